Context: an optimization exercise on an open-source flow, tuned for small area, a short achievable clock period and few clock cycles. The choices shown serve that exercise and are no tape-out recipe. Function was checked by simulation only, so behaviour that the tests miss may differ from the original. Runs are listed by start time; runs that overlapped did not see each other's results, and the first one shown may already differ from the original design. Some runs may be left out. An edit can pass the tests and still lose a function that they never use.

--- design/flow/run.sh ---
#!/bin/bash
# synth_recipe.tcl (not shown) runs the flow's synth.tcl, then flattens the netlist and writes it again
# the make line also repeats each setting of config.mk as NAME=value (left out here)
make -C /OpenROAD-flow-scripts/flow DESIGN_CONFIG=/design/flow/config.mk WORK_HOME=/design/flow/orfs CLKGATE_MAP_FILE= SYNTH_SCRIPT=/design/flow/synth_recipe.tcl finish
--- design/flow/config.mk ---
export PLATFORM = sky130hd
export DESIGN_NAME = fwd_core_top
export DESIGN_NICKNAME = fwd_core_top
export VERILOG_FILES = /design/flow/design.v
export SDC_FILE = /design/flow/constraint.sdc
export NUM_CORES = 4
export LEC_CHECK = 0
export CAP_MARGIN = 20
export CORE_MARGIN = 2
export CORE_UTILIZATION = 40
export SLEW_MARGIN = 20
--- design/flow/constraint.sdc ---
create_clock -name core_clock -period 12.0 [get_ports {clk_i}]
set_input_delay 2.4000 -clock core_clock [delete_from_list [all_inputs] [get_ports {clk_i}]]
set_output_delay 2.4000 -clock core_clock [all_outputs]
set_load 0.01 [all_outputs]
--- design/flow/design.v ---
package isa_pkg;
    typedef logic [31:0] word_t;
    typedef logic [31:0] instr_t;
    typedef logic [4:0]  reg_addr_t;
    localparam logic [6:0] OPC_OP     = 7'b0110011;
    localparam logic [6:0] OPC_OP_IMM = 7'b0010011;
    localparam logic [6:0] OPC_LOAD   = 7'b0000011;
    localparam logic [6:0] FUNCT7_MULDIV = 7'b0000001;
endpackage
package pipe_pkg;
    typedef logic [1:0] op_class_t;
    typedef logic [2:0] wb_dist_t;
    localparam op_class_t CLS_NONE = 2'd0;
    localparam op_class_t CLS_ALU  = 2'd1;
    localparam op_class_t CLS_MUL  = 2'd2;
    localparam op_class_t CLS_LOAD = 2'd3;
    localparam wb_dist_t ALU_WB_DIST  = 3'd2;
    localparam wb_dist_t LOAD_WB_DIST = 3'd4;
    localparam wb_dist_t MUL_WB_DIST  = 3'd6;
endpackage
`timescale 1ns/1ps
module decode_stage (
    input  logic      clk_i,
    input  logic      arst_n_i,
    input  isa_pkg::instr_t    instr_i,
    input  logic      instr_valid_i,
    input  logic      hazard_stall_i,
    input  logic      freeze_i,
    output logic      stall_o,
    output logic      dec_valid_o,
    output isa_pkg::reg_addr_t dec_rs1_o,
    output isa_pkg::reg_addr_t dec_rs2_o,
    output logic      dec_uses_b_o,
    output isa_pkg::reg_addr_t dec_rd_o,
    output logic      dec_wr_en_o,
    output pipe_pkg::op_class_t dec_class_o,
    output isa_pkg::word_t     dec_imm_o,
    output logic      dec_issue_o
);
    isa_pkg::instr_t    instr_q;
    logic      valid_q;
    logic      accept;
    pipe_pkg::op_class_t cls;
    assign stall_o     = valid_q && (hazard_stall_i || freeze_i);
    assign accept      = instr_valid_i && !stall_o;
    assign dec_issue_o = valid_q && !hazard_stall_i && !freeze_i;
    always_ff @(posedge clk_i or negedge arst_n_i) begin
        if (!arst_n_i) begin
            valid_q <= 1'b0;
        end else if (accept) begin
            valid_q <= 1'b1;
        end else if (dec_issue_o) begin
            valid_q <= 1'b0;
        end
    end
    always_ff @(posedge clk_i) begin
        if (accept) begin
            instr_q <= instr_i;
        end
    end
    always_comb begin
        cls = pipe_pkg::CLS_NONE;
        case (instr_q[6:0])
            isa_pkg::OPC_OP: begin
                if (instr_q[14:12] == 3'b000 && instr_q[31:25] == isa_pkg::FUNCT7_MULDIV) begin
                    cls = pipe_pkg::CLS_MUL;
                end else if (instr_q[14:12] == 3'b000 && instr_q[31:25] == 7'b0) begin
                    cls = pipe_pkg::CLS_ALU;
                end
            end
            isa_pkg::OPC_OP_IMM: cls = (instr_q[14:12] == 3'b000) ? pipe_pkg::CLS_ALU : pipe_pkg::CLS_NONE;
            isa_pkg::OPC_LOAD:   cls = (instr_q[14:12] == 3'b010) ? pipe_pkg::CLS_LOAD : pipe_pkg::CLS_NONE;
            default:    cls = pipe_pkg::CLS_NONE;
        endcase
    end
    assign dec_valid_o  = valid_q;
    assign dec_class_o  = cls;
    assign dec_uses_b_o = (instr_q[6:0] == isa_pkg::OPC_OP) && (cls != pipe_pkg::CLS_NONE);
    assign dec_rs1_o    = instr_q[19:15];
    assign dec_rd_o     = instr_q[11:7];
    assign dec_wr_en_o  = (cls != pipe_pkg::CLS_NONE) && (dec_rd_o != '0);
    assign dec_rs2_o = dec_uses_b_o ? instr_q[24:20] : '0;
    assign dec_imm_o = dec_uses_b_o ? '0 : {{20{instr_q[31]}}, instr_q[31:20]};
endmodule
`timescale 1ns/1ps
module exec_pipeline (
    input  logic      clk_i,
    input  logic      arst_n_i,
    input  logic      dec_issue_i,
    input  pipe_pkg::op_class_t dec_class_i,
    input  isa_pkg::reg_addr_t dec_rd_i,
    input  logic      dec_wr_en_i,
    input  isa_pkg::word_t     dec_imm_i,
    input  isa_pkg::word_t     rf_data_a_i,
    input  isa_pkg::word_t     rf_data_b_i,
    input  logic      bypass_a_en_i,
    input  logic      bypass_b_en_i,
    input  isa_pkg::word_t     bypass_data_a_i,
    input  isa_pkg::word_t     bypass_data_b_i,
    input  isa_pkg::word_t     cache_data_i,
    input  logic      cache_hit_i,
    output logic      cache_req_o,
    output isa_pkg::word_t     cache_addr_o,
    output logic      freeze_o,
    output logic      exe_wr_en_o,
    output isa_pkg::reg_addr_t exe_rd_o,
    output logic      exe_is_load_o,
    output isa_pkg::word_t     exe_data_o,
    output logic      m1_wr_en_o,
    output isa_pkg::reg_addr_t m1_rd_o,
    output logic      m2_wr_en_o,
    output isa_pkg::reg_addr_t m2_rd_o,
    output logic      m3_wr_en_o,
    output isa_pkg::reg_addr_t m3_rd_o,
    output logic      m4_wr_en_o,
    output isa_pkg::reg_addr_t m4_rd_o,
    output logic      m5_wr_en_o,
    output isa_pkg::reg_addr_t m5_rd_o,
    output isa_pkg::word_t     m5_data_o,
    output logic      tl_wr_en_o,
    output isa_pkg::reg_addr_t tl_rd_o,
    output logic      c_wr_en_o,
    output isa_pkg::reg_addr_t c_rd_o,
    output isa_pkg::word_t     c_data_o,
    output logic      wb_wr_en_o,
    output logic      wb_en_o,
    output isa_pkg::reg_addr_t wb_addr_o,
    output isa_pkg::word_t     wb_data_o
);
    logic      exe_v_q;
    logic      m1_v_q;
    logic      slot_ld_q;
    logic      slot_wr_q;
    isa_pkg::reg_addr_t slot_rd_q;
    isa_pkg::word_t     opa_q;
    isa_pkg::word_t     opb_q;
    isa_pkg::word_t     imm_q;
    logic      m_v_q    [2:5];
    logic      m_wr_q   [2:5];
    isa_pkg::reg_addr_t m_rd_q   [2:5];
    isa_pkg::word_t     m_data_q [2:5];
    logic      tl_v_q;
    logic      tl_wr_q;
    isa_pkg::reg_addr_t tl_rd_q;
    isa_pkg::word_t     tl_addr_q;
    logic      c_v_q;
    logic      c_wr_q;
    isa_pkg::reg_addr_t c_rd_q;
    isa_pkg::word_t     c_addr_q;
    logic      wb_v_q;
    isa_pkg::reg_addr_t wb_rd_q;
    isa_pkg::word_t     wb_data_q;
    isa_pkg::word_t     op_a;
    isa_pkg::word_t     op_b;
    isa_pkg::word_t     sum;
    logic      take_exe;
    logic      take_mul;
    logic      take_c;
    assign op_a = bypass_a_en_i ? bypass_data_a_i : rf_data_a_i;
    assign op_b = bypass_b_en_i ? bypass_data_b_i : rf_data_b_i;
    assign sum  = opa_q + opb_q + imm_q;
    assign take_exe = exe_v_q && !slot_ld_q && slot_wr_q;
    assign take_mul = m_v_q[5] && m_wr_q[5];
    assign take_c   = c_v_q && c_wr_q;
    always_ff @(posedge clk_i or negedge arst_n_i) begin
        if (!arst_n_i) begin
            exe_v_q <= 1'b0;
            m1_v_q  <= 1'b0;
            for (int k = 2; k <= 5; k++) begin
                m_v_q[k] <= 1'b0;
            end
            tl_v_q <= 1'b0;
            c_v_q  <= 1'b0;
            wb_v_q <= 1'b0;
        end else if (!freeze_o) begin
            exe_v_q  <= dec_issue_i && (dec_class_i == pipe_pkg::CLS_ALU || dec_class_i == pipe_pkg::CLS_LOAD);
            m1_v_q   <= dec_issue_i && (dec_class_i == pipe_pkg::CLS_MUL);
            m_v_q[2] <= m1_v_q;
            for (int k = 3; k <= 5; k++) begin
                m_v_q[k] <= m_v_q[k-1];
            end
            tl_v_q <= exe_v_q && slot_ld_q;
            c_v_q  <= tl_v_q;
            wb_v_q <= take_exe || take_mul || take_c;
        end
    end
    always_ff @(posedge clk_i) begin
        if (!freeze_o) begin
            if (dec_issue_i) begin
                slot_ld_q <= (dec_class_i == pipe_pkg::CLS_LOAD);
                slot_wr_q <= dec_wr_en_i;
                slot_rd_q <= dec_rd_i;
                opa_q     <= op_a;
                opb_q     <= op_b;
                imm_q     <= dec_imm_i;
            end
            m_wr_q[2]   <= slot_wr_q;
            m_rd_q[2]   <= slot_rd_q;
            m_data_q[2] <= opa_q * opb_q;
            for (int k = 3; k <= 5; k++) begin
                m_wr_q[k]   <= m_wr_q[k-1];
                m_rd_q[k]   <= m_rd_q[k-1];
                m_data_q[k] <= m_data_q[k-1];
            end
            tl_wr_q   <= slot_wr_q;
            tl_rd_q   <= slot_rd_q;
            tl_addr_q <= sum;
            c_wr_q    <= tl_wr_q;
            c_rd_q    <= tl_rd_q;
            c_addr_q  <= tl_addr_q;
            if (take_exe) begin
                wb_rd_q   <= slot_rd_q;
                wb_data_q <= sum;
            end else if (take_mul) begin
                wb_rd_q   <= m_rd_q[5];
                wb_data_q <= m_data_q[5];
            end else begin
                wb_rd_q   <= c_rd_q;
                wb_data_q <= cache_data_i;
            end
        end
    end
    assign freeze_o     = c_v_q && !cache_hit_i;
    assign cache_req_o  = c_v_q;
    assign cache_addr_o = c_addr_q;
    assign exe_wr_en_o   = exe_v_q && slot_wr_q;
    assign exe_rd_o      = slot_rd_q;
    assign exe_is_load_o = slot_ld_q;
    assign exe_data_o    = sum;
    assign m1_wr_en_o    = m1_v_q && slot_wr_q;
    assign m1_rd_o       = slot_rd_q;
    assign m2_wr_en_o    = m_v_q[2] && m_wr_q[2];
    assign m2_rd_o       = m_rd_q[2];
    assign m3_wr_en_o    = m_v_q[3] && m_wr_q[3];
    assign m3_rd_o       = m_rd_q[3];
    assign m4_wr_en_o    = m_v_q[4] && m_wr_q[4];
    assign m4_rd_o       = m_rd_q[4];
    assign m5_wr_en_o    = take_mul;
    assign m5_rd_o       = m_rd_q[5];
    assign m5_data_o     = m_data_q[5];
    assign tl_wr_en_o    = tl_v_q && tl_wr_q;
    assign tl_rd_o       = tl_rd_q;
    assign c_wr_en_o     = take_c;
    assign c_rd_o        = c_rd_q;
    assign c_data_o      = cache_data_i;
    assign wb_wr_en_o = wb_v_q;
    assign wb_en_o    = wb_v_q && !freeze_o;
    assign wb_addr_o  = wb_rd_q;
    assign wb_data_o  = wb_data_q;
endmodule
`timescale 1ns/1ps
module bypass_ctrl (
    input  logic      dec_valid_i,
    input  isa_pkg::reg_addr_t dec_rs1_i,
    input  isa_pkg::reg_addr_t dec_rs2_i,
    input  logic      dec_uses_b_i,
    input  logic      dec_wr_en_i,
    input  isa_pkg::reg_addr_t dec_rd_i,
    input  pipe_pkg::op_class_t dec_class_i,
    input  logic      exe_wr_en_i,
    input  isa_pkg::reg_addr_t exe_rd_i,
    input  logic      exe_is_load_i,
    input  isa_pkg::word_t     exe_data_i,
    input  logic      m1_wr_en_i,
    input  isa_pkg::reg_addr_t m1_rd_i,
    input  logic      m2_wr_en_i,
    input  isa_pkg::reg_addr_t m2_rd_i,
    input  logic      m3_wr_en_i,
    input  isa_pkg::reg_addr_t m3_rd_i,
    input  logic      m4_wr_en_i,
    input  isa_pkg::reg_addr_t m4_rd_i,
    input  logic      m5_wr_en_i,
    input  isa_pkg::reg_addr_t m5_rd_i,
    input  isa_pkg::word_t     m5_data_i,
    input  logic      tl_wr_en_i,
    input  isa_pkg::reg_addr_t tl_rd_i,
    input  logic      c_wr_en_i,
    input  isa_pkg::reg_addr_t c_rd_i,
    input  isa_pkg::word_t     c_data_i,
    input  logic      wb_wr_en_i,
    input  isa_pkg::reg_addr_t wb_rd_i,
    input  isa_pkg::word_t     wb_data_i,
    input  logic      cache_hit_i,
    output logic      bypass_a_en_o,
    output logic      bypass_b_en_o,
    output isa_pkg::word_t     bypass_data_a_o,
    output isa_pkg::word_t     bypass_data_b_o,
    output logic      hazard_stall_o
);
    localparam int NREC = 9;
    logic [NREC-1:0] rec_en;
    logic [NREC-1:0] rec_ready;
    isa_pkg::reg_addr_t       rec_rd   [NREC];
    pipe_pkg::wb_dist_t        rec_dist [NREC];
    isa_pkg::word_t           rec_data [NREC];
    pipe_pkg::wb_dist_t        own_dist;
    logic            stall_a;
    logic            stall_b;
    logic            struct_hzd;
    logic            waw_hzd;
    always_comb begin
        rec_en = {wb_wr_en_i, c_wr_en_i, tl_wr_en_i, m5_wr_en_i, m4_wr_en_i,
                  m3_wr_en_i, m2_wr_en_i, m1_wr_en_i, exe_wr_en_i};
        rec_ready = {1'b1, cache_hit_i, 1'b0, 1'b1, 4'b0000, !exe_is_load_i};
        rec_rd[0] = exe_rd_i;
        rec_rd[1] = m1_rd_i;
        rec_rd[2] = m2_rd_i;
        rec_rd[3] = m3_rd_i;
        rec_rd[4] = m4_rd_i;
        rec_rd[5] = m5_rd_i;
        rec_rd[6] = tl_rd_i;
        rec_rd[7] = c_rd_i;
        rec_rd[8] = wb_rd_i;
        rec_data[0] = exe_data_i;
        rec_data[1] = '0;
        rec_data[2] = '0;
        rec_data[3] = '0;
        rec_data[4] = '0;
        rec_data[5] = m5_data_i;
        rec_data[6] = '0;
        rec_data[7] = c_data_i;
        rec_data[8] = wb_data_i;
        rec_dist[0] = exe_is_load_i ? pipe_pkg::LOAD_WB_DIST - 3'd1 : pipe_pkg::ALU_WB_DIST - 3'd1;
        rec_dist[1] = pipe_pkg::MUL_WB_DIST - 3'd1;
        rec_dist[2] = pipe_pkg::MUL_WB_DIST - 3'd2;
        rec_dist[3] = pipe_pkg::MUL_WB_DIST - 3'd3;
        rec_dist[4] = pipe_pkg::MUL_WB_DIST - 3'd4;
        rec_dist[5] = pipe_pkg::MUL_WB_DIST - 3'd5;
        rec_dist[6] = pipe_pkg::LOAD_WB_DIST - 3'd2;
        rec_dist[7] = pipe_pkg::LOAD_WB_DIST - 3'd3;
        rec_dist[8] = 3'd0;
    end
    function automatic logic [33:0] resolve(input isa_pkg::reg_addr_t src, input logic used);
        logic     found;
        pipe_pkg::wb_dist_t best;
        int       sel;
        found = 1'b0;
        best  = '0;
        sel   = 0;
        for (int i = 0; i < NREC; i++) begin
            if (used && src != '0 && rec_en[i] && rec_rd[i] == src &&
                (!found || rec_dist[i] > best)) begin
                found = 1'b1;
                best  = rec_dist[i];
                sel   = i;
            end
        end
        if (!found) begin
            resolve = '0;
        end else if (rec_ready[sel]) begin
            resolve = {2'b01, rec_data[sel]};
        end else begin
            resolve = {2'b10, 32'b0};
        end
    endfunction
    always_comb begin
        {stall_a, bypass_a_en_o, bypass_data_a_o} =
            resolve(dec_rs1_i, dec_valid_i && dec_class_i != pipe_pkg::CLS_NONE);
        {stall_b, bypass_b_en_o, bypass_data_b_o} =
            resolve(dec_rs2_i, dec_valid_i && dec_uses_b_i);
    end
    always_comb begin
        case (dec_class_i)
            pipe_pkg::CLS_ALU:  own_dist = pipe_pkg::ALU_WB_DIST;
            pipe_pkg::CLS_LOAD: own_dist = pipe_pkg::LOAD_WB_DIST;
            pipe_pkg::CLS_MUL:  own_dist = pipe_pkg::MUL_WB_DIST;
            default:  own_dist = '0;
        endcase
    end
    always_comb begin
        struct_hzd = 1'b0;
        waw_hzd    = 1'b0;
        for (int i = 0; i < NREC; i++) begin
            if (dec_valid_i && dec_wr_en_i && rec_en[i]) begin
                if (rec_dist[i] == own_dist) begin
                    struct_hzd = 1'b1;
                end
                if (rec_rd[i] == dec_rd_i && rec_dist[i] > own_dist) begin
                    waw_hzd = 1'b1;
                end
            end
        end
    end
    assign hazard_stall_o = stall_a || stall_b || struct_hzd || waw_hzd;
endmodule
`timescale 1ns/1ps
module reg_file (
    input  logic      clk_i,
    input  logic      arst_n_i,
    input  isa_pkg::reg_addr_t rd_addr_a_i,
    input  isa_pkg::reg_addr_t rd_addr_b_i,
    output isa_pkg::word_t     rd_data_a_o,
    output isa_pkg::word_t     rd_data_b_o,
    input  logic      wr_en_i,
    input  isa_pkg::reg_addr_t wr_addr_i,
    input  isa_pkg::word_t     wr_data_i
);
    isa_pkg::word_t regs [32];
    always_ff @(posedge clk_i or negedge arst_n_i) begin
        if (!arst_n_i) begin
            for (int i = 0; i < 32; i++) begin
                regs[i] <= '0;
            end
        end else if (wr_en_i && wr_addr_i != '0) begin
            regs[wr_addr_i] <= wr_data_i;
        end
    end
    assign rd_data_a_o = (rd_addr_a_i == '0) ? '0 : regs[rd_addr_a_i];
    assign rd_data_b_o = (rd_addr_b_i == '0) ? '0 : regs[rd_addr_b_i];
endmodule
`timescale 1ns/1ps
module fwd_core_top (
    input  logic      clk_i,
    input  logic      arst_n_i,
    input  isa_pkg::instr_t    instr_i,
    input  logic      instr_valid_i,
    output logic      stall_o,
    output logic      cache_req_o,
    output isa_pkg::word_t     cache_addr_o,
    input  isa_pkg::word_t     cache_data_i,
    input  logic      cache_hit_i,
    output logic      wb_en_o,
    output isa_pkg::reg_addr_t wb_addr_o,
    output isa_pkg::word_t     wb_data_o
);
    logic      dec_valid, dec_uses_b, dec_wr_en, dec_issue, hazard_stall, freeze;
    isa_pkg::reg_addr_t dec_rs1, dec_rs2, dec_rd;
    pipe_pkg::op_class_t dec_class;
    isa_pkg::word_t     dec_imm, rf_data_a, rf_data_b, bypass_data_a, bypass_data_b;
    logic      bypass_a_en, bypass_b_en;
    logic      exe_wr_en, exe_is_load, m1_wr_en, m2_wr_en, m3_wr_en, m4_wr_en, m5_wr_en;
    logic      tl_wr_en, c_wr_en, wb_wr_en;
    isa_pkg::reg_addr_t exe_rd, m1_rd, m2_rd, m3_rd, m4_rd, m5_rd, tl_rd, c_rd;
    isa_pkg::word_t     exe_data, m5_data, c_data;
    decode_stage decode_i (
        .clk_i, .arst_n_i, .instr_i, .instr_valid_i, .stall_o,
        .hazard_stall_i(hazard_stall), .freeze_i(freeze),
        .dec_valid_o(dec_valid), .dec_rs1_o(dec_rs1), .dec_rs2_o(dec_rs2),
        .dec_uses_b_o(dec_uses_b), .dec_rd_o(dec_rd), .dec_wr_en_o(dec_wr_en),
        .dec_class_o(dec_class), .dec_imm_o(dec_imm), .dec_issue_o(dec_issue)
    );
    exec_pipeline exec_i (
        .clk_i, .arst_n_i, .cache_data_i, .cache_hit_i, .cache_req_o, .cache_addr_o,
        .dec_issue_i(dec_issue), .dec_class_i(dec_class), .dec_rd_i(dec_rd),
        .dec_wr_en_i(dec_wr_en), .dec_imm_i(dec_imm),
        .rf_data_a_i(rf_data_a), .rf_data_b_i(rf_data_b),
        .bypass_a_en_i(bypass_a_en), .bypass_b_en_i(bypass_b_en),
        .bypass_data_a_i(bypass_data_a), .bypass_data_b_i(bypass_data_b),
        .freeze_o(freeze), .exe_wr_en_o(exe_wr_en), .exe_rd_o(exe_rd),
        .exe_is_load_o(exe_is_load), .exe_data_o(exe_data),
        .m1_wr_en_o(m1_wr_en), .m1_rd_o(m1_rd), .m2_wr_en_o(m2_wr_en), .m2_rd_o(m2_rd),
        .m3_wr_en_o(m3_wr_en), .m3_rd_o(m3_rd), .m4_wr_en_o(m4_wr_en), .m4_rd_o(m4_rd),
        .m5_wr_en_o(m5_wr_en), .m5_rd_o(m5_rd), .m5_data_o(m5_data),
        .tl_wr_en_o(tl_wr_en), .tl_rd_o(tl_rd),
        .c_wr_en_o(c_wr_en), .c_rd_o(c_rd), .c_data_o(c_data),
        .wb_wr_en_o(wb_wr_en), .wb_en_o, .wb_addr_o, .wb_data_o
    );
    bypass_ctrl bypass_i (
        .dec_valid_i(dec_valid), .dec_rs1_i(dec_rs1), .dec_rs2_i(dec_rs2),
        .dec_uses_b_i(dec_uses_b), .dec_wr_en_i(dec_wr_en), .dec_rd_i(dec_rd),
        .dec_class_i(dec_class), .exe_wr_en_i(exe_wr_en), .exe_rd_i(exe_rd),
        .exe_is_load_i(exe_is_load), .exe_data_i(exe_data),
        .m1_wr_en_i(m1_wr_en), .m1_rd_i(m1_rd), .m2_wr_en_i(m2_wr_en), .m2_rd_i(m2_rd),
        .m3_wr_en_i(m3_wr_en), .m3_rd_i(m3_rd), .m4_wr_en_i(m4_wr_en), .m4_rd_i(m4_rd),
        .m5_wr_en_i(m5_wr_en), .m5_rd_i(m5_rd), .m5_data_i(m5_data),
        .tl_wr_en_i(tl_wr_en), .tl_rd_i(tl_rd),
        .c_wr_en_i(c_wr_en), .c_rd_i(c_rd), .c_data_i(c_data),
        .wb_wr_en_i(wb_wr_en), .wb_rd_i(wb_addr_o), .wb_data_i(wb_data_o), .cache_hit_i,
        .bypass_a_en_o(bypass_a_en), .bypass_b_en_o(bypass_b_en),
        .bypass_data_a_o(bypass_data_a), .bypass_data_b_o(bypass_data_b),
        .hazard_stall_o(hazard_stall)
    );
    reg_file rf_i (
        .clk_i, .arst_n_i,
        .rd_addr_a_i(dec_rs1), .rd_addr_b_i(dec_rs2),
        .rd_data_a_o(rf_data_a), .rd_data_b_o(rf_data_b),
        .wr_en_i(wb_en_o), .wr_addr_i(wb_addr_o), .wr_data_i(wb_data_o)
    );
endmodule
==> results of run 1 <==
==> worst paths after layout <==
check / from / endpoint / slack [ns] / depth (start not counted)
max: decode_i.instr_q[6] / stall_o / 2.14 / 17
max in group asynchronous: arst_n_i / decode_i.valid_q / 7.99 / 3
min: exec_i.m_data_q[4][28] / exec_i.m_data_q[5][28] / 0.40 / 0
min in group asynchronous: arst_n_i / rf_i.regs[11][18] / 1.57 / 1
min reg2reg: exec_i.m_data_q[4][28] / exec_i.m_data_q[5][28] / 0.40 / 0
max reg2reg: exec_i.opb_q[2] / exec_i.m_data_q[2][31] / 3.91 / 26
==> registers in the layout, summed over array words and instances (netlist names), 32 cells and up <==
name,count
decode_i.instr_q,32
exec_i.c_addr_q,32
exec_i.m_data_q,128
exec_i.opa_q,32
exec_i.opb_q,32
exec_i.tl_addr_q,32
exec_i.wb_data_q,32
rf_i.regs,992
==> synthesized netlist by cell type (all sizes together), types with 158 or more instances <==
| master | n | area (µm²) |
|---|---|---|
| dfrtp | 1002 | 25100 |
| a22o | 275 | 2410 |
| fa | 440 | 8810 |
| a221oi | 318 | 2790 |
| nand2 | 611 | 2290 |
| edfxtp | 368 | 11100 |
| a22oi | 328 | 2470 |
| inv | 556 | 2090 |
| clkbuf | 528 | 1980 |
| ha | 158 | 1980 |
| nor2 | 184 | 691 |
| mux2 | 998 | 11200 |
==> per-stage QoR <==
step,util,std cells
global placement,0.428,9643
global route,0.454,9938
detailed placement,0.428,9643
finish,0.455,9952
floorplan,-,7184
CTS,0.454,9927
==> worst max-delay path, stage by stage (launching register included) <==
cell             delay (ns)
edfxtp_1               0.53
nor4b_2                0.43
nand2_1                0.22
nor4_1                 0.56
inv_1                  0.18
ha_1                   0.32
and3b_1                0.30
nand3_1                0.72
o21a_1                 0.47
nor4_1                 0.61
o31a_1                 0.43
nor2_1                 0.11
and2_1                 0.17
buf_4                  0.29
nor2_1                 0.18
o211a_1                0.40
a21o_1                 0.15
clkdlybuf4s50_1        0.54
==> layer usage <==
metal / vias to the layer above / share of wire / global-route usage
met3: 1461 / 0.15 / 0.135
met2: 5984 / 0.40 / 0.462
met5: - / 0.00045 / 0.00299
met4: 18 / 0.072 / 0.195
li1: 26000 / - / -
met1: 34600 / 0.38 / 0.451
==> cells in the final DEF, fill, tap and decap left out, types with 14 or more instances in the layout <==
master	n
nand2_1	609
a222oi_1	61
inv_1	556
mux2_2	997
a21boi_0	28
a22o_1	275
nor2b_1	14
a221oi_1	318
xnor2_1	127
o31ai_1	15
nor4_1	26
nand3_1	81
fa_1	440
clkbuf_8	21
o221ai_1	34
mux2i_1	93
clkbuf_1	37
a22oi_1	327
xor2_1	54
and2_1	122
clkbuf_16	154
a31oi_1	17
o21ai_0	119
bufinv_16	16
nand3b_1	16
nand4_1	136
edfxtp_1	368
nor2_1	96
clkinv_2	20
a21oi_1	131
ha_1	158
a211oi_1	16
nor3_1	43
dfrtp_1	1002
nor2_4	87
buf_4	208
and3_1	39
clkdlybuf4s50_1	138
diode_2	15
a21o_1	23
==> cell families after synthesis <==
family | after synthesis | share of synthesized area
xor+xnor | 181 | 0.0191
compound gates | 1453 | 0.136
simple gates | 1355 | 0.0791
mux | 1091 | 0.147
fa+ha+maj | 598 | 0.130
flops | 1370 | 0.436
buf+inv | 1136 | 0.0520
==> cell type report <==
cell class | count | share of cell area
sequential | 1370 | 0.387
multi-input combinational | 4678 | 0.463
clock buffer | 212 | 0.0459
clock inverter | 72 | 0.0114
inverter | 557 | 0.0225
antenna | 15 | 0.000402
tap | 2688 | 0.0360
timing repair buffer | 360 | 0.0339
==> impl_metrics.env, run 1 <==
export IMPL_dr_pass1_iters=10
export IMPL_clkLatencyLatePin_ns=0.85
export IMPL_slew_headroom=0.152
export IMPL_fmax_ghz=0.101
export IMPL_async_flop_share=0.731
export IMPL_die_y_um=459
export IMPL_period_needed_ns=9.86
export IMPL_ys_ff_latch=1370
export IMPL_io_pins=140
export IMPL_cp_max_fo=31
export IMPL_routedWlPerCell_um=36.4
export IMPL_tightest_slew_ns=1.27
export IMPL_end_kind="primary output"
export IMPL_antenna_found_initial=17
export IMPL_grt_pass1_vias=66300
export IMPL_hold_path_class="reg2reg"
export IMPL_synth_cell_type_count=83
export IMPL_setup_tns_ns=0
export IMPL_post_route_period_util=0.822
export IMPL_placed_area_um2=87800
export IMPL_ctsLongestPathBuffers=3
export IMPL_synth_fp_nets=7850
export IMPL_num_nets_final=7787
export IMPL_grt_max_degree=166
export IMPL_drc=0
export IMPL_die_x_um=459
export IMPL_grt_remaining_overflow=0
export IMPL_grt_use_total=0.338
export IMPL_status="timing/DRC/antenna clean"
export IMPL_vias_per_cell=6.84
export IMPL_htree_levels=4
export IMPL_rsz0062_at_grt="no"
export IMPL_gp_congestion=0.954
export IMPL_clk_pin_slew_ns=0.06
export IMPL_clock_skew_ns=0.0615
export IMPL_finalSetupViolCount=0
export IMPL_ys_seq_area_frac=0.436
export IMPL_hold_buffers=0
export IMPL_hold_violations=0
export IMPL_row_count=166
export IMPL_cap_viol_max_count=0
export IMPL_cts_root_buffer="clkbuf_16"
export IMPL_dieArea_um2=211000
export IMPL_yosysWarnings=12
export IMPL_dp_hpwl_um=210000
export IMPL_drt_iter0_markers=12200
export IMPL_path_class="reg2out"
export IMPL_cts_tree="built"
export IMPL_crit_required_ns=9.60
export IMPL_fin_area_um2=93300
export IMPL_multi_input_area_um2=43200
export IMPL_cts_setup_buffers=0
export IMPL_syn_area_um2=82800
export IMPL_vias=68100
export IMPL_crit_arrival_ns=7.46
export IMPL_start_kind="register"
export IMPL_syn_area_per_cell_um2=11.5
export IMPL_ant_nets=0
export IMPL_cts_num_sinks=1370
export IMPL_fill_cells=18700
export IMPL_synthFlopType="dfrtp_1"
export IMPL_start_util=0.403
export IMPL_cts_resized=0
export IMPL_io_buffers=139
export IMPL_core_um2=205000
export IMPL_synth_edf_count=368
export IMPL_drive_gt1_frac=0.220
export IMPL_dpl_worst_slack_ns=3.09
export IMPL_synthCells=7184
export IMPL_cts_buffers=154
export IMPL_area_growth_pct=12.7
export IMPL_holdWs_ns=0.398
export IMPL_seq_area_um2=36100
export IMPL_routed_wl_um=363000
export IMPL_worst_slack_ns=2.14
export IMPL_final_max_slew_viol_count=0
export IMPL_grt_pass1_wl_um=508000
Testbench counts, summed over its fixed seeds: cycles 8,156.
Power of run 1 is not shown: the default activity estimate is doubtful for this run.
==> run 2, diff against run 1 <==
==> design/flow/design.v (replaced) <==
package isa_pkg;
    typedef logic [31:0] word_t;
    typedef logic [31:0] instr_t;
    typedef logic [4:0]  reg_addr_t;
    localparam logic [6:0] OPC_OP     = 7'b0110011;
    localparam logic [6:0] OPC_OP_IMM = 7'b0010011;
    localparam logic [6:0] OPC_LOAD   = 7'b0000011;
    localparam logic [6:0] FUNCT7_MULDIV = 7'b0000001;
endpackage
package pipe_pkg;
    typedef logic [1:0] op_class_t;
    localparam op_class_t CLS_NONE = 2'd0;
    localparam op_class_t CLS_ALU  = 2'd1;
    localparam op_class_t CLS_MUL  = 2'd2;
    localparam op_class_t CLS_LOAD = 2'd3;
endpackage
`timescale 1ns/1ps
module decode_stage (
    input  logic               clk_i,
    input  logic               arst_n_i,
    input  isa_pkg::instr_t    instr_i,
    input  logic               instr_valid_i,
    input  logic               issue_i,
    output logic               stall_o,
    output logic               h_valid_o,
    output isa_pkg::instr_t    h_instr_o
);
    logic            h_v_q, s_v_q;
    isa_pkg::instr_t h_q, s_q;
    logic            accept, h_take;
    assign stall_o = s_v_q;
    assign accept  = instr_valid_i && !s_v_q;
    assign h_take  = !h_v_q || issue_i;
    always_ff @(posedge clk_i or negedge arst_n_i) begin
        if (!arst_n_i) begin
            h_v_q <= 1'b0;
            s_v_q <= 1'b0;
        end else if (h_take) begin
            h_v_q <= s_v_q || accept;
            s_v_q <= 1'b0;
        end else begin
            s_v_q <= s_v_q || accept;
        end
    end
    always_ff @(posedge clk_i) begin
        if (h_take) begin
            h_q <= s_v_q ? s_q : instr_i;
        end
        if (!s_v_q) begin
            s_q <= instr_i;
        end
    end
    assign h_valid_o = h_v_q;
    assign h_instr_o = h_q;
endmodule
`timescale 1ns/1ps
module exec_pipeline (
    input  logic               clk_i,
    input  logic               arst_n_i,
    input  logic               issue_i,
    input  logic               d_alu_i,
    input  logic               d_mul_i,
    input  logic               d_ld_i,
    input  logic               d_wr_i,
    input  isa_pkg::reg_addr_t d_rd_i,
    input  isa_pkg::word_t     opa_i,
    input  isa_pkg::word_t     opb_i,
    input  isa_pkg::word_t     cache_data_i,
    input  logic               cache_hit_i,
    output logic               cache_req_o,
    output isa_pkg::word_t     cache_addr_o,
    output logic               freeze_o,
    output logic               e_wr_o,
    output logic               e_alu_o,
    output isa_pkg::reg_addr_t e_rd_o,
    output isa_pkg::word_t     e_sum_o,
    output logic               x2_wr_o,
    output logic               x2_alu_o,
    output logic               x2_mul_o,
    output logic               x2_ld_o,
    output isa_pkg::reg_addr_t x2_rd_o,
    output isa_pkg::word_t     x2_sum_o,
    output isa_pkg::word_t     x2_prod_o,
    output logic               wb_en_o,
    output isa_pkg::reg_addr_t wb_addr_o,
    output isa_pkg::word_t     wb_data_o,
    output isa_pkg::reg_addr_t w_rd_o,
    output isa_pkg::word_t     w_data_o
);
    localparam int MW = 122;
    logic               e_alu_q, e_mul_q, e_ld_q, e_wr_q;
    isa_pkg::reg_addr_t e_rd_q;
    isa_pkg::word_t     opa_q, opb_q, sum;
    logic [MW-1:0]      mul_d, mul_q;
    logic               x2_alu_q, x2_mul_q, x2_ld_q, x2_wr_q;
    isa_pkg::reg_addr_t x2_rd_q;
    isa_pkg::word_t     x2_q, prod;
    logic               wb_v_q;
    isa_pkg::reg_addr_t wb_rd_q, wbo_rd_q;
    isa_pkg::word_t     wb_q, wbo_q;
    logic               freeze;
    assign sum    = opa_q + opb_q;
    assign freeze = x2_ld_q && !cache_hit_i;
    mul_s1 mul_s1_i (.a_i(opa_q), .b_i(opb_q), .r(mul_d));
    mul_s2 mul_s2_i (.r(mul_q), .p_o(prod));
    always_ff @(posedge clk_i or negedge arst_n_i) begin
        if (!arst_n_i) begin
            e_alu_q  <= 1'b0;
            e_mul_q  <= 1'b0;
            e_ld_q   <= 1'b0;
            e_wr_q   <= 1'b0;
            x2_alu_q <= 1'b0;
            x2_mul_q <= 1'b0;
            x2_ld_q  <= 1'b0;
            x2_wr_q  <= 1'b0;
            wb_v_q   <= 1'b0;
        end else begin
            if (!freeze) begin
                e_alu_q  <= issue_i && d_alu_i;
                e_mul_q  <= issue_i && d_mul_i;
                e_ld_q   <= issue_i && d_ld_i;
                e_wr_q   <= issue_i && d_wr_i;
                x2_alu_q <= e_alu_q;
                x2_mul_q <= e_mul_q;
                x2_ld_q  <= e_ld_q;
                x2_wr_q  <= e_wr_q;
            end
            wb_v_q <= x2_wr_q && !freeze;
        end
    end
    always_ff @(posedge clk_i) begin
        if (!freeze) begin
            e_rd_q  <= d_rd_i;
            opa_q   <= opa_i;
            opb_q   <= opb_i;
            x2_rd_q <= e_rd_q;
            x2_q    <= sum;
        end
        mul_q   <= mul_d;
        wb_rd_q <= x2_rd_q;
        wb_q    <= x2_mul_q ? prod : x2_ld_q ? cache_data_i : x2_q;
        if (x2_wr_q && !freeze) begin
            wbo_rd_q <= x2_rd_q;
            wbo_q    <= x2_mul_q ? prod : x2_ld_q ? cache_data_i : x2_q;
        end
    end
    assign cache_req_o  = x2_ld_q;
    assign cache_addr_o = x2_q;
    assign freeze_o     = freeze;
    assign e_wr_o       = e_wr_q;
    assign e_alu_o      = e_alu_q;
    assign e_rd_o       = e_rd_q;
    assign e_sum_o      = sum;
    assign x2_wr_o      = x2_wr_q;
    assign x2_alu_o     = x2_alu_q;
    assign x2_mul_o     = x2_mul_q;
    assign x2_ld_o      = x2_ld_q;
    assign x2_rd_o      = x2_rd_q;
    assign x2_sum_o     = x2_q;
    assign x2_prod_o    = prod;
    assign wb_en_o      = wb_v_q;
    assign wb_addr_o    = wbo_rd_q;
    assign wb_data_o    = wbo_q;
    assign w_rd_o       = wb_rd_q;
    assign w_data_o     = wb_q;
endmodule
module mul_s1 (
    input  logic [31:0] a_i,
    input  logic [31:0] b_i,
    output logic [121:0] r
);
    logic [31:0] pp [32];
    always_comb for (int i = 0; i < 32; i++) pp[i] = a_i & {32{b_i[i]}};
    logic s1, c2, s3, c4, s5, c6, s7, c8, s9, c10, s11, c12, s13, s14, s15, s16, s17, c18, s19, c20, s21, c22, s23, c24, s25, c26, s27, c28, s29, c30, s31, c32, s33, c34, s35, c36, s37, c38, s39, c40, s41, c42, s43, c44, s45, c46, s47, c48, s49, c50, s51, c52, s53, c54, s55, c56, s57, c58, s59, c60, s61, c62, s63, c64, s65, c66, s67, c68, s69, c70, s71, c72, s73, c74, s75, c76, s77, c78, s79, c80, s81, c82, s83, c84, s85, c86, s87, c88, s89, c90, s91, c92, s93, c94, s95, c96, s97, c98, s99, c100, s101, c102, s103, c104, s105, c106, s107, c108, s109, c110, s111, c112, s113, c114, s115, c116, s117, c118, s119, c120, s121, c122, s123, c124, s125, c126, s127, c128, s129, c130, s131, c132, s133, c134, s135, c136, s137, c138, s139, c140, s141, c142, s143, c144, s145, c146, s147, c148, s149, c150, s151, c152, s153, c154, s155, c156, s157, c158, s159, c160, s161, s162, s163, s164, s165, s166, s167, s168, s169, s170, c171, s172, c173, s174, c175, s176, c177, s178, c179, s180, c181, s182, c183, s184, c185, s186, c187, s188, c189, s190, c191, s192, c193, s194, c195, s196, c197, s198, c199, s200, c201, s202, c203, s204, c205, s206, c207, s208, c209, s210, c211, s212, c213, s214, c215, s216, c217, s218, c219, s220, c221, s222, c223, s224, c225, s226, c227, s228, c229, s230, c231, s232, c233, s234, c235, s236, c237, s238, c239, s240, c241, s242, c243, s244, c245, s246, c247, s248, c249, s250, c251, s252, c253, s254, c255, s256, c257, s258, c259, s260, c261, s262, c263, s264, c265, s266, c267, s268, c269, s270, c271, s272, c273, s274, c275, s276, c277, s278, c279, s280, c281, s282, c283, s284, c285, s286, c287, s288, c289, s290, c291, s292, c293, s294, c295, s296, c297, s298, c299, s300, c301, s302, c303, s304, c305, s306, c307, s308, c309, s310, c311, s312, c313, s314, c315, s316, c317, s318, c319, s320, c321, s322, c323, s324, c325, s326, c327, s328, c329, s330, c331, s332, c333, s334, c335, s336, c337, s338, c339, s340, c341, s342, c343, s344, c345, s346, c347, s348, c349, s350, c351, s352, c353, s354, c355, s356, s357, s358, s359, s360, s361, s362, c363, s364, c365, s366, c367, s368, c369, s370, c371, s372, c373, s374, c375, s376, c377, s378, c379, s380, c381, s382, c383, s384, c385, s386, c387, s388, c389, s390, c391, s392, c393, s394, c395, s396, c397, s398, c399, s400, c401, s402, c403, s404, c405, s406, c407, s408, c409, s410, c411, s412, c413, s414, c415, s416, c417, s418, c419, s420, c421, s422, c423, s424, c425, s426, c427, s428, c429, s430, c431, s432, c433, s434, c435, s436, c437, s438, c439, s440, c441, s442, c443, s444, c445, s446, c447, s448, c449, s450, c451, s452, c453, s454, c455, s456, c457, s458, c459, s460, c461, s462, c463, s464, c465, s466, c467, s468, c469, s470, c471, s472, c473, s474, c475, s476, c477, s478, c479, s480, c481, s482, c483, s484, c485, s486, c487, s488, c489, s490, c491, s492, c493, s494, c495, s496, c497, s498, c499, s500, c501, s502, c503, s504, c505, s506, c507, s508, c509, s510, c511, s512, c513, s514, c515, s516, c517, s518, c519, s520, c521, s522, c523, s524, c525, s526, s527, s528, s529, s530, c531, s532, c533, s534, c535, s536, c537, s538, c539, s540, c541, s542, c543, s544, c545, s546, c547, s548, c549, s550, c551, s552, c553, s554, c555, s556, c557, s558, c559, s560, c561, s562, c563, s564, c565, s566, c567, s568, c569, s570, c571, s572, c573, s574, c575, s576, c577, s578, c579, s580, c581, s582, c583, s584, c585, s586, c587, s588, c589, s590, c591, s592, c593, s594, c595, s596, c597, s598, c599, s600, c601, s602, c603, s604, c605, s606, c607, s608, c609, s610, c611, s612, c613, s614, c615, s616, c617, s618, c619, s620, c621, s622, c623, s624, c625, s626, c627, s628, c629, s630, c631, s632, c633, s634, c635, s636, c637, s638, c639, s640, c641, s642, c643, s644, c645, s646, c647, s648, c649, s650, c651, s652, c653, s654, c655, s656, c657, s658, c659, s660, c661, s662, c663, s664, c665, s666, c667, s668, c669, s670, c671, s672, c673, s674, s675, s676, s677, c678, s679, c680, s681, c682, s683, c684, s685, c686, s687, c688, s689, c690, s691, c692, s693, c694, s695, c696, s697, c698, s699, c700, s701, c702, s703, c704, s705, c706, s707, c708, s709, c710, s711, c712, s713, c714, s715, c716, s717, c718, s719, c720, s721, c722, s723, c724, s725, c726, s727, c728, s729, c730, s731, c732, s733, c734, s735, c736, s737, c738, s739, c740, s741, c742, s743, c744, s745, c746, s747, c748, s749, c750, s751, c752, s753, c754, s755, c756, s757, c758, s759, c760, s761, c762, s763, c764, s765, c766, s767, c768, s769, c770, s771, c772, s773, c774, s775, c776, s777, c778, s779, c780, s781, c782, s783, s784;
    assign s1 = pp[0][28] ^ pp[1][27];
    assign c2 = pp[0][28] & pp[1][27];
    assign s3 = pp[0][29] ^ pp[1][28] ^ pp[2][27];
    assign c4 = (pp[0][29] & pp[1][28]) | (pp[0][29] & pp[2][27]) | (pp[1][28] & pp[2][27]);
    assign s5 = pp[3][26] ^ pp[4][25];
    assign c6 = pp[3][26] & pp[4][25];
    assign s7 = pp[0][30] ^ pp[1][29] ^ pp[2][28];
    assign c8 = (pp[0][30] & pp[1][29]) | (pp[0][30] & pp[2][28]) | (pp[1][29] & pp[2][28]);
    assign s9 = pp[3][27] ^ pp[4][26] ^ pp[5][25];
    assign c10 = (pp[3][27] & pp[4][26]) | (pp[3][27] & pp[5][25]) | (pp[4][26] & pp[5][25]);
    assign s11 = pp[6][24] ^ pp[7][23];
    assign c12 = pp[6][24] & pp[7][23];
    assign s13 = pp[0][31] ^ pp[1][30] ^ pp[2][29];
    assign s14 = pp[3][28] ^ pp[4][27] ^ pp[5][26];
    assign s15 = pp[6][25] ^ pp[7][24] ^ pp[8][23];
    assign s16 = pp[9][22] ^ pp[10][21];
    assign s17 = pp[0][19] ^ pp[1][18];
    assign c18 = pp[0][19] & pp[1][18];
    assign s19 = pp[0][20] ^ pp[1][19] ^ pp[2][18];
    assign c20 = (pp[0][20] & pp[1][19]) | (pp[0][20] & pp[2][18]) | (pp[1][19] & pp[2][18]);
    assign s21 = pp[3][17] ^ pp[4][16];
    assign c22 = pp[3][17] & pp[4][16];
    assign s23 = pp[0][21] ^ pp[1][20] ^ pp[2][19];
    assign c24 = (pp[0][21] & pp[1][20]) | (pp[0][21] & pp[2][19]) | (pp[1][20] & pp[2][19]);
    assign s25 = pp[3][18] ^ pp[4][17] ^ pp[5][16];
    assign c26 = (pp[3][18] & pp[4][17]) | (pp[3][18] & pp[5][16]) | (pp[4][17] & pp[5][16]);
    assign s27 = pp[6][15] ^ pp[7][14];
    assign c28 = pp[6][15] & pp[7][14];
    assign s29 = pp[0][22] ^ pp[1][21] ^ pp[2][20];
    assign c30 = (pp[0][22] & pp[1][21]) | (pp[0][22] & pp[2][20]) | (pp[1][21] & pp[2][20]);
    assign s31 = pp[3][19] ^ pp[4][18] ^ pp[5][17];
    assign c32 = (pp[3][19] & pp[4][18]) | (pp[3][19] & pp[5][17]) | (pp[4][18] & pp[5][17]);
    assign s33 = pp[6][16] ^ pp[7][15] ^ pp[8][14];
    assign c34 = (pp[6][16] & pp[7][15]) | (pp[6][16] & pp[8][14]) | (pp[7][15] & pp[8][14]);
    assign s35 = pp[9][13] ^ pp[10][12];
    assign c36 = pp[9][13] & pp[10][12];
    assign s37 = pp[0][23] ^ pp[1][22] ^ pp[2][21];
    assign c38 = (pp[0][23] & pp[1][22]) | (pp[0][23] & pp[2][21]) | (pp[1][22] & pp[2][21]);
    assign s39 = pp[3][20] ^ pp[4][19] ^ pp[5][18];
    assign c40 = (pp[3][20] & pp[4][19]) | (pp[3][20] & pp[5][18]) | (pp[4][19] & pp[5][18]);
    assign s41 = pp[6][17] ^ pp[7][16] ^ pp[8][15];
    assign c42 = (pp[6][17] & pp[7][16]) | (pp[6][17] & pp[8][15]) | (pp[7][16] & pp[8][15]);
    assign s43 = pp[9][14] ^ pp[10][13] ^ pp[11][12];
    assign c44 = (pp[9][14] & pp[10][13]) | (pp[9][14] & pp[11][12]) | (pp[10][13] & pp[11][12]);
    assign s45 = pp[12][11] ^ pp[13][10];
    assign c46 = pp[12][11] & pp[13][10];
    assign s47 = pp[0][24] ^ pp[1][23] ^ pp[2][22];
    assign c48 = (pp[0][24] & pp[1][23]) | (pp[0][24] & pp[2][22]) | (pp[1][23] & pp[2][22]);
    assign s49 = pp[3][21] ^ pp[4][20] ^ pp[5][19];
    assign c50 = (pp[3][21] & pp[4][20]) | (pp[3][21] & pp[5][19]) | (pp[4][20] & pp[5][19]);
    assign s51 = pp[6][18] ^ pp[7][17] ^ pp[8][16];
    assign c52 = (pp[6][18] & pp[7][17]) | (pp[6][18] & pp[8][16]) | (pp[7][17] & pp[8][16]);
    assign s53 = pp[9][15] ^ pp[10][14] ^ pp[11][13];
    assign c54 = (pp[9][15] & pp[10][14]) | (pp[9][15] & pp[11][13]) | (pp[10][14] & pp[11][13]);
    assign s55 = pp[12][12] ^ pp[13][11] ^ pp[14][10];
    assign c56 = (pp[12][12] & pp[13][11]) | (pp[12][12] & pp[14][10]) | (pp[13][11] & pp[14][10]);
    assign s57 = pp[15][9] ^ pp[16][8];
    assign c58 = pp[15][9] & pp[16][8];
    assign s59 = pp[0][25] ^ pp[1][24] ^ pp[2][23];
    assign c60 = (pp[0][25] & pp[1][24]) | (pp[0][25] & pp[2][23]) | (pp[1][24] & pp[2][23]);
    assign s61 = pp[3][22] ^ pp[4][21] ^ pp[5][20];
    assign c62 = (pp[3][22] & pp[4][21]) | (pp[3][22] & pp[5][20]) | (pp[4][21] & pp[5][20]);
    assign s63 = pp[6][19] ^ pp[7][18] ^ pp[8][17];
    assign c64 = (pp[6][19] & pp[7][18]) | (pp[6][19] & pp[8][17]) | (pp[7][18] & pp[8][17]);
    assign s65 = pp[9][16] ^ pp[10][15] ^ pp[11][14];
    assign c66 = (pp[9][16] & pp[10][15]) | (pp[9][16] & pp[11][14]) | (pp[10][15] & pp[11][14]);
    assign s67 = pp[12][13] ^ pp[13][12] ^ pp[14][11];
    assign c68 = (pp[12][13] & pp[13][12]) | (pp[12][13] & pp[14][11]) | (pp[13][12] & pp[14][11]);
    assign s69 = pp[15][10] ^ pp[16][9] ^ pp[17][8];
    assign c70 = (pp[15][10] & pp[16][9]) | (pp[15][10] & pp[17][8]) | (pp[16][9] & pp[17][8]);
    assign s71 = pp[18][7] ^ pp[19][6];
    assign c72 = pp[18][7] & pp[19][6];
    assign s73 = pp[0][26] ^ pp[1][25] ^ pp[2][24];
    assign c74 = (pp[0][26] & pp[1][25]) | (pp[0][26] & pp[2][24]) | (pp[1][25] & pp[2][24]);
    assign s75 = pp[3][23] ^ pp[4][22] ^ pp[5][21];
    assign c76 = (pp[3][23] & pp[4][22]) | (pp[3][23] & pp[5][21]) | (pp[4][22] & pp[5][21]);
    assign s77 = pp[6][20] ^ pp[7][19] ^ pp[8][18];
    assign c78 = (pp[6][20] & pp[7][19]) | (pp[6][20] & pp[8][18]) | (pp[7][19] & pp[8][18]);
    assign s79 = pp[9][17] ^ pp[10][16] ^ pp[11][15];
    assign c80 = (pp[9][17] & pp[10][16]) | (pp[9][17] & pp[11][15]) | (pp[10][16] & pp[11][15]);
    assign s81 = pp[12][14] ^ pp[13][13] ^ pp[14][12];
    assign c82 = (pp[12][14] & pp[13][13]) | (pp[12][14] & pp[14][12]) | (pp[13][13] & pp[14][12]);
    assign s83 = pp[15][11] ^ pp[16][10] ^ pp[17][9];
    assign c84 = (pp[15][11] & pp[16][10]) | (pp[15][11] & pp[17][9]) | (pp[16][10] & pp[17][9]);
    assign s85 = pp[18][8] ^ pp[19][7] ^ pp[20][6];
    assign c86 = (pp[18][8] & pp[19][7]) | (pp[18][8] & pp[20][6]) | (pp[19][7] & pp[20][6]);
    assign s87 = pp[21][5] ^ pp[22][4];
    assign c88 = pp[21][5] & pp[22][4];
    assign s89 = pp[0][27] ^ pp[1][26] ^ pp[2][25];
    assign c90 = (pp[0][27] & pp[1][26]) | (pp[0][27] & pp[2][25]) | (pp[1][26] & pp[2][25]);
    assign s91 = pp[3][24] ^ pp[4][23] ^ pp[5][22];
    assign c92 = (pp[3][24] & pp[4][23]) | (pp[3][24] & pp[5][22]) | (pp[4][23] & pp[5][22]);
    assign s93 = pp[6][21] ^ pp[7][20] ^ pp[8][19];
    assign c94 = (pp[6][21] & pp[7][20]) | (pp[6][21] & pp[8][19]) | (pp[7][20] & pp[8][19]);
    assign s95 = pp[9][18] ^ pp[10][17] ^ pp[11][16];
    assign c96 = (pp[9][18] & pp[10][17]) | (pp[9][18] & pp[11][16]) | (pp[10][17] & pp[11][16]);
    assign s97 = pp[12][15] ^ pp[13][14] ^ pp[14][13];
    assign c98 = (pp[12][15] & pp[13][14]) | (pp[12][15] & pp[14][13]) | (pp[13][14] & pp[14][13]);
    assign s99 = pp[15][12] ^ pp[16][11] ^ pp[17][10];
    assign c100 = (pp[15][12] & pp[16][11]) | (pp[15][12] & pp[17][10]) | (pp[16][11] & pp[17][10]);
    assign s101 = pp[18][9] ^ pp[19][8] ^ pp[20][7];
    assign c102 = (pp[18][9] & pp[19][8]) | (pp[18][9] & pp[20][7]) | (pp[19][8] & pp[20][7]);
    assign s103 = pp[21][6] ^ pp[22][5] ^ pp[23][4];
    assign c104 = (pp[21][6] & pp[22][5]) | (pp[21][6] & pp[23][4]) | (pp[22][5] & pp[23][4]);
    assign s105 = pp[24][3] ^ pp[25][2];
    assign c106 = pp[24][3] & pp[25][2];
    assign s107 = pp[2][26] ^ pp[3][25] ^ pp[4][24];
    assign c108 = (pp[2][26] & pp[3][25]) | (pp[2][26] & pp[4][24]) | (pp[3][25] & pp[4][24]);
    assign s109 = pp[5][23] ^ pp[6][22] ^ pp[7][21];
    assign c110 = (pp[5][23] & pp[6][22]) | (pp[5][23] & pp[7][21]) | (pp[6][22] & pp[7][21]);
    assign s111 = pp[8][20] ^ pp[9][19] ^ pp[10][18];
    assign c112 = (pp[8][20] & pp[9][19]) | (pp[8][20] & pp[10][18]) | (pp[9][19] & pp[10][18]);
    assign s113 = pp[11][17] ^ pp[12][16] ^ pp[13][15];
    assign c114 = (pp[11][17] & pp[12][16]) | (pp[11][17] & pp[13][15]) | (pp[12][16] & pp[13][15]);
    assign s115 = pp[14][14] ^ pp[15][13] ^ pp[16][12];
    assign c116 = (pp[14][14] & pp[15][13]) | (pp[14][14] & pp[16][12]) | (pp[15][13] & pp[16][12]);
    assign s117 = pp[17][11] ^ pp[18][10] ^ pp[19][9];
    assign c118 = (pp[17][11] & pp[18][10]) | (pp[17][11] & pp[19][9]) | (pp[18][10] & pp[19][9]);
    assign s119 = pp[20][8] ^ pp[21][7] ^ pp[22][6];
    assign c120 = (pp[20][8] & pp[21][7]) | (pp[20][8] & pp[22][6]) | (pp[21][7] & pp[22][6]);
    assign s121 = pp[23][5] ^ pp[24][4] ^ pp[25][3];
    assign c122 = (pp[23][5] & pp[24][4]) | (pp[23][5] & pp[25][3]) | (pp[24][4] & pp[25][3]);
    assign s123 = pp[26][2] ^ pp[27][1] ^ pp[28][0];
    assign c124 = (pp[26][2] & pp[27][1]) | (pp[26][2] & pp[28][0]) | (pp[27][1] & pp[28][0]);
    assign s125 = pp[5][24] ^ pp[6][23] ^ pp[7][22];
    assign c126 = (pp[5][24] & pp[6][23]) | (pp[5][24] & pp[7][22]) | (pp[6][23] & pp[7][22]);
    assign s127 = pp[8][21] ^ pp[9][20] ^ pp[10][19];
    assign c128 = (pp[8][21] & pp[9][20]) | (pp[8][21] & pp[10][19]) | (pp[9][20] & pp[10][19]);
    assign s129 = pp[11][18] ^ pp[12][17] ^ pp[13][16];
    assign c130 = (pp[11][18] & pp[12][17]) | (pp[11][18] & pp[13][16]) | (pp[12][17] & pp[13][16]);
    assign s131 = pp[14][15] ^ pp[15][14] ^ pp[16][13];
    assign c132 = (pp[14][15] & pp[15][14]) | (pp[14][15] & pp[16][13]) | (pp[15][14] & pp[16][13]);
    assign s133 = pp[17][12] ^ pp[18][11] ^ pp[19][10];
    assign c134 = (pp[17][12] & pp[18][11]) | (pp[17][12] & pp[19][10]) | (pp[18][11] & pp[19][10]);
    assign s135 = pp[20][9] ^ pp[21][8] ^ pp[22][7];
    assign c136 = (pp[20][9] & pp[21][8]) | (pp[20][9] & pp[22][7]) | (pp[21][8] & pp[22][7]);
    assign s137 = pp[23][6] ^ pp[24][5] ^ pp[25][4];
    assign c138 = (pp[23][6] & pp[24][5]) | (pp[23][6] & pp[25][4]) | (pp[24][5] & pp[25][4]);
    assign s139 = pp[26][3] ^ pp[27][2] ^ pp[28][1];
    assign c140 = (pp[26][3] & pp[27][2]) | (pp[26][3] & pp[28][1]) | (pp[27][2] & pp[28][1]);
    assign s141 = pp[29][0] ^ s3 ^ s5;
    assign c142 = (pp[29][0] & s3) | (pp[29][0] & s5) | (s3 & s5);
    assign s143 = pp[8][22] ^ pp[9][21] ^ pp[10][20];
    assign c144 = (pp[8][22] & pp[9][21]) | (pp[8][22] & pp[10][20]) | (pp[9][21] & pp[10][20]);
    assign s145 = pp[11][19] ^ pp[12][18] ^ pp[13][17];
    assign c146 = (pp[11][19] & pp[12][18]) | (pp[11][19] & pp[13][17]) | (pp[12][18] & pp[13][17]);
    assign s147 = pp[14][16] ^ pp[15][15] ^ pp[16][14];
    assign c148 = (pp[14][16] & pp[15][15]) | (pp[14][16] & pp[16][14]) | (pp[15][15] & pp[16][14]);
    assign s149 = pp[17][13] ^ pp[18][12] ^ pp[19][11];
    assign c150 = (pp[17][13] & pp[18][12]) | (pp[17][13] & pp[19][11]) | (pp[18][12] & pp[19][11]);
    assign s151 = pp[20][10] ^ pp[21][9] ^ pp[22][8];
    assign c152 = (pp[20][10] & pp[21][9]) | (pp[20][10] & pp[22][8]) | (pp[21][9] & pp[22][8]);
    assign s153 = pp[23][7] ^ pp[24][6] ^ pp[25][5];
    assign c154 = (pp[23][7] & pp[24][6]) | (pp[23][7] & pp[25][5]) | (pp[24][6] & pp[25][5]);
    assign s155 = pp[26][4] ^ pp[27][3] ^ pp[28][2];
    assign c156 = (pp[26][4] & pp[27][3]) | (pp[26][4] & pp[28][2]) | (pp[27][3] & pp[28][2]);
    assign s157 = pp[29][1] ^ pp[30][0] ^ s7;
    assign c158 = (pp[29][1] & pp[30][0]) | (pp[29][1] & s7) | (pp[30][0] & s7);
    assign s159 = s9 ^ s11 ^ c4;
    assign c160 = (s9 & s11) | (s9 & c4) | (s11 & c4);
    assign s161 = pp[11][20] ^ pp[12][19] ^ pp[13][18];
    assign s162 = pp[14][17] ^ pp[15][16] ^ pp[16][15];
    assign s163 = pp[17][14] ^ pp[18][13] ^ pp[19][12];
    assign s164 = pp[20][11] ^ pp[21][10] ^ pp[22][9];
    assign s165 = pp[23][8] ^ pp[24][7] ^ pp[25][6];
    assign s166 = pp[26][5] ^ pp[27][4] ^ pp[28][3];
    assign s167 = pp[29][2] ^ pp[30][1] ^ pp[31][0];
    assign s168 = s13 ^ s14 ^ s15;
    assign s169 = s16 ^ c8 ^ c10;
    assign s170 = pp[0][13] ^ pp[1][12];
    assign c171 = pp[0][13] & pp[1][12];
    assign s172 = pp[0][14] ^ pp[1][13] ^ pp[2][12];
    assign c173 = (pp[0][14] & pp[1][13]) | (pp[0][14] & pp[2][12]) | (pp[1][13] & pp[2][12]);
    assign s174 = pp[3][11] ^ pp[4][10];
    assign c175 = pp[3][11] & pp[4][10];
    assign s176 = pp[0][15] ^ pp[1][14] ^ pp[2][13];
    assign c177 = (pp[0][15] & pp[1][14]) | (pp[0][15] & pp[2][13]) | (pp[1][14] & pp[2][13]);
    assign s178 = pp[3][12] ^ pp[4][11] ^ pp[5][10];
    assign c179 = (pp[3][12] & pp[4][11]) | (pp[3][12] & pp[5][10]) | (pp[4][11] & pp[5][10]);
    assign s180 = pp[6][9] ^ pp[7][8];
    assign c181 = pp[6][9] & pp[7][8];
    assign s182 = pp[0][16] ^ pp[1][15] ^ pp[2][14];
    assign c183 = (pp[0][16] & pp[1][15]) | (pp[0][16] & pp[2][14]) | (pp[1][15] & pp[2][14]);
    assign s184 = pp[3][13] ^ pp[4][12] ^ pp[5][11];
    assign c185 = (pp[3][13] & pp[4][12]) | (pp[3][13] & pp[5][11]) | (pp[4][12] & pp[5][11]);
    assign s186 = pp[6][10] ^ pp[7][9] ^ pp[8][8];
    assign c187 = (pp[6][10] & pp[7][9]) | (pp[6][10] & pp[8][8]) | (pp[7][9] & pp[8][8]);
    assign s188 = pp[9][7] ^ pp[10][6];
    assign c189 = pp[9][7] & pp[10][6];
    assign s190 = pp[0][17] ^ pp[1][16] ^ pp[2][15];
    assign c191 = (pp[0][17] & pp[1][16]) | (pp[0][17] & pp[2][15]) | (pp[1][16] & pp[2][15]);
    assign s192 = pp[3][14] ^ pp[4][13] ^ pp[5][12];
    assign c193 = (pp[3][14] & pp[4][13]) | (pp[3][14] & pp[5][12]) | (pp[4][13] & pp[5][12]);
    assign s194 = pp[6][11] ^ pp[7][10] ^ pp[8][9];
    assign c195 = (pp[6][11] & pp[7][10]) | (pp[6][11] & pp[8][9]) | (pp[7][10] & pp[8][9]);
    assign s196 = pp[9][8] ^ pp[10][7] ^ pp[11][6];
    assign c197 = (pp[9][8] & pp[10][7]) | (pp[9][8] & pp[11][6]) | (pp[10][7] & pp[11][6]);
    assign s198 = pp[12][5] ^ pp[13][4];
    assign c199 = pp[12][5] & pp[13][4];
    assign s200 = pp[0][18] ^ pp[1][17] ^ pp[2][16];
    assign c201 = (pp[0][18] & pp[1][17]) | (pp[0][18] & pp[2][16]) | (pp[1][17] & pp[2][16]);
    assign s202 = pp[3][15] ^ pp[4][14] ^ pp[5][13];
    assign c203 = (pp[3][15] & pp[4][14]) | (pp[3][15] & pp[5][13]) | (pp[4][14] & pp[5][13]);
    assign s204 = pp[6][12] ^ pp[7][11] ^ pp[8][10];
    assign c205 = (pp[6][12] & pp[7][11]) | (pp[6][12] & pp[8][10]) | (pp[7][11] & pp[8][10]);
    assign s206 = pp[9][9] ^ pp[10][8] ^ pp[11][7];
    assign c207 = (pp[9][9] & pp[10][8]) | (pp[9][9] & pp[11][7]) | (pp[10][8] & pp[11][7]);
    assign s208 = pp[12][6] ^ pp[13][5] ^ pp[14][4];
    assign c209 = (pp[12][6] & pp[13][5]) | (pp[12][6] & pp[14][4]) | (pp[13][5] & pp[14][4]);
    assign s210 = pp[15][3] ^ pp[16][2];
    assign c211 = pp[15][3] & pp[16][2];
    assign s212 = pp[2][17] ^ pp[3][16] ^ pp[4][15];
    assign c213 = (pp[2][17] & pp[3][16]) | (pp[2][17] & pp[4][15]) | (pp[3][16] & pp[4][15]);
    assign s214 = pp[5][14] ^ pp[6][13] ^ pp[7][12];
    assign c215 = (pp[5][14] & pp[6][13]) | (pp[5][14] & pp[7][12]) | (pp[6][13] & pp[7][12]);
    assign s216 = pp[8][11] ^ pp[9][10] ^ pp[10][9];
    assign c217 = (pp[8][11] & pp[9][10]) | (pp[8][11] & pp[10][9]) | (pp[9][10] & pp[10][9]);
    assign s218 = pp[11][8] ^ pp[12][7] ^ pp[13][6];
    assign c219 = (pp[11][8] & pp[12][7]) | (pp[11][8] & pp[13][6]) | (pp[12][7] & pp[13][6]);
    assign s220 = pp[14][5] ^ pp[15][4] ^ pp[16][3];
    assign c221 = (pp[14][5] & pp[15][4]) | (pp[14][5] & pp[16][3]) | (pp[15][4] & pp[16][3]);
    assign s222 = pp[17][2] ^ pp[18][1] ^ pp[19][0];
    assign c223 = (pp[17][2] & pp[18][1]) | (pp[17][2] & pp[19][0]) | (pp[18][1] & pp[19][0]);
    assign s224 = pp[5][15] ^ pp[6][14] ^ pp[7][13];
    assign c225 = (pp[5][15] & pp[6][14]) | (pp[5][15] & pp[7][13]) | (pp[6][14] & pp[7][13]);
    assign s226 = pp[8][12] ^ pp[9][11] ^ pp[10][10];
    assign c227 = (pp[8][12] & pp[9][11]) | (pp[8][12] & pp[10][10]) | (pp[9][11] & pp[10][10]);
    assign s228 = pp[11][9] ^ pp[12][8] ^ pp[13][7];
    assign c229 = (pp[11][9] & pp[12][8]) | (pp[11][9] & pp[13][7]) | (pp[12][8] & pp[13][7]);
    assign s230 = pp[14][6] ^ pp[15][5] ^ pp[16][4];
    assign c231 = (pp[14][6] & pp[15][5]) | (pp[14][6] & pp[16][4]) | (pp[15][5] & pp[16][4]);
    assign s232 = pp[17][3] ^ pp[18][2] ^ pp[19][1];
    assign c233 = (pp[17][3] & pp[18][2]) | (pp[17][3] & pp[19][1]) | (pp[18][2] & pp[19][1]);
    assign s234 = pp[20][0] ^ s19 ^ s21;
    assign c235 = (pp[20][0] & s19) | (pp[20][0] & s21) | (s19 & s21);
    assign s236 = pp[8][13] ^ pp[9][12] ^ pp[10][11];
    assign c237 = (pp[8][13] & pp[9][12]) | (pp[8][13] & pp[10][11]) | (pp[9][12] & pp[10][11]);
    assign s238 = pp[11][10] ^ pp[12][9] ^ pp[13][8];
    assign c239 = (pp[11][10] & pp[12][9]) | (pp[11][10] & pp[13][8]) | (pp[12][9] & pp[13][8]);
    assign s240 = pp[14][7] ^ pp[15][6] ^ pp[16][5];
    assign c241 = (pp[14][7] & pp[15][6]) | (pp[14][7] & pp[16][5]) | (pp[15][6] & pp[16][5]);
    assign s242 = pp[17][4] ^ pp[18][3] ^ pp[19][2];
    assign c243 = (pp[17][4] & pp[18][3]) | (pp[17][4] & pp[19][2]) | (pp[18][3] & pp[19][2]);
    assign s244 = pp[20][1] ^ pp[21][0] ^ s23;
    assign c245 = (pp[20][1] & pp[21][0]) | (pp[20][1] & s23) | (pp[21][0] & s23);
    assign s246 = s25 ^ s27 ^ c20;
    assign c247 = (s25 & s27) | (s25 & c20) | (s27 & c20);
    assign s248 = pp[11][11] ^ pp[12][10] ^ pp[13][9];
    assign c249 = (pp[11][11] & pp[12][10]) | (pp[11][11] & pp[13][9]) | (pp[12][10] & pp[13][9]);
    assign s250 = pp[14][8] ^ pp[15][7] ^ pp[16][6];
    assign c251 = (pp[14][8] & pp[15][7]) | (pp[14][8] & pp[16][6]) | (pp[15][7] & pp[16][6]);
    assign s252 = pp[17][5] ^ pp[18][4] ^ pp[19][3];
    assign c253 = (pp[17][5] & pp[18][4]) | (pp[17][5] & pp[19][3]) | (pp[18][4] & pp[19][3]);
    assign s254 = pp[20][2] ^ pp[21][1] ^ pp[22][0];
    assign c255 = (pp[20][2] & pp[21][1]) | (pp[20][2] & pp[22][0]) | (pp[21][1] & pp[22][0]);
    assign s256 = s29 ^ s31 ^ s33;
    assign c257 = (s29 & s31) | (s29 & s33) | (s31 & s33);
    assign s258 = s35 ^ c24 ^ c26;
    assign c259 = (s35 & c24) | (s35 & c26) | (c24 & c26);
    assign s260 = pp[14][9] ^ pp[15][8] ^ pp[16][7];
    assign c261 = (pp[14][9] & pp[15][8]) | (pp[14][9] & pp[16][7]) | (pp[15][8] & pp[16][7]);
    assign s262 = pp[17][6] ^ pp[18][5] ^ pp[19][4];
    assign c263 = (pp[17][6] & pp[18][5]) | (pp[17][6] & pp[19][4]) | (pp[18][5] & pp[19][4]);
    assign s264 = pp[20][3] ^ pp[21][2] ^ pp[22][1];
    assign c265 = (pp[20][3] & pp[21][2]) | (pp[20][3] & pp[22][1]) | (pp[21][2] & pp[22][1]);
    assign s266 = pp[23][0] ^ s37 ^ s39;
    assign c267 = (pp[23][0] & s37) | (pp[23][0] & s39) | (s37 & s39);
    assign s268 = s41 ^ s43 ^ s45;
    assign c269 = (s41 & s43) | (s41 & s45) | (s43 & s45);
    assign s270 = c30 ^ c32 ^ c34;
    assign c271 = (c30 & c32) | (c30 & c34) | (c32 & c34);
    assign s272 = pp[17][7] ^ pp[18][6] ^ pp[19][5];
    assign c273 = (pp[17][7] & pp[18][6]) | (pp[17][7] & pp[19][5]) | (pp[18][6] & pp[19][5]);
    assign s274 = pp[20][4] ^ pp[21][3] ^ pp[22][2];
    assign c275 = (pp[20][4] & pp[21][3]) | (pp[20][4] & pp[22][2]) | (pp[21][3] & pp[22][2]);
    assign s276 = pp[23][1] ^ pp[24][0] ^ s47;
    assign c277 = (pp[23][1] & pp[24][0]) | (pp[23][1] & s47) | (pp[24][0] & s47);
    assign s278 = s49 ^ s51 ^ s53;
    assign c279 = (s49 & s51) | (s49 & s53) | (s51 & s53);
    assign s280 = s55 ^ s57 ^ c38;
    assign c281 = (s55 & s57) | (s55 & c38) | (s57 & c38);
    assign s282 = c40 ^ c42 ^ c44;
    assign c283 = (c40 & c42) | (c40 & c44) | (c42 & c44);
    assign s284 = pp[20][5] ^ pp[21][4] ^ pp[22][3];
    assign c285 = (pp[20][5] & pp[21][4]) | (pp[20][5] & pp[22][3]) | (pp[21][4] & pp[22][3]);
    assign s286 = pp[23][2] ^ pp[24][1] ^ pp[25][0];
    assign c287 = (pp[23][2] & pp[24][1]) | (pp[23][2] & pp[25][0]) | (pp[24][1] & pp[25][0]);
    assign s288 = s59 ^ s61 ^ s63;
    assign c289 = (s59 & s61) | (s59 & s63) | (s61 & s63);
    assign s290 = s65 ^ s67 ^ s69;
    assign c291 = (s65 & s67) | (s65 & s69) | (s67 & s69);
    assign s292 = s71 ^ c48 ^ c50;
    assign c293 = (s71 & c48) | (s71 & c50) | (c48 & c50);
    assign s294 = c52 ^ c54 ^ c56;
    assign c295 = (c52 & c54) | (c52 & c56) | (c54 & c56);
    assign s296 = pp[23][3] ^ pp[24][2] ^ pp[25][1];
    assign c297 = (pp[23][3] & pp[24][2]) | (pp[23][3] & pp[25][1]) | (pp[24][2] & pp[25][1]);
    assign s298 = pp[26][0] ^ s73 ^ s75;
    assign c299 = (pp[26][0] & s73) | (pp[26][0] & s75) | (s73 & s75);
    assign s300 = s77 ^ s79 ^ s81;
    assign c301 = (s77 & s79) | (s77 & s81) | (s79 & s81);
    assign s302 = s83 ^ s85 ^ s87;
    assign c303 = (s83 & s85) | (s83 & s87) | (s85 & s87);
    assign s304 = c60 ^ c62 ^ c64;
    assign c305 = (c60 & c62) | (c60 & c64) | (c62 & c64);
    assign s306 = c66 ^ c68 ^ c70;
    assign c307 = (c66 & c68) | (c66 & c70) | (c68 & c70);
    assign s308 = pp[26][1] ^ pp[27][0] ^ s89;
    assign c309 = (pp[26][1] & pp[27][0]) | (pp[26][1] & s89) | (pp[27][0] & s89);
    assign s310 = s91 ^ s93 ^ s95;
    assign c311 = (s91 & s93) | (s91 & s95) | (s93 & s95);
    assign s312 = s97 ^ s99 ^ s101;
    assign c313 = (s97 & s99) | (s97 & s101) | (s99 & s101);
    assign s314 = s103 ^ s105 ^ c74;
    assign c315 = (s103 & s105) | (s103 & c74) | (s105 & c74);
    assign s316 = c76 ^ c78 ^ c80;
    assign c317 = (c76 & c78) | (c76 & c80) | (c78 & c80);
    assign s318 = c82 ^ c84 ^ c86;
    assign c319 = (c82 & c84) | (c82 & c86) | (c84 & c86);
    assign s320 = s1 ^ s107 ^ s109;
    assign c321 = (s1 & s107) | (s1 & s109) | (s107 & s109);
    assign s322 = s111 ^ s113 ^ s115;
    assign c323 = (s111 & s113) | (s111 & s115) | (s113 & s115);
    assign s324 = s117 ^ s119 ^ s121;
    assign c325 = (s117 & s119) | (s117 & s121) | (s119 & s121);
    assign s326 = s123 ^ c90 ^ c92;
    assign c327 = (s123 & c90) | (s123 & c92) | (c90 & c92);
    assign s328 = c94 ^ c96 ^ c98;
    assign c329 = (c94 & c96) | (c94 & c98) | (c96 & c98);
    assign s330 = c100 ^ c102 ^ c104;
    assign c331 = (c100 & c102) | (c100 & c104) | (c102 & c104);
    assign s332 = c2 ^ s125 ^ s127;
    assign c333 = (c2 & s125) | (c2 & s127) | (s125 & s127);
    assign s334 = s129 ^ s131 ^ s133;
    assign c335 = (s129 & s131) | (s129 & s133) | (s131 & s133);
    assign s336 = s135 ^ s137 ^ s139;
    assign c337 = (s135 & s137) | (s135 & s139) | (s137 & s139);
    assign s338 = s141 ^ c108 ^ c110;
    assign c339 = (s141 & c108) | (s141 & c110) | (c108 & c110);
    assign s340 = c112 ^ c114 ^ c116;
    assign c341 = (c112 & c114) | (c112 & c116) | (c114 & c116);
    assign s342 = c118 ^ c120 ^ c122;
    assign c343 = (c118 & c120) | (c118 & c122) | (c120 & c122);
    assign s344 = c6 ^ s143 ^ s145;
    assign c345 = (c6 & s143) | (c6 & s145) | (s143 & s145);
    assign s346 = s147 ^ s149 ^ s151;
    assign c347 = (s147 & s149) | (s147 & s151) | (s149 & s151);
    assign s348 = s153 ^ s155 ^ s157;
    assign c349 = (s153 & s155) | (s153 & s157) | (s155 & s157);
    assign s350 = s159 ^ c126 ^ c128;
    assign c351 = (s159 & c126) | (s159 & c128) | (c126 & c128);
    assign s352 = c130 ^ c132 ^ c134;
    assign c353 = (c130 & c132) | (c130 & c134) | (c132 & c134);
    assign s354 = c136 ^ c138 ^ c140;
    assign c355 = (c136 & c138) | (c136 & c140) | (c138 & c140);
    assign s356 = c12 ^ s161 ^ s162;
    assign s357 = s163 ^ s164 ^ s165;
    assign s358 = s166 ^ s167 ^ s168;
    assign s359 = s169 ^ c144 ^ c146;
    assign s360 = c148 ^ c150 ^ c152;
    assign s361 = c154 ^ c156 ^ c158;
    assign s362 = pp[0][9] ^ pp[1][8];
    assign c363 = pp[0][9] & pp[1][8];
    assign s364 = pp[0][10] ^ pp[1][9] ^ pp[2][8];
    assign c365 = (pp[0][10] & pp[1][9]) | (pp[0][10] & pp[2][8]) | (pp[1][9] & pp[2][8]);
    assign s366 = pp[3][7] ^ pp[4][6];
    assign c367 = pp[3][7] & pp[4][6];
    assign s368 = pp[0][11] ^ pp[1][10] ^ pp[2][9];
    assign c369 = (pp[0][11] & pp[1][10]) | (pp[0][11] & pp[2][9]) | (pp[1][10] & pp[2][9]);
    assign s370 = pp[3][8] ^ pp[4][7] ^ pp[5][6];
    assign c371 = (pp[3][8] & pp[4][7]) | (pp[3][8] & pp[5][6]) | (pp[4][7] & pp[5][6]);
    assign s372 = pp[6][5] ^ pp[7][4];
    assign c373 = pp[6][5] & pp[7][4];
    assign s374 = pp[0][12] ^ pp[1][11] ^ pp[2][10];
    assign c375 = (pp[0][12] & pp[1][11]) | (pp[0][12] & pp[2][10]) | (pp[1][11] & pp[2][10]);
    assign s376 = pp[3][9] ^ pp[4][8] ^ pp[5][7];
    assign c377 = (pp[3][9] & pp[4][8]) | (pp[3][9] & pp[5][7]) | (pp[4][8] & pp[5][7]);
    assign s378 = pp[6][6] ^ pp[7][5] ^ pp[8][4];
    assign c379 = (pp[6][6] & pp[7][5]) | (pp[6][6] & pp[8][4]) | (pp[7][5] & pp[8][4]);
    assign s380 = pp[9][3] ^ pp[10][2];
    assign c381 = pp[9][3] & pp[10][2];
    assign s382 = pp[2][11] ^ pp[3][10] ^ pp[4][9];
    assign c383 = (pp[2][11] & pp[3][10]) | (pp[2][11] & pp[4][9]) | (pp[3][10] & pp[4][9]);
    assign s384 = pp[5][8] ^ pp[6][7] ^ pp[7][6];
    assign c385 = (pp[5][8] & pp[6][7]) | (pp[5][8] & pp[7][6]) | (pp[6][7] & pp[7][6]);
    assign s386 = pp[8][5] ^ pp[9][4] ^ pp[10][3];
    assign c387 = (pp[8][5] & pp[9][4]) | (pp[8][5] & pp[10][3]) | (pp[9][4] & pp[10][3]);
    assign s388 = pp[11][2] ^ pp[12][1] ^ pp[13][0];
    assign c389 = (pp[11][2] & pp[12][1]) | (pp[11][2] & pp[13][0]) | (pp[12][1] & pp[13][0]);
    assign s390 = pp[5][9] ^ pp[6][8] ^ pp[7][7];
    assign c391 = (pp[5][9] & pp[6][8]) | (pp[5][9] & pp[7][7]) | (pp[6][8] & pp[7][7]);
    assign s392 = pp[8][6] ^ pp[9][5] ^ pp[10][4];
    assign c393 = (pp[8][6] & pp[9][5]) | (pp[8][6] & pp[10][4]) | (pp[9][5] & pp[10][4]);
    assign s394 = pp[11][3] ^ pp[12][2] ^ pp[13][1];
    assign c395 = (pp[11][3] & pp[12][2]) | (pp[11][3] & pp[13][1]) | (pp[12][2] & pp[13][1]);
    assign s396 = pp[14][0] ^ s172 ^ s174;
    assign c397 = (pp[14][0] & s172) | (pp[14][0] & s174) | (s172 & s174);
    assign s398 = pp[8][7] ^ pp[9][6] ^ pp[10][5];
    assign c399 = (pp[8][7] & pp[9][6]) | (pp[8][7] & pp[10][5]) | (pp[9][6] & pp[10][5]);
    assign s400 = pp[11][4] ^ pp[12][3] ^ pp[13][2];
    assign c401 = (pp[11][4] & pp[12][3]) | (pp[11][4] & pp[13][2]) | (pp[12][3] & pp[13][2]);
    assign s402 = pp[14][1] ^ pp[15][0] ^ s176;
    assign c403 = (pp[14][1] & pp[15][0]) | (pp[14][1] & s176) | (pp[15][0] & s176);
    assign s404 = s178 ^ s180 ^ c173;
    assign c405 = (s178 & s180) | (s178 & c173) | (s180 & c173);
    assign s406 = pp[11][5] ^ pp[12][4] ^ pp[13][3];
    assign c407 = (pp[11][5] & pp[12][4]) | (pp[11][5] & pp[13][3]) | (pp[12][4] & pp[13][3]);
    assign s408 = pp[14][2] ^ pp[15][1] ^ pp[16][0];
    assign c409 = (pp[14][2] & pp[15][1]) | (pp[14][2] & pp[16][0]) | (pp[15][1] & pp[16][0]);
    assign s410 = s182 ^ s184 ^ s186;
    assign c411 = (s182 & s184) | (s182 & s186) | (s184 & s186);
    assign s412 = s188 ^ c177 ^ c179;
    assign c413 = (s188 & c177) | (s188 & c179) | (c177 & c179);
    assign s414 = pp[14][3] ^ pp[15][2] ^ pp[16][1];
    assign c415 = (pp[14][3] & pp[15][2]) | (pp[14][3] & pp[16][1]) | (pp[15][2] & pp[16][1]);
    assign s416 = pp[17][0] ^ s190 ^ s192;
    assign c417 = (pp[17][0] & s190) | (pp[17][0] & s192) | (s190 & s192);
    assign s418 = s194 ^ s196 ^ s198;
    assign c419 = (s194 & s196) | (s194 & s198) | (s196 & s198);
    assign s420 = c183 ^ c185 ^ c187;
    assign c421 = (c183 & c185) | (c183 & c187) | (c185 & c187);
    assign s422 = pp[17][1] ^ pp[18][0] ^ s200;
    assign c423 = (pp[17][1] & pp[18][0]) | (pp[17][1] & s200) | (pp[18][0] & s200);
    assign s424 = s202 ^ s204 ^ s206;
    assign c425 = (s202 & s204) | (s202 & s206) | (s204 & s206);
    assign s426 = s208 ^ s210 ^ c191;
    assign c427 = (s208 & s210) | (s208 & c191) | (s210 & c191);
    assign s428 = c193 ^ c195 ^ c197;
    assign c429 = (c193 & c195) | (c193 & c197) | (c195 & c197);
    assign s430 = s17 ^ s212 ^ s214;
    assign c431 = (s17 & s212) | (s17 & s214) | (s212 & s214);
    assign s432 = s216 ^ s218 ^ s220;
    assign c433 = (s216 & s218) | (s216 & s220) | (s218 & s220);
    assign s434 = s222 ^ c201 ^ c203;
    assign c435 = (s222 & c201) | (s222 & c203) | (c201 & c203);
    assign s436 = c205 ^ c207 ^ c209;
    assign c437 = (c205 & c207) | (c205 & c209) | (c207 & c209);
    assign s438 = c18 ^ s224 ^ s226;
    assign c439 = (c18 & s224) | (c18 & s226) | (s224 & s226);
    assign s440 = s228 ^ s230 ^ s232;
    assign c441 = (s228 & s230) | (s228 & s232) | (s230 & s232);
    assign s442 = s234 ^ c213 ^ c215;
    assign c443 = (s234 & c213) | (s234 & c215) | (c213 & c215);
    assign s444 = c217 ^ c219 ^ c221;
    assign c445 = (c217 & c219) | (c217 & c221) | (c219 & c221);
    assign s446 = c22 ^ s236 ^ s238;
    assign c447 = (c22 & s236) | (c22 & s238) | (s236 & s238);
    assign s448 = s240 ^ s242 ^ s244;
    assign c449 = (s240 & s242) | (s240 & s244) | (s242 & s244);
    assign s450 = s246 ^ c225 ^ c227;
    assign c451 = (s246 & c225) | (s246 & c227) | (c225 & c227);
    assign s452 = c229 ^ c231 ^ c233;
    assign c453 = (c229 & c231) | (c229 & c233) | (c231 & c233);
    assign s454 = c28 ^ s248 ^ s250;
    assign c455 = (c28 & s248) | (c28 & s250) | (s248 & s250);
    assign s456 = s252 ^ s254 ^ s256;
    assign c457 = (s252 & s254) | (s252 & s256) | (s254 & s256);
    assign s458 = s258 ^ c237 ^ c239;
    assign c459 = (s258 & c237) | (s258 & c239) | (c237 & c239);
    assign s460 = c241 ^ c243 ^ c245;
    assign c461 = (c241 & c243) | (c241 & c245) | (c243 & c245);
    assign s462 = c36 ^ s260 ^ s262;
    assign c463 = (c36 & s260) | (c36 & s262) | (s260 & s262);
    assign s464 = s264 ^ s266 ^ s268;
    assign c465 = (s264 & s266) | (s264 & s268) | (s266 & s268);
    assign s466 = s270 ^ c249 ^ c251;
    assign c467 = (s270 & c249) | (s270 & c251) | (c249 & c251);
    assign s468 = c253 ^ c255 ^ c257;
    assign c469 = (c253 & c255) | (c253 & c257) | (c255 & c257);
    assign s470 = c46 ^ s272 ^ s274;
    assign c471 = (c46 & s272) | (c46 & s274) | (s272 & s274);
    assign s472 = s276 ^ s278 ^ s280;
    assign c473 = (s276 & s278) | (s276 & s280) | (s278 & s280);
    assign s474 = s282 ^ c261 ^ c263;
    assign c475 = (s282 & c261) | (s282 & c263) | (c261 & c263);
    assign s476 = c265 ^ c267 ^ c269;
    assign c477 = (c265 & c267) | (c265 & c269) | (c267 & c269);
    assign s478 = c58 ^ s284 ^ s286;
    assign c479 = (c58 & s284) | (c58 & s286) | (s284 & s286);
    assign s480 = s288 ^ s290 ^ s292;
    assign c481 = (s288 & s290) | (s288 & s292) | (s290 & s292);
    assign s482 = s294 ^ c273 ^ c275;
    assign c483 = (s294 & c273) | (s294 & c275) | (c273 & c275);
    assign s484 = c277 ^ c279 ^ c281;
    assign c485 = (c277 & c279) | (c277 & c281) | (c279 & c281);
    assign s486 = c72 ^ s296 ^ s298;
    assign c487 = (c72 & s296) | (c72 & s298) | (s296 & s298);
    assign s488 = s300 ^ s302 ^ s304;
    assign c489 = (s300 & s302) | (s300 & s304) | (s302 & s304);
    assign s490 = s306 ^ c285 ^ c287;
    assign c491 = (s306 & c285) | (s306 & c287) | (c285 & c287);
    assign s492 = c289 ^ c291 ^ c293;
    assign c493 = (c289 & c291) | (c289 & c293) | (c291 & c293);
    assign s494 = c88 ^ s308 ^ s310;
    assign c495 = (c88 & s308) | (c88 & s310) | (s308 & s310);
    assign s496 = s312 ^ s314 ^ s316;
    assign c497 = (s312 & s314) | (s312 & s316) | (s314 & s316);
    assign s498 = s318 ^ c297 ^ c299;
    assign c499 = (s318 & c297) | (s318 & c299) | (c297 & c299);
    assign s500 = c301 ^ c303 ^ c305;
    assign c501 = (c301 & c303) | (c301 & c305) | (c303 & c305);
    assign s502 = c106 ^ s320 ^ s322;
    assign c503 = (c106 & s320) | (c106 & s322) | (s320 & s322);
    assign s504 = s324 ^ s326 ^ s328;
    assign c505 = (s324 & s326) | (s324 & s328) | (s326 & s328);
    assign s506 = s330 ^ c309 ^ c311;
    assign c507 = (s330 & c309) | (s330 & c311) | (c309 & c311);
    assign s508 = c313 ^ c315 ^ c317;
    assign c509 = (c313 & c315) | (c313 & c317) | (c315 & c317);
    assign s510 = c124 ^ s332 ^ s334;
    assign c511 = (c124 & s332) | (c124 & s334) | (s332 & s334);
    assign s512 = s336 ^ s338 ^ s340;
    assign c513 = (s336 & s338) | (s336 & s340) | (s338 & s340);
    assign s514 = s342 ^ c321 ^ c323;
    assign c515 = (s342 & c321) | (s342 & c323) | (c321 & c323);
    assign s516 = c325 ^ c327 ^ c329;
    assign c517 = (c325 & c327) | (c325 & c329) | (c327 & c329);
    assign s518 = c142 ^ s344 ^ s346;
    assign c519 = (c142 & s344) | (c142 & s346) | (s344 & s346);
    assign s520 = s348 ^ s350 ^ s352;
    assign c521 = (s348 & s350) | (s348 & s352) | (s350 & s352);
    assign s522 = s354 ^ c333 ^ c335;
    assign c523 = (s354 & c333) | (s354 & c335) | (c333 & c335);
    assign s524 = c337 ^ c339 ^ c341;
    assign c525 = (c337 & c339) | (c337 & c341) | (c339 & c341);
    assign s526 = c160 ^ s356 ^ s357;
    assign s527 = s358 ^ s359 ^ s360;
    assign s528 = s361 ^ c345 ^ c347;
    assign s529 = c349 ^ c351 ^ c353;
    assign s530 = pp[0][6] ^ pp[1][5];
    assign c531 = pp[0][6] & pp[1][5];
    assign s532 = pp[0][7] ^ pp[1][6] ^ pp[2][5];
    assign c533 = (pp[0][7] & pp[1][6]) | (pp[0][7] & pp[2][5]) | (pp[1][6] & pp[2][5]);
    assign s534 = pp[3][4] ^ pp[4][3];
    assign c535 = pp[3][4] & pp[4][3];
    assign s536 = pp[0][8] ^ pp[1][7] ^ pp[2][6];
    assign c537 = (pp[0][8] & pp[1][7]) | (pp[0][8] & pp[2][6]) | (pp[1][7] & pp[2][6]);
    assign s538 = pp[3][5] ^ pp[4][4] ^ pp[5][3];
    assign c539 = (pp[3][5] & pp[4][4]) | (pp[3][5] & pp[5][3]) | (pp[4][4] & pp[5][3]);
    assign s540 = pp[6][2] ^ pp[7][1];
    assign c541 = pp[6][2] & pp[7][1];
    assign s542 = pp[2][7] ^ pp[3][6] ^ pp[4][5];
    assign c543 = (pp[2][7] & pp[3][6]) | (pp[2][7] & pp[4][5]) | (pp[3][6] & pp[4][5]);
    assign s544 = pp[5][4] ^ pp[6][3] ^ pp[7][2];
    assign c545 = (pp[5][4] & pp[6][3]) | (pp[5][4] & pp[7][2]) | (pp[6][3] & pp[7][2]);
    assign s546 = pp[8][1] ^ pp[9][0] ^ s362;
    assign c547 = (pp[8][1] & pp[9][0]) | (pp[8][1] & s362) | (pp[9][0] & s362);
    assign s548 = pp[5][5] ^ pp[6][4] ^ pp[7][3];
    assign c549 = (pp[5][5] & pp[6][4]) | (pp[5][5] & pp[7][3]) | (pp[6][4] & pp[7][3]);
    assign s550 = pp[8][2] ^ pp[9][1] ^ pp[10][0];
    assign c551 = (pp[8][2] & pp[9][1]) | (pp[8][2] & pp[10][0]) | (pp[9][1] & pp[10][0]);
    assign s552 = s364 ^ s366 ^ c363;
    assign c553 = (s364 & s366) | (s364 & c363) | (s366 & c363);
    assign s554 = pp[8][3] ^ pp[9][2] ^ pp[10][1];
    assign c555 = (pp[8][3] & pp[9][2]) | (pp[8][3] & pp[10][1]) | (pp[9][2] & pp[10][1]);
    assign s556 = pp[11][0] ^ s368 ^ s370;
    assign c557 = (pp[11][0] & s368) | (pp[11][0] & s370) | (s368 & s370);
    assign s558 = s372 ^ c365 ^ c367;
    assign c559 = (s372 & c365) | (s372 & c367) | (c365 & c367);
    assign s560 = pp[11][1] ^ pp[12][0] ^ s374;
    assign c561 = (pp[11][1] & pp[12][0]) | (pp[11][1] & s374) | (pp[12][0] & s374);
    assign s562 = s376 ^ s378 ^ s380;
    assign c563 = (s376 & s378) | (s376 & s380) | (s378 & s380);
    assign s564 = c369 ^ c371 ^ c373;
    assign c565 = (c369 & c371) | (c369 & c373) | (c371 & c373);
    assign s566 = s170 ^ s382 ^ s384;
    assign c567 = (s170 & s382) | (s170 & s384) | (s382 & s384);
    assign s568 = s386 ^ s388 ^ c375;
    assign c569 = (s386 & s388) | (s386 & c375) | (s388 & c375);
    assign s570 = c377 ^ c379 ^ c381;
    assign c571 = (c377 & c379) | (c377 & c381) | (c379 & c381);
    assign s572 = c171 ^ s390 ^ s392;
    assign c573 = (c171 & s390) | (c171 & s392) | (s390 & s392);
    assign s574 = s394 ^ s396 ^ c383;
    assign c575 = (s394 & s396) | (s394 & c383) | (s396 & c383);
    assign s576 = c385 ^ c387 ^ c389;
    assign c577 = (c385 & c387) | (c385 & c389) | (c387 & c389);
    assign s578 = c175 ^ s398 ^ s400;
    assign c579 = (c175 & s398) | (c175 & s400) | (s398 & s400);
    assign s580 = s402 ^ s404 ^ c391;
    assign c581 = (s402 & s404) | (s402 & c391) | (s404 & c391);
    assign s582 = c393 ^ c395 ^ c397;
    assign c583 = (c393 & c395) | (c393 & c397) | (c395 & c397);
    assign s584 = c181 ^ s406 ^ s408;
    assign c585 = (c181 & s406) | (c181 & s408) | (s406 & s408);
    assign s586 = s410 ^ s412 ^ c399;
    assign c587 = (s410 & s412) | (s410 & c399) | (s412 & c399);
    assign s588 = c401 ^ c403 ^ c405;
    assign c589 = (c401 & c403) | (c401 & c405) | (c403 & c405);
    assign s590 = c189 ^ s414 ^ s416;
    assign c591 = (c189 & s414) | (c189 & s416) | (s414 & s416);
    assign s592 = s418 ^ s420 ^ c407;
    assign c593 = (s418 & s420) | (s418 & c407) | (s420 & c407);
    assign s594 = c409 ^ c411 ^ c413;
    assign c595 = (c409 & c411) | (c409 & c413) | (c411 & c413);
    assign s596 = c199 ^ s422 ^ s424;
    assign c597 = (c199 & s422) | (c199 & s424) | (s422 & s424);
    assign s598 = s426 ^ s428 ^ c415;
    assign c599 = (s426 & s428) | (s426 & c415) | (s428 & c415);
    assign s600 = c417 ^ c419 ^ c421;
    assign c601 = (c417 & c419) | (c417 & c421) | (c419 & c421);
    assign s602 = c211 ^ s430 ^ s432;
    assign c603 = (c211 & s430) | (c211 & s432) | (s430 & s432);
    assign s604 = s434 ^ s436 ^ c423;
    assign c605 = (s434 & s436) | (s434 & c423) | (s436 & c423);
    assign s606 = c425 ^ c427 ^ c429;
    assign c607 = (c425 & c427) | (c425 & c429) | (c427 & c429);
    assign s608 = c223 ^ s438 ^ s440;
    assign c609 = (c223 & s438) | (c223 & s440) | (s438 & s440);
    assign s610 = s442 ^ s444 ^ c431;
    assign c611 = (s442 & s444) | (s442 & c431) | (s444 & c431);
    assign s612 = c433 ^ c435 ^ c437;
    assign c613 = (c433 & c435) | (c433 & c437) | (c435 & c437);
    assign s614 = c235 ^ s446 ^ s448;
    assign c615 = (c235 & s446) | (c235 & s448) | (s446 & s448);
    assign s616 = s450 ^ s452 ^ c439;
    assign c617 = (s450 & s452) | (s450 & c439) | (s452 & c439);
    assign s618 = c441 ^ c443 ^ c445;
    assign c619 = (c441 & c443) | (c441 & c445) | (c443 & c445);
    assign s620 = c247 ^ s454 ^ s456;
    assign c621 = (c247 & s454) | (c247 & s456) | (s454 & s456);
    assign s622 = s458 ^ s460 ^ c447;
    assign c623 = (s458 & s460) | (s458 & c447) | (s460 & c447);
    assign s624 = c449 ^ c451 ^ c453;
    assign c625 = (c449 & c451) | (c449 & c453) | (c451 & c453);
    assign s626 = c259 ^ s462 ^ s464;
    assign c627 = (c259 & s462) | (c259 & s464) | (s462 & s464);
    assign s628 = s466 ^ s468 ^ c455;
    assign c629 = (s466 & s468) | (s466 & c455) | (s468 & c455);
    assign s630 = c457 ^ c459 ^ c461;
    assign c631 = (c457 & c459) | (c457 & c461) | (c459 & c461);
    assign s632 = c271 ^ s470 ^ s472;
    assign c633 = (c271 & s470) | (c271 & s472) | (s470 & s472);
    assign s634 = s474 ^ s476 ^ c463;
    assign c635 = (s474 & s476) | (s474 & c463) | (s476 & c463);
    assign s636 = c465 ^ c467 ^ c469;
    assign c637 = (c465 & c467) | (c465 & c469) | (c467 & c469);
    assign s638 = c283 ^ s478 ^ s480;
    assign c639 = (c283 & s478) | (c283 & s480) | (s478 & s480);
    assign s640 = s482 ^ s484 ^ c471;
    assign c641 = (s482 & s484) | (s482 & c471) | (s484 & c471);
    assign s642 = c473 ^ c475 ^ c477;
    assign c643 = (c473 & c475) | (c473 & c477) | (c475 & c477);
    assign s644 = c295 ^ s486 ^ s488;
    assign c645 = (c295 & s486) | (c295 & s488) | (s486 & s488);
    assign s646 = s490 ^ s492 ^ c479;
    assign c647 = (s490 & s492) | (s490 & c479) | (s492 & c479);
    assign s648 = c481 ^ c483 ^ c485;
    assign c649 = (c481 & c483) | (c481 & c485) | (c483 & c485);
    assign s650 = c307 ^ s494 ^ s496;
    assign c651 = (c307 & s494) | (c307 & s496) | (s494 & s496);
    assign s652 = s498 ^ s500 ^ c487;
    assign c653 = (s498 & s500) | (s498 & c487) | (s500 & c487);
    assign s654 = c489 ^ c491 ^ c493;
    assign c655 = (c489 & c491) | (c489 & c493) | (c491 & c493);
    assign s656 = c319 ^ s502 ^ s504;
    assign c657 = (c319 & s502) | (c319 & s504) | (s502 & s504);
    assign s658 = s506 ^ s508 ^ c495;
    assign c659 = (s506 & s508) | (s506 & c495) | (s508 & c495);
    assign s660 = c497 ^ c499 ^ c501;
    assign c661 = (c497 & c499) | (c497 & c501) | (c499 & c501);
    assign s662 = c331 ^ s510 ^ s512;
    assign c663 = (c331 & s510) | (c331 & s512) | (s510 & s512);
    assign s664 = s514 ^ s516 ^ c503;
    assign c665 = (s514 & s516) | (s514 & c503) | (s516 & c503);
    assign s666 = c505 ^ c507 ^ c509;
    assign c667 = (c505 & c507) | (c505 & c509) | (c507 & c509);
    assign s668 = c343 ^ s518 ^ s520;
    assign c669 = (c343 & s518) | (c343 & s520) | (s518 & s520);
    assign s670 = s522 ^ s524 ^ c511;
    assign c671 = (s522 & s524) | (s522 & c511) | (s524 & c511);
    assign s672 = c513 ^ c515 ^ c517;
    assign c673 = (c513 & c515) | (c513 & c517) | (c515 & c517);
    assign s674 = c355 ^ s526 ^ s527;
    assign s675 = s528 ^ s529 ^ c519;
    assign s676 = c521 ^ c523 ^ c525;
    assign s677 = pp[0][4] ^ pp[1][3];
    assign c678 = pp[0][4] & pp[1][3];
    assign s679 = pp[0][5] ^ pp[1][4] ^ pp[2][3];
    assign c680 = (pp[0][5] & pp[1][4]) | (pp[0][5] & pp[2][3]) | (pp[1][4] & pp[2][3]);
    assign s681 = pp[3][2] ^ pp[4][1];
    assign c682 = pp[3][2] & pp[4][1];
    assign s683 = pp[2][4] ^ pp[3][3] ^ pp[4][2];
    assign c684 = (pp[2][4] & pp[3][3]) | (pp[2][4] & pp[4][2]) | (pp[3][3] & pp[4][2]);
    assign s685 = pp[5][1] ^ pp[6][0] ^ s530;
    assign c686 = (pp[5][1] & pp[6][0]) | (pp[5][1] & s530) | (pp[6][0] & s530);
    assign s687 = pp[5][2] ^ pp[6][1] ^ pp[7][0];
    assign c688 = (pp[5][2] & pp[6][1]) | (pp[5][2] & pp[7][0]) | (pp[6][1] & pp[7][0]);
    assign s689 = s532 ^ s534 ^ c531;
    assign c690 = (s532 & s534) | (s532 & c531) | (s534 & c531);
    assign s691 = pp[8][0] ^ s536 ^ s538;
    assign c692 = (pp[8][0] & s536) | (pp[8][0] & s538) | (s536 & s538);
    assign s693 = s540 ^ c533 ^ c535;
    assign c694 = (s540 & c533) | (s540 & c535) | (c533 & c535);
    assign s695 = s542 ^ s544 ^ s546;
    assign c696 = (s542 & s544) | (s542 & s546) | (s544 & s546);
    assign s697 = c537 ^ c539 ^ c541;
    assign c698 = (c537 & c539) | (c537 & c541) | (c539 & c541);
    assign s699 = s548 ^ s550 ^ s552;
    assign c700 = (s548 & s550) | (s548 & s552) | (s550 & s552);
    assign s701 = c543 ^ c545 ^ c547;
    assign c702 = (c543 & c545) | (c543 & c547) | (c545 & c547);
    assign s703 = s554 ^ s556 ^ s558;
    assign c704 = (s554 & s556) | (s554 & s558) | (s556 & s558);
    assign s705 = c549 ^ c551 ^ c553;
    assign c706 = (c549 & c551) | (c549 & c553) | (c551 & c553);
    assign s707 = s560 ^ s562 ^ s564;
    assign c708 = (s560 & s562) | (s560 & s564) | (s562 & s564);
    assign s709 = c555 ^ c557 ^ c559;
    assign c710 = (c555 & c557) | (c555 & c559) | (c557 & c559);
    assign s711 = s566 ^ s568 ^ s570;
    assign c712 = (s566 & s568) | (s566 & s570) | (s568 & s570);
    assign s713 = c561 ^ c563 ^ c565;
    assign c714 = (c561 & c563) | (c561 & c565) | (c563 & c565);
    assign s715 = s572 ^ s574 ^ s576;
    assign c716 = (s572 & s574) | (s572 & s576) | (s574 & s576);
    assign s717 = c567 ^ c569 ^ c571;
    assign c718 = (c567 & c569) | (c567 & c571) | (c569 & c571);
    assign s719 = s578 ^ s580 ^ s582;
    assign c720 = (s578 & s580) | (s578 & s582) | (s580 & s582);
    assign s721 = c573 ^ c575 ^ c577;
    assign c722 = (c573 & c575) | (c573 & c577) | (c575 & c577);
    assign s723 = s584 ^ s586 ^ s588;
    assign c724 = (s584 & s586) | (s584 & s588) | (s586 & s588);
    assign s725 = c579 ^ c581 ^ c583;
    assign c726 = (c579 & c581) | (c579 & c583) | (c581 & c583);
    assign s727 = s590 ^ s592 ^ s594;
    assign c728 = (s590 & s592) | (s590 & s594) | (s592 & s594);
    assign s729 = c585 ^ c587 ^ c589;
    assign c730 = (c585 & c587) | (c585 & c589) | (c587 & c589);
    assign s731 = s596 ^ s598 ^ s600;
    assign c732 = (s596 & s598) | (s596 & s600) | (s598 & s600);
    assign s733 = c591 ^ c593 ^ c595;
    assign c734 = (c591 & c593) | (c591 & c595) | (c593 & c595);
    assign s735 = s602 ^ s604 ^ s606;
    assign c736 = (s602 & s604) | (s602 & s606) | (s604 & s606);
    assign s737 = c597 ^ c599 ^ c601;
    assign c738 = (c597 & c599) | (c597 & c601) | (c599 & c601);
    assign s739 = s608 ^ s610 ^ s612;
    assign c740 = (s608 & s610) | (s608 & s612) | (s610 & s612);
    assign s741 = c603 ^ c605 ^ c607;
    assign c742 = (c603 & c605) | (c603 & c607) | (c605 & c607);
    assign s743 = s614 ^ s616 ^ s618;
    assign c744 = (s614 & s616) | (s614 & s618) | (s616 & s618);
    assign s745 = c609 ^ c611 ^ c613;
    assign c746 = (c609 & c611) | (c609 & c613) | (c611 & c613);
    assign s747 = s620 ^ s622 ^ s624;
    assign c748 = (s620 & s622) | (s620 & s624) | (s622 & s624);
    assign s749 = c615 ^ c617 ^ c619;
    assign c750 = (c615 & c617) | (c615 & c619) | (c617 & c619);
    assign s751 = s626 ^ s628 ^ s630;
    assign c752 = (s626 & s628) | (s626 & s630) | (s628 & s630);
    assign s753 = c621 ^ c623 ^ c625;
    assign c754 = (c621 & c623) | (c621 & c625) | (c623 & c625);
    assign s755 = s632 ^ s634 ^ s636;
    assign c756 = (s632 & s634) | (s632 & s636) | (s634 & s636);
    assign s757 = c627 ^ c629 ^ c631;
    assign c758 = (c627 & c629) | (c627 & c631) | (c629 & c631);
    assign s759 = s638 ^ s640 ^ s642;
    assign c760 = (s638 & s640) | (s638 & s642) | (s640 & s642);
    assign s761 = c633 ^ c635 ^ c637;
    assign c762 = (c633 & c635) | (c633 & c637) | (c635 & c637);
    assign s763 = s644 ^ s646 ^ s648;
    assign c764 = (s644 & s646) | (s644 & s648) | (s646 & s648);
    assign s765 = c639 ^ c641 ^ c643;
    assign c766 = (c639 & c641) | (c639 & c643) | (c641 & c643);
    assign s767 = s650 ^ s652 ^ s654;
    assign c768 = (s650 & s652) | (s650 & s654) | (s652 & s654);
    assign s769 = c645 ^ c647 ^ c649;
    assign c770 = (c645 & c647) | (c645 & c649) | (c647 & c649);
    assign s771 = s656 ^ s658 ^ s660;
    assign c772 = (s656 & s658) | (s656 & s660) | (s658 & s660);
    assign s773 = c651 ^ c653 ^ c655;
    assign c774 = (c651 & c653) | (c651 & c655) | (c653 & c655);
    assign s775 = s662 ^ s664 ^ s666;
    assign c776 = (s662 & s664) | (s662 & s666) | (s664 & s666);
    assign s777 = c657 ^ c659 ^ c661;
    assign c778 = (c657 & c659) | (c657 & c661) | (c659 & c661);
    assign s779 = s668 ^ s670 ^ s672;
    assign c780 = (s668 & s670) | (s668 & s672) | (s670 & s672);
    assign s781 = c663 ^ c665 ^ c667;
    assign c782 = (c663 & c665) | (c663 & c667) | (c665 & c667);
    assign s783 = s674 ^ s675 ^ s676;
    assign s784 = c669 ^ c671 ^ c673;
    assign r[0] = pp[0][0];
    assign r[1] = pp[0][1];
    assign r[2] = pp[1][0];
    assign r[3] = pp[0][2];
    assign r[4] = pp[1][1];
    assign r[5] = pp[2][0];
    assign r[6] = pp[0][3];
    assign r[7] = pp[1][2];
    assign r[8] = pp[2][1];
    assign r[9] = pp[3][0];
    assign r[10] = pp[2][2];
    assign r[11] = pp[3][1];
    assign r[12] = pp[4][0];
    assign r[13] = s677;
    assign r[14] = pp[5][0];
    assign r[15] = s679;
    assign r[16] = s681;
    assign r[17] = c678;
    assign r[18] = s683;
    assign r[19] = s685;
    assign r[20] = c680;
    assign r[21] = c682;
    assign r[22] = s687;
    assign r[23] = s689;
    assign r[24] = c684;
    assign r[25] = c686;
    assign r[26] = s691;
    assign r[27] = s693;
    assign r[28] = c688;
    assign r[29] = c690;
    assign r[30] = s695;
    assign r[31] = s697;
    assign r[32] = c692;
    assign r[33] = c694;
    assign r[34] = s699;
    assign r[35] = s701;
    assign r[36] = c696;
    assign r[37] = c698;
    assign r[38] = s703;
    assign r[39] = s705;
    assign r[40] = c700;
    assign r[41] = c702;
    assign r[42] = s707;
    assign r[43] = s709;
    assign r[44] = c704;
    assign r[45] = c706;
    assign r[46] = s711;
    assign r[47] = s713;
    assign r[48] = c708;
    assign r[49] = c710;
    assign r[50] = s715;
    assign r[51] = s717;
    assign r[52] = c712;
    assign r[53] = c714;
    assign r[54] = s719;
    assign r[55] = s721;
    assign r[56] = c716;
    assign r[57] = c718;
    assign r[58] = s723;
    assign r[59] = s725;
    assign r[60] = c720;
    assign r[61] = c722;
    assign r[62] = s727;
    assign r[63] = s729;
    assign r[64] = c724;
    assign r[65] = c726;
    assign r[66] = s731;
    assign r[67] = s733;
    assign r[68] = c728;
    assign r[69] = c730;
    assign r[70] = s735;
    assign r[71] = s737;
    assign r[72] = c732;
    assign r[73] = c734;
    assign r[74] = s739;
    assign r[75] = s741;
    assign r[76] = c736;
    assign r[77] = c738;
    assign r[78] = s743;
    assign r[79] = s745;
    assign r[80] = c740;
    assign r[81] = c742;
    assign r[82] = s747;
    assign r[83] = s749;
    assign r[84] = c744;
    assign r[85] = c746;
    assign r[86] = s751;
    assign r[87] = s753;
    assign r[88] = c748;
    assign r[89] = c750;
    assign r[90] = s755;
    assign r[91] = s757;
    assign r[92] = c752;
    assign r[93] = c754;
    assign r[94] = s759;
    assign r[95] = s761;
    assign r[96] = c756;
    assign r[97] = c758;
    assign r[98] = s763;
    assign r[99] = s765;
    assign r[100] = c760;
    assign r[101] = c762;
    assign r[102] = s767;
    assign r[103] = s769;
    assign r[104] = c764;
    assign r[105] = c766;
    assign r[106] = s771;
    assign r[107] = s773;
    assign r[108] = c768;
    assign r[109] = c770;
    assign r[110] = s775;
    assign r[111] = s777;
    assign r[112] = c772;
    assign r[113] = c774;
    assign r[114] = s779;
    assign r[115] = s781;
    assign r[116] = c776;
    assign r[117] = c778;
    assign r[118] = s783;
    assign r[119] = s784;
    assign r[120] = c780;
    assign r[121] = c782;
endmodule
module mul_s2 (
    input  logic [121:0] r,
    output logic [31:0] p_o
);
    logic s785, c786, s787, c788, s789, c790, s791, c792, s793, c794, s795, c796, s797, c798, s799, c800, s801, c802, s803, c804, s805, c806, s807, c808, s809, c810, s811, c812, s813, c814, s815, c816, s817, c818, s819, c820, s821, c822, s823, c824, s825, c826, s827, c828, s829, c830, s831, c832, s833, c834, s835, c836, s837, c838, s839, c840, s841, s842, c843, s844, c845, s846, c847, s848, c849, s850, c851, s852, c853, s854, c855, s856, c857, s858, c859, s860, c861, s862, c863, s864, c865, s866, c867, s868, c869, s870, c871, s872, c873, s874, c875, s876, c877, s878, c879, s880, c881, s882, c883, s884, c885, s886, c887, s888, c889, s890, c891, s892, c893, s894, c895, s896, c897, s898, c899, s900;
    assign s785 = r[6] ^ r[7];
    assign c786 = r[6] & r[7];
    assign s787 = r[10] ^ r[11] ^ r[12];
    assign c788 = (r[10] & r[11]) | (r[10] & r[12]) | (r[11] & r[12]);
    assign s789 = r[14] ^ r[15] ^ r[16];
    assign c790 = (r[14] & r[15]) | (r[14] & r[16]) | (r[15] & r[16]);
    assign s791 = r[18] ^ r[19] ^ r[20];
    assign c792 = (r[18] & r[19]) | (r[18] & r[20]) | (r[19] & r[20]);
    assign s793 = r[22] ^ r[23] ^ r[24];
    assign c794 = (r[22] & r[23]) | (r[22] & r[24]) | (r[23] & r[24]);
    assign s795 = r[26] ^ r[27] ^ r[28];
    assign c796 = (r[26] & r[27]) | (r[26] & r[28]) | (r[27] & r[28]);
    assign s797 = r[30] ^ r[31] ^ r[32];
    assign c798 = (r[30] & r[31]) | (r[30] & r[32]) | (r[31] & r[32]);
    assign s799 = r[34] ^ r[35] ^ r[36];
    assign c800 = (r[34] & r[35]) | (r[34] & r[36]) | (r[35] & r[36]);
    assign s801 = r[38] ^ r[39] ^ r[40];
    assign c802 = (r[38] & r[39]) | (r[38] & r[40]) | (r[39] & r[40]);
    assign s803 = r[42] ^ r[43] ^ r[44];
    assign c804 = (r[42] & r[43]) | (r[42] & r[44]) | (r[43] & r[44]);
    assign s805 = r[46] ^ r[47] ^ r[48];
    assign c806 = (r[46] & r[47]) | (r[46] & r[48]) | (r[47] & r[48]);
    assign s807 = r[50] ^ r[51] ^ r[52];
    assign c808 = (r[50] & r[51]) | (r[50] & r[52]) | (r[51] & r[52]);
    assign s809 = r[54] ^ r[55] ^ r[56];
    assign c810 = (r[54] & r[55]) | (r[54] & r[56]) | (r[55] & r[56]);
    assign s811 = r[58] ^ r[59] ^ r[60];
    assign c812 = (r[58] & r[59]) | (r[58] & r[60]) | (r[59] & r[60]);
    assign s813 = r[62] ^ r[63] ^ r[64];
    assign c814 = (r[62] & r[63]) | (r[62] & r[64]) | (r[63] & r[64]);
    assign s815 = r[66] ^ r[67] ^ r[68];
    assign c816 = (r[66] & r[67]) | (r[66] & r[68]) | (r[67] & r[68]);
    assign s817 = r[70] ^ r[71] ^ r[72];
    assign c818 = (r[70] & r[71]) | (r[70] & r[72]) | (r[71] & r[72]);
    assign s819 = r[74] ^ r[75] ^ r[76];
    assign c820 = (r[74] & r[75]) | (r[74] & r[76]) | (r[75] & r[76]);
    assign s821 = r[78] ^ r[79] ^ r[80];
    assign c822 = (r[78] & r[79]) | (r[78] & r[80]) | (r[79] & r[80]);
    assign s823 = r[82] ^ r[83] ^ r[84];
    assign c824 = (r[82] & r[83]) | (r[82] & r[84]) | (r[83] & r[84]);
    assign s825 = r[86] ^ r[87] ^ r[88];
    assign c826 = (r[86] & r[87]) | (r[86] & r[88]) | (r[87] & r[88]);
    assign s827 = r[90] ^ r[91] ^ r[92];
    assign c828 = (r[90] & r[91]) | (r[90] & r[92]) | (r[91] & r[92]);
    assign s829 = r[94] ^ r[95] ^ r[96];
    assign c830 = (r[94] & r[95]) | (r[94] & r[96]) | (r[95] & r[96]);
    assign s831 = r[98] ^ r[99] ^ r[100];
    assign c832 = (r[98] & r[99]) | (r[98] & r[100]) | (r[99] & r[100]);
    assign s833 = r[102] ^ r[103] ^ r[104];
    assign c834 = (r[102] & r[103]) | (r[102] & r[104]) | (r[103] & r[104]);
    assign s835 = r[106] ^ r[107] ^ r[108];
    assign c836 = (r[106] & r[107]) | (r[106] & r[108]) | (r[107] & r[108]);
    assign s837 = r[110] ^ r[111] ^ r[112];
    assign c838 = (r[110] & r[111]) | (r[110] & r[112]) | (r[111] & r[112]);
    assign s839 = r[114] ^ r[115] ^ r[116];
    assign c840 = (r[114] & r[115]) | (r[114] & r[116]) | (r[115] & r[116]);
    assign s841 = r[118] ^ r[119] ^ r[120];
    assign s842 = r[3] ^ r[4];
    assign c843 = r[3] & r[4];
    assign s844 = r[8] ^ r[9] ^ s785;
    assign c845 = (r[8] & r[9]) | (r[8] & s785) | (r[9] & s785);
    assign s846 = r[13] ^ s787 ^ c786;
    assign c847 = (r[13] & s787) | (r[13] & c786) | (s787 & c786);
    assign s848 = r[17] ^ s789 ^ c788;
    assign c849 = (r[17] & s789) | (r[17] & c788) | (s789 & c788);
    assign s850 = r[21] ^ s791 ^ c790;
    assign c851 = (r[21] & s791) | (r[21] & c790) | (s791 & c790);
    assign s852 = r[25] ^ s793 ^ c792;
    assign c853 = (r[25] & s793) | (r[25] & c792) | (s793 & c792);
    assign s854 = r[29] ^ s795 ^ c794;
    assign c855 = (r[29] & s795) | (r[29] & c794) | (s795 & c794);
    assign s856 = r[33] ^ s797 ^ c796;
    assign c857 = (r[33] & s797) | (r[33] & c796) | (s797 & c796);
    assign s858 = r[37] ^ s799 ^ c798;
    assign c859 = (r[37] & s799) | (r[37] & c798) | (s799 & c798);
    assign s860 = r[41] ^ s801 ^ c800;
    assign c861 = (r[41] & s801) | (r[41] & c800) | (s801 & c800);
    assign s862 = r[45] ^ s803 ^ c802;
    assign c863 = (r[45] & s803) | (r[45] & c802) | (s803 & c802);
    assign s864 = r[49] ^ s805 ^ c804;
    assign c865 = (r[49] & s805) | (r[49] & c804) | (s805 & c804);
    assign s866 = r[53] ^ s807 ^ c806;
    assign c867 = (r[53] & s807) | (r[53] & c806) | (s807 & c806);
    assign s868 = r[57] ^ s809 ^ c808;
    assign c869 = (r[57] & s809) | (r[57] & c808) | (s809 & c808);
    assign s870 = r[61] ^ s811 ^ c810;
    assign c871 = (r[61] & s811) | (r[61] & c810) | (s811 & c810);
    assign s872 = r[65] ^ s813 ^ c812;
    assign c873 = (r[65] & s813) | (r[65] & c812) | (s813 & c812);
    assign s874 = r[69] ^ s815 ^ c814;
    assign c875 = (r[69] & s815) | (r[69] & c814) | (s815 & c814);
    assign s876 = r[73] ^ s817 ^ c816;
    assign c877 = (r[73] & s817) | (r[73] & c816) | (s817 & c816);
    assign s878 = r[77] ^ s819 ^ c818;
    assign c879 = (r[77] & s819) | (r[77] & c818) | (s819 & c818);
    assign s880 = r[81] ^ s821 ^ c820;
    assign c881 = (r[81] & s821) | (r[81] & c820) | (s821 & c820);
    assign s882 = r[85] ^ s823 ^ c822;
    assign c883 = (r[85] & s823) | (r[85] & c822) | (s823 & c822);
    assign s884 = r[89] ^ s825 ^ c824;
    assign c885 = (r[89] & s825) | (r[89] & c824) | (s825 & c824);
    assign s886 = r[93] ^ s827 ^ c826;
    assign c887 = (r[93] & s827) | (r[93] & c826) | (s827 & c826);
    assign s888 = r[97] ^ s829 ^ c828;
    assign c889 = (r[97] & s829) | (r[97] & c828) | (s829 & c828);
    assign s890 = r[101] ^ s831 ^ c830;
    assign c891 = (r[101] & s831) | (r[101] & c830) | (s831 & c830);
    assign s892 = r[105] ^ s833 ^ c832;
    assign c893 = (r[105] & s833) | (r[105] & c832) | (s833 & c832);
    assign s894 = r[109] ^ s835 ^ c834;
    assign c895 = (r[109] & s835) | (r[109] & c834) | (s835 & c834);
    assign s896 = r[113] ^ s837 ^ c836;
    assign c897 = (r[113] & s837) | (r[113] & c836) | (s837 & c836);
    assign s898 = r[117] ^ s839 ^ c838;
    assign c899 = (r[117] & s839) | (r[117] & c838) | (s839 & c838);
    assign s900 = r[121] ^ s841 ^ c840;
    logic [31:0] row0, row1;
    assign row0 = {s900, s898, s896, s894, s892, s890, s888, s886, s884, s882, s880, s878, s876, s874, s872, s870, s868, s866, s864, s862, s860, s858, s856, s854, s852, s850, s848, s846, s844, r[5], r[1], r[0]};
    assign row1 = {c899, c897, c895, c893, c891, c889, c887, c885, c883, c881, c879, c877, c875, c873, c871, c869, c867, c865, c863, c861, c859, c857, c855, c853, c851, c849, c847, c845, c843, s842, r[2], 1'b0};
    assign p_o = row0 + row1;
endmodule
`timescale 1ns/1ps
module bypass_ctrl (
    input  logic               h_valid_i,
    input  isa_pkg::instr_t    h_instr_i,
    input  logic               freeze_i,
    input  logic               e_wr_i,
    input  logic               e_alu_i,
    input  isa_pkg::reg_addr_t e_rd_i,
    input  isa_pkg::word_t     e_sum_i,
    input  logic               x2_wr_i,
    input  logic               x2_alu_i,
    input  logic               x2_mul_i,
    input  logic               x2_ld_i,
    input  isa_pkg::reg_addr_t x2_rd_i,
    input  isa_pkg::word_t     x2_sum_i,
    input  isa_pkg::word_t     x2_prod_i,
    input  isa_pkg::word_t     cache_data_i,
    input  logic               w_wr_i,
    input  isa_pkg::reg_addr_t w_rd_i,
    input  isa_pkg::word_t     w_data_i,
    output isa_pkg::reg_addr_t rs1_o,
    output isa_pkg::reg_addr_t rs2_o,
    input  isa_pkg::word_t     rf_a_i,
    input  isa_pkg::word_t     rf_b_i,
    output logic               issue_o,
    output logic               d_alu_o,
    output logic               d_mul_o,
    output logic               d_ld_o,
    output logic               d_wr_o,
    output isa_pkg::reg_addr_t d_rd_o,
    output isa_pkg::word_t     opa_o,
    output isa_pkg::word_t     opb_o
);
    logic [6:0] opc;
    logic [2:0] f3;
    logic [6:0] f7;
    logic       is_op, d_add, d_addi, d_any, use_b;
    isa_pkg::reg_addr_t rs1, rs2, rd;
    isa_pkg::word_t imm;
    assign opc = h_instr_i[6:0];
    assign f3  = h_instr_i[14:12];
    assign f7  = h_instr_i[31:25];
    assign rs1 = h_instr_i[19:15];
    assign rs2 = h_instr_i[24:20];
    assign rd  = h_instr_i[11:7];
    assign imm = {{20{h_instr_i[31]}}, h_instr_i[31:20]};
    assign is_op   = (opc == isa_pkg::OPC_OP) && (f3 == 3'b000);
    assign d_add   = is_op && (f7 == 7'b0000000);
    assign d_mul_o = is_op && (f7 == isa_pkg::FUNCT7_MULDIV);
    assign d_addi  = (opc == isa_pkg::OPC_OP_IMM) && (f3 == 3'b000);
    assign d_ld_o  = (opc == isa_pkg::OPC_LOAD) && (f3 == 3'b010);
    assign d_alu_o = d_add || d_addi;
    assign d_any   = d_alu_o || d_mul_o || d_ld_o;
    assign use_b   = d_add || d_mul_o;
    assign d_wr_o  = d_any && (rd != '0);
    assign d_rd_o  = rd;
    assign rs1_o   = rs1;
    assign rs2_o   = rs2;
    logic ea, x2a, wa, eb, x2b, wb;
    assign ea  = e_wr_i  && (e_rd_i  == rs1);
    assign x2a = x2_wr_i && (x2_rd_i == rs1);
    assign wa  = w_wr_i  && (w_rd_i  == rs1);
    assign eb  = e_wr_i  && (e_rd_i  == rs2);
    assign x2b = x2_wr_i && (x2_rd_i == rs2);
    assign wb  = w_wr_i  && (w_rd_i  == rs2);
    logic stall;
    assign stall   = (d_any && ea && !e_alu_i) || (use_b && eb && !e_alu_i);
    assign issue_o = h_valid_i && !stall && !freeze_i;
    function automatic isa_pkg::word_t pick(
        input logic e, input logic x2, input logic w,
        input isa_pkg::word_t e_sum, input isa_pkg::word_t x2_sum,
        input isa_pkg::word_t x2_prod, input isa_pkg::word_t ld,
        input isa_pkg::word_t w_data, input isa_pkg::word_t rf,
        input logic x2_alu, input logic x2_mul, input logic x2_ld);
        logic s_x2, s_w, s_rf;
        s_x2 = !e && x2;
        s_w  = !e && !x2 && w;
        s_rf = !e && !x2 && !w;
        pick = ({32{e}} & e_sum)
             | ({32{s_x2 && x2_alu}} & x2_sum)
             | ({32{s_x2 && x2_mul}} & x2_prod)
             | ({32{s_x2 && x2_ld}}  & ld)
             | ({32{s_w}}  & w_data)
             | ({32{s_rf}} & rf);
    endfunction
    assign opa_o = pick(ea, x2a, wa, e_sum_i, x2_sum_i, x2_prod_i, cache_data_i, w_data_i, rf_a_i,
                        x2_alu_i, x2_mul_i, x2_ld_i);
    assign opb_o = use_b ? pick(eb, x2b, wb, e_sum_i, x2_sum_i, x2_prod_i, cache_data_i, w_data_i,
                                rf_b_i, x2_alu_i, x2_mul_i, x2_ld_i)
                         : imm;
endmodule
`timescale 1ns/1ps
module reg_file (
    input  logic               clk_i,
    input  logic               arst_n_i,
    input  isa_pkg::reg_addr_t rd_addr_a_i,
    input  isa_pkg::reg_addr_t rd_addr_b_i,
    output isa_pkg::word_t     rd_data_a_o,
    output isa_pkg::word_t     rd_data_b_o,
    input  logic               wr_en_i,
    input  isa_pkg::reg_addr_t wr_addr_i,
    input  isa_pkg::word_t     wr_data_i
);
    isa_pkg::word_t regs [32];
    logic [31:0]    vld_q;
    always_ff @(posedge clk_i or negedge arst_n_i) begin
        if (!arst_n_i) begin
            vld_q <= '0;
        end else if (wr_en_i && wr_addr_i != '0) begin
            vld_q[wr_addr_i] <= 1'b1;
        end
    end
    always_ff @(posedge clk_i) begin
        for (int i = 1; i < 32; i++) begin
            if (wr_en_i && wr_addr_i == 5'(i)) begin
                regs[i] <= wr_data_i;
            end
        end
    end
    assign rd_data_a_o = vld_q[rd_addr_a_i] ? regs[rd_addr_a_i] : '0;
    assign rd_data_b_o = vld_q[rd_addr_b_i] ? regs[rd_addr_b_i] : '0;
endmodule
`timescale 1ns/1ps
module fwd_core_top (
    input  logic               clk_i,
    input  logic               arst_n_i,
    input  isa_pkg::instr_t    instr_i,
    input  logic               instr_valid_i,
    output logic               stall_o,
    output logic               cache_req_o,
    output isa_pkg::word_t     cache_addr_o,
    input  isa_pkg::word_t     cache_data_i,
    input  logic               cache_hit_i,
    output logic               wb_en_o,
    output isa_pkg::reg_addr_t wb_addr_o,
    output isa_pkg::word_t     wb_data_o
);
    logic               h_valid, issue, freeze;
    isa_pkg::instr_t    h_instr;
    logic               d_alu, d_mul, d_ld, d_wr;
    isa_pkg::reg_addr_t d_rd, rs1, rs2;
    isa_pkg::word_t     opa, opb, rf_a, rf_b;
    logic               e_wr, e_alu, x2_wr, x2_alu, x2_mul, x2_ld;
    isa_pkg::reg_addr_t e_rd, x2_rd;
    isa_pkg::word_t     e_sum, x2_sum, x2_prod, w_data;
    isa_pkg::reg_addr_t w_rd;
    decode_stage decode_i (
        .clk_i, .arst_n_i, .instr_i, .instr_valid_i, .issue_i(issue), .stall_o,
        .h_valid_o(h_valid), .h_instr_o(h_instr)
    );
    bypass_ctrl bypass_i (
        .h_valid_i(h_valid), .h_instr_i(h_instr), .freeze_i(freeze),
        .e_wr_i(e_wr), .e_alu_i(e_alu), .e_rd_i(e_rd), .e_sum_i(e_sum),
        .x2_wr_i(x2_wr), .x2_alu_i(x2_alu), .x2_mul_i(x2_mul), .x2_ld_i(x2_ld),
        .x2_rd_i(x2_rd), .x2_sum_i(x2_sum), .x2_prod_i(x2_prod), .cache_data_i,
        .w_wr_i(wb_en_o), .w_rd_i(w_rd), .w_data_i(w_data),
        .rs1_o(rs1), .rs2_o(rs2), .rf_a_i(rf_a), .rf_b_i(rf_b),
        .issue_o(issue), .d_alu_o(d_alu), .d_mul_o(d_mul), .d_ld_o(d_ld),
        .d_wr_o(d_wr), .d_rd_o(d_rd), .opa_o(opa), .opb_o(opb)
    );
    exec_pipeline exec_i (
        .clk_i, .arst_n_i, .issue_i(issue), .d_alu_i(d_alu), .d_mul_i(d_mul),
        .d_ld_i(d_ld), .d_wr_i(d_wr), .d_rd_i(d_rd), .opa_i(opa), .opb_i(opb),
        .cache_data_i, .cache_hit_i, .cache_req_o, .cache_addr_o, .freeze_o(freeze),
        .e_wr_o(e_wr), .e_alu_o(e_alu), .e_rd_o(e_rd), .e_sum_o(e_sum),
        .x2_wr_o(x2_wr), .x2_alu_o(x2_alu), .x2_mul_o(x2_mul), .x2_ld_o(x2_ld),
        .x2_rd_o(x2_rd), .x2_sum_o(x2_sum), .x2_prod_o(x2_prod),
        .wb_en_o, .wb_addr_o, .wb_data_o, .w_rd_o(w_rd), .w_data_o(w_data)
    );
    reg_file rf_i (
        .clk_i, .arst_n_i,
        .rd_addr_a_i(rs1), .rd_addr_b_i(rs2),
        .rd_data_a_o(rf_a), .rd_data_b_o(rf_b),
        .wr_en_i(wb_en_o), .wr_addr_i(w_rd), .wr_data_i(w_data)
    );
endmodule
==> design/flow/flow/run.sh (new file) <==
#!/bin/bash
# The standard layout (standard.sh: ORFS from synthesis to finish) with
# these changes to how it is made:
#  - repair_timing is asked for extra setup slack, so it sizes and buffers
#    the paths that set the achieved period;
#  - Yosys leaves full adders to ABC instead of mapping them to fa cells
#    (ADDER_MAP_FILE empty); registers are untouched;
#  - the port buffers are buf_4 cells, and sizing may change a cell's footprint.
# Each ORFS step logs to orfs/logs/...; make's whole output goes to standard.log.
set -uo pipefail
bash standard.sh SETUP_SLACK_MARGIN=8.2 ADDER_MAP_FILE= MATCH_CELL_FOOTPRINT=0 \
    "BUFFER_PORTS_ARGS=-buffer_cell sky130_fd_sc_hd__buf_4" finish > standard.log 2>&1
==> design/flow/standard.sh (new file) <==
#!/bin/bash
# synth_recipe.tcl (not shown) runs the flow's synth.tcl, then flattens the netlist and writes it again
# the make line also repeats each setting of config.mk as NAME=value (left out here)
make -C /OpenROAD-flow-scripts/flow DESIGN_CONFIG=/design/flow/config.mk WORK_HOME=/design/flow/orfs CLKGATE_MAP_FILE= SYNTH_SCRIPT=/design/flow/synth_recipe.tcl "${@:-finish}"
removed: design/flow/run.sh
==> impl_metrics.env, run 2 <==
export IMPL_vias=63500
export IMPL_grt_remaining_overflow=0
export IMPL_routedWlPerCell_um=35.8
export IMPL_critical_path_max_stage_delay_ns=0.55
export IMPL_synth_fp_nets=6491
export IMPL_final_max_slew_viol_count=0
export IMPL_antenna_found_initial=20
export IMPL_path_class="reg2out"
export IMPL_r2r_cells=16
export IMPL_num_nets_final=6746
export IMPL_dp_hpwl_um=193000
export IMPL_largest_register_ffs=992
export IMPL_ys_ff_latch=1401
export IMPL_cts_root_buffer="clkbuf_16"
export IMPL_grt_pass1_wl_um=453000
export IMPL_grt_max_degree=76
export IMPL_final_cell_mix="1167 x edfxtp_1, 782 x nand2_1, 597 x xnor2_1"
export IMPL_path_buf_inv=1
export IMPL_ys_seq_area_frac=0.537
export IMPL_synth_top_cell_area_share=0.471
export IMPL_hold_path_depth=0
export IMPL_io_buffers=139
export IMPL_yosysWarnings=39
export IMPL_synthTopCellsByArea="edfxtp_1 47%, xnor2_1 7.4%, dfxtp_1 5.1%, a221oi_1 4.5%, maj3_1 4.3%"
export IMPL_ant_nets=0
export IMPL_core_um2=185000
export IMPL_grt_pass1_vias=59500
export IMPL_hold_violations=0
export IMPL_seq_area_um2=40000
export IMPL_cap_viol_max_count=0
export IMPL_path_depth=1
export IMPL_slew_headroom=0.226
export IMPL_clkLatencyLatePin_ns=0.84
export IMPL_routed_wl_um=332000
export IMPL_fmax_ghz=0.251
export IMPL_crit_start="exec_i.x2_q[18]"
export IMPL_synth_most_common_cell="edfxtp_1"
export IMPL_status="timing/DRC/antenna clean"
export IMPL_synth_cell_type_count=81
export IMPL_start_util=0.402
export IMPL_drc=0
export IMPL_syn_area_um2=74400
export IMPL_cp_top_family="flip-flops"
export IMPL_row_count=158
export IMPL_crit_arrival_ns=1.59
export IMPL_syn_area_per_cell_um2=11.6
export IMPL_r2r_slack_ns=8.02
export IMPL_cp_max_fo=4
export IMPL_async_flop_share=0.0307
export IMPL_rsz0062_at_grt="yes"
export IMPL_vias_per_cell=6.83
export IMPL_area_growth_pct=18.2
export IMPL_reg2reg_from="exec_i.mul_q[68]"
export IMPL_post_route_period_util=0.332
export IMPL_multi_input_area_um2=34900
export IMPL_start_kind="register"
export IMPL_clock_skew_ns=0.0402
export IMPL_drive_gt1_frac=0.181
export IMPL_crit_path_top_delay_cell="edfxtp_1"
export IMPL_cts_num_sinks=1401
export IMPL_cts_tree="built"
export IMPL_reg_top3="rf_i.regs: 992 flops, exec_i.mul_q: 122 flops"
export IMPL_dieArea_um2=190000
export IMPL_setup_tns_ns=0
export IMPL_clk_pin_slew_ns=0.06
export IMPL_synthFlopType="edfxtp_1"
export IMPL_regMostFlops="rf_i.regs"
export IMPL_gp_congestion=0.949
export IMPL_ctsLongestPathBuffers=3
export IMPL_ys_top_cells_by_count="1167 x edfxtp_1, 789 x nand2_1, 631 x xnor2_1"
export IMPL_die_y_um=435
export IMPL_synth_edf_count=1167
export IMPL_period_needed_ns=3.99
export IMPL_end_kind="primary output"
export IMPL_synth_top_cell_by_area="edfxtp_1"
export IMPL_fill_cells=16400
export IMPL_min_from="rf_i.vld_q[0]"
export IMPL_path_cells="buf_6"
export IMPL_finalSetupViolCount=0
export IMPL_tightest_slew_ns=1.16
export IMPL_cts_buffers=150
export IMPL_finish_utilization=0.475
export IMPL_dr_pass1_iters=13
export IMPL_layout_commonest_cell="edfxtp_1"
export IMPL_die_x_um=435
export IMPL_io_pins=140
export IMPL_hold_path_class="reg2reg"
export IMPL_htree_levels=4
export IMPL_crit_required_ns=9.60
export IMPL_grt_use_total=0.335
export IMPL_drt_iter0_markers=11900
export IMPL_synthCells=6423
## run 2: per-layer routing
metal,vias to the layer above,GRT usage,share of wire
li1,25100,-,-
met1,30700,0.392,0.33
met2,5763,0.504,0.43
met3,1879,0.128,0.15
met4,18,0.238,0.096
met5,-,0,0.00033
## run 2: timing repair
action | 4_1_cts | 5_1_grt
setup endpoints to repair | 331 | 165
gates resized for setup | 204 | 251
setup buffers | 126 | 80
hold buffers | 0 | 0
gates cloned | 2 | 5
pin swaps | 51 | 89
## run 2: stage by stage
| stage | setup WS (ns) | hold WS (ns) | area (µm²) | cells |
|---|---|---|---|---|
| floorplan | 6.83 | 0.423 | 74500 | 6423 |
| global placement | 6.80 | 0.378 | 79000 | 8792 |
| detailed placement | 6.73 | 0.384 | 79000 | 8792 |
| CTS | 7.99 | 0.396 | 85900 | 9194 |
| global route | 7.90 | 0.413 | 87900 | 9282 |
| finish | 8.01 | 0.396 | 88000 | 9294 |
## run 2: path summary, 6_finish.rpt
kind,end
min in group asynchronous,exec_i.e_mul_q
worst max-delay path,cache_addr_o[18]
worst min-delay path,rf_i.vld_q[0]
worst min register to register,rf_i.vld_q[0]
worst max register to register,exec_i.opb_q[31]
max in group asynchronous,exec_i.wb_v_q
## run 2: cell families (layout without fill, tap and decap cells)
| group | count (synthesis) | in the layout | share of synthesized area |
|---|---|---|---|
| compound gates | 1581 | 1581 | 0.164 |
| simple gates | 1543 | 1543 | 0.0923 |
| flops | 1401 | 1401 | 0.537 |
| xor+xnor | 1012 | 1012 | 0.125 |
| buf+inv | 486 | 863 | 0.0246 |
| fa+ha+maj | 329 | 329 | 0.0444 |
| mux | 71 | 71 | 0.0135 |
| other cells | 0 | 14 | 0 |
## run 2: final cells by class
cell class,count,area share
flip-flops and latches,1401,0.455
multi-input cells,4536,0.396
repair buffers,531,0.0544
clock buffers,190,0.0461
well taps,2480,0.0353
clock inverters,84,0.0103
inverters,57,0.00248
diodes,14,0.000398
repair inverters,1,0.0000854
Testbench counts for the RTL of run 2, summed over its fixed seeds: cycles 6,337.
Power of run 2 is not shown: the default activity estimate is doubtful for this run.
==> run 3, diff against run 2 <==
--- a/design/flow/design.v
+++ b/design/flow/design.v
@@ -128,21 +128,25 @@
             wb_v_q <= x2_wr_q && !freeze;
         end
     end
+    always_ff @(posedge clk_i or negedge arst_n_i) begin
+        if (!arst_n_i) begin
+            x2_q <= '0;
+        end else if (!freeze) begin
+            x2_q <= sum;
+        end
+    end
     always_ff @(posedge clk_i) begin
         if (!freeze) begin
             e_rd_q  <= d_rd_i;
             opa_q   <= opa_i;
             opb_q   <= opb_i;
             x2_rd_q <= e_rd_q;
-            x2_q    <= sum;
         end
         mul_q   <= mul_d;
         wb_rd_q <= x2_rd_q;
         wb_q    <= x2_mul_q ? prod : x2_ld_q ? cache_data_i : x2_q;
-        if (x2_wr_q && !freeze) begin
-            wbo_rd_q <= x2_rd_q;
-            wbo_q    <= x2_mul_q ? prod : x2_ld_q ? cache_data_i : x2_q;
-        end
+        wbo_rd_q <= x2_wr_q ? x2_rd_q : '0;
+        wbo_q    <= x2_wr_q ? (x2_mul_q ? prod : x2_ld_q ? cache_data_i : x2_q) : '0;
     end
     assign cache_req_o  = x2_ld_q;
     assign cache_addr_o = x2_q;
--- a/design/flow/flow/run.sh
+++ b/design/flow/flow/run.sh
@@ -8,5 +8,5 @@
 #  - the port buffers are buf_4 cells, and sizing may change a cell's footprint.
 # Each ORFS step logs to orfs/logs/...; make's whole output goes to standard.log.
 set -uo pipefail
-bash standard.sh SETUP_SLACK_MARGIN=8.2 ADDER_MAP_FILE= MATCH_CELL_FOOTPRINT=0 \
+bash standard.sh SETUP_SLACK_MARGIN=8.1 ADDER_MAP_FILE= MATCH_CELL_FOOTPRINT=0 \
     "BUFFER_PORTS_ARGS=-buffer_cell sky130_fd_sc_hd__buf_4" finish > standard.log 2>&1
==> impl_metrics.env, run 3 <==
export IMPL_status="timing/DRC/antenna clean"
export IMPL_start_kind="register"
export IMPL_final_cell_mix="1098 x edfxtp_1, 838 x nand2_1, 599 x xnor2_1"
export IMPL_cts_root_buffer="clkbuf_16"
export IMPL_cap_viol_max_count=0
export IMPL_holdWs_ns=0.400
export IMPL_r2r_cells=11
export IMPL_start_util=0.403
export IMPL_rsz0062_at_grt="yes"
export IMPL_clock_skew_ns=0.0586
export IMPL_multi_input_area_um2=35100
export IMPL_setup_tns_ns=0
export IMPL_crit_end="exec_i.opb_q[28]"
export IMPL_core_um2=186000
export IMPL_syn_area_um2=74900
export IMPL_gp_congestion=0.979
export IMPL_hold_path_class="reg2reg"
export IMPL_synth_cell_type_count=83
export IMPL_grt_max_degree=75
export IMPL_dr_pass1_iters=14
export IMPL_cts_buffers=150
export IMPL_largest_register_ffs=992
export IMPL_async_flop_share=0.0535
export IMPL_hold_violations=0
export IMPL_ys_top_cells_by_count="1098 x edfxtp_1, 841 x nand2_1, 631 x xnor2_1"
export IMPL_period_needed_ns=4.22
export IMPL_io_buffers=139
export IMPL_clk_pin_slew_ns=0.06
export IMPL_end_kind="register"
export IMPL_antenna_found_initial=19
export IMPL_die_x_um=437
export IMPL_clkLatencyLatePin_ns=0.83
export IMPL_dp_hpwl_um=197000
export IMPL_vias=64200
export IMPL_grt_pass1_wl_um=462000
export IMPL_yosysWarnings=39
export IMPL_syn_area_per_cell_um2=11.4
export IMPL_slew_headroom=0.164
export IMPL_fill_cells=16700
export IMPL_crit_arrival_ns=4.75
export IMPL_fmax_ghz=0.237
export IMPL_path_cells="buf_4, or3_1, or2_4, buf_6, nand2_1, a221oi_1, nand4_1, o22ai_1, o21a_1, o21ai_0, a221o_1"
export IMPL_final_max_slew_viol_count=0
export IMPL_synthTopCellsByArea="edfxtp_1 44%, xnor2_1 7.4%, dfxtp_1 6.1%, a221oi_1 4.4%, maj3_1 4.4%"
export IMPL_reg_top3="rf_i.regs: 992 flops, exec_i.mul_q: 122 flops"
export IMPL_ys_ff_latch=1401
export IMPL_reg2reg_from="decode_i.h_q[22]"
export IMPL_r2r_slack_ns=7.78
export IMPL_r2r_end="exec_i.opb_q[28]"
export IMPL_cts_tree="built"
export IMPL_num_nets_final=6802
export IMPL_critical_path_max_stage_delay_ns=0.89
export IMPL_tightest_slew_ns=1.25
export IMPL_grt_use_total=0.341
export IMPL_ant_nets=0
export IMPL_crit_start="decode_i.h_q[22]"
export IMPL_ys_seq_area_frac=0.526
export IMPL_drt_iter0_markers=12200
export IMPL_routedWlPerCell_um=36.2
export IMPL_synth_most_common_cell="edfxtp_1"
export IMPL_grt_remaining_overflow=0
export IMPL_synth_top_cell_area_share=0.440
export IMPL_dieArea_um2=191000
export IMPL_htree_levels=4
export IMPL_cp_max_fo=32
export IMPL_ctsLongestPathBuffers=3
export IMPL_die_y_um=437
export IMPL_regMostFlops="rf_i.regs"
export IMPL_grt_pass1_vias=60700
export IMPL_vias_per_cell=6.86
export IMPL_path_depth=11
export IMPL_finalSetupViolCount=0
export IMPL_post_route_period_util=0.351
export IMPL_crit_path_top_delay_cell="o22ai_1"
export IMPL_drive_gt1_frac=0.153
export IMPL_cts_num_sinks=1401
export IMPL_synthFlopType="edfxtp_1"
export IMPL_synth_edf_count=1098
export IMPL_path_buf_inv=2
export IMPL_area_growth_pct=15.5
export IMPL_row_count=158
export IMPL_path_class="reg2reg"
export IMPL_seq_area_um2=39500
export IMPL_hold_buffers=0
export IMPL_drc=0
export IMPL_synth_fp_nets=6654
export IMPL_io_pins=140
export IMPL_routed_wl_um=339000
export IMPL_synth_top_cell_by_area="edfxtp_1"
export IMPL_crit_required_ns=12.54
export IMPL_layout_commonest_cell="edfxtp_1"
export IMPL_cp_top_family="compound AO/OA/AOI/OAI gates"
export IMPL_synthCells=6586
## run 3: stage by stage
step | utilization | area, µm² | std cells | worst slack (ns)
after global placement | 0.429 | 79600 | 8968 | 7.38
final | 0.466 | 86500 | 9355 | 7.78
after global routing | 0.465 | 86500 | 9344 | 7.84
after detailed placement | 0.429 | 79600 | 8968 | 7.30
after floorplan | - | 74900 | 6586 | 8.10
after CTS | 0.460 | 85500 | 9284 | 7.90
## run 3: how the worst min path moves through the flow
stage,cells past startpoint,from,endpoint,slack (ns)
2_1_floorplan,0,exec_i.x2_rd_q[0],exec_i.wb_rd_q[0],0.42
5_1_grt,0,rf_i.vld_q[0],rf_i.vld_q[0],0.42
6_report,0,rf_i.vld_q[0],rf_i.vld_q[0],0.40
3_5_place_dp,0,rf_i.vld_q[0],rf_i.vld_q[0],0.39
3_3_place_gp,0,rf_i.vld_q[0],rf_i.vld_q[0],0.39
4_1_cts,0,rf_i.vld_q[0],rf_i.vld_q[0],0.40
## run 3: layer usage
layer,GRT usage,up-vias,wire [µm]
li1,-,25400,-
met1,0.406,31000,114000
met2,0.511,5850,143000
met3,0.127,1829,50900
met4,0.231,23,30500
met5,0.00328,-,420
## run 3: what timing repair did
| item | in CTS | in global routing |
|---|---|---|
| pin swaps | 26 | 50 |
| gates resized for setup | 89 | 127 |
| cloned | 1 | 3 |
| setup endpoints to repair | 143 | 103 |
| setup buffers | 36 | 51 |
## run 3: cell families after synthesis
group	after synthesis	share of synthesized area
AO/OA/AOI/OAI	1618	0.166
adder cells (fa/ha/maj)	331	0.0443
buffers and inverters	488	0.0245
multiplexers	77	0.0142
flip-flops	1401	0.526
AND/OR/NAND/NOR	1673	0.0999
XOR/XNOR	998	0.125
## run 3: area by class of cell
type | instances | area share
flip-flops and latches | 1401 | 0.456
multi-input cells | 4697 | 0.406
clock buffers | 193 | 0.0469
repair buffers | 437 | 0.0405
well taps | 2480 | 0.0359
clock inverters | 86 | 0.0125
inverters | 47 | 0.00207
diodes | 14 | 0.000405
Testbench counts for the RTL of run 3, summed over its fixed seeds: cycles 6,337.
Power of run 3 is not shown: the default activity estimate is doubtful for this run.
==> run 4, diff against run 3 <==
==> design/flow/flow/run.sh (replaced) <==
#!/bin/bash
# The standard layout (standard.sh: ORFS from synthesis to finish) with
# these changes to how it is made:
#  - repair_timing is asked for extra setup slack, so it sizes and buffers
#    the paths that set the achieved period;
#  - the port buffers are buf_4 cells, and sizing may change a cell's footprint.
# Each ORFS step logs to orfs/logs/...; make's whole output goes to standard.log.
set -uo pipefail
bash standard.sh SETUP_SLACK_MARGIN=8.1 MATCH_CELL_FOOTPRINT=0 \
    "BUFFER_PORTS_ARGS=-buffer_cell sky130_fd_sc_hd__buf_4" finish > standard.log 2>&1
==> impl_metrics.env, run 4 <==
export IMPL_io_buffers=139
export IMPL_cts_buffers=150
export IMPL_gp_congestion=1.01
export IMPL_path_common_cell="nor2_1"
export IMPL_dieArea_um2=190000
export IMPL_routedWlPerCell_um=38.6
export IMPL_grt_pass1_wl_um=475000
export IMPL_antenna_found_initial=16
export IMPL_htree_levels=4
export IMPL_r2r_slack_ns=7.71
export IMPL_finish_utilization=0.468
export IMPL_grt_pass1_vias=60100
export IMPL_crit_start="decode_i.h_q[22]"
export IMPL_synth_fp_nets=6770
export IMPL_grtUsageMet2=0.523
export IMPL_ant_nets=0
export IMPL_drive_gt1_frac=0.164
export IMPL_cts_tree="built"
export IMPL_synth_most_common_cell="edfxtp_1"
export IMPL_dp_hpwl_um=203000
export IMPL_end_kind="register"
export IMPL_routed_wl_um=348000
export IMPL_reg_top3="rf_i.regs: 992 flops, exec_i.mul_q: 122 flops"
export IMPL_path_class="reg2reg"
export IMPL_synthTopCellsByArea="edfxtp_1 44%, fa_1 11%, a22oi_1 7.6%, dfxtp_1 6.1%, and2_1 3.9%"
export IMPL_die_x_um=436
export IMPL_die_y_um=436
export IMPL_setup_tns_ns=0
export IMPL_hold_path_depth=1
export IMPL_synthCells=6198
export IMPL_slew_headroom=0.0911
export IMPL_period_needed_ns=4.29
export IMPL_yosysWarnings=39
export IMPL_fmax_ghz=0.233
export IMPL_seq_area_um2=39500
export IMPL_grtUsageMet3=0.145
export IMPL_final_cell_mix="1098 x edfxtp_1, 758 x a22oi_1, 487 x inv_1"
export IMPL_synth_cell_type_count=87
export IMPL_area_growth_pct=16.4
export IMPL_r2r_end="exec_i.opb_q[2]"
export IMPL_crit_arrival_ns=4.76
export IMPL_final_max_slew_viol_count=0
export IMPL_cts_num_sinks=1401
export IMPL_grtUsageMet1=0.415
export IMPL_synthFlopType="edfxtp_1"
export IMPL_grt_max_degree=62
export IMPL_core_um2=185000
export IMPL_cp_max_fo=33
export IMPL_reg2reg_from="decode_i.h_q[22]"
export IMPL_status="timing/DRC/antenna clean"
export IMPL_clock_skew_ns=0.0681
export IMPL_r2r_cells=8
export IMPL_dr_pass1_iters=14
export IMPL_drc=0
export IMPL_finalSetupViolCount=0
export IMPL_ys_seq_area_frac=0.529
export IMPL_multi_input_area_um2=33200
export IMPL_grt_remaining_overflow=0
export IMPL_ctsLongestPathBuffers=3
export IMPL_synth_top_cell_by_area="edfxtp_1"
export IMPL_layout_commonest_cell="edfxtp_1"
export IMPL_syn_area_um2=74500
export IMPL_regMostFlops="rf_i.regs"
export IMPL_clkLatencyLatePin_ns=0.84
export IMPL_fill_cells=16600
export IMPL_tightest_slew_ns=1.35
export IMPL_start_util=0.402
export IMPL_path_cells="buf_6, nor2_1, nand2_1, buf_4, nor2_1, a21oi_2, a221oi_1, o21ai_1"
export IMPL_cap_viol_max_count=0
export IMPL_crit_required_ns=12.47
export IMPL_dp_cells=8610
export IMPL_synth_top_cell_area_share=0.443
export IMPL_rsz0062_at_grt="yes"
export IMPL_crit_path_top_delay_cell="nor2_1"
export IMPL_clk_pin_slew_ns=0.06
export IMPL_ys_ff_latch=1401
export IMPL_synth_edf_count=1098
export IMPL_largest_register_ffs=992
export IMPL_vias_per_cell=6.87
export IMPL_cts_root_buffer="clkbuf_16"
export IMPL_io_pins=140
export IMPL_drt_iter0_markers=12900
export IMPL_vias=61900
export IMPL_num_nets_final=6977
export IMPL_row_count=158
export IMPL_async_flop_share=0.0535
export IMPL_post_route_period_util=0.357
export IMPL_hold_violations=0
export IMPL_grt_busiest_layer="met2"
export IMPL_fin_cells=9016
export IMPL_hold_path_class="reg2reg"
export IMPL_grt_use_total=0.357
export IMPL_crit_end="exec_i.opb_q[2]"
export IMPL_critical_path_max_stage_delay_ns=0.78
export IMPL_ys_top_cells_by_count="1098 x edfxtp_1, 759 x a22oi_1, 501 x inv_1"
export IMPL_syn_area_per_cell_um2=12.0
export IMPL_start_kind="register"
==> run 4: worst max-delay path: cells and delay by family, from the launching register on <==
family                 cells  cell delay (ns)
buffers and inverters      2             0.58
DFF                        1             0.38
AOI/OAI and AO/OA          3             1.28
and+or+nand+nor            3             1.62
==> run 4: per-layer routing <==
layer | share of wire | wire length (µm) | vias up
li1 | - | - | 23400
met1 | 0.33 | 114000 | 30400
met2 | 0.42 | 146000 | 6144
met3 | 0.15 | 51700 | 2024
met4 | 0.10 | 35700 | 10
met5 | 0.00089 | 309 | -
==> run 4: worst min path at each step <==
stage                      startpoint           endpoint  slack [ns]
finish               decode_i.s_q[29]   decode_i.s_q[29]        0.47
global route         decode_i.h_q[10]   exec_i.e_rd_q[3]        0.48
CTS                  decode_i.h_q[10]   exec_i.e_rd_q[3]        0.47
detailed placement   decode_i.s_q[18]   decode_i.s_q[18]        0.46
global placement        exec_i.e_ld_q     exec_i.x2_ld_q        0.45
floorplan           exec_i.x2_rd_q[0]  exec_i.wb_rd_q[0]        0.42
==> run 4: cell families (layout without fill, tap and decap cells) <==
logic type	count (synthesis)	count (layout)	synth area share
buf+inv	897	1227	0.0472
xor+xnor	147	147	0.0173
simple gates	1613	1613	0.112
flops	1401	1401	0.529
mux	81	81	0.0138
other cells	0	8	0
fa+ha+maj	504	504	0.126
compound gates	1555	1555	0.155
==> run 4: timing repair <==
item	in CTS	in global routing
hold buffers	0	0
gates resized for setup	141	148
gates cloned	4	1
setup buffers	74	41
setup endpoints to repair	133	102
hold endpoints to repair	0	0
pin swaps	56	80
==> run 4: per-stage QoR <==
step	setup slack (ns)	instance area, µm²	hold slack (ns)
2_1_floorplan	8.11	74500	0.421
3_3_place_gp	7.12	79100	0.452
3_5_place_dp	7.05	79100	0.460
4_1_cts	7.90	85600	0.469
5_1_grt	7.82	86700	0.485
6_report	7.71	86700	0.472
==> run 4: cell type report <==
class,instances,area share
diodes,8,0.000231
clock buffers,190,0.0464
clock inverters,85,0.0135
inverters,501,0.0217
multi-input cells,3900,0.383
flip-flops and latches,1401,0.455
well taps,2480,0.0358
repair buffers,451,0.0445
Power of run 4 is not shown: the default activity estimate is doubtful for this run.

==> re-timing with driven ports <==
The flow's constraints put no driver on any port. The routed layouts listed below were extracted and timed again, unchanged, in two steps. Step 1 (the two cells are an assumption about what drives the block):
set clk [get_ports {clk_i}]
set_driving_cell -lib_cell sky130_fd_sc_hd__clkbuf_16 $clk
set_driving_cell -lib_cell sky130_fd_sc_hd__buf_2 [delete_from_list [all_inputs] $clk]
Step 2 adds t to the input delays and takes it off the output delays; t is the mean of the earliest and latest rising clock arrival at the registers after step 1. Input paths then give back, and output paths get back, about the clock's delay inside the block. a / b / c = ideal ports / drivers / drivers and shift; a / b = the first two.
run | shift t [ns] | slack for setup (ns) | worst setup path at the end | slew at the worst register clock pin (ns) | cell pins on the clock port's net
run 1 | 0.906 | 2.141 / 2.053 / 2.959 | register to output | 0.07 / 0.07 | 1
run 2 | 0.909 | 8.014 / 7.926 / 7.389 | input to register | 0.08 / 0.08 | 1
run 3 | 0.890 | 7.783 / 7.783 / 7.509 | input to register | 0.07 / 0.07 | 1
run 4 | 0.895 | 7.710 / 7.710 / 7.458 | input to register | 0.07 / 0.07 | 1
After both steps every run listed still meets setup and hold. The setup slack of run 2, which loses most, moves by -0.088 ns with the drivers and by -0.625 ns with both steps.
